This is an optimization exercise on Yosys and OpenROAD, whose aim is small area, a short achievable clock period and few clock cycles per item, not a production implementation. At most, simulation tests tie the RTL to the original design; equivalence was not proved. Runs are listed by start time; runs that overlapped did not see each other's results, and the first one shown may already differ from the original design. Some runs may be left out. An edit can pass the tests and still lose a function that they never use. No functional check of the RTL was part of run 2. Power figures rest on the tool's default switching activity, not on a simulated workload.

$ cat flow/run.sh
#!/bin/bash
# synth_recipe.tcl (not shown) runs the flow's synth.tcl, then flattens the netlist and writes it again
# the make line also repeats each setting of config.mk as NAME=value (left out here)
make -C /OpenROAD-flow-scripts/flow DESIGN_CONFIG=/design/flow/config.mk WORK_HOME=/design/flow/orfs CLKGATE_MAP_FILE= SYNTH_SCRIPT=/design/flow/synth_recipe.tcl finish
$ cat flow/config.mk
export PLATFORM = sky130hd
export DESIGN_NAME = window_clipped_box_coverage_core
export DESIGN_NICKNAME = window_clipped_box_coverage_core
export VERILOG_FILES = /design/flow/design.v
export SDC_FILE = /design/flow/constraint.sdc
export NUM_CORES = 4
export LEC_CHECK = 0
export CAP_MARGIN = 20
export CORE_MARGIN = 2
export CORE_UTILIZATION = 40
export SLEW_MARGIN = 20
$ cat flow/constraint.sdc
create_clock -name core_clock -period 10.0 [get_ports {clk}]
set_input_delay 2.0000 -clock core_clock [delete_from_list [all_inputs] [get_ports {clk}]]
set_output_delay 2.0000 -clock core_clock [all_outputs]
set_load 0.01 [all_outputs]
$ cat flow/design.v
`timescale 1ns / 1ps
package wcbc_pkg;
  localparam int MAX_DIM_DEF   = 4096;
  localparam int AREA_BITS_DEF = 40;
  localparam int CRD_W      = 15;    
  localparam int RA_W       = 17;
  localparam int CNT_W      = 16;
  localparam int OUT_AREA_W = 40;
  localparam int RATIO_W    = 24;
  localparam int FRAC_W     = 16;
  localparam int QDEPTH     = 2;
  localparam int CFG_ADDR_W = 4;
  localparam int CFG_DATA_W = 32;
  localparam logic [RA_W-1:0]  ONE_Q16 = 17'h10000;
  localparam logic [CNT_W-1:0] CNT_MAX = 16'hFFFF;
  localparam logic [1:0] CMD_BEGIN = 2'd0;
  localparam logic [1:0] CMD_BOX   = 2'd1;
  localparam logic [1:0] CMD_END   = 2'd2;
  localparam logic [1:0] REG_ROOT_ALPHA  = 2'd0;
  localparam logic [1:0] REG_AREA_THR    = 2'd1;
  localparam logic [1:0] REG_COUNT_THR   = 2'd2;
  localparam logic [RA_W-1:0]  ROOT_ALPHA_RST = 17'd65536;
  localparam logic [RA_W-1:0]  AREA_THR_RST   = 17'd32768;
  localparam logic [CNT_W-1:0] COUNT_THR_RST  = 16'd10;
  typedef enum logic [1:0] {
    OP_BEGIN = 2'd0,
    OP_BOX   = 2'd1,
    OP_END   = 2'd2
  } op_t;
  typedef struct packed {
    logic [1:0]  command;
    logic [12:0] image_width;
    logic [12:0] image_height;
    logic [11:0] box_left;
    logic [11:0] box_top;
    logic [12:0] box_width;
    logic [12:0] box_height;
  } in_item_t;
  typedef struct packed {
    logic                  full_screen;
    logic [CNT_W-1:0]      boxes_inside;
    logic [OUT_AREA_W-1:0] covered_area;
    logic [RATIO_W-1:0]    area_ratio;
  } out_item_t;
  typedef struct packed {
    logic [RA_W-1:0]  root_alpha;
    logic [RA_W-1:0]  area_threshold;
    logic [CNT_W-1:0] count_threshold;
  } cfg_t;
  typedef struct packed {
    op_t              op;
    logic [CRD_W-1:0] x0;
    logic [CRD_W-1:0] y0;
    logic [CRD_W-1:0] x1;
    logic [CRD_W-1:0] y1;
  } q_entry_t;
  typedef struct packed {
    logic full;
    logic not_empty;
  } q_stat_t;
endpackage
`timescale 1ns / 1ps
`timescale 1ns / 1ps
`timescale 1ns / 1ps
`timescale 1ns / 1ps
`timescale 1ns / 1ps
module window_clipped_box_coverage_core #(
  parameter int MAX_DIM   = wcbc_pkg::MAX_DIM_DEF,
  parameter int AREA_BITS = wcbc_pkg::AREA_BITS_DEF
) (
  input  logic                  clk,
  input  logic                  rst_n,
  input  logic                  in_valid,
  input  logic [77:0]           in_item,
  output logic                  in_stall,
  output logic                  out_valid,
  output logic [80:0]           out_item,
  input  logic                  out_stall,
  input  logic                  cfg_psel,
  input  logic                  cfg_penable,
  input  logic                  cfg_pwrite,
  input  logic [wcbc_pkg::CFG_ADDR_W-1:0] cfg_paddr,
  input  logic [wcbc_pkg::CFG_DATA_W-1:0] cfg_pwdata,
  output logic [wcbc_pkg::CFG_DATA_W-1:0] cfg_prdata,
  output logic                  cfg_pready
);
  logic [16:0] ra_r, athr_r;
  logic [15:0] cthr_r;
  logic        cfg_wr;
  assign cfg_pready = 1'b1;
  assign cfg_wr     = cfg_psel & cfg_penable & cfg_pwrite;
  always_ff @(posedge clk) begin
    if (!rst_n) begin
      ra_r   <= 17'h10000;
      athr_r <= 17'h08000;
      cthr_r <= 16'd10;
    end else if (cfg_wr) begin
      case (cfg_paddr[3:2])
        2'd0: ra_r   <= cfg_pwdata[16:0];
        2'd1: athr_r <= cfg_pwdata[16:0];
        2'd2: cthr_r <= cfg_pwdata[15:0];
        default: ;
      endcase
    end
  end
  always_comb begin
    case (cfg_paddr[3:2])
      2'd0:    cfg_prdata = {15'd0, ra_r};
      2'd1:    cfg_prdata = {15'd0, athr_r};
      2'd2:    cfg_prdata = {16'd0, cthr_r};
      default: cfg_prdata = 32'd0;
    endcase
  end
  logic [1:0]  cmd;
  logic [12:0] iw, ih, bw, bh;
  logic [11:0] bl, bt;
  logic        is_beg, is_end, take;
  assign cmd = in_item[77:76];
  assign iw  = in_item[75:63];
  assign ih  = in_item[62:50];
  assign bl  = in_item[49:38];
  assign bt  = in_item[37:26];
  assign bw  = in_item[25:13];
  assign bh  = in_item[12:0];
  assign is_beg = (cmd == 2'd0);
  assign is_end = (cmd == 2'd2);
  logic [11:0] wl_r, wt_r;
  logic [12:0] wr_r, wb_r;
  logic [13:0] x1, y1;
  logic [11:0] cl, ct;
  logic [13:0] cr, cb;
  logic        hx, hy;
  logic [12:0] dxc, dyc;
  assign x1  = {2'b00, bl} + {1'b0, bw};
  assign y1  = {2'b00, bt} + {1'b0, bh};
  assign cl  = (bl > wl_r) ? bl : wl_r;
  assign ct  = (bt > wt_r) ? bt : wt_r;
  assign cr  = (x1 < {1'b0, wr_r}) ? x1 : {1'b0, wr_r};
  assign cb  = (y1 < {1'b0, wb_r}) ? y1 : {1'b0, wb_r};
  assign hx  = {2'b00, cl} < cr;
  assign hy  = {2'b00, ct} < cb;
  assign dxc = 13'(cr - {2'b00, cl});
  assign dyc = 13'(cb - {2'b00, ct});
  logic [12:0] dx_r, dy_r;    
  logic        d_hit_r;       
  logic        d_beg_r;       
  logic        ph_r;          
  logic [28:0] mc_r, mp_r;
  logic        mlast_r;
  logic [30:0] acc_r;         
  logic [3:0]  acnt_r;
  logic        a_busy_r;
  typedef enum logic [1:0] {D_IDLE = 2'd0, D_WAIT = 2'd1, D_RUN = 2'd2} dst_t;
  dst_t        dst_r;
  logic [24:0] den_r, rem_r;
  logic [23:0] qx_r;
  logic [3:0]  dcnt_r;
  logic [39:0] so_r;
  logic [15:0] co_r;
  logic        out_valid_r;
  logic beg_block, end_block;
  assign beg_block = a_busy_r | (dst_r == D_WAIT);
  assign end_block = (dst_r != D_IDLE) | (out_valid_r & out_stall);
  assign in_stall  = d_beg_r | (is_beg & beg_block) | (is_end & end_block);
  assign take      = in_valid & ~in_stall;
  always_ff @(posedge clk) begin
    if (!rst_n) begin
      d_hit_r <= 1'b0;
      d_beg_r <= 1'b0;
      ph_r    <= 1'b0;
    end else if (d_beg_r) begin
      ph_r    <= ~ph_r;
      d_beg_r <= ~ph_r;
    end else begin
      d_hit_r <= take & (cmd == 2'd1) & hx & hy;
      d_beg_r <= take & is_beg;
    end
  end
  always_ff @(posedge clk) begin
    if (!d_beg_r) begin
      if (is_beg) begin
        dx_r <= (iw > 13'd4096) ? 13'd4096 : iw;
        dy_r <= (ih > 13'd4096) ? 13'd4096 : ih;
      end else begin
        dx_r <= dxc;
        dy_r <= dyc;
      end
    end
  end
  logic [16:0] ra_c, ma;
  logic [12:0] mb;
  logic [29:0] prod;
  logic [40:0] sum;
  logic [39:0] s_r, s_nxt;
  logic [15:0] c_r, c_nxt;
  assign ra_c = ra_r[16] ? 17'h10000 : ra_r;
  assign ma   = d_beg_r ? ra_c : {4'd0, dy_r};
  assign mb   = (d_beg_r & ph_r) ? dy_r : dx_r;
  assign prod = 30'(ma) * 30'(mb);
  assign sum = {1'b0, s_r} + {16'd0, prod[24:0]};
  always_comb begin
    s_nxt = s_r;
    c_nxt = c_r;
    if (d_beg_r) begin
      s_nxt = '0;
      c_nxt = '0;
    end else if (d_hit_r) begin
      s_nxt = sum[40] ? {40{1'b1}} : sum[39:0];
      c_nxt = (c_r == 16'hFFFF) ? c_r : c_r + 16'd1;
    end
  end
  logic [13:0] lo_t, hi_t;
  assign lo_t = {1'b0, mb} - {1'b0, prod[28:16]} - {13'd0, |prod[15:0]};
  assign hi_t = {1'b0, mb} + {1'b0, prod[28:16]};
  always_ff @(posedge clk) begin
    if (!rst_n) begin
      s_r  <= '0;
      c_r  <= '0;
      wl_r <= '0;
      wr_r <= '0;
      wt_r <= '0;
      wb_r <= '0;
    end else begin
      s_r <= s_nxt;
      c_r <= c_nxt;
      if (d_beg_r & ~ph_r) begin
        wl_r <= lo_t[12:1];
        wr_r <= hi_t[13:1];
      end
      if (d_beg_r & ph_r) begin
        wt_r <= lo_t[12:1];
        wb_r <= hi_t[13:1];
      end
    end
  end
  logic [2:0]  bd;
  logic [31:0] pp, asum;
  assign bd = {mp_r[1:0], mlast_r};
  always_comb begin
    case (bd)
      3'b001, 3'b010: pp = {3'd0, mc_r};
      3'b011:         pp = {2'd0, mc_r, 1'b0};
      3'b100:         pp = ~{2'd0, mc_r, 1'b0} + 32'd1;
      3'b101, 3'b110: pp = ~{3'd0, mc_r} + 32'd1;
      default:        pp = 32'd0;
    endcase
  end
  assign asum = {acc_r[30], acc_r} + pp;
  always_ff @(posedge clk) begin
    if (!rst_n) begin
      acc_r    <= '0;
      a_busy_r <= 1'b0;
      acnt_r   <= '0;
    end else if (d_beg_r & ph_r) begin
      acc_r    <= '0;
      a_busy_r <= 1'b1;
      acnt_r   <= '0;
    end else if (a_busy_r) begin
      acc_r  <= {asum[31], asum[31:2]};
      acnt_r <= acnt_r + 4'd1;
      if (acnt_r == 4'd14) begin
        a_busy_r <= 1'b0;
      end
    end
  end
  always_ff @(posedge clk) begin
    if (d_beg_r & ~ph_r) begin
      mc_r <= prod[28:0];
    end
    if (d_beg_r & ph_r) begin
      mp_r    <= prod[28:0];
      mlast_r <= 1'b0;
    end else if (a_busy_r) begin
      mp_r    <= {2'b00, mp_r[28:2]};
      mlast_r <= mp_r[1];
    end
  end
  logic        sat;
  logic [25:0] t1, d1, t2, d2;
  logic [24:0] r1, r2;
  logic        g1, g2;
  logic        take_end;
  assign take_end = take & is_end;
  assign sat = (|so_r[39:33]) | (rem_r >= den_r);
  assign t1  = {rem_r, qx_r[23]};
  assign d1  = t1 - {1'b0, den_r};
  assign g1  = ~d1[25];
  assign r1  = g1 ? d1[24:0] : t1[24:0];
  assign t2  = {r1, qx_r[22]};
  assign d2  = t2 - {1'b0, den_r};
  assign g2  = ~d2[25];
  assign r2  = g2 ? d2[24:0] : t2[24:0];
  always_ff @(posedge clk) begin
    if (!rst_n) begin
      dst_r       <= D_IDLE;
      out_valid_r <= 1'b0;
    end else begin
      if (out_valid_r & ~out_stall) begin
        out_valid_r <= 1'b0;
      end
      case (dst_r)
        D_IDLE: if (take_end) dst_r <= a_busy_r ? D_WAIT : D_RUN;
        D_WAIT: if (!a_busy_r) dst_r <= D_RUN;
        D_RUN: begin
          if (((dcnt_r == 4'd0) & sat) | (dcnt_r == 4'd11)) begin
            dst_r       <= D_IDLE;
            out_valid_r <= 1'b1;
          end
        end
        default: dst_r <= D_IDLE;
      endcase
    end
  end
  always_ff @(posedge clk) begin
    if (take_end) begin
      so_r   <= s_nxt;
      co_r   <= c_nxt;
      rem_r  <= s_nxt[32:8];
      qx_r   <= {s_nxt[7:0], 16'd0};
      dcnt_r <= '0;
    end else if (dst_r == D_RUN) begin
      if ((dcnt_r == 4'd0) & sat) begin
        qx_r <= {24{1'b1}};
      end else begin
        rem_r <= r2;
        qx_r  <= {qx_r[21:0], g1, g2};
      end
      dcnt_r <= dcnt_r + 4'd1;
    end
    if ((take_end & ~a_busy_r) | ((dst_r == D_WAIT) & ~a_busy_r)) begin
      den_r <= acc_r[26:2];
    end
  end
  logic fs_area, fs;
  assign fs_area = (den_r == 25'd0) ? (|so_r)
                 : ((qx_r > {7'd0, athr_r}) | ((qx_r == {7'd0, athr_r}) & (|rem_r)));
  assign fs      = fs_area & (co_r > cthr_r);
  assign out_valid = out_valid_r;
  assign out_item  = {fs, co_r, so_r, qx_r};
endmodule
==> run summary, run 1 <==
Fin. Hold Viols 0; Final #Nets 5,280; CTS Buf Count 49; CTS root buf clkbuf_16; per-cell routed wire length 19.7 um; Min-Delay Path Class reg2reg; CP max-delay cell or4_1; final slew viol count 0; Seq/Total Area, Yosys 27.5%; DRT antenna net count 0; Area Growth Syn to Fin 14.7%; status finished clean; CP arrival 9.98 ns; syn avg cell area 8.52 sq um; crit end category flip-flop; Ys Warns 1; total global routing track utilization 23.7%; critical path required time 10.41 ns; Initial DRC Count 2,298; setup TNS 0 ns; maximum clock path buffer count 3; hpwl dp 93,100 um; initial antenna violation count 2; number of detailed-route iterations in the first pass 9; min cycle time layout 9.57 ns; RSZ-0062 raised after global routing no; met1 wire length 51,300 um; fmax 104 MHz; period utilization 95.7%; Hold Crit Endpoint den_r[11]; Routed WL 116,000 um; FFs w/ async S/R, synth 0%; Clock Skew 0.0336 ns; drt drc 0; ys flop type dfxtp_1; Slew headroom 28.8%; postcts setup bufs 0; Filler Cells Inserted 9,179; Distinct cells, synth 75; TritonCTS sink count 416; RR Endpoint so_r[39]; initial core utilization 40.3%; Met3 Wirelength 5730 um; GPL Wtd Cong 0.934; origin of the critical flop-to-flop path d_beg_r; most common cell after layout, fill and taps aside nand2_1; Die ar. 0.0961 sq mm; most frequent cells in the layout nand2_1 (602), inv_1 (452), ha_1 (395), nor2_1 (361), o21ai_0 (241); # IOs 237; crit path buf inv count 7; Synth Instances 4,399; final setup fails 0; die height 310 um; Slew @ Worst Pin 1.06 ns; max_cap viols 0; Worst R2R Setup Slack 0.43 ns; DR vias 31,900; clock-pin slew on the worst setup and hold paths 0.06 ns; number of global-route vias before repair 30,300; vias per cell 5.42; clk latency of the worst-skew pair 0.61 ns; H-tree lvl count 2; die width 310 um; #FFs+latches synth 416; Multi-input gate area 0.0248 sq mm; Hold Startpoint acc_r[13]; uppermost layer routed met5; R2R cell count 34; met2 WL 55,000 um; CP max FO 31; largest net degree at the start of global routing 84; CP max stage delay 0.58 ns; startpoint types flip-flop; Site Rows 112; mapped cell area 0.0375 sq mm; Core Footprint 0.0930 sq mm; Post-synth EDFFs 198; CP top delay family simple AND/OR/NAND/NOR gates; first-pass GRT wire length 177,000 um; CTS tree done; hold path cells 0; Crit Path Class reg2reg; number of port buffers 203; GR Overflow Total 0; Most common cell on crit path inv_1; layout cell share with drive strength beyond 1 6.02%; register area 0.0103 sq mm
## cells by family (layout without fill, tap and decap cells)
| logic type | Yosys count | after routing | share of synthesized area, % |
|---|---|---|---|
| AND/OR/NAND/NOR | 1440 | 1440 | 17.3 |
| AO/OA/AOI/OAI | 954 | 954 | 16.5 |
| buffers and inverters | 640 | 858 | 6.65 |
| adder cells (fa/ha/maj) | 568 | 568 | 22.4 |
| flip-flops | 416 | 416 | 27.5 |
| XOR/XNOR | 229 | 229 | 5.39 |
| multiplexers | 150 | 150 | 4.16 |
| other | 2 | 18 | 0.0200 |
## cell type report
type | instances | area share, %
Multi-Input combinational cell | 3357 | 57.7
Sequential cell | 416 | 24.0
Timing Repair Buffer | 308 | 6.66
Inverter | 459 | 4.01
Tap cell | 1254 | 3.65
Clock buffer | 57 | 3.02
Clock inverter | 34 | 0.981
Antenna cell | 2 | 0.0116
## stage by stage
stage / hold WS (ns) / cells / cell area [sq um] / utilization, % / worst slack, ns
CTS: 0.470 / 5885 / 43000 / 46.2 / 0.394
detailed placement: 0.458 / 5794 / 41200 / 44.3 / 0.411
floorplan: 0.429 / 4413 / 37500 / - / 0.818
finish: 0.466 / 5887 / 43000 / 46.2 / 0.427
global placement: 0.458 / 5793 / 41200 / 44.3 / 0.437
global route: 0.486 / 5886 / 43000 / 46.2 / 0.00300
## layer usage
metal | vias to the layer above | global-route usage (%)
li1 | 15500 | -
met1 | 15400 | 31.7
met2 | 857 | 40.5
met3 | 154 | 2.21
met4 | 2 | 7.40
met5 | - | 0
## sequential cells by signal (all words and copies together), names as in the netlist, 16 cells and up
register  count
s_r          40
so_r         40
acc_r        30
mc_r         29
mp_r         29
den_r        25
rem_r        25
qx_r         24
athr_r       17
ra_r         17
c_r          16
co_r         16
cthr_r       16
## cell usage after synthesis, types with 27 or more instances
master	number	area [sq um]
o21ai_0	242	1210
ha_1	395	4940
nand3_1	59	295
o21a_1	49	368
nor3_1	79	395
dfxtp_1	218	4360
xnor2_1	135	1180
mux2_2	46	518
and2_1	74	463
a21oi_1	226	1130
nand2b_1	34	213
a22oi_1	27	203
a21boi_0	79	593
fa_1	173	3460
xor2_1	92	806
edfxtp_1	198	5950
nand2_1	603	2260
or3_1	32	200
inv_1	455	1710
a21o_1	79	593
nand4_1	40	250
nor4_1	39	244
mux2i_1	104	1040
clkbuf_1	140	526
a211oi_1	29	218
nor2_1	362	1360
nor2b_1	36	225
## timing repair
| item | in CTS | in global routing |
|---|---|---|
| hold buffers | 0 | 0 |
| setup endpoints to repair | 0 | 4 |
| gates resized for setup | 0 | 2 |
## worst max path at each step
stage	startpoint	end	slack, ns	cells after the start
3_3_place_gp	d_beg_r	wt_r[9]	0.44	39
6_report	d_beg_r	so_r[39]	0.43	34
2_1_floorplan	d_beg_r	wl_r[9]	0.82	35
3_5_place_dp	in_item[38]	dx_r[12]	0.41	31
4_1_cts	d_beg_r	wt_r[9]	0.39	39
5_1_grt	dy_r[1]	wt_r[9]	0.003	38
Testbench counts, summed over its fixed seeds: cycles 13,244, items 10,966.
Power of run 1 is left out: the tool's default activity adds up to more than one toggle a clock period on the data nets, which glitch-free logic cannot reach.
==> run 2, diff against run 1 <==
--- a/flow/design.v
+++ b/flow/design.v
@@ -114,37 +114,29 @@
   logic [1:0]  cmd;
   logic [12:0] iw, ih, bw, bh;
   logic [11:0] bl, bt;
-  logic        is_beg, is_end, take;
-  assign cmd = in_item[77:76];
-  assign iw  = in_item[75:63];
-  assign ih  = in_item[62:50];
-  assign bl  = in_item[49:38];
-  assign bt  = in_item[37:26];
-  assign bw  = in_item[25:13];
-  assign bh  = in_item[12:0];
+  logic        is_beg, is_box, is_end, take;
+  assign cmd    = in_item[77:76];
+  assign iw     = in_item[75:63];
+  assign ih     = in_item[62:50];
+  assign bl     = in_item[49:38];
+  assign bt     = in_item[37:26];
+  assign bw     = in_item[25:13];
+  assign bh     = in_item[12:0];
   assign is_beg = (cmd == 2'd0);
+  assign is_box = (cmd == 2'd1);
   assign is_end = (cmd == 2'd2);
+  logic        r_box_r, r_beg_r, r_end_r;
+  logic [1:0]  bph_r;         
+  logic [11:0] rx0_r, ry0_r;
+  logic [13:0] rx1_r, ry1_r;
+  logic        d_hit_r, d_end_r;
+  logic [12:0] dx_r, dy_r;
+  logic        p_hit_r, p_end_r;
+  logic [24:0] pr_r;
   logic [11:0] wl_r, wt_r;
   logic [12:0] wr_r, wb_r;
-  logic [13:0] x1, y1;
-  logic [11:0] cl, ct;
-  logic [13:0] cr, cb;
-  logic        hx, hy;
-  logic [12:0] dxc, dyc;
-  assign x1  = {2'b00, bl} + {1'b0, bw};
-  assign y1  = {2'b00, bt} + {1'b0, bh};
-  assign cl  = (bl > wl_r) ? bl : wl_r;
-  assign ct  = (bt > wt_r) ? bt : wt_r;
-  assign cr  = (x1 < {1'b0, wr_r}) ? x1 : {1'b0, wr_r};
-  assign cb  = (y1 < {1'b0, wb_r}) ? y1 : {1'b0, wb_r};
-  assign hx  = {2'b00, cl} < cr;
-  assign hy  = {2'b00, ct} < cb;
-  assign dxc = 13'(cr - {2'b00, cl});
-  assign dyc = 13'(cb - {2'b00, ct});
-  logic [12:0] dx_r, dy_r;    
-  logic        d_hit_r;       
-  logic        d_beg_r;       
-  logic        ph_r;          
+  logic [39:0] s_r;
+  logic [15:0] c_r;
   logic [28:0] mc_r, mp_r;
   logic        mlast_r;
   logic [30:0] acc_r;         
@@ -158,60 +150,102 @@
   logic [39:0] so_r;
   logic [15:0] co_r;
   logic        out_valid_r;
-  logic beg_block, end_block;
+  logic r_hold, beg_block, end_block;
+  assign r_hold    = r_beg_r & (bph_r != 2'd2);
   assign beg_block = a_busy_r | (dst_r == D_WAIT);
-  assign end_block = (dst_r != D_IDLE) | (out_valid_r & out_stall);
-  assign in_stall  = d_beg_r | (is_beg & beg_block) | (is_end & end_block);
+  assign end_block = (dst_r != D_IDLE) | (out_valid_r & out_stall) | r_end_r | d_end_r | p_end_r;
+  assign in_stall  = r_hold | (is_beg & beg_block) | (is_end & end_block);
   assign take      = in_valid & ~in_stall;
   always_ff @(posedge clk) begin
     if (!rst_n) begin
-      d_hit_r <= 1'b0;
-      d_beg_r <= 1'b0;
-      ph_r    <= 1'b0;
-    end else if (d_beg_r) begin
-      ph_r    <= ~ph_r;
-      d_beg_r <= ~ph_r;
+      r_box_r <= 1'b0;
+      r_beg_r <= 1'b0;
+      r_end_r <= 1'b0;
+      bph_r   <= 2'd0;
+    end else if (r_hold) begin
+      if ((bph_r == 2'd1) | ~d_hit_r) begin
+        bph_r <= bph_r + 2'd1;
+      end
     end else begin
-      d_hit_r <= take & (cmd == 2'd1) & hx & hy;
-      d_beg_r <= take & is_beg;
+      r_box_r <= take & is_box;
+      r_beg_r <= take & is_beg;
+      r_end_r <= take & is_end;
+      bph_r   <= 2'd0;
     end
   end
   always_ff @(posedge clk) begin
-    if (!d_beg_r) begin
+    if (!r_hold) begin
+      rx0_r <= bl;
+      ry0_r <= bt;
       if (is_beg) begin
-        dx_r <= (iw > 13'd4096) ? 13'd4096 : iw;
-        dy_r <= (ih > 13'd4096) ? 13'd4096 : ih;
+        rx1_r <= (iw > 13'd4096) ? 14'd4096 : {1'b0, iw};
+        ry1_r <= (ih > 13'd4096) ? 14'd4096 : {1'b0, ih};
       end else begin
-        dx_r <= dxc;
-        dy_r <= dyc;
+        rx1_r <= {2'b00, bl} + {1'b0, bw};
+        ry1_r <= {2'b00, bt} + {1'b0, bh};
       end
     end
   end
-  logic [16:0] ra_c, ma;
+  logic [11:0] cl, ct;
+  logic [13:0] cr, cb;
+  logic [14:0] ex, ey;
+  logic        hx, hy;
+  assign cl = (rx0_r > wl_r) ? rx0_r : wl_r;
+  assign ct = (ry0_r > wt_r) ? ry0_r : wt_r;
+  assign cr = (rx1_r < {1'b0, wr_r}) ? rx1_r : {1'b0, wr_r};
+  assign cb = (ry1_r < {1'b0, wb_r}) ? ry1_r : {1'b0, wb_r};
+  assign ex = {1'b0, cr} - {3'b000, cl};
+  assign ey = {1'b0, cb} - {3'b000, ct};
+  assign hx = ~ex[14] & (|ex[13:0]);
+  assign hy = ~ey[14] & (|ey[13:0]);
+  always_ff @(posedge clk) begin
+    if (!rst_n) begin
+      d_hit_r <= 1'b0;
+      d_end_r <= 1'b0;
+      p_hit_r <= 1'b0;
+      p_end_r <= 1'b0;
+    end else begin
+      d_hit_r <= r_box_r & hx & hy;
+      d_end_r <= r_end_r;
+      p_hit_r <= d_hit_r;
+      p_end_r <= d_end_r;
+    end
+  end
+  always_ff @(posedge clk) begin
+    dx_r <= ex[12:0];
+    dy_r <= ey[12:0];
+  end
+  logic        sel_beg;
+  logic [15:0] ma;
   logic [12:0] mb;
-  logic [29:0] prod;
-  logic [40:0] sum;
-  logic [39:0] s_r, s_nxt;
-  logic [15:0] c_r, c_nxt;
-  assign ra_c = ra_r[16] ? 17'h10000 : ra_r;
-  assign ma   = d_beg_r ? ra_c : {4'd0, dy_r};
-  assign mb   = (d_beg_r & ph_r) ? dy_r : dx_r;
-  assign prod = 30'(ma) * 30'(mb);
-  assign sum = {1'b0, s_r} + {16'd0, prod[24:0]};
-  always_comb begin
-    s_nxt = s_r;
-    c_nxt = c_r;
-    if (d_beg_r) begin
-      s_nxt = '0;
-      c_nxt = '0;
-    end else if (d_hit_r) begin
-      s_nxt = sum[40] ? {40{1'b1}} : sum[39:0];
-      c_nxt = (c_r == 16'hFFFF) ? c_r : c_r + 16'd1;
+  logic [28:0] prod, pfull;
+  logic sel_beg_r;
+  always_ff @(posedge clk) begin
+    if (!rst_n) begin
+      sel_beg_r <= 1'b0;
+    end else if (r_hold) begin
+      sel_beg_r <= (bph_r == 2'd0);
+    end else begin
+      sel_beg_r <= take & is_beg & ~(r_box_r & hx & hy);
     end
   end
+  assign sel_beg = sel_beg_r;
+  assign ma      = sel_beg ? (ra_r[16] ? 16'd0 : ra_r[15:0]) : {3'd0, dy_r};
+  assign mb      = sel_beg ? (bph_r[0] ? ry1_r[12:0] : rx1_r[12:0]) : dx_r;
+  assign prod    = 29'(ma) * 29'(mb);
+  assign pfull   = {prod[28:16] | (ra_r[16] ? mb : 13'd0), prod[15:0]};
+  always_ff @(posedge clk) begin
+    pr_r <= prod[24:0];
+  end
+  logic [40:0] sum;
+  assign sum = {1'b0, s_r} + {16'd0, pr_r};
+  logic [12:0] wv;
+  logic [28:0] wp;
   logic [13:0] lo_t, hi_t;
-  assign lo_t = {1'b0, mb} - {1'b0, prod[28:16]} - {13'd0, |prod[15:0]};
-  assign hi_t = {1'b0, mb} + {1'b0, prod[28:16]};
+  assign wv   = bph_r[1] ? ry1_r[12:0] : rx1_r[12:0];
+  assign wp   = bph_r[1] ? mp_r : mc_r;
+  assign lo_t = {1'b0, wv} - {1'b0, wp[28:16]} - {13'd0, |wp[15:0]};
+  assign hi_t = {1'b0, wv} + {1'b0, wp[28:16]};
   always_ff @(posedge clk) begin
     if (!rst_n) begin
       s_r  <= '0;
@@ -221,37 +255,43 @@
       wt_r <= '0;
       wb_r <= '0;
     end else begin
-      s_r <= s_nxt;
-      c_r <= c_nxt;
-      if (d_beg_r & ~ph_r) begin
+      if (r_beg_r & (bph_r == 2'd2)) begin
+        s_r <= '0;
+        c_r <= '0;
+      end else if (p_hit_r) begin
+        s_r <= sum[40] ? {40{1'b1}} : sum[39:0];
+        if (c_r != 16'hFFFF) begin
+          c_r <= c_r + 16'd1;
+        end
+      end
+      if (r_beg_r & (bph_r == 2'd1)) begin
         wl_r <= lo_t[12:1];
         wr_r <= hi_t[13:1];
       end
-      if (d_beg_r & ph_r) begin
+      if (r_beg_r & (bph_r == 2'd2)) begin
         wt_r <= lo_t[12:1];
         wb_r <= hi_t[13:1];
       end
     end
   end
   logic [2:0]  bd;
-  logic [31:0] pp, asum;
-  assign bd = {mp_r[1:0], mlast_r};
-  always_comb begin
-    case (bd)
-      3'b001, 3'b010: pp = {3'd0, mc_r};
-      3'b011:         pp = {2'd0, mc_r, 1'b0};
-      3'b100:         pp = ~{2'd0, mc_r, 1'b0} + 32'd1;
-      3'b101, 3'b110: pp = ~{3'd0, mc_r} + 32'd1;
-      default:        pp = 32'd0;
-    endcase
-  end
-  assign asum = {acc_r[30], acc_r} + pp;
+  logic        bneg, btwo, bone;
+  logic [29:0] bsel;
+  logic [31:0] asum;
+  assign bd   = {mp_r[1:0], mlast_r};
+  assign bneg = bd[2] & ~(bd[1] & bd[0]);
+  assign btwo = (bd == 3'b011) | (bd == 3'b100);
+  assign bone = bd[1] ^ bd[0];
+  assign bsel = btwo ? {mc_r, 1'b0} : (bone ? {1'b0, mc_r} : 30'd0);
+  assign asum = {acc_r[30], acc_r} + ({2'b00, bsel} ^ {32{bneg}}) + {31'd0, bneg};
+  logic a_start;
+  assign a_start = r_beg_r & (bph_r == 2'd1);
   always_ff @(posedge clk) begin
     if (!rst_n) begin
       acc_r    <= '0;
       a_busy_r <= 1'b0;
       acnt_r   <= '0;
-    end else if (d_beg_r & ph_r) begin
+    end else if (a_start) begin
       acc_r    <= '0;
       a_busy_r <= 1'b1;
       acnt_r   <= '0;
@@ -264,11 +304,11 @@
     end
   end
   always_ff @(posedge clk) begin
-    if (d_beg_r & ~ph_r) begin
-      mc_r <= prod[28:0];
+    if (sel_beg_r & ~bph_r[0]) begin
+      mc_r <= pfull;
     end
-    if (d_beg_r & ph_r) begin
-      mp_r    <= prod[28:0];
+    if (a_start) begin
+      mp_r    <= pfull;
       mlast_r <= 1'b0;
     end else if (a_busy_r) begin
       mp_r    <= {2'b00, mp_r[28:2]};
@@ -279,8 +319,6 @@
   logic [25:0] t1, d1, t2, d2;
   logic [24:0] r1, r2;
   logic        g1, g2;
-  logic        take_end;
-  assign take_end = take & is_end;
   assign sat = (|so_r[39:33]) | (rem_r >= den_r);
   assign t1  = {rem_r, qx_r[23]};
   assign d1  = t1 - {1'b0, den_r};
@@ -299,7 +337,7 @@
         out_valid_r <= 1'b0;
       end
       case (dst_r)
-        D_IDLE: if (take_end) dst_r <= a_busy_r ? D_WAIT : D_RUN;
+        D_IDLE: if (p_end_r) dst_r <= a_busy_r ? D_WAIT : D_RUN;
         D_WAIT: if (!a_busy_r) dst_r <= D_RUN;
         D_RUN: begin
           if (((dcnt_r == 4'd0) & sat) | (dcnt_r == 4'd11)) begin
@@ -312,11 +350,11 @@
     end
   end
   always_ff @(posedge clk) begin
-    if (take_end) begin
-      so_r   <= s_nxt;
-      co_r   <= c_nxt;
-      rem_r  <= s_nxt[32:8];
-      qx_r   <= {s_nxt[7:0], 16'd0};
+    if (p_end_r) begin
+      so_r   <= s_r;
+      co_r   <= c_r;
+      rem_r  <= s_r[32:8];
+      qx_r   <= {s_r[7:0], 16'd0};
       dcnt_r <= '0;
     end else if (dst_r == D_RUN) begin
       if ((dcnt_r == 4'd0) & sat) begin
@@ -327,7 +365,7 @@
       end
       dcnt_r <= dcnt_r + 4'd1;
     end
-    if ((take_end & ~a_busy_r) | ((dst_r == D_WAIT) & ~a_busy_r)) begin
+    if ((p_end_r | (dst_r == D_WAIT)) & ~a_busy_r) begin
       den_r <= acc_r[26:2];
     end
   end
--- a/flow/config.mk
+++ b/flow/config.mk
@@ -8,4 +8,5 @@
 export CAP_MARGIN = 20
 export CORE_MARGIN = 2
 export CORE_UTILIZATION = 40
+export SETUP_SLACK_MARGIN = 4.5
 export SLEW_MARGIN = 20
==> run 2 against run 1 <==
Effect of this change: still clean on timing, DRC and antenna; critical path depth is 7 lower; die area is 0.18% lower; clock skew is 0.031 ns higher; fmax is 47% higher; largest cell class unchanged.
==> run summary, run 2 <==
status finished clean (unchanged); number of detailed-route iterations in the first pass 5 (was 9); CTS Buf Count 57 (was 49); met2 WL 56,000 um (was 55,000 um); cell taking the most area after synthesis edfxtp_1 (unchanged); RSZ-0062 raised after global routing yes (was no); Fin. Hold Viols 0 (unchanged); number of global-route vias before repair 30,700 (was 30,300); critical path required time 10.35 ns (was 10.41 ns); total global routing track utilization 23.9% (was 23.7%); met1 wire length 50,100 um (was 51,300 um); Routed WL 118,000 um (was 116,000 um); initial antenna violation count 2 (unchanged); final setup fails 0 (unchanged); share of the synthesized area in the top cell type 18.0% (was 15.9%); # IOs 237 (unchanged); Distinct cells, synth 77 (was 75); hpwl dp 86,500 um (was 93,100 um); DR vias 31,600 (was 31,900); crit path buf inv count 7 (unchanged); max_cap viols 0 (unchanged); number of port buffers 203 (unchanged); uppermost layer routed met5 (unchanged); FFs w/ async S/R, synth 0% (unchanged); maximum clock path buffer count 3 (unchanged); Area Growth Syn to Fin 24.5% (was 14.7%); die height 310 um (about the same); startpoint types flip-flop (unchanged); vias per cell 5.43 (was 5.42); final slew viol count 0 (unchanged); CP max stage delay 0.59 ns (was 0.58 ns); GPL Wtd Cong 0.908 (was 0.934); crit end category flip-flop (unchanged); CTS Hold Buffers Added 0 (unchanged); Most common cell on crit path inv_1 (unchanged); Die ar. 0.0959 sq mm (was 0.0961 sq mm); count leader, synth nand2_1 (unchanged); clock-pin slew on the worst setup and hold paths 0.07 ns (was 0.06 ns); per-cell routed wire length 20.2 um (was 19.7 um); most frequent cells after synthesis nand2_1 (488), inv_1 (428), ha_1 (376) (was nand2_1 (603), inv_1 (455), ha_1 (395)); Initial DRC Count 1,996 (was 2,298); CP arrival 6.88 ns (was 9.98 ns); fmax 153 MHz (was 104 MHz); Clock Skew 0.0644 ns (was 0.0336 ns); largest registers s_r: 40 flops, so_r: 40 flops, acc_r: 30 flops (unchanged); CTS root buf clkbuf_16 (unchanged); period utilization 65.3% (was 95.7%); Seq/Total Area, Yosys 32.8% (was 27.5%); Slew @ Worst Pin 1.02 ns (was 1.06 ns); H-tree lvl count 2 (unchanged); CP max-delay cell or4b_4 (was or4_1); CTS tree done (unchanged); ys flop type dfxtp_1 (unchanged); die width 310 um (about the same); Core Footprint 0.0930 sq mm (unchanged); syn avg cell area 8.93 sq um (was 8.52 sq um); setup TNS 0 ns (unchanged); min cycle time layout 6.53 ns (was 9.57 ns); Site Rows 112 (unchanged); layout cell share with drive strength beyond 1 15.0% (was 6.02%); mapped cell area 0.0374 sq mm (was 0.0375 sq mm); Met3 Wirelength 6810 um (was 5730 um); Crit Path Class reg2reg (unchanged); initial core utilization 40.2% (was 40.3%); Synth area leaders edfxtp_1 (18%), dfxtp_1 (15%), ha_1 (13%), fa_1 (8.7%), nand2_1 (4.9%) (was edfxtp_1 (16%), ha_1 (13%), dfxtp_1 (12%), fa_1 (9.2%), nand2_1 (6.0%)); Final #Nets 5,176 (was 5,280); TritonCTS sink count 500 (was 416); largest net degree at the start of global routing 77 (was 84); Synth Instances 4,185 (was 4,399); CP top delay family adder cells (was simple AND/OR/NAND/NOR gates); Slew headroom 32.1% (was 28.8%); clk latency of the worst-skew pair 0.65 ns (was 0.61 ns); most frequent cells in the layout nand2_1 (466), inv_1 (396), ha_1 (347), nor2_1 (296), a21oi_1 (290) (was nand2_1 (602), inv_1 (452), ha_1 (395), nor2_1 (361), o21ai_0 (241)); CP max FO 5 (was 31); Post-synth EDFFs 224 (was 198); first-pass GRT wire length 177,000 um (about the same); #FFs+latches synth 500 (was 416); Min-Delay Path Class reg2reg (unchanged); drt drc 0 (unchanged); most common cell after layout, fill and taps aside nand2_1 (unchanged); Ys Warns 1 (unchanged); GR Overflow Total 0 (unchanged); DRT antenna net count 0 (unchanged)
-- run 2: cell count changes after synthesis, moves of 25 or more --
cell	change
nand2_1	-115
a21oi_1	+96
a21boi_0	-64
dfxtp_1	+58
and2_1	-52
clkbuf_1	-35
inv_1	-27
edfxtp_1	+26
nor2_1	-26
and3_1	+25
-- run 2: worst paths after layout --
path                                start         to  slack [ns]  cells after the start
worst max-delay path             bph_r[0]   mp_r[26]        3.47                     27
worst min-delay path            acc_r[16]  den_r[14]        0.47                      0
worst max register to register   bph_r[0]   mp_r[26]        3.47                     27
worst min register to register  acc_r[16]  den_r[14]        0.47                      0
-- run 2: cell families after synthesis --
group                    synth area share (%)
adder cells (fa/ha/maj)                  21.3
AO/OA/AOI/OAI                            14.8
flip-flops                               32.8
AND/OR/NAND/NOR                          15.5
XOR/XNOR                                 5.18
buffers and inverters                    6.03
multiplexers                             4.42
other                                  0.0201
-- run 2: stage by stage --
stage | std cells | hold WS, ns | utilization [%] | worst slack (ns) | instance area [sq um]
floorplan | 4199 | 0.429 | - | 3.94 | 37800
global placement | 5541 | 0.451 | 44.1 | 2.46 | 41000
detailed placement | 5541 | 0.452 | 44.1 | 2.47 | 41000
CTS | 5757 | 0.468 | 48.5 | 3.61 | 45100
global route | 5819 | 0.487 | 50.0 | 3.30 | 46600
finish | 5820 | 0.465 | 50.0 | 3.47 | 46600
-- run 2: cell type report --
cell class,instances,area (sq um)
timing repair buffer,399,4060
fill,8688,46500
sequential,500,12300
antenna,1,2.50
tap,1254,1570
clock inverter,18,216
timing repair inverter,1,7.51
inverter,430,1630
clock buffer,90,1780
multi-input combinational,3127,25000
-- run 2: metal layers --
metal | GRT usage [%] | up-vias
met3 | 3.59 | 270
met5 | 0 | -
met1 | 30.5 | 15100
met4 | 9.02 | 4
met2 | 40.7 | 1036
li1 | - | 15200
-- run 2: timing repair --
item	4_1_cts	5_1_grt
setup endpoints to repair	107	88
resized for setup	264	209
pin swaps	87	116
setup buffers	93	60
gates cloned	15	2
Power of run 2 is left out for the same reason.
==> run 3, diff against run 2 <==
--- a/flow/design.v
+++ b/flow/design.v
@@ -132,7 +132,6 @@
   logic        d_hit_r, d_end_r;
   logic [12:0] dx_r, dy_r;
   logic        p_hit_r, p_end_r;
-  logic [24:0] pr_r;
   logic [11:0] wl_r, wt_r;
   logic [12:0] wr_r, wb_r;
   logic [39:0] s_r;
@@ -218,7 +217,8 @@
   logic        sel_beg;
   logic [15:0] ma;
   logic [12:0] mb;
-  logic [28:0] prod, pfull;
+  logic        p_bw_r, p_bh_r;    
+  logic [28:0] ps_r, pc_r;
   logic sel_beg_r;
   always_ff @(posedge clk) begin
     if (!rst_n) begin
@@ -232,18 +232,61 @@
   assign sel_beg = sel_beg_r;
   assign ma      = sel_beg ? (ra_r[16] ? 16'd0 : ra_r[15:0]) : {3'd0, dy_r};
   assign mb      = sel_beg ? (bph_r[0] ? ry1_r[12:0] : rx1_r[12:0]) : dx_r;
-  assign prod    = 29'(ma) * 29'(mb);
-  assign pfull   = {prod[28:16] | (ra_r[16] ? mb : 13'd0), prod[15:0]};
+  function automatic logic [28:0] csa_s(input logic [28:0] x, input logic [28:0] y, input logic [28:0] z);
+    csa_s = x ^ y ^ z;
+  endfunction
+  function automatic logic [28:0] csa_c(input logic [28:0] x, input logic [28:0] y, input logic [28:0] z);
+    csa_c = {((x[27:0] & y[27:0]) | (x[27:0] & z[27:0]) | (y[27:0] & z[27:0])), 1'b0};
+  endfunction
+  logic [28:0] pp [0:12];
+  logic [28:0] l1 [0:8];
+  logic [28:0] l2 [0:5];
+  logic [28:0] l3 [0:3];
+  logic [28:0] l4 [0:2];
+  logic [28:0] mps, mpc;
+  always_comb begin
+    for (int i = 0; i < 13; i++) begin
+      pp[i] = mb[i] ? (29'(ma) << i) : 29'd0;
+    end
+    for (int i = 0; i < 4; i++) begin
+      l1[2*i]   = csa_s(pp[3*i], pp[3*i+1], pp[3*i+2]);
+      l1[2*i+1] = csa_c(pp[3*i], pp[3*i+1], pp[3*i+2]);
+    end
+    l1[8] = pp[12];
+    for (int i = 0; i < 3; i++) begin
+      l2[2*i]   = csa_s(l1[3*i], l1[3*i+1], l1[3*i+2]);
+      l2[2*i+1] = csa_c(l1[3*i], l1[3*i+1], l1[3*i+2]);
+    end
+    for (int i = 0; i < 2; i++) begin
+      l3[2*i]   = csa_s(l2[3*i], l2[3*i+1], l2[3*i+2]);
+      l3[2*i+1] = csa_c(l2[3*i], l2[3*i+1], l2[3*i+2]);
+    end
+    l4[0] = csa_s(l3[0], l3[1], l3[2]);
+    l4[1] = csa_c(l3[0], l3[1], l3[2]);
+    l4[2] = l3[3];
+    mps = csa_s(l4[0], l4[1], l4[2]);
+    mpc = csa_c(l4[0], l4[1], l4[2]);
+  end
+  always_ff @(posedge clk) begin
+    ps_r <= mps;
+    pc_r <= mpc;
+  end
   always_ff @(posedge clk) begin
-    pr_r <= prod[24:0];
+    if (!rst_n) begin
+      p_bw_r <= 1'b0;
+      p_bh_r <= 1'b0;
+    end else begin
+      p_bw_r <= sel_beg & ~bph_r[0];
+      p_bh_r <= sel_beg & bph_r[0];
+    end
   end
-  logic [40:0] sum;
-  assign sum = {1'b0, s_r} + {16'd0, pr_r};
+  logic [40:0] xs;
+  assign xs = {1'b0, (p_bw_r ? 40'd0 : s_r)} + {12'd0, ps_r} + {12'd0, pc_r};
   logic [12:0] wv;
   logic [28:0] wp;
   logic [13:0] lo_t, hi_t;
-  assign wv   = bph_r[1] ? ry1_r[12:0] : rx1_r[12:0];
-  assign wp   = bph_r[1] ? mp_r : mc_r;
+  assign wv   = p_bh_r ? ry1_r[12:0] : rx1_r[12:0];
+  assign wp   = {xs[28:16] | (ra_r[16] ? wv : 13'd0), xs[15:0]};
   assign lo_t = {1'b0, wv} - {1'b0, wp[28:16]} - {13'd0, |wp[15:0]};
   assign hi_t = {1'b0, wv} + {1'b0, wp[28:16]};
   always_ff @(posedge clk) begin
@@ -255,20 +298,20 @@
       wt_r <= '0;
       wb_r <= '0;
     end else begin
-      if (r_beg_r & (bph_r == 2'd2)) begin
+      if (p_bw_r) begin
         s_r <= '0;
         c_r <= '0;
       end else if (p_hit_r) begin
-        s_r <= sum[40] ? {40{1'b1}} : sum[39:0];
+        s_r <= xs[40] ? {40{1'b1}} : xs[39:0];
         if (c_r != 16'hFFFF) begin
           c_r <= c_r + 16'd1;
         end
       end
-      if (r_beg_r & (bph_r == 2'd1)) begin
+      if (p_bw_r) begin
         wl_r <= lo_t[12:1];
         wr_r <= hi_t[13:1];
       end
-      if (r_beg_r & (bph_r == 2'd2)) begin
+      if (p_bh_r) begin
         wt_r <= lo_t[12:1];
         wb_r <= hi_t[13:1];
       end
@@ -285,7 +328,7 @@
   assign bsel = btwo ? {mc_r, 1'b0} : (bone ? {1'b0, mc_r} : 30'd0);
   assign asum = {acc_r[30], acc_r} + ({2'b00, bsel} ^ {32{bneg}}) + {31'd0, bneg};
   logic a_start;
-  assign a_start = r_beg_r & (bph_r == 2'd1);
+  assign a_start = p_bh_r;
   always_ff @(posedge clk) begin
     if (!rst_n) begin
       acc_r    <= '0;
@@ -304,11 +347,11 @@
     end
   end
   always_ff @(posedge clk) begin
-    if (sel_beg_r & ~bph_r[0]) begin
-      mc_r <= pfull;
+    if (p_bw_r) begin
+      mc_r <= wp;
     end
     if (a_start) begin
-      mp_r    <= pfull;
+      mp_r    <= wp;
       mlast_r <= 1'b0;
     end else if (a_busy_r) begin
       mp_r    <= {2'b00, mp_r[28:2]};
==> run 3 against run 2 <==
Effect of this change: still clean on timing, DRC and antenna; non-clock buffer count up 5; register-to-register slack better by 0.76 ns; core utilization down 0.48 points; sequential share of layout area up 0.95 points; routed wire length up 1.4%; worst hold slack about the same; critical path type unchanged; highest routed layer is now met4.
==> run summary, run 3 <==
placed cell area 0.0418 sq mm (was 0.0410 sq mm); CTS root buf clkbuf_16 (unchanged); CP max-delay cell edfxtp_1 (was or4b_4); Clock Skew 0.0504 ns (was 0.0644 ns); GR Overflow Total 0 (unchanged); post-route core utilization 49.6% (was 50.0%); Final #Nets 5,026 (was 5,176); DR vias 31,100 (was 31,600); initial core utilization 40.4% (was 40.2%); Die ar. 0.0986 sq mm (was 0.0959 sq mm); die height 314 um (was 310 um); CP max stage delay 0.49 ns (was 0.59 ns); clk latency of the worst-skew pair 0.67 ns (was 0.65 ns); Site Rows 113 (was 112); pre-CTS WS 2.59 ns (was 2.47 ns); count leader, synth nor2_1 (was nand2_1); final setup margin 4.23 ns (was 3.47 ns); VDD IR-drop max 0.243 mV; largest registers s_r: 40 flops, so_r: 40 flops, acc_r: 30 flops (unchanged); Distinct cells, synth 104 (was 77); FFs w/ async S/R, synth 0% (unchanged); Min-Delay Path Class reg2reg (unchanged); min cycle time layout 5.77 ns (was 6.53 ns); largest net degree at the start of global routing 77 (unchanged); mapped cell area 0.0385 sq mm (was 0.0374 sq mm); origin of the critical flop-to-flop path den_r[2] (was bph_r[0]); fmax 173 MHz (was 153 MHz); per-cell routed wire length 21.0 um (was 20.2 um); most frequent cells in the layout nor2_1 (354), inv_1 (339), nand2_1 (303), ha_1 (295), dfxtp_1 (287) (was nand2_1 (466), inv_1 (396), ha_1 (347), nor2_1 (296), a21oi_1 (290)); final slew viol count 0 (unchanged); status finished clean (unchanged); layout cell share with drive strength beyond 1 16.5% (was 15.0%); #FFs+latches synth 529 (was 500); CP arrival 6.19 ns (was 6.88 ns); crit end category flip-flop (unchanged); DRT antenna net count 0 (unchanged); CTS tree done (unchanged); register area 0.0129 sq mm (was 0.0123 sq mm); final setup fails 0 (unchanged); Hold Startpoint acc_r[24] (was acc_r[16]); ys flop type dfxtp_1 (unchanged); Crit Path Class reg2reg (unchanged); GPL Wtd Cong 0.908 (about the same); Filler Cells Inserted 8,787 (was 8,688); Seq/Total Area, Yosys 33.4% (was 32.8%); PwrDens 306 mW/mm^2; number of global-route vias before repair 29,900 (was 30,700); setup TNS 0 ns (unchanged); CTS Hold Buffers Added 0 (unchanged); cell taking the most area after synthesis edfxtp_1 (unchanged); critical path required time 10.42 ns (was 10.35 ns); maximum clock path buffer count 3 (unchanged); first-pass GRT wire length 180,000 um (was 177,000 um); Slew headroom 26.5% (was 32.1%); Slew @ Worst Pin 1.08 ns (was 1.02 ns); initial antenna violation count 2 (unchanged); number of port buffers 203 (unchanged); # IOs 237 (unchanged); syn avg cell area 9.46 sq um (was 8.93 sq um); vias per cell 5.47 (was 5.43); CTS Buf Count 61 (was 57); Crit. Startpoint den_r[2] (was bph_r[0]); Post-synth EDFFs 224 (unchanged); TritonCTS sink count 529 (was 500); die width 314 um (was 310 um); Ys Warns 6 (was 1); RSZ-0062 raised after global routing yes (unchanged); Area Growth Syn to Fin 22.6% (was 24.5%); number of detailed-route iterations in the first pass 6 (was 5); Multi-input gate area 0.0252 sq mm (was 0.0250 sq mm); CP max FO 8 (was 5); most common cell after layout, fill and taps aside nor2_1 (was nand2_1); total global routing track utilization 23.5% (was 23.9%); Most common cell on crit path buf_4 (was inv_1); period utilization 57.7% (was 65.3%); Hold WS 0.465 ns (about the same); Core Footprint 0.0952 sq mm (was 0.0930 sq mm); Leak Pwr 0.0197 uW; Initial DRC Count 2,381 (was 1,996); drt drc 0 (unchanged); max_cap viols 0 (unchanged); hpwl dp 89,700 um (was 86,500 um); Synth area leaders edfxtp_1 (17%), dfxtp_1 (16%), ha_1 (11%), fa_1 (9.8%), nor2_1 (3.6%) (was edfxtp_1 (18%), dfxtp_1 (15%), ha_1 (13%), fa_1 (8.7%), nand2_1 (4.9%)); most frequent cells after synthesis nor2_1 (366), inv_1 (363), ha_1 (350) (was nand2_1 (488), inv_1 (428), ha_1 (376)); Synth Instances 4,067 (was 4,185); share of the synthesized area in the top cell type 17.5% (was 18.0%); Fin. Hold Viols 0 (unchanged); final instance area 0.0472 sq mm (was 0.0466 sq mm); startpoint types flip-flop (unchanged); H-tree lvl count 2 (unchanged); Routed WL 120,000 um (was 118,000 um); ant diodes 0 (was 1); clock-pin slew on the worst setup and hold paths 0.07 ns (about the same)
==> run 3: cell count changes after synthesis, moves of 24 or more <==
cell	change
nor2_1	+30
ha_1	-26
dfxtp_1	+29
a21oi_1	-119
nand2_1	-173
o21ai_0	-57
o221a_2	+24
nor2b_1	+60
clkbuf_1	+26
a21boi_0	+41
fa_1	+25
inv_1	-65
==> run 3: power by group <==
group          total [uW]  internal [uW]  leakage, uW  switching (uW)
combinational        9110           3820       0.0140            5280
clock                2450           1480      0.00110             977
sequential           2850           2680      0.00462             172
==> run 3: what timing repair did <==
item / 4_1_cts / 5_1_grt
resized for setup: 256 / 124
pin swaps: 92 / 65
setup buffers: 88 / 65
endpoints found under the setup margin: 89 / 75
gates cloned: 7 / 0
==> run 3: worst max-delay path, delay by kind of cell, from the launching register on <==
family | cells | cell delay [ns]
buffers and inverters | 11 | 1.46
AND/OR/NAND/NOR | 4 | 0.43
multiplexers | 1 | 0.19
flip-flops | 1 | 0.49
XOR/XNOR | 1 | 0.16
adder cells (fa/ha/maj) | 2 | 0.51
AO/OA/AOI/OAI | 11 | 2.26
==> run 3: final cells by class <==
type                            instances  area share (%)
Timing Repair Buffer                  404            8.24
Clock inverter                         29           0.730
Tap cell                             1265            3.36
Clock buffer                           86            4.01
Sequential cell                       529            27.3
Inverter                              365            2.91
Multi-Input combinational cell       3006            53.5
==> run 3: layer usage <==
metal	GRT usage (%)	vias to the layer above	share of wire [%]
met4	8.73	0	3.9
met1	31.5	15200	44
li1	-	14800	-
met2	38.9	883	47
met5	0	-	0
met3	2.94	183	5.3
==> run 3: metrics by stage <==
stage	power, uW	instances
3_5_place_dp	11200	5408
3_3_place_gp	11000	5408
4_1_cts	14200	5618
5_1_grt	15800	5684
2_1_floorplan	8760	4081
6_report	14400	5684
==> run 3: cells by family (layout without fill, tap and decap cells) <==
| logic type | count (synthesis) | count (layout) | synth area share, % |
|---|---|---|---|
| flops | 529 | 529 | 33.4 |
| compound gates | 844 | 844 | 14.9 |
| xor+xnor | 187 | 187 | 4.26 |
| mux | 196 | 196 | 5.34 |
| other cells | 2 | 16 | 0.0195 |
| buf+inv | 546 | 884 | 5.69 |
| fa+ha+maj | 539 | 539 | 21.2 |
| simple gates | 1224 | 1224 | 15.3 |
==> run 3: final timing paths <==
path | to | slack, ns | cells past startpoint
min reg2reg | den_r[22] | 0.47 | 0
max reg2reg | rem_r[18] | 4.23 | 30
max | rem_r[18] | 4.23 | 30
min | den_r[22] | 0.47 | 0
Testbench counts for the RTL of run 3, summed over its fixed seeds: cycles 13,396, items 10,966.
==> run 4, diff against run 3 <==
--- a/flow/design.v
+++ b/flow/design.v
@@ -129,6 +129,7 @@
   logic [1:0]  bph_r;         
   logic [11:0] rx0_r, ry0_r;
   logic [13:0] rx1_r, ry1_r;
+  logic        rnzx_r, rnzy_r;    
   logic        d_hit_r, d_end_r;
   logic [12:0] dx_r, dy_r;
   logic        p_hit_r, p_end_r;
@@ -151,7 +152,7 @@
   logic        out_valid_r;
   logic r_hold, beg_block, end_block;
   assign r_hold    = r_beg_r & (bph_r != 2'd2);
-  assign beg_block = a_busy_r | (dst_r == D_WAIT);
+  assign beg_block = a_busy_r & (acnt_r < 4'd12);
   assign end_block = (dst_r != D_IDLE) | (out_valid_r & out_stall) | r_end_r | d_end_r | p_end_r;
   assign in_stall  = r_hold | (is_beg & beg_block) | (is_end & end_block);
   assign take      = in_valid & ~in_stall;
@@ -174,8 +175,10 @@
   end
   always_ff @(posedge clk) begin
     if (!r_hold) begin
-      rx0_r <= bl;
-      ry0_r <= bt;
+      rx0_r  <= bl;
+      ry0_r  <= bt;
+      rnzx_r <= |bw;
+      rnzy_r <= |bh;
       if (is_beg) begin
         rx1_r <= (iw > 13'd4096) ? 14'd4096 : {1'b0, iw};
         ry1_r <= (ih > 13'd4096) ? 14'd4096 : {1'b0, ih};
@@ -195,8 +198,8 @@
   assign cb = (ry1_r < {1'b0, wb_r}) ? ry1_r : {1'b0, wb_r};
   assign ex = {1'b0, cr} - {3'b000, cl};
   assign ey = {1'b0, cb} - {3'b000, ct};
-  assign hx = ~ex[14] & (|ex[13:0]);
-  assign hy = ~ey[14] & (|ey[13:0]);
+  assign hx = rnzx_r & (rx0_r < wr_r) & (wl_r < rx1_r) & (wl_r < wr_r);
+  assign hy = rnzy_r & (ry0_r < wb_r) & (wt_r < ry1_r) & (wt_r < wb_r);
   always_ff @(posedge clk) begin
     if (!rst_n) begin
       d_hit_r <= 1'b0;
--- a/flow/config.mk
+++ b/flow/config.mk
@@ -8,5 +8,5 @@
 export CAP_MARGIN = 20
 export CORE_MARGIN = 2
 export CORE_UTILIZATION = 40
-export SETUP_SLACK_MARGIN = 4.5
+export SETUP_SLACK_MARGIN = 5
 export SLEW_MARGIN = 20
==> run 4 against run 3 <==
Effect of this change: final cell count increased by 4.0%; worst setup slack improved by 0.12 ns; flip-flop and latch count increased by 2; combinational power increased by 16%; non-clock buffer count decreased by 4; fmax increased by 2.2%; core utilization about the same; clock skew increased by 0.021 ns; synthesized cell count increased by 5.3%; critical path depth decreased by 5; clock power decreased by 7%; global-route usage decreased by 0.25 points; critical path type unchanged; largest cell class unchanged; highest routed layer unchanged.
==> run summary, run 4 <==
status finished clean (unchanged); CTS root buf clkbuf_16 (unchanged); number of global-route vias before repair 31,300 (was 29,900); Area Growth Syn to Fin 22.5% (was 22.6%); Routed WL 119,000 um (was 120,000 um); fmax 177 MHz (was 173 MHz); Ys Warns 6 (unchanged); GPL Wtd Cong 0.921 (was 0.908); #FFs+latches synth 531 (was 529); H-tree lvl count 2 (unchanged); cell internal pwr 8550 uW (was 7980 uW); FFs w/ async S/R, synth 0% (unchanged); critical path required time 10.59 ns (was 10.42 ns); layout cell share with drive strength beyond 1 14.3% (was 16.5%); largest registers s_r: 40 flops, so_r: 40 flops, acc_r: 30 flops (unchanged); Synth Instances 4,283 (was 4,067); Seq/Total Area, Yosys 32.9% (was 33.4%); final setup fails 0 (unchanged); Sw Pwr 7250 uW (was 6430 uW); GR Overflow Total 0 (unchanged); TritonCTS sink count 531 (was 529); per-cell routed wire length 20.1 um (was 21.0 um); Post-synth EDFFs 226 (was 224); ant diodes 0 (unchanged); maximum clock path buffer count 3 (unchanged); vias per cell 5.41 (was 5.47); Initial DRC Count 2,326 (was 2,381); mapped cell area 0.0392 sq mm (was 0.0385 sq mm); hpwl dp 90,000 um (was 89,700 um); VDD IR-drop max 0.557 mV (was 0.243 mV); final slew viol count 0 (unchanged); Min-Delay Path Class reg2reg (unchanged); largest net degree at the start of global routing 69 (was 77); Clock power frac 14.3% (was 17.0%); die width 317 um (was 314 um); CP arrival 6.24 ns (was 6.19 ns); DR vias 32,000 (was 31,100); Final #Nets 5,307 (was 5,026); Fin. Hold Viols 0 (unchanged); most frequent cells in the layout nor2_1 (389), inv_1 (366), nand2_1 (366), ha_1 (364), dfxtp_1 (286) (was nor2_1 (354), inv_1 (339), nand2_1 (303), ha_1 (295), dfxtp_1 (287)); Slew headroom 27.4% (was 26.5%); Crit Path Class reg2reg (unchanged); first-pass GRT wire length 181,000 um (was 180,000 um); crit path buf inv count 0 (was 11); overall power 15,800 uW (was 14,400 uW); CP max stage delay 0.59 ns (was 0.49 ns); die height 317 um (was 314 um); Die ar. 0.101 sq mm (was 0.0986 sq mm); CP top delay family compound AO/OA/AOI/OAI gates (unchanged); period utilization 56.5% (was 57.7%); syn avg cell area 9.16 sq um (was 9.46 sq um); RSZ-0062 raised after global routing yes (unchanged); total global routing track utilization 23.3% (was 23.5%); Slew @ Worst Pin 1.09 ns (was 1.08 ns); number of port buffers 203 (unchanged); # IOs 237 (unchanged); Site Rows 114 (was 113); clock-pin slew on the worst setup and hold paths 0.07 ns (about the same); CP max-delay cell fa_2 (was edfxtp_1); Synth area leaders edfxtp_1 (17%), dfxtp_1 (16%), ha_1 (13%), fa_1 (9.6%), nor2_1 (3.9%) (was edfxtp_1 (17%), dfxtp_1 (16%), ha_1 (11%), fa_1 (9.8%), nor2_1 (3.6%)); Comb power frac 67.3% (was 63.2%); Hold WS 0.461 ns (was 0.465 ns); most frequent cells after synthesis ha_1 (416), nor2_1 (408), inv_1 (391) (was nor2_1 (366), inv_1 (363), ha_1 (350)); initial antenna violation count 1 (was 2); cell taking the most area after synthesis edfxtp_1 (unchanged); Core Footprint 0.0970 sq mm (was 0.0952 sq mm); CTS Buf Count 61 (unchanged); most common cell after layout, fill and taps aside nor2_1 (unchanged); ys flop type dfxtp_1 (unchanged); PwrDens 329 mW/mm^2 (was 306 mW/mm^2); drt drc 0 (unchanged); startpoint types flip-flop (unchanged); initial core utilization 40.4% (about the same); DRT antenna net count 0 (unchanged); max_cap viols 0 (unchanged); crit end category flip-flop (unchanged); post-route insts no fill 5,910 (was 5,684); Distinct cells, synth 73 (was 104); Leak Pwr 0.0199 uW (was 0.0197 uW); number of detailed-route iterations in the first pass 5 (was 6); Clock Skew 0.0716 ns (was 0.0504 ns); clk latency of the worst-skew pair 0.67 ns (about the same); placed insts 5,641 (was 5,408); CP max FO 7 (was 8); share of the synthesized area in the top cell type 17.3% (was 17.5%); CTS tree done (unchanged); min cycle time layout 5.65 ns (was 5.77 ns); count leader, synth ha_1 (was nor2_1); setup TNS 0 ns (unchanged); share of power burned in registers 18.4% (was 19.8%); sw frac 45.9% (was 44.6%)
==> run 4: final timing paths <==
| check | startpoint | endpoint | slack [ns] | cells after the start |
|---|---|---|---|---|
| setup / recovery | p_bw_r | wl_r[11] | 4.35 | 25 |
| hold / removal | s_r[18] | so_r[18] | 0.46 | 0 |
| setup reg to reg | p_bw_r | wl_r[11] | 4.35 | 25 |
| hold reg to reg | s_r[18] | so_r[18] | 0.46 | 0 |
==> run 4: cell families after synthesis <==
kind of cell | after synthesis | synth area share (%)
DFF | 531 | 32.9
adders and majority gates | 604 | 22.9
xor gates and xnor gates | 186 | 4.17
other | 2 | 0.0192
buffers and inverters | 571 | 5.64
and+or+nand+nor | 1307 | 15.5
muxes | 160 | 4.19
AOI/OAI and AO/OA | 922 | 14.7
==> run 4: area by class of cell <==
| class | instances | area, sq um |
|---|---|---|
| Timing Repair Buffer | 400 | 3740 |
| Clock inverter | 42 | 433 |
| Sequential cell | 531 | 12900 |
| Fill cell | 9019 | 49000 |
| Inverter | 392 | 1480 |
| Tap cell | 1276 | 1600 |
| Clock buffer | 73 | 1580 |
| Multi-Input combinational cell | 3196 | 26300 |
==> run 4: what timing repair did <==
item | in CTS | in global routing
gates resized for setup | 321 | 151
setup buffers | 112 | 35
gates cloned | 4 | 3
hold buffers | 0 | 0
pin swaps | 124 | 97
endpoints found under the setup margin | 145 | 112
==> run 4: per-stage QoR <==
step	area [sq um]	setup WS [ns]	utilization [%]
after floorplan	39700	4.42	-
after global placement	43000	3.16	44.3
after detailed placement	43000	3.12	44.3
after CTS	47200	4.34	48.6
after global routing	48000	4.20	49.5
final	48000	4.35	49.5
==> run 4: metal layers <==
| layer | part of all wire [%] | GRT usage (%) |
|---|---|---|
| met5 | 0 | 0 |
| met4 | 3.6 | 7.74 |
| met3 | 6.3 | 3.50 |
| met2 | 46 | 38.0 |
| met1 | 44 | 31.5 |
==> run 4: worst reg2reg max path, cell delays in order (launching register included) <==
cell and delay [ns]:
dfxtp_4 0.48, nor2b_4 0.08, fa_2 0.59, ha_4 0.23, a211o_4 0.35, o311ai_4 0.35, a21oi_2 0.13, o21a_1 0.20
nor2_2 0.13, xor2_2 0.22, nand4_1 0.15, nor2_2 0.14, ha_1 0.25, a21o_1 0.22, fa_2 0.40, o21a_1 0.20
o21a_1 0.20, o21ai_2 0.16, a21boi_2 0.11, o21ai_2 0.18, a21oi_2 0.08, a21o_1 0.18, a21oi_2 0.18, xnor2_2 0.16
mux2i_1 0.10, nor2b_1 0.13
==> run 4: power groups by stage <==
| stage | registers, uW | clock network, uW | logic (uW) |
|---|---|---|---|
| 2_1_floorplan | 2880 | 0 | 6180 |
| 3_3_place_gp | 2950 | 0 | 9010 |
| 3_5_place_dp | 2950 | 0 | 9090 |
| 4_1_cts | 2910 | 2300 | 10100 |
| 5_1_grt | 2930 | 2390 | 12000 |
| 6_report | 2910 | 2270 | 10600 |
Testbench counts for the RTL of run 4, summed over its fixed seeds: cycles 12,854, items 10,966.
==> run 5, diff against run 4 <==
--- a/flow/design.v
+++ b/flow/design.v
@@ -129,7 +129,6 @@
   logic [1:0]  bph_r;         
   logic [11:0] rx0_r, ry0_r;
   logic [13:0] rx1_r, ry1_r;
-  logic        rnzx_r, rnzy_r;    
   logic        d_hit_r, d_end_r;
   logic [12:0] dx_r, dy_r;
   logic        p_hit_r, p_end_r;
@@ -152,7 +151,7 @@
   logic        out_valid_r;
   logic r_hold, beg_block, end_block;
   assign r_hold    = r_beg_r & (bph_r != 2'd2);
-  assign beg_block = a_busy_r & (acnt_r < 4'd12);
+  assign beg_block = a_busy_r | (dst_r == D_WAIT);
   assign end_block = (dst_r != D_IDLE) | (out_valid_r & out_stall) | r_end_r | d_end_r | p_end_r;
   assign in_stall  = r_hold | (is_beg & beg_block) | (is_end & end_block);
   assign take      = in_valid & ~in_stall;
@@ -175,10 +174,8 @@
   end
   always_ff @(posedge clk) begin
     if (!r_hold) begin
-      rx0_r  <= bl;
-      ry0_r  <= bt;
-      rnzx_r <= |bw;
-      rnzy_r <= |bh;
+      rx0_r <= bl;
+      ry0_r <= bt;
       if (is_beg) begin
         rx1_r <= (iw > 13'd4096) ? 14'd4096 : {1'b0, iw};
         ry1_r <= (ih > 13'd4096) ? 14'd4096 : {1'b0, ih};
@@ -198,8 +195,8 @@
   assign cb = (ry1_r < {1'b0, wb_r}) ? ry1_r : {1'b0, wb_r};
   assign ex = {1'b0, cr} - {3'b000, cl};
   assign ey = {1'b0, cb} - {3'b000, ct};
-  assign hx = rnzx_r & (rx0_r < wr_r) & (wl_r < rx1_r) & (wl_r < wr_r);
-  assign hy = rnzy_r & (ry0_r < wb_r) & (wt_r < ry1_r) & (wt_r < wb_r);
+  assign hx = ~ex[14] & (|ex[13:0]);
+  assign hy = ~ey[14] & (|ey[13:0]);
   always_ff @(posedge clk) begin
     if (!rst_n) begin
       d_hit_r <= 1'b0;
==> flow/flow/run.sh (new file) <==
#!/bin/bash
# The standard layout, with cell resizing not restricted to equal footprints
# (the platform default restricts it, which keeps the port buffers and adder cells
# at their smallest sizes). Full make output goes to standard.log.
set -euo pipefail
bash standard.sh MATCH_CELL_FOOTPRINT=0 finish > standard.log 2>&1
==> flow/standard.sh (new file) <==
#!/bin/bash
# synth_recipe.tcl (not shown) runs the flow's synth.tcl, then flattens the netlist and writes it again
# the make line also repeats each setting of config.mk as NAME=value (left out here)
make -C /OpenROAD-flow-scripts/flow DESIGN_CONFIG=/design/flow/config.mk WORK_HOME=/design/flow/orfs CLKGATE_MAP_FILE= SYNTH_SCRIPT=/design/flow/synth_recipe.tcl "${@:-finish}"
--- a/flow/config.mk
+++ b/flow/config.mk
@@ -8,5 +8,5 @@
 export CAP_MARGIN = 20
 export CORE_MARGIN = 2
 export CORE_UTILIZATION = 40
-export SETUP_SLACK_MARGIN = 5
+export SETUP_SLACK_MARGIN = 4.5
 export SLEW_MARGIN = 20
removed: flow/run.sh
==> run 5 against run 4 <==
Effect of this change: still clean on timing, DRC and antenna; largest cell class unchanged; largest power group unchanged; cell area is 2.8% lower; global-route usage is 0.33 points higher; highest routed layer is now met5; core utilization fell by 0.46 points; worst hold slack lost 0.023 ns; critical path type unchanged; synthesized area down 1.9%; clock power increased by 4%; sequential power shrank 2%; non-clock buffer count down 10; synthesized cell count is 5.0% lower; critical path depth increased by 3; total power decreased by 7.6%.
==> run summary, run 5 <==
status finished clean (unchanged); FFs w/ async S/R, synth 0% (unchanged); placed cell area 0.0418 sq mm (was 0.0430 sq mm); DR vias 30,900 (was 32,000); per-cell routed wire length 20.9 um (was 20.1 um); die width 314 um (was 317 um); Initial DRC Count 2,121 (was 2,326); CTS tree done (unchanged); syn avg cell area 9.46 sq um (was 9.16 sq um); TritonCTS sink count 529 (was 531); share of power burned in registers 19.5% (was 18.4%); Routed WL 119,000 um (about the same); Distinct cells, synth 104 (was 73); Slew @ Worst Pin 1.07 ns (was 1.09 ns); CP arrival 6.41 ns (was 6.24 ns); H-tree lvl count 2 (unchanged); final slew viol count 0 (unchanged); ys flop type dfxtp_1 (unchanged); Area Growth Syn to Fin 21.4% (was 22.5%); crit path buf inv count 4 (was 0); #FFs+latches synth 529 (was 531); most common cell after layout, fill and taps aside nor2_1 (unchanged); largest registers s_r: 40 flops, so_r: 40 flops, acc_r: 30 flops (unchanged); CTS Buf Count 61 (unchanged); Min-Delay Path Class reg2reg (unchanged); GR Overflow Total 0 (unchanged); Crit. Startpoint p_bw_r (unchanged); Final #Nets 5,012 (was 5,307); critical path required time 10.56 ns (was 10.59 ns); share of the synthesized area in the top cell type 17.5% (was 17.3%); CP max-delay cell or4_4 (was fa_2); sw frac 44.5% (was 45.9%); total global routing track utilization 23.6% (was 23.3%); layout cell share with drive strength beyond 1 15.5% (was 14.3%); Worst R2R Setup Slack 4.15 ns (was 4.35 ns); Die ar. 0.0986 sq mm (was 0.101 sq mm); worst setup path endpoint wl_r[11] (unchanged); min cycle time layout 5.85 ns (was 5.65 ns); Sw Pwr 6500 uW (was 7250 uW); Seq/Total Area, Yosys 33.4% (was 32.9%); Clock Skew 0.0623 ns (was 0.0716 ns); Core Footprint 0.0952 sq mm (was 0.0970 sq mm); CTS Hold Buffers Added 0 (unchanged); maximum clock path buffer count 3 (unchanged); cell taking the most area after synthesis edfxtp_1 (unchanged); number of port buffers 203 (unchanged); final instance area 0.0467 sq mm (was 0.0480 sq mm); RR Endpoint wl_r[11] (unchanged); GPL Wtd Cong 0.940 (was 0.921); crit end category flip-flop (unchanged); startpoint types flip-flop (unchanged); setup TNS 0 ns (unchanged); Synth Instances 4,067 (was 4,283); R2R cell count 28 (was 25); final setup fails 0 (unchanged); initial core utilization 40.4% (about the same); Leak Pwr 0.0198 uW (was 0.0199 uW); die height 314 um (was 317 um); Synth area leaders edfxtp_1 (17%), dfxtp_1 (16%), ha_1 (11%), fa_1 (9.8%), nor2_1 (3.6%) (was edfxtp_1 (17%), dfxtp_1 (16%), ha_1 (13%), fa_1 (9.6%), nor2_1 (3.9%)); drt drc 0 (unchanged); number of detailed-route iterations in the first pass 8 (was 5); clk latency of the worst-skew pair 0.69 ns (was 0.67 ns); most frequent cells in the layout nor2_1 (357), inv_1 (339), ha_1 (308), nand2_1 (304), dfxtp_1 (288) (was nor2_1 (389), inv_1 (366), nand2_1 (366), ha_1 (364), dfxtp_1 (286)); # IOs 237 (unchanged); Crit Path Class reg2reg (unchanged); most frequent cells after synthesis nor2_1 (366), inv_1 (363), ha_1 (350) (was ha_1 (416), nor2_1 (408), inv_1 (391)); max_cap viols 0 (unchanged); period utilization 58.5% (was 56.5%); DRT antenna net count 0 (unchanged); CP Depth 28 (was 25); mapped cell area 0.0385 sq mm (was 0.0392 sq mm); number of global-route vias before repair 30,200 (was 31,300); vias per cell 5.44 (was 5.41); CP top delay family simple AND/OR/NAND/NOR gates (was compound AO/OA/AOI/OAI gates); Site Rows 113 (was 114); CTS root buf clkbuf_16 (unchanged); cell internal pwr 8100 uW (was 8550 uW); largest net degree at the start of global routing 78 (was 69); initial antenna violation count 3 (was 1); VDD IR-drop max 0.317 mV (was 0.557 mV); Ys Warns 6 (unchanged); CP max FO 8 (was 7); origin of the critical flop-to-flop path p_bw_r (unchanged); hpwl dp 89,300 um (was 90,000 um); Clock power frac 16.3% (was 14.3%); RSZ-0062 raised after global routing yes (unchanged); PwrDens 313 mW/mm^2 (was 329 mW/mm^2); Post-synth EDFFs 224 (was 226); Slew headroom 27.1% (was 27.4%); Fin. Hold Viols 0 (unchanged); clock-pin slew on the worst setup and hold paths 0.06 ns (was 0.07 ns); fmax 171 MHz (was 177 MHz); count leader, synth nor2_1 (was ha_1); first-pass GRT wire length 180,000 um (was 181,000 um); CP max stage delay 0.56 ns (was 0.59 ns); post-route core utilization 49.1% (was 49.5%); Comb power frac 64.2% (was 67.3%)
-- run 5: cell types whose count changed in the layout (fill, tap and decap cells not counted), sizes merged, moves of 26 or more --
cell,previous run,this run
nor2,408,368
a21o,122,93
inv,398,367
o21ai,267,188
ha,416,350
mux2,29,73
buf,209,183
nand2,372,315
-- run 5: cell type report --
class                      instances  area, sq um
fill                            8805        48500
multi-input combinational       3006        24900
sequential                       529        12900
timing repair buffer             390         3780
clock buffer                      82         1720
tap                             1265         1580
inverter                         365         1370
clock inverter                    34          409
antenna                            2         5.00
-- run 5: what timing repair did --
item,4_1_cts,5_1_grt
setup buffers,93,48
cloned,5,1
setup endpoints to repair,89,63
pin swaps,97,85
resized for setup,237,112
-- run 5: per-layer routing --
| metal | GRT usage (%) | share of wire (%) | up-vias |
|---|---|---|---|
| met1 | 30.7 | 43 | 14900 |
| met3 | 3.33 | 5.7 | 246 |
| met2 | 39.4 | 47 | 928 |
| met4 | 9.53 | 4.7 | 4 |
| li1 | - | - | 14800 |
| met5 | 0 | 0.026 | - |
-- run 5: power groups by stage --
stage,sequential [uW],clock (uW),combinational (uW)
after global placement,2900,0,8030
after global routing,2870,2500,10700
after floorplan,2840,0,5910
after detailed placement,2900,0,8270
after CTS,2850,2410,8990
final,2850,2370,9380
-- run 5: logic make-up after synthesis --
group,Yosys count,synth area share [%]
other cells,2,0.0195
flops,529,33.4
simple gates,1224,15.3
compound gates,844,14.9
fa+ha+maj,539,21.2
xor+xnor,187,4.26
buf+inv,546,5.69
mux,196,5.34
-- run 5: metrics by stage --
step	setup slack [ns]	std cells	total power (uW)	hold WS (ns)
2_1_floorplan	4.41	4081	8740	0.423
3_3_place_gp	2.82	5408	10900	0.439
3_5_place_dp	2.80	5408	11200	0.440
4_1_cts	4.22	5622	14200	0.445
5_1_grt	3.97	5671	16100	0.443
6_report	4.15	5673	14600	0.438
-- run 5: worst min path at each step --
stage	start	end	cells past startpoint
after floorplan	s_r[38]	so_r[38]	0
after global placement	d_end_r	p_end_r	1
after detailed placement	d_end_r	p_end_r	1
after CTS	s_r[29]	so_r[29]	0
after global routing	s_r[29]	so_r[29]	0
final	s_r[29]	so_r[29]	0
-- run 5: worst register-to-register path: cells and delay by family (launching register included) --
family	cells	cell delay [ns]
AO/OA/AOI/OAI	9	1.48
XOR/XNOR	2	0.25
adder cells (fa/ha/maj)	4	1.11
buffers and inverters	4	0.46
flip-flops	1	0.40
multiplexers	1	0.12
AND/OR/NAND/NOR	8	1.93
Testbench counts for the RTL of run 5, summed over its fixed seeds: cycles 13,396, items 10,966.
==> run 6, diff against run 5 <==
--- a/flow/design.v
+++ b/flow/design.v
@@ -129,6 +129,7 @@
   logic [1:0]  bph_r;         
   logic [11:0] rx0_r, ry0_r;
   logic [13:0] rx1_r, ry1_r;
+  logic        rnzx_r, rnzy_r;    
   logic        d_hit_r, d_end_r;
   logic [12:0] dx_r, dy_r;
   logic        p_hit_r, p_end_r;
@@ -151,7 +152,7 @@
   logic        out_valid_r;
   logic r_hold, beg_block, end_block;
   assign r_hold    = r_beg_r & (bph_r != 2'd2);
-  assign beg_block = a_busy_r | (dst_r == D_WAIT);
+  assign beg_block = a_busy_r & (acnt_r < 4'd12);
   assign end_block = (dst_r != D_IDLE) | (out_valid_r & out_stall) | r_end_r | d_end_r | p_end_r;
   assign in_stall  = r_hold | (is_beg & beg_block) | (is_end & end_block);
   assign take      = in_valid & ~in_stall;
@@ -174,8 +175,10 @@
   end
   always_ff @(posedge clk) begin
     if (!r_hold) begin
-      rx0_r <= bl;
-      ry0_r <= bt;
+      rx0_r  <= bl;
+      ry0_r  <= bt;
+      rnzx_r <= |bw;
+      rnzy_r <= |bh;
       if (is_beg) begin
         rx1_r <= (iw > 13'd4096) ? 14'd4096 : {1'b0, iw};
         ry1_r <= (ih > 13'd4096) ? 14'd4096 : {1'b0, ih};
@@ -195,8 +198,8 @@
   assign cb = (ry1_r < {1'b0, wb_r}) ? ry1_r : {1'b0, wb_r};
   assign ex = {1'b0, cr} - {3'b000, cl};
   assign ey = {1'b0, cb} - {3'b000, ct};
-  assign hx = ~ex[14] & (|ex[13:0]);
-  assign hy = ~ey[14] & (|ey[13:0]);
+  assign hx = rnzx_r & (rx0_r < wr_r) & (wl_r < rx1_r) & (wl_r < wr_r);
+  assign hy = rnzy_r & (ry0_r < wb_r) & (wt_r < ry1_r) & (wt_r < wb_r);
   always_ff @(posedge clk) begin
     if (!rst_n) begin
       d_hit_r <= 1'b0;
--- a/flow/config.mk
+++ b/flow/config.mk
@@ -7,6 +7,6 @@
 export LEC_CHECK = 0
 export CAP_MARGIN = 20
 export CORE_MARGIN = 2
-export CORE_UTILIZATION = 40
-export SETUP_SLACK_MARGIN = 4.5
+export CORE_UTILIZATION = 60
+export SETUP_SLACK_MARGIN = 5
 export SLEW_MARGIN = 20
==> run 6 against run 5 <==
Effect of this change: critical path depth fell by 1; synthesized area increased by 2.0%; via count is 6.1% higher; count of clock-buffer cells in the layout is 12 lower; largest cell class unchanged.
==> run summary, run 6 <==
status finished clean (unchanged); initial core utilization 60.7% (was 40.4%); GPL Wtd Cong 0.963 (was 0.940); Fin. Hold Viols 0 (unchanged); most frequent cells in the layout nor2_1 (392), inv_1 (368), ha_1 (368), nand2_1 (366), dfxtp_1 (288) (was nor2_1 (357), inv_1 (339), ha_1 (308), nand2_1 (304), dfxtp_1 (288)); Compound-Gate Fraction of Synth Area 14.7% (was 14.9%); RR Endpoint rem_r[12] (was wl_r[11]); Die ar. 0.0674 sq mm (was 0.0986 sq mm); RSZ-0062 raised after global routing yes (unchanged); most frequent cells after synthesis ha_1 (416), nor2_1 (408), inv_1 (391) (was nor2_1 (366), inv_1 (363), ha_1 (350)); worst setup path endpoint rem_r[12] (was wl_r[11]); CTS Buf Count 57 (was 61); hpwl dp 88,600 um (was 89,300 um); Min-Delay Path Class reg2reg (unchanged); post-route insts no fill 5,491 (was 5,673); share of the synthesized area in the top cell type 17.3% (was 17.5%); Filler Cells Inserted 4,846 (was 8,805); mux contribution to synthesized area 4.19% (was 5.34%); most common cell after layout, fill and taps aside nor2_1 (unchanged); largest registers s_r: 40 flops, so_r: 40 flops, acc_r: 30 flops (unchanged); CP max FO 6 (was 8); Seq/Total Area, Yosys 32.9% (was 33.4%); origin of the critical flop-to-flop path den_r[16] (was p_bw_r); R2R cell count 27 (was 28); cell taking the most area after synthesis edfxtp_1 (unchanged); Slew @ Worst Pin 1.13 ns (was 1.07 ns); final slew viol count 0 (unchanged); mapped cell area 0.0392 sq mm (was 0.0385 sq mm); Post-synth EDFFs 226 (was 224); Worst R2R Setup Slack 3.88 ns (was 4.15 ns); Site Rows 93 (was 113); count leader, synth ha_1 (was nor2_1); simple logic cell fraction of the synthesized area 15.5% (was 15.3%); layout cell share with drive strength beyond 1 13.7% (was 15.5%); vias per cell 5.96 (was 5.44); maximum clock path buffer count 3 (unchanged); initial antenna violation count 1 (was 3); final setup fails 0 (unchanged); CTS tree done (unchanged); XOR/XNOR Fraction of Synth Area 4.17% (was 4.26%); H-tree lvl count 2 (unchanged); Crit. Startpoint den_r[16] (was p_bw_r); fmax 163 MHz (was 171 MHz); ys flop type dfxtp_1 (unchanged); FFs w/ async S/R, synth 0% (unchanged); die height 260 um (was 314 um); period utilization 61.2% (was 58.5%); startpoint types flip-flop (unchanged); TritonCTS sink count 531 (was 529); total global routing track utilization 35.0% (was 23.6%); Ys Warns 6 (unchanged); max_cap viols 0 (unchanged); Slew headroom 24.1% (was 27.1%); Synth Instances 4,283 (was 4,067); Initial DRC Count 2,468 (was 2,121); Final #Nets 5,312 (was 5,012); setup TNS 0 ns (unchanged); Clock Skew 0.0290 ns (was 0.0623 ns); Synth area leaders edfxtp_1 (17%), dfxtp_1 (16%), ha_1 (13%), fa_1 (9.6%), nor2_1 (3.9%) (was edfxtp_1 (17%), dfxtp_1 (16%), ha_1 (11%), fa_1 (9.8%), nor2_1 (3.6%)); GR Overflow Total 0 (unchanged); DRT antenna net count 0 (unchanged); clock-pin slew on the worst setup and hold paths 0.07 ns (was 0.06 ns); main combinational cell family by area after synthesis adder cells (unchanged); Hold Startpoint s_r[17] (was s_r[29]); #FFs+latches synth 531 (was 529); Adder-Cell Fraction of Synth Area 22.9% (was 21.2%); Distinct cells, synth 73 (was 104); CTS root buf clkbuf_16 (unchanged); crit end category flip-flop (unchanged); largest net degree at the start of global routing 69 (was 78); # IOs 237 (unchanged); drt drc 0 (unchanged); number of port buffers 203 (unchanged); number of global-route vias before repair 31,800 (was 30,200); critical path required time 10.38 ns (was 10.56 ns); Area Growth Syn to Fin 21.0% (was 21.4%); clk latency of the worst-skew pair 0.64 ns (was 0.69 ns); CP arrival 6.50 ns (was 6.41 ns); die width 260 um (was 314 um); first-pass GRT wire length 182,000 um (was 180,000 um); Core Footprint 0.0646 sq mm (was 0.0952 sq mm); DR vias 32,700 (was 30,900); syn avg cell area 9.16 sq um (was 9.46 sq um); min cycle time layout 6.12 ns (was 5.85 ns); post-route core utilization 73.5% (was 49.1%); per-cell routed wire length 21.5 um (was 20.9 um); number of detailed-route iterations in the first pass 6 (was 8); Routed WL 118,000 um (was 119,000 um); Crit Path Class reg2reg (unchanged); placed insts 5,229 (was 5,408)
[run 6: cell count changes after synthesis, moves of 25 or more]
cell     before  now
a21o_1       91  122
ha_1        350  416
inv_1       363  391
mux2_2       71   28
nor2_1      366  408
nand2_1     315  372
o21ai_0     165  254
a21oi_1     203  228
[run 6: worst min-delay path by stage]
stage	endpoint	slack, ns	depth (start not counted)
floorplan	so_r[13]	0.42	0
global placement	so_r[13]	0.43	0
CTS	so_r[17]	0.45	0
global route	so_r[18]	0.46	0
detailed placement	so_r[17]	0.44	0
finish	so_r[17]	0.45	0
[run 6: stage by stage]
stage / area [sq um] / setup WS, ns / hold slack, ns
after CTS: 46600 / 4.09 / 0.453
after floorplan: 39700 / 4.45 / 0.425
after detailed placement: 42500 / 2.84 / 0.437
after global placement: 42500 / 2.95 / 0.433
after global routing: 47500 / 3.76 / 0.460
final: 47500 / 3.88 / 0.451
[run 6: final cells by class]
type	instances	area [sq um]	area share [%]
Sequential cell	531	12900	27.2
Clock buffer	70	1600	3.37
Clock inverter	37	440	0.928
Multi-Input combinational cell	3196	26000	54.9
Timing Repair Buffer	409	3900	8.22
Inverter	392	1480	3.12
Antenna cell	1	2.50	0.00527
Tap cell	855	1070	2.25
[run 6: timing repair]
item / 4_1_cts / 5_1_grt
hold buffers: 0 / 0
cloned: 4 / 2
setup endpoints to repair: 119 / 90
pin swaps: 81 / 64
setup buffers: 105 / 43
gates resized for setup: 247 / 131
[run 6: worst max-delay path, cell delays in order, from the launching register on]
cell       delay (ns)
edfxtp_1         0.52
inv_2            0.15
ha_4             0.24
a21oi_4          0.13
o21a_1           0.16
o2bb2ai_2        0.08
or3_1            0.36
o221a_4          0.24
o41ai_4          0.31
buf_4            0.19
xor2_4           0.28
clkbuf_16        0.23
buf_8            0.12
o21ai_4          0.07
ha_4             0.28
o21a_1           0.17
o31ai_4          0.10
a211oi_2         0.32
or2_4            0.21
nor3_4           0.04
o21ai_2          0.22
a31oi_4          0.15
o31ai_4          0.39
xnor2_4          0.11
buf_12           0.16
buf_6            0.12
nor2b_4          0.14
a221o_1          0.34
[run 6: cell families after synthesis]
family                     after synthesis
DFF                                    531
xor gates and xnor gates               186
buffers and inverters                  571
and+or+nand+nor                       1307
other                                    2
adders and majority gates              604
muxes                                  160
AOI/OAI and AO/OA                      922
[run 6: metal layers]
layer / wire length, um / track usage, %
met1: 50500 / 47.9
met2: 53200 / 55.3
met3: 8370 / 4.77
met4: 6120 / 15.9
met5: 0 / 0
Testbench counts for the RTL of run 6, summed over its fixed seeds: cycles 12,854, items 10,966.
Power of run 6 is not shown: the default activity estimate is doubtful for this run.
==> run 7, diff against run 6 <==
--- a/flow/design.v
+++ b/flow/design.v
@@ -63,6 +63,43 @@
 `timescale 1ns / 1ps
 `timescale 1ns / 1ps
 `timescale 1ns / 1ps
+module wcbc_bk_add #(
+  parameter int N = 32
+) (
+  input  logic [N-1:0] a,
+  input  logic [N-1:0] b,
+  input  logic         cin,
+  output logic [N-1:0] s,
+  output logic         cout
+);
+  logic [N-1:0] g0, p0;
+  logic [N:0]   c;
+  assign g0 = a & b;
+  assign p0 = a ^ b;
+  always_comb begin
+    logic [N-1:0] gx, px;
+    gx = {g0[N-1:1], g0[0] | (p0[0] & cin)};
+    px = p0;
+    for (int d = 1; d < N; d = d * 2) begin
+      for (int k = 2 * d - 1; k < N; k = k + 2 * d) begin
+        gx[k] = gx[k] | (px[k] & gx[k-d]);
+        px[k] = px[k] & px[k-d];
+      end
+    end
+    for (int d = (1 << ($clog2(N) - 1)); d >= 1; d = d / 2) begin
+      for (int k = 3 * d - 1; k < N; k = k + 2 * d) begin
+        gx[k] = gx[k] | (px[k] & gx[k-d]);
+        px[k] = px[k] & px[k-d];
+      end
+    end
+    c[0] = cin;
+    for (int k = 0; k < N; k++) begin
+      c[k+1] = gx[k];
+    end
+  end
+  assign s    = p0 ^ c[N-1:0];
+  assign cout = c[N];
+endmodule
 `timescale 1ns / 1ps
 module window_clipped_box_coverage_core #(
   parameter int MAX_DIM   = wcbc_pkg::MAX_DIM_DEF,
@@ -218,7 +255,7 @@
     dy_r <= ey[12:0];
   end
   logic        sel_beg;
-  logic [15:0] ma;
+  logic [16:0] ma;
   logic [12:0] mb;
   logic        p_bw_r, p_bh_r;    
   logic [28:0] ps_r, pc_r;
@@ -233,7 +270,7 @@
     end
   end
   assign sel_beg = sel_beg_r;
-  assign ma      = sel_beg ? (ra_r[16] ? 16'd0 : ra_r[15:0]) : {3'd0, dy_r};
+  assign ma      = sel_beg ? (ra_r[16] ? 17'h10000 : ra_r) : {4'd0, dy_r};
   assign mb      = sel_beg ? (bph_r[0] ? ry1_r[12:0] : rx1_r[12:0]) : dx_r;
   function automatic logic [28:0] csa_s(input logic [28:0] x, input logic [28:0] y, input logic [28:0] z);
     csa_s = x ^ y ^ z;
@@ -284,28 +321,47 @@
     end
   end
   logic [40:0] xs;
-  assign xs = {1'b0, (p_bw_r ? 40'd0 : s_r)} + {12'd0, ps_r} + {12'd0, pc_r};
+  logic [39:0] s_full;
+  logic        sov_r;
+  assign xs     = {1'b0, (p_bw_r ? 40'd0 : s_r)} + {12'd0, ps_r} + {12'd0, pc_r};
+  assign s_full = s_r | {40{sov_r}};
   logic [12:0] wv;
-  logic [28:0] wp;
-  logic [13:0] lo_t, hi_t;
-  assign wv   = p_bh_r ? ry1_r[12:0] : rx1_r[12:0];
-  assign wp   = {xs[28:16] | (ra_r[16] ? wv : 13'd0), xs[15:0]};
-  assign lo_t = {1'b0, wv} - {1'b0, wp[28:16]} - {13'd0, |wp[15:0]};
-  assign hi_t = {1'b0, wv} + {1'b0, wp[28:16]};
+  logic [15:0] plo, pz;
+  logic        c16, nz16;
+  logic [13:0] hs, hc, ls, lc, lo_t, hi_t;
+  logic        hco, lco;
+  assign wv = p_bh_r ? ry1_r[12:0] : rx1_r[12:0];
+  wcbc_bk_add #(.N(16)) u_plo (.a(ps_r[15:0]), .b(pc_r[15:0]), .cin(1'b0), .s(plo), .cout(c16));
+  assign pz   = (ps_r[15:0] ^ pc_r[15:0]) ^ {(ps_r[14:0] | pc_r[14:0]), 1'b0};
+  assign nz16 = |pz;
+  assign hs = {1'b0, wv} ^ {1'b0, ps_r[28:16]} ^ {1'b0, pc_r[28:16]};
+  assign hc = {(wv & ps_r[28:16]) | (wv & pc_r[28:16]) | (ps_r[28:16] & pc_r[28:16]), 1'b0};
+  wcbc_bk_add #(.N(14)) u_hi (.a(hs), .b(hc), .cin(c16), .s(hi_t), .cout(hco));
+  logic [13:0] nps, npc;
+  assign nps = ~{1'b0, ps_r[28:16]};
+  assign npc = ~{1'b0, pc_r[28:16]};
+  assign ls  = {1'b0, wv} ^ nps ^ npc;
+  logic [13:0] lmaj;
+  assign lmaj = ({1'b0, wv} & nps) | ({1'b0, wv} & npc) | (nps & npc);
+  assign lc   = {lmaj[12:0], ~c16};
+  wcbc_bk_add #(.N(14)) u_lo (.a(ls), .b(lc), .cin(~nz16), .s(lo_t), .cout(lco));
   always_ff @(posedge clk) begin
     if (!rst_n) begin
-      s_r  <= '0;
-      c_r  <= '0;
-      wl_r <= '0;
-      wr_r <= '0;
-      wt_r <= '0;
-      wb_r <= '0;
+      s_r   <= '0;
+      sov_r <= 1'b0;
+      c_r   <= '0;
+      wl_r  <= '0;
+      wr_r  <= '0;
+      wt_r  <= '0;
+      wb_r  <= '0;
     end else begin
       if (p_bw_r) begin
-        s_r <= '0;
-        c_r <= '0;
+        s_r   <= '0;
+        sov_r <= 1'b0;
+        c_r   <= '0;
       end else if (p_hit_r) begin
-        s_r <= xs[40] ? {40{1'b1}} : xs[39:0];
+        s_r   <= xs[39:0];
+        sov_r <= sov_r | xs[40];
         if (c_r != 16'hFFFF) begin
           c_r <= c_r + 16'd1;
         end
@@ -351,10 +407,10 @@
   end
   always_ff @(posedge clk) begin
     if (p_bw_r) begin
-      mc_r <= wp;
+      mc_r <= xs[28:0];
     end
     if (a_start) begin
-      mp_r    <= wp;
+      mp_r    <= xs[28:0];
       mlast_r <= 1'b0;
     end else if (a_busy_r) begin
       mp_r    <= {2'b00, mp_r[28:2]};
@@ -362,18 +418,19 @@
     end
   end
   logic        sat;
-  logic [25:0] t1, d1, t2, d2;
-  logic [24:0] r1, r2;
-  logic        g1, g2;
+  logic [26:0] tq;
+  logic [27:0] e1, e2, e3;
+  logic        g1, g2, g3;
+  logic [24:0] r2;
   assign sat = (|so_r[39:33]) | (rem_r >= den_r);
-  assign t1  = {rem_r, qx_r[23]};
-  assign d1  = t1 - {1'b0, den_r};
-  assign g1  = ~d1[25];
-  assign r1  = g1 ? d1[24:0] : t1[24:0];
-  assign t2  = {r1, qx_r[22]};
-  assign d2  = t2 - {1'b0, den_r};
-  assign g2  = ~d2[25];
-  assign r2  = g2 ? d2[24:0] : t2[24:0];
+  assign tq  = {rem_r, qx_r[23:22]};
+  assign e1  = {1'b0, tq} - {3'b000, den_r};
+  assign e2  = {1'b0, tq} - {2'b00, den_r, 1'b0};
+  assign e3  = {1'b0, tq} - {3'b000, den_r} - {2'b00, den_r, 1'b0};
+  assign g1  = ~e1[27];
+  assign g2  = ~e2[27];
+  assign g3  = ~e3[27];
+  assign r2  = g3 ? e3[24:0] : (g2 ? e2[24:0] : (g1 ? e1[24:0] : tq[24:0]));
   always_ff @(posedge clk) begin
     if (!rst_n) begin
       dst_r       <= D_IDLE;
@@ -397,17 +454,17 @@
   end
   always_ff @(posedge clk) begin
     if (p_end_r) begin
-      so_r   <= s_r;
+      so_r   <= s_full;
       co_r   <= c_r;
-      rem_r  <= s_r[32:8];
-      qx_r   <= {s_r[7:0], 16'd0};
+      rem_r  <= s_full[32:8];
+      qx_r   <= {s_full[7:0], 16'd0};
       dcnt_r <= '0;
     end else if (dst_r == D_RUN) begin
       if ((dcnt_r == 4'd0) & sat) begin
         qx_r <= {24{1'b1}};
       end else begin
         rem_r <= r2;
-        qx_r  <= {qx_r[21:0], g1, g2};
+        qx_r  <= {qx_r[21:0], g2, g3 | (g1 & ~g2)};
       end
       dcnt_r <= dcnt_r + 4'd1;
     end
==> flow/run.sh (new file) <==
#!/bin/bash
# synth_recipe.tcl (not shown) runs the flow's synth.tcl, then flattens the netlist and writes it again
# the make line also repeats each setting of config.mk as NAME=value (left out here)
make -C /OpenROAD-flow-scripts/flow DESIGN_CONFIG=/design/flow/config.mk WORK_HOME=/design/flow/orfs CLKGATE_MAP_FILE= SYNTH_SCRIPT=/design/flow/synth_recipe.tcl finish
--- a/flow/config.mk
+++ b/flow/config.mk
@@ -7,6 +7,6 @@
 export LEC_CHECK = 0
 export CAP_MARGIN = 20
 export CORE_MARGIN = 2
-export CORE_UTILIZATION = 60
+export CORE_UTILIZATION = 40
 export SETUP_SLACK_MARGIN = 5
 export SLEW_MARGIN = 20
removed: flow/flow/run.sh
removed: flow/standard.sh
==> run 7 against run 6 <==
Effect of this change: fmax grew 15%; routed wire length rose by 4.1%; worst setup slack gained 0.81 ns; critical path type unchanged; highest routed layer unchanged; die area rose by 57%.
==> run summary, run 7 <==
status finished clean (unchanged); total global routing track utilization 22.9% (was 35.0%); GPL Wtd Cong 0.921 (was 0.963); R2R cell count 19 (was 27); initial antenna violation count 4 (was 1); simple logic cell fraction of the synthesized area 15.0% (was 15.5%); Ys Warns 8 (was 6); setup TNS 0 ns (unchanged); Clock Skew 0.0293 ns (was 0.0290 ns); DRT antenna net count 0 (unchanged); fmax 188 MHz (was 163 MHz); Die ar. 0.106 sq mm (was 0.0674 sq mm); RR Endpoint wl_r[11] (was rem_r[12]); PwrDens 280 mW/mm^2; die height 325 um (was 260 um); Final #Nets 5,482 (was 5,312); # IOs 237 (unchanged); Synth area leaders edfxtp_1 (16%), dfxtp_1 (15%), ha_1 (14%), fa_1 (11%), nor2_1 (4.6%) (was edfxtp_1 (17%), dfxtp_1 (16%), ha_1 (13%), fa_1 (9.6%), nor2_1 (3.9%)); period utilization 53.1% (was 61.2%); drt drc 0 (unchanged); crit end category flip-flop (unchanged); first-pass GRT wire length 190,000 um (was 182,000 um); clk latency of the worst-skew pair 0.65 ns (was 0.64 ns); startpoint types flip-flop (unchanged); CP arrival 5.85 ns (was 6.50 ns); syn avg cell area 9.33 sq um (was 9.16 sq um); Most common cell on crit path a21o_1; Crit. Startpoint p_bh_r (was den_r[16]); XOR/XNOR Fraction of Synth Area 4.83% (was 4.17%); Crit Path Class reg2reg (unchanged); hpwl dp 94,700 um (was 88,600 um); VDD IR-drop max 0.292 mV; die width 325 um (was 260 um); ys flop type dfxtp_1 (unchanged); final slew viol count 0 (unchanged); CP Cell Sequence mux2_2 > fa_1 > ha_4 > nor4b_4 > nand4_1 > nor2_1 > a41o_1 > fa_2 > a21o_1 > a21o_1 > a21o_1 > a21o_1 > a21o_1 > a211oi_2 > o21bai_2 > a21o_1 > a21o_1 > or4_1 > o311ai_1; most frequent cells after synthesis nor2_1 (505), ha_1 (446), inv_1 (397) (was ha_1 (416), nor2_1 (408), inv_1 (391)); Initial DRC Count 2,169 (was 2,468); largest net degree at the start of global routing 75 (was 69); final setup fails 0 (unchanged); Worst R2R Setup Slack 4.69 ns (was 3.88 ns); Min-Delay Path Class reg2reg (unchanged); vias per cell 5.35 (was 5.96); critical path required time 10.53 ns (was 10.38 ns); Compound-Gate Fraction of Synth Area 13.9% (was 14.7%); Area Growth Syn to Fin 18.5% (was 21.0%); DR vias 32,700 (about the same); max_cap viols 0 (unchanged); main combinational cell family by area after synthesis adder cells (unchanged); Fin. Hold Viols 0 (unchanged); Adder-Cell Fraction of Synth Area 25.0% (was 22.9%); initial core utilization 40.5% (was 60.7%); Post-synth EDFFs 226 (unchanged); mapped cell area 0.0413 sq mm (was 0.0392 sq mm); maximum clock path buffer count 3 (unchanged); CP top delay family compound AO/OA/AOI/OAI gates (unchanged); Synth Instances 4,428 (was 4,283); FFs w/ async S/R, synth 0% (unchanged); CTS tree done (unchanged); largest registers s_r: 40 flops, so_r: 40 flops, acc_r: 30 flops (unchanged); CP max-delay cell dfxtp_4 (was edfxtp_1); number of global-route vias before repair 32,800 (was 31,800); crit path buf inv count 0 (was 6); origin of the critical flop-to-flop path p_bh_r (was den_r[16]); RSZ-0062 raised after global routing yes (unchanged); Core Footprint 0.102 sq mm (was 0.0646 sq mm); worst setup path endpoint wl_r[11] (was rem_r[12]); GR Overflow Total 0 (unchanged); Distinct cells, synth 83 (was 73); CTS root buf clkbuf_16 (unchanged); CP Depth 19 (was 27); Hold WS 0.458 ns (was 0.451 ns); Routed WL 123,000 um (was 118,000 um); count leader, synth nor2_1 (was ha_1); number of port buffers 203 (unchanged); min cycle time layout 5.31 ns (was 6.12 ns); most common cell after layout, fill and taps aside nor2_1 (unchanged); CP max stage delay 0.82 ns (was 0.52 ns); H-tree lvl count 3 (was 2); layout cell share with drive strength beyond 1 11.3% (was 13.7%); TritonCTS sink count 532 (was 531); CTS Buf Count 66 (was 57); share of the synthesized area in the top cell type 16.4% (was 17.3%); Site Rows 117 (was 93); Leak Pwr 0.0208 uW; mux contribution to synthesized area 4.54% (was 4.19%); overall power 13,700 uW; per-cell routed wire length 20.2 um (was 21.5 um); Slew headroom 27.8% (was 24.1%); clock-pin slew on the worst setup and hold paths 0.06 ns (was 0.07 ns); number of detailed-route iterations in the first pass 5 (was 6); Seq/Total Area, Yosys 31.3% (was 32.9%); most frequent cells in the layout nor2_1 (500), ha_1 (438), inv_1 (387), nand2_1 (297), dfxtp_1 (291) (was nor2_1 (392), inv_1 (368), ha_1 (368), nand2_1 (366), dfxtp_1 (288)); Slew @ Worst Pin 1.08 ns (was 1.13 ns); CP max FO 62 (was 6); #FFs+latches synth 532 (was 531); cell taking the most area after synthesis edfxtp_1 (unchanged)
[run 7: cell type report]
cell class	instances	area, sq um
diodes	4	10.0
multi-input cells	3338	27200
clock inverters	34	402
fillers	9636	53100
flip-flops and latches	532	12900
clock buffers	88	1810
inverters	397	1490
repair buffers	344	3360
well taps	1368	1710
[run 7: metrics by stage]
step           instances  util [%]  cell area [sq um]  setup slack, ns
3_5_place_dp        5880      43.9              44800             3.44
6_report            6105      47.9              48900             4.69
3_3_place_gp        5880      43.9              44800             3.41
2_1_floorplan       4442         -              41400             4.91
4_1_cts             6064      47.3              48200             4.63
5_1_grt             6104      47.9              48900             4.37
[run 7: how the worst min path moves through the flow]
stage,from,endpoint,cells past startpoint
floorplan,d_end_r,p_end_r,1
global placement,d_end_r,p_end_r,1
detailed placement,d_end_r,p_end_r,1
CTS,d_end_r,p_end_r,1
global route,d_end_r,p_end_r,1
finish,d_end_r,p_end_r,1
[run 7: layer usage]
layer  vias to the layer above  global-route usage, %  part of all wire (%)
li1                      15800                      -                     -
met1                     15800                   28.4                    42
met2                       813                   39.6                    49
met3                       258                   2.59                   4.3
met4                         0                   11.2                   5.2
met5                         -                      0                     0
[run 7: kinds of logic after synthesis]
family | after synthesis
other | 2
xor gates and xnor gates | 226
buffers and inverters | 573
and+or+nand+nor | 1331
adders and majority gates | 682
AOI/OAI and AO/OA | 899
DFF | 532
muxes | 183
[run 7: report_power, final]
group          switching [uW]  internal (uW)
combinational            4720           3500
sequential                278           2720
clock                    1020           1470
[run 7: worst reg2reg max path: stages, from the launching register on]
cell	delay [ns]
dfxtp_4	0.82
mux2_2	0.53
fa_1	0.63
ha_4	0.25
nor4b_4	0.13
nand4_1	0.09
nor2_1	0.05
a41o_1	0.23
fa_2	0.39
a21o_1	0.17
a21o_1	0.18
a21o_1	0.17
a21o_1	0.19
a21o_1	0.20
a211oi_2	0.25
o21bai_2	0.10
a21o_1	0.16
a21o_1	0.18
or4_1	0.41
o311ai_1	0.08
[run 7: repair_timing]
item | CTS | global route
setup endpoints to repair | 84 | 87
hold buffers | 0 | 0
gates cloned | 5 | 2
pin swaps | 76 | 44
gates resized for setup | 242 | 82
setup buffers | 57 | 34
Testbench counts for the RTL of run 7, summed over its fixed seeds: cycles 12,854, items 10,966.
==> run 8, diff against run 7 <==
==> flow/flow/run.sh (new file) <==
#!/bin/bash
# The standard layout with two sizing changes: the port buffers are plain
# buf_4 cells (the default choice is a slow delay buffer) and resizing is not
# restricted to equal cell footprints. Full make output goes to standard.log.
set -euo pipefail
bash standard.sh MATCH_CELL_FOOTPRINT=0 "BUFFER_PORTS_ARGS=-buffer_cell sky130_fd_sc_hd__buf_4" finish > standard.log 2>&1
==> flow/standard.sh (new file) <==
#!/bin/bash
# synth_recipe.tcl (not shown) runs the flow's synth.tcl, then flattens the netlist and writes it again
# the make line also repeats each setting of config.mk as NAME=value (left out here)
make -C /OpenROAD-flow-scripts/flow DESIGN_CONFIG=/design/flow/config.mk WORK_HOME=/design/flow/orfs CLKGATE_MAP_FILE= SYNTH_SCRIPT=/design/flow/synth_recipe.tcl "${@:-finish}"
removed: flow/run.sh
==> run 8 against run 7 <==
Effect of this change: final cell count fell by 0.38%; register-to-register slack barely moved; combinational power barely moved; clock power rose by 3%; cell area fell by 1.7%; non-clock buffer count fell by 20.
==> run summary, run 8 <==
Most common cell on crit path a21o_1 (unchanged); min cycle time layout 5.30 ns (was 5.31 ns); Leak Pwr 0.0209 uW (was 0.0208 uW); status finished clean (unchanged); final slew viol count 0 (unchanged); CP max FO 4 (was 62); ys flop type dfxtp_1 (unchanged); fmax 189 MHz (was 188 MHz); share of the synthesized area in the top cell type 16.4% (unchanged); final instance area 0.0481 sq mm (was 0.0489 sq mm); largest registers s_r: 40 flops, so_r: 40 flops, acc_r: 30 flops (unchanged); Die ar. 0.106 sq mm (unchanged); vias per cell 5.41 (was 5.35); Final #Nets 5,462 (was 5,482); Min-Delay Path Class reg2reg (unchanged); CTS Buf Count 66 (unchanged); die width 325 um (unchanged); GR Overflow Total 0 (unchanged); syn avg cell area 9.33 sq um (unchanged); mapped cell area 0.0413 sq mm (unchanged); CP max stage delay 0.41 ns (was 0.82 ns); layout cell share with drive strength beyond 1 14.3% (was 11.3%); Clock Skew 0.0261 ns (was 0.0293 ns); Distinct cells, synth 83 (unchanged); period utilization 53.0% (was 53.1%); #FFs+latches synth 532 (unchanged); hpwl dp 94,500 um (was 94,700 um); CP max-delay cell or4_1 (was dfxtp_4); Area Growth Syn to Fin 16.5% (was 18.5%); cell taking the most area after synthesis edfxtp_1 (unchanged); critical path required time 10.53 ns (about the same); number of global-route vias before repair 32,800 (about the same); final setup margin 4.70 ns (was 4.69 ns); Synth Instances 4,428 (unchanged); startpoint types flip-flop (unchanged); CTS root buf clkbuf_16 (unchanged); Synth area leaders edfxtp_1 (16%), dfxtp_1 (15%), ha_1 (14%), fa_1 (11%), nor2_1 (4.6%) (unchanged); Hold WS 0.472 ns (was 0.458 ns); number of port buffers 203 (unchanged); Seq/Total Area, Yosys 31.3% (unchanged); CP arrival 5.83 ns (was 5.85 ns); Site Rows 117 (unchanged); pre-CTS WS 3.74 ns (was 3.44 ns); Core Footprint 0.102 sq mm (unchanged); largest net degree at the start of global routing 79 (was 75); initial core utilization 40.5% (unchanged); Filler Cells Inserted 9,767 (was 9,636); Routed WL 122,000 um (was 123,000 um); initial antenna violation count 1 (was 4); drt drc 0 (unchanged); Slew headroom 22.1% (was 27.8%); setup TNS 0 ns (unchanged); CTS tree done (unchanged); clock-pin slew on the worst setup and hold paths 0.06 ns (about the same); die height 325 um (unchanged); GPL Wtd Cong 0.919 (was 0.921); Multi-input gate area 0.0270 sq mm (was 0.0272 sq mm); VDD IR-drop max 0.350 mV (was 0.292 mV); PwrDens 287 mW/mm^2 (was 280 mW/mm^2); Ys Warns 8 (unchanged); count leader, synth nor2_1 (unchanged); most common cell after layout, fill and taps aside nor2_1 (unchanged); Crit Path Class reg2reg (unchanged); crit end category flip-flop (unchanged); placed cell area 0.0443 sq mm (was 0.0448 sq mm); Slew @ Worst Pin 1.16 ns (was 1.08 ns); FFs w/ async S/R, synth 0% (unchanged); final setup fails 0 (unchanged); Initial DRC Count 2,147 (was 2,169); DR vias 32,900 (was 32,700); most frequent cells after synthesis nor2_1 (505), ha_1 (446), inv_1 (397) (unchanged); DRT antenna net count 0 (unchanged); clk latency of the worst-skew pair 0.64 ns (was 0.65 ns); maximum clock path buffer count 3 (unchanged); max_cap viols 0 (unchanged); number of detailed-route iterations in the first pass 6 (was 5); most frequent cells in the layout nor2_1 (499), ha_1 (438), inv_1 (387), nand2_1 (299), dfxtp_1 (291) (was nor2_1 (500), ha_1 (438), inv_1 (387), nand2_1 (297), dfxtp_1 (291)); Fin. Hold Viols 0 (unchanged); H-tree lvl count 3 (unchanged); # IOs 237 (unchanged); first-pass GRT wire length 189,000 um (was 190,000 um); TritonCTS sink count 532 (unchanged); Post-synth EDFFs 226 (unchanged); per-cell routed wire length 20.0 um (was 20.2 um); RSZ-0062 raised after global routing yes (unchanged); register area 0.0129 sq mm (about the same); total global routing track utilization 22.7% (was 22.9%)
[run 8: changes by cell type in the layout (fill, tap and decap cells not counted), sizes merged]
cell and delta:
buf +162, bufinv +2, clkbuf +3, clkdlybuf4s15 -1
clkdlybuf4s50 -179, clkinv -6, clkinvlp +1, diode -2
dlygate4sd2 -2, inv -1
[run 8: layer usage]
metal | track usage [%] | share of wire (%) | vias up
li1 | - | - | 15800
met1 | 28.4 | 42 | 16000
met2 | 39.8 | 49 | 844
met3 | 2.59 | 4.2 | 209
met4 | 9.22 | 4.3 | 0
met5 | 0 | 0 | -
[run 8: final cells by class]
cell class | count | share of cell area [%]
repair buffers | 324 | 5.54
clock buffers | 91 | 3.90
clock inverters | 30 | 0.884
well taps | 1368 | 3.56
multi-input cells | 3338 | 56.1
flip-flops and latches | 532 | 26.9
inverters | 397 | 3.11
diodes | 2 | 0.0104
[run 8: cells by family (layout without fill, tap and decap cells)]
family / count (synthesis) / in the layout / share of synthesized area (%)
XOR/XNOR: 226 / 226 / 4.83
multiplexers: 183 / 183 / 4.54
AO/OA/AOI/OAI: 899 / 900 / 13.9
flip-flops: 532 / 532 / 31.3
buffers and inverters: 573 / 842 / 5.41
AND/OR/NAND/NOR: 1331 / 1331 / 15.0
adder cells (fa/ha/maj): 682 / 682 / 25.0
other: 2 / 18 / 0.0182
[run 8: worst max-delay path, delay by kind of cell, from the launching register on]
family	cells	cell delay [ns]
and+or+nand+nor	6	0.82
buffers and inverters	1	0.05
AOI/OAI and AO/OA	19	3.11
adders and majority gates	3	0.86
DFF	1	0.34
[run 8: worst paths after layout]
path | slack, ns | cells after the start | start | end
max | 4.70 | 29 | pc_r[7] | wl_r[11]
min reg2reg | 0.47 | 2 | athr_r[4] | athr_r[4]
min | 0.47 | 2 | athr_r[4] | athr_r[4]
max reg2reg | 4.70 | 29 | pc_r[7] | wl_r[11]
[run 8: power by group]
part	leakage, uW	switching, uW	internal [uW]
Combinational	0.0151	4750	3480
Clock	0.00112	1010	1550
Sequential	0.00473	282	2720
[run 8: per-stage QoR]
stage / utilization, % / cells / power [uW]
floorplan: - / 4442 / 8650
global placement: 43.4 / 5878 / 10800
detailed placement: 43.4 / 5879 / 11000
CTS: 46.7 / 6066 / 13800
global route: 47.1 / 6081 / 15200
finish: 47.1 / 6082 / 13800
[run 8: repair_timing]
action,4_1_cts,5_1_grt
hold buffers,0,0
resized for setup,125,63
pin swaps,86,31
setup endpoints to repair,70,84
setup buffers,64,13
cloned,2,1
==> run 9, diff against run 8 <==
--- a/flow/design.v
+++ b/flow/design.v
@@ -210,7 +210,13 @@
       bph_r   <= 2'd0;
     end
   end
+  logic r_swap;
+  assign r_swap = r_hold & ((bph_r == 2'd1) | ((bph_r == 2'd0) & ~d_hit_r));
   always_ff @(posedge clk) begin
+    if (r_swap) begin
+      rx1_r <= ry1_r;
+      ry1_r <= rx1_r;
+    end
     if (!r_hold) begin
       rx0_r  <= bl;
       ry0_r  <= bt;
@@ -271,7 +277,7 @@
   end
   assign sel_beg = sel_beg_r;
   assign ma      = sel_beg ? (ra_r[16] ? 17'h10000 : ra_r) : {4'd0, dy_r};
-  assign mb      = sel_beg ? (bph_r[0] ? ry1_r[12:0] : rx1_r[12:0]) : dx_r;
+  assign mb      = sel_beg ? rx1_r[12:0] : dx_r;
   function automatic logic [28:0] csa_s(input logic [28:0] x, input logic [28:0] y, input logic [28:0] z);
     csa_s = x ^ y ^ z;
   endfunction
@@ -326,25 +332,45 @@
   assign xs     = {1'b0, (p_bw_r ? 40'd0 : s_r)} + {12'd0, ps_r} + {12'd0, pc_r};
   assign s_full = s_r | {40{sov_r}};
   logic [12:0] wv;
-  logic [15:0] plo, pz;
+  logic [15:0] pz, cg, cp;
   logic        c16, nz16;
-  logic [13:0] hs, hc, ls, lc, lo_t, hi_t;
-  logic        hco, lco;
-  assign wv = p_bh_r ? ry1_r[12:0] : rx1_r[12:0];
-  wcbc_bk_add #(.N(16)) u_plo (.a(ps_r[15:0]), .b(pc_r[15:0]), .cin(1'b0), .s(plo), .cout(c16));
+  logic [13:0] hs, hc, ls, lc, lmaj, nps, npc;
+  logic [14:0] hi_x, lo_x;
+  logic [13:0] lo_t, hi_t;
+  assign wv = ry1_r[12:0];
+  assign cg = ps_r[15:0] & pc_r[15:0];
+  assign cp = ps_r[15:0] | pc_r[15:0];
+  always_comb begin
+    logic [7:0] g1, p1;
+    logic [3:0] g2, p2;
+    logic [1:0] g3, p3;
+    for (int i = 0; i < 8; i++) begin
+      g1[i] = cg[2*i+1] | (cp[2*i+1] & cg[2*i]);
+      p1[i] = cp[2*i+1] & cp[2*i];
+    end
+    for (int i = 0; i < 4; i++) begin
+      g2[i] = g1[2*i+1] | (p1[2*i+1] & g1[2*i]);
+      p2[i] = p1[2*i+1] & p1[2*i];
+    end
+    for (int i = 0; i < 2; i++) begin
+      g3[i] = g2[2*i+1] | (p2[2*i+1] & g2[2*i]);
+      p3[i] = p2[2*i+1] & p2[2*i];
+    end
+    c16 = g3[1] | (p3[1] & g3[0]);
+  end
   assign pz   = (ps_r[15:0] ^ pc_r[15:0]) ^ {(ps_r[14:0] | pc_r[14:0]), 1'b0};
   assign nz16 = |pz;
-  assign hs = {1'b0, wv} ^ {1'b0, ps_r[28:16]} ^ {1'b0, pc_r[28:16]};
-  assign hc = {(wv & ps_r[28:16]) | (wv & pc_r[28:16]) | (ps_r[28:16] & pc_r[28:16]), 1'b0};
-  wcbc_bk_add #(.N(14)) u_hi (.a(hs), .b(hc), .cin(c16), .s(hi_t), .cout(hco));
-  logic [13:0] nps, npc;
-  assign nps = ~{1'b0, ps_r[28:16]};
-  assign npc = ~{1'b0, pc_r[28:16]};
-  assign ls  = {1'b0, wv} ^ nps ^ npc;
-  logic [13:0] lmaj;
+  assign hs   = {1'b0, wv} ^ {1'b0, ps_r[28:16]} ^ {1'b0, pc_r[28:16]};
+  assign hc   = {(wv & ps_r[28:16]) | (wv & pc_r[28:16]) | (ps_r[28:16] & pc_r[28:16]), 1'b0};
+  assign hi_x = {hs, 1'b1} + {hc, c16};
+  assign hi_t = hi_x[14:1];
+  assign nps  = ~{1'b0, ps_r[28:16]};
+  assign npc  = ~{1'b0, pc_r[28:16]};
+  assign ls   = {1'b0, wv} ^ nps ^ npc;
   assign lmaj = ({1'b0, wv} & nps) | ({1'b0, wv} & npc) | (nps & npc);
   assign lc   = {lmaj[12:0], ~c16};
-  wcbc_bk_add #(.N(14)) u_lo (.a(ls), .b(lc), .cin(~nz16), .s(lo_t), .cout(lco));
+  assign lo_x = {ls, 1'b1} + {lc, ~nz16};
+  assign lo_t = lo_x[14:1];
   always_ff @(posedge clk) begin
     if (!rst_n) begin
       s_r   <= '0;
==> flow/run.sh (new file) <==
#!/bin/bash
# synth_recipe.tcl (not shown) runs the flow's synth.tcl, then flattens the netlist and writes it again
# the make line also repeats each setting of config.mk as NAME=value (left out here)
make -C /OpenROAD-flow-scripts/flow DESIGN_CONFIG=/design/flow/config.mk WORK_HOME=/design/flow/orfs CLKGATE_MAP_FILE= SYNTH_SCRIPT=/design/flow/synth_recipe.tcl finish
removed: flow/flow/run.sh
removed: flow/standard.sh
==> run 9 against run 8 <==
Effect of this change: cell area grew 1.0%; core utilization shrank 0.33 points; global-route usage rose by 0.56 points; first-iteration DRC count increased by 13%; flip-flop and latch count unchanged; die area grew 1.5%; largest cell class unchanged; highest routed layer unchanged; count of clock-buffer cells in the layout is 12 lower; critical path type unchanged; critical path depth shrank 6; non-clock buffer count down 23; fmax is 2.5% higher; worst hold slack worse by 0.013 ns; synthesized cell count is 2.9% higher.
==> run summary, run 9 <==
final slew viol count 0 (unchanged); DR vias 33,700 (was 32,900); Sw Pwr 6110 uW (was 6040 uW); RSZ-0062 raised after global routing yes (unchanged); mapped cell area 0.0419 sq mm (was 0.0413 sq mm); #FFs+latches synth 532 (unchanged); Crit Path Class reg2reg (unchanged); Clock power frac 17.6% (was 18.6%); Fin. Hold Viols 0 (unchanged); most common cell after layout, fill and taps aside nor2_1 (unchanged); GPL Wtd Cong 0.953 (was 0.919); ant diodes 0 (was 2); Routed WL 127,000 um (was 122,000 um); setup TNS 0 ns (unchanged); Synth Instances 4,555 (was 4,428); most frequent cells after synthesis nor2_1 (474), ha_1 (451), inv_1 (432) (was nor2_1 (505), ha_1 (446), inv_1 (397)); FFs w/ async S/R, synth 0% (unchanged); min cycle time layout 5.17 ns (was 5.30 ns); Ys Warns 6 (was 8); Post-synth EDFFs 226 (unchanged); clock-pin slew on the worst setup and hold paths 0.06 ns (about the same); largest registers s_r: 40 flops, so_r: 40 flops, acc_r: 30 flops (unchanged); crit end category flip-flop (unchanged); Distinct cells, synth 90 (was 83); total global routing track utilization 23.3% (was 22.7%); Comb power frac 60.1% (was 59.7%); layout cell share with drive strength beyond 1 9.00% (was 14.3%); CP max FO 8 (was 4); Final #Nets 5,542 (was 5,462); TritonCTS sink count 532 (unchanged); Slew headroom 28.3% (was 22.1%); Core Footprint 0.104 sq mm (was 0.102 sq mm); Site Rows 118 (was 117); maximum clock path buffer count 3 (unchanged); fmax 194 MHz (was 189 MHz); per-cell routed wire length 20.5 um (was 20.0 um); Die ar. 0.107 sq mm (was 0.106 sq mm); GR Overflow Total 0 (unchanged); initial antenna violation count 1 (unchanged); CTS tree done (unchanged); Clock Skew 0.0431 ns (was 0.0261 ns); sw frac 45.2% (was 43.8%); number of port buffers 203 (unchanged); Area Growth Syn to Fin 16.0% (was 16.5%); cell internal pwr 7420 uW (was 7750 uW); cell taking the most area after synthesis edfxtp_1 (unchanged); final setup margin 4.83 ns (was 4.70 ns); hpwl dp 99,400 um (was 94,500 um); die width 328 um (was 325 um); share of power burned in registers 22.3% (was 21.7%); CP arrival 5.61 ns (was 5.83 ns); Min-Delay Path Class reg2reg (unchanged); Slew @ Worst Pin 1.07 ns (was 1.16 ns); Initial DRC Count 2,420 (was 2,147); period utilization 51.7% (was 53.0%); PwrDens 278 mW/mm^2 (was 287 mW/mm^2); DRT antenna net count 0 (unchanged); Leak Pwr 0.0205 uW (was 0.0209 uW); pre-CTS WS 3.26 ns (was 3.74 ns); H-tree lvl count 2 (was 3); most frequent cells in the layout nor2_1 (469), ha_1 (442), inv_1 (422), nand2_1 (334), dfxtp_1 (289) (was nor2_1 (499), ha_1 (438), inv_1 (387), nand2_1 (299), dfxtp_1 (291)); number of detailed-route iterations in the first pass 8 (was 6); die height 328 um (was 325 um); initial core utilization 40.4% (was 40.5%); number of global-route vias before repair 33,000 (was 32,800); Hold WS 0.459 ns (was 0.472 ns); post-route core utilization 46.8% (was 47.1%); critical path required time 10.44 ns (was 10.53 ns); startpoint types flip-flop (unchanged); share of the synthesized area in the top cell type 16.2% (was 16.4%); clk latency of the worst-skew pair 0.69 ns (was 0.64 ns); final setup fails 0 (unchanged); Synth area leaders edfxtp_1 (16%), dfxtp_1 (15%), ha_1 (13%), fa_1 (11%), nor2_1 (4.2%) (was edfxtp_1 (16%), dfxtp_1 (15%), ha_1 (14%), fa_1 (11%), nor2_1 (4.6%)); largest net degree at the start of global routing 74 (was 79); syn avg cell area 9.20 sq um (was 9.33 sq um); drt drc 0 (unchanged); status finished clean (unchanged); first-pass GRT wire length 194,000 um (was 189,000 um); # IOs 237 (unchanged); CTS Buf Count 61 (was 66); max_cap viols 0 (unchanged); CTS root buf clkbuf_16 (unchanged); count leader, synth nor2_1 (unchanged); Seq/Total Area, Yosys 30.8% (was 31.3%); ys flop type dfxtp_1 (unchanged); VDD IR-drop max 0.415 mV (was 0.350 mV); vias per cell 5.45 (was 5.41)
-- run 9: cell count changes in the layout (fill, tap and decap cells not counted), moves of 20 or more --
cell	delta
a21boi_0	+48
mux2i_1	-31
or2_2	-20
xnor2_1	+29
xor2_1	-20
nor2b_1	+38
inv_1	+35
nand2_1	+35
buf_4	-208
nor2_1	-30
clkdlybuf4s50_1	+178
-- run 9: what timing repair did --
| item | 4_1_cts | 5_1_grt |
|---|---|---|
| gates resized for setup | 159 | 99 |
| setup buffers | 28 | 21 |
| pin swaps | 39 | 27 |
| endpoints found under the setup margin | 66 | 65 |
| hold buffers | 0 | 0 |
| cloned | 4 | 3 |
-- run 9: layer usage --
metal / GRT usage, % / share of wire (%)
met2: 37.9 / 46
met4: 8.26 / 4.0
met3: 3.64 / 6.0
met5: 0 / 0
met1: 31.3 / 44
-- run 9: cells by family after synthesis --
family | after synthesis | share of synthesized area (%)
AO/OA/AOI/OAI | 948 | 14.8
flip-flops | 532 | 30.8
AND/OR/NAND/NOR | 1390 | 15.7
adder cells (fa/ha/maj) | 674 | 24.1
multiplexers | 160 | 3.93
XOR/XNOR | 229 | 4.79
buffers and inverters | 620 | 5.81
other | 2 | 0.0179
-- run 9: path summary, 6_finish.rpt --
kind / start / endpoint / slack [ns] / cells past startpoint
worst max-delay path: qx_r[22] / rem_r[24] / 4.83 / 23
worst min-delay path: d_end_r / p_end_r / 0.46 / 1
worst max register to register: qx_r[22] / rem_r[24] / 4.83 / 23
worst min register to register: d_end_r / p_end_r / 0.46 / 1
-- run 9: power groups by stage --
stage | sequential, uW | clock (uW) | combinational, uW
floorplan | 2930 | 0 | 5920
global placement | 3060 | 0 | 8000
detailed placement | 3060 | 0 | 8150
CTS | 3020 | 2430 | 8260
global route | 3040 | 2510 | 9570
finish | 3020 | 2380 | 8130
-- run 9: worst max-delay path: stages, from the launching register on --
cell	delay, ns
edfxtp_1	0.41
inv_2	0.13
ha_4	0.15
inv_2	0.04
fa_2	0.38
a211oi_4	0.26
o21ai_2	0.12
and3_4	0.17
a21o_1	0.15
a21o_1	0.18
a311oi_2	0.29
xnor2_1	0.22
ha_1	0.30
a21o_1	0.16
a21o_1	0.16
a21oi_2	0.16
o21ai_2	0.09
a31oi_4	0.23
o21ai_4	0.12
o21ba_4	0.22
o21ai_4	0.22
clkbuf_16	0.20
mux2_4	0.30
mux2_2	0.25
-- run 9: cell type report --
class / count / area (sq um)
Timing Repair Buffer: 301 / 2890
Sequential cell: 532 / 12900
Inverter: 432 / 1620
Fill cell: 9870 / 55200
Multi-Input combinational cell: 3419 / 27300
Tap cell: 1380 / 1730
Clock inverter: 36 / 422
Clock buffer: 79 / 1720
-- run 9: per-stage QoR --
| step | instance area (sq um) | std cells | total power [uW] |
|---|---|---|---|
| 5_1_grt | 48600 | 6179 | 15100 |
| 2_1_floorplan | 42000 | 4569 | 8850 |
| 6_report | 48600 | 6179 | 13500 |
| 3_5_place_dp | 45300 | 6008 | 11200 |
| 4_1_cts | 48100 | 6155 | 13700 |
| 3_3_place_gp | 45300 | 6006 | 11100 |
Testbench counts for the RTL of run 9, summed over its fixed seeds: cycles 12,854, items 10,966.
==> run 10, diff against run 9 <==
--- a/flow/design.v
+++ b/flow/design.v
@@ -187,6 +187,7 @@
   logic [39:0] so_r;
   logic [15:0] co_r;
   logic        out_valid_r;
+  logic        fs_s_r, fs_c_r, fs_z_r;    
   logic r_hold, beg_block, end_block;
   assign r_hold    = r_beg_r & (bph_r != 2'd2);
   assign beg_block = a_busy_r & (acnt_r < 4'd12);
@@ -482,26 +483,29 @@
     if (p_end_r) begin
       so_r   <= s_full;
       co_r   <= c_r;
+      fs_s_r <= |s_full;
+      fs_c_r <= c_r > cthr_r;
       rem_r  <= s_full[32:8];
       qx_r   <= {s_full[7:0], 16'd0};
       dcnt_r <= '0;
     end else if (dst_r == D_RUN) begin
+      rem_r <= r2;
       if ((dcnt_r == 4'd0) & sat) begin
         qx_r <= {24{1'b1}};
       end else begin
-        rem_r <= r2;
-        qx_r  <= {qx_r[21:0], g2, g3 | (g1 & ~g2)};
+        qx_r <= {qx_r[21:0], g2, g3 | (g1 & ~g2)};
       end
       dcnt_r <= dcnt_r + 4'd1;
     end
     if ((p_end_r | (dst_r == D_WAIT)) & ~a_busy_r) begin
-      den_r <= acc_r[26:2];
+      den_r  <= acc_r[26:2];
+      fs_z_r <= ~|acc_r[26:2];
     end
   end
   logic fs_area, fs;
-  assign fs_area = (den_r == 25'd0) ? (|so_r)
+  assign fs_area = fs_z_r ? fs_s_r
                  : ((qx_r > {7'd0, athr_r}) | ((qx_r == {7'd0, athr_r}) & (|rem_r)));
-  assign fs      = fs_area & (co_r > cthr_r);
+  assign fs      = fs_area & fs_c_r;
   assign out_valid = out_valid_r;
   assign out_item  = {fs, co_r, so_r, qx_r};
 endmodule
==> run 10 against run 9 <==
Effect of this change: still clean on timing, DRC and antenna; clock power about the same; critical path depth decreased by 4; count of clock-buffer cells in the layout increased by 4; routed wire length increased by 3.1%; critical path type unchanged; critical endpoint is now rem_r[3].
==> run summary, run 10 <==
status finished clean (unchanged); RR Endpoint rem_r[3] (was rem_r[24]); per-cell routed wire length 21.1 um (was 20.5 um); number of global-route vias before repair 32,600 (was 33,000); CTS Hold Buffers Added 0 (unchanged); GR Overflow Total 0 (unchanged); Distinct cells, synth 85 (was 90); Synth area leaders edfxtp_1 (16%), dfxtp_1 (15%), ha_1 (13%), fa_1 (11%), nor2_1 (4.5%) (was edfxtp_1 (16%), dfxtp_1 (15%), ha_1 (13%), fa_1 (11%), nor2_1 (4.2%)); Clock Skew 0.0492 ns (was 0.0431 ns); min cycle time layout 5.33 ns (was 5.17 ns); Hold Crit Endpoint acc_r[27] (was p_end_r); Slew headroom 38.6% (was 28.3%); clock-pin slew on the worst setup and hold paths 0.06 ns (about the same); total global routing track utilization 23.9% (was 23.3%); Initial DRC Count 2,376 (was 2,420); layout cell share with drive strength beyond 1 8.91% (was 9.00%); Fin. Hold Viols 0 (unchanged); Crit Path Class reg2reg (unchanged); Min-Delay Path Class reg2reg (unchanged); setup TNS 0 ns (unchanged); final setup fails 0 (unchanged); most common cell after layout, fill and taps aside nor2_1 (unchanged); Site Rows 118 (unchanged); vias per cell 5.47 (was 5.45); largest registers s_r: 40 flops, so_r: 40 flops, acc_r: 30 flops (unchanged); CP arrival 5.73 ns (was 5.61 ns); most frequent cells after synthesis nor2_1 (500), ha_1 (451), inv_1 (407) (was nor2_1 (474), ha_1 (451), inv_1 (432)); fmax 188 MHz (was 194 MHz); final setup margin 4.67 ns (was 4.83 ns); number of detailed-route iterations in the first pass 7 (was 8); FFs w/ async S/R, synth 0% (unchanged); Ys Warns 6 (unchanged); initial antenna violation count 3 (was 1); CTS root buf clkbuf_16 (unchanged); PwrDens 299 mW/mm^2 (was 278 mW/mm^2); die width 328 um (about the same); Area Growth Syn to Fin 15.8% (was 16.0%); #FFs+latches synth 535 (was 532); R2R cell count 19 (was 23); final slew viol count 0 (unchanged); overall power 14,500 uW (was 13,500 uW); largest net degree at the start of global routing 69 (was 74); mapped cell area 0.0419 sq mm (about the same); most frequent cells in the layout nor2_1 (495), ha_1 (445), inv_1 (402), nand2_1 (321), dfxtp_1 (297) (was nor2_1 (469), ha_1 (442), inv_1 (422), nand2_1 (334), dfxtp_1 (289)); Final #Nets 5,568 (was 5,542); clk latency of the worst-skew pair 0.68 ns (was 0.69 ns); RSZ-0062 raised after global routing yes (unchanged); Routed WL 131,000 um (was 127,000 um); hpwl dp 102,000 um (was 99,400 um); ys flop type dfxtp_1 (unchanged); Worst R2R Setup Slack 4.67 ns (was 4.83 ns); crit end category flip-flop (unchanged); Leak Pwr 0.0206 uW (was 0.0205 uW); H-tree lvl count 2 (unchanged); CTS tree done (unchanged); period utilization 53.3% (was 51.7%); DRT antenna net count 0 (unchanged); CTS Buf Count 60 (was 61); count leader, synth nor2_1 (unchanged); pre-CTS WS 3.48 ns (was 3.26 ns); cell taking the most area after synthesis edfxtp_1 (unchanged); max_cap viols 0 (unchanged); Seq/Total Area, Yosys 31.0% (was 30.8%); Hold WS 0.462 ns (was 0.459 ns); Slew @ Worst Pin 0.922 ns (was 1.07 ns); Post-synth EDFFs 229 (was 226); origin of the critical flop-to-flop path den_r[15] (was qx_r[22]); initial core utilization 40.4% (about the same); number of port buffers 203 (unchanged); Core Footprint 0.104 sq mm (unchanged); share of the synthesized area in the top cell type 16.4% (was 16.2%); drt drc 0 (unchanged); DR vias 34,000 (was 33,700); Synth Instances 4,563 (was 4,555); first-pass GRT wire length 198,000 um (was 194,000 um); # IOs 237 (unchanged); CP max FO 6 (was 8); hold path cells 2 (was 1); Die ar. 0.107 sq mm (about the same); die height 328 um (about the same); Hold Startpoint acc_r[27] (was d_end_r); TritonCTS sink count 535 (was 532); critical path required time 10.41 ns (was 10.44 ns); syn avg cell area 9.19 sq um (was 9.20 sq um); GPL Wtd Cong 0.956 (was 0.953); VDD IR-drop max 0.474 mV (was 0.415 mV); startpoint types flip-flop (unchanged); maximum clock path buffer count 3 (unchanged)
[run 10: cell type report]
type	instances	area [sq um]
repair buffers	312	2890
flip-flops and latches	535	13000
well taps	1380	1730
fillers	9875	55200
clock inverters	30	289
inverters	408	1530
multi-input cells	3456	27300
clock buffers	83	1840
diodes	2	5.00
[run 10: cells by family (layout without fill, tap and decap cells)]
| logic type | Yosys count | in the layout | share of synthesized area, % |
|---|---|---|---|
| adders and majority gates | 674 | 674 | 24.1 |
| other | 2 | 18 | 0.0179 |
| DFF | 535 | 535 | 31.0 |
| AOI/OAI and AO/OA | 940 | 940 | 14.1 |
| muxes | 199 | 199 | 4.86 |
| and+or+nand+nor | 1394 | 1395 | 15.7 |
| xor gates and xnor gates | 232 | 232 | 4.84 |
| buffers and inverters | 587 | 833 | 5.44 |
[run 10: per-layer routing]
| layer | wire (um) | vias up | global-route usage (%) |
|---|---|---|---|
| li1 | - | 16300 | - |
| met1 | 56800 | 16400 | 31.7 |
| met2 | 61800 | 980 | 40.0 |
| met3 | 6750 | 224 | 2.84 |
| met4 | 5290 | 2 | 8.74 |
| met5 | 14 | - | 0 |
[run 10: worst max-delay path by stage]
stage | slack (ns) | end | from | cells after the start
3_5_place_dp | 3.48 | cfg_prdata[13] | cfg_paddr[3] | 5
3_3_place_gp | 3.15 | cfg_prdata[15] | cfg_paddr[3] | 5
6_report | 4.67 | rem_r[3] | den_r[15] | 19
5_1_grt | 4.53 | rem_r[3] | qx_r[22] | 23
2_1_floorplan | 5.04 | rem_r[19] | qx_r[22] | 21
4_1_cts | 4.78 | rem_r[3] | qx_r[22] | 23
[run 10: critical path, cell delays in order (launching register included)]
cell and delay, ns:
edfxtp_1 0.37, inv_1 0.27, ha_1 0.34, a21oi_1 0.57, and2_1 0.35, nor2_1 0.13
a41oi_2 0.27, xnor2_2 0.12, ha_1 0.32, a21o_1 0.16, a21o_1 0.15, a21o_1 0.19
a2111oi_4 0.31, o21ai_2 0.11, a2111oi_4 0.34, buf_6 0.19, nand2_2 0.19, o22ai_1 0.29
a222oi_1 0.14, mux2_4 0.28
[run 10: where the power goes]
group | internal, uW | leakage, uW | switching [uW]
registers | 2730 | 0.00468 | 273
logic | 3660 | 0.0149 | 5510
clock network | 1370 | 0.00104 | 995
[run 10: per-stage QoR]
step / instances / utilization [%] / area (sq um)
after floorplan: 4577 / - / 42000
after global placement: 6032 / 43.8 / 45400
after detailed placement: 6032 / 43.8 / 45400
after CTS: 6188 / 46.3 / 48100
after global routing: 6204 / 46.8 / 48500
final: 6206 / 46.8 / 48600
[run 10: timing repair]
action	in CTS	in global routing
pin swaps	28	49
endpoints found under the setup margin	48	63
setup buffers	39	16
endpoints found under the hold margin	0	0
gates cloned	4	0
gates resized for setup	154	91
Testbench counts for the RTL of run 10, summed over its fixed seeds: cycles 12,854, items 10,966.
==> run 11, diff against run 10 <==
==> flow/flow/run.sh (new file) <==
#!/bin/bash
# The standard layout with two sizing changes: the port buffers are plain
# buf_4 cells (the default choice is a slow delay buffer) and resizing is not
# restricted to equal cell footprints. Full make output goes to standard.log.
set -euo pipefail
bash standard.sh MATCH_CELL_FOOTPRINT=0 "BUFFER_PORTS_ARGS=-buffer_cell sky130_fd_sc_hd__buf_4" finish > standard.log 2>&1
==> flow/standard.sh (new file) <==
#!/bin/bash
# synth_recipe.tcl (not shown) runs the flow's synth.tcl, then flattens the netlist and writes it again
# the make line also repeats each setting of config.mk as NAME=value (left out here)
make -C /OpenROAD-flow-scripts/flow DESIGN_CONFIG=/design/flow/config.mk WORK_HOME=/design/flow/orfs CLKGATE_MAP_FILE= SYNTH_SCRIPT=/design/flow/synth_recipe.tcl "${@:-finish}"
removed: flow/run.sh
==> run 11 against run 10 <==
Effect of this change: clock power up 8%; core utilization fell by 0.37 points; synthesized cell count is the same; fmax up 1.5%; worst setup slack improved by 0.079 ns; critical path type unchanged.
==> run summary, run 11 <==
status finished clean (unchanged); Post-synth EDFFs 229 (unchanged); post-route insts no fill 6,197 (was 6,206); DRT antenna net count 0 (unchanged); Site Rows 118 (unchanged); Clock Skew 0.0235 ns (was 0.0492 ns); most frequent cells in the layout nor2_1 (496), ha_1 (447), inv_1 (399), nand2_1 (321), dfxtp_1 (298) (was nor2_1 (495), ha_1 (445), inv_1 (402), nand2_1 (321), dfxtp_1 (297)); per-cell routed wire length 21.0 um (was 21.1 um); most common cell after layout, fill and taps aside nor2_1 (unchanged); overall power 14,400 uW (was 14,500 uW); CP max FO 5 (was 6); R2R cell count 24 (was 19); PwrDens 299 mW/mm^2 (about the same); drt drc 0 (unchanged); Slew @ Worst Pin 0.982 ns (was 0.922 ns); Fin. Hold Viols 0 (unchanged); RR Endpoint rem_r[3] (unchanged); clock-pin slew on the worst setup and hold paths 0.07 ns (was 0.06 ns); origin of the critical flop-to-flop path qx_r[22] (was den_r[15]); clk latency of the worst-skew pair 0.63 ns (was 0.68 ns); max_cap viols 0 (unchanged); die height 328 um (unchanged); worst setup path endpoint rem_r[3] (unchanged); die width 328 um (unchanged); Crit. Startpoint qx_r[22] (was den_r[15]); number of port buffers 203 (unchanged); Worst R2R Setup Slack 4.75 ns (was 4.67 ns); count leader, synth nor2_1 (unchanged); Hold Startpoint acc_r[27] (unchanged); #FFs+latches synth 535 (unchanged); Ys Warns 6 (unchanged); Filler Cells Inserted 9,959 (was 9,875); total global routing track utilization 23.7% (was 23.9%); H-tree lvl count 3 (was 2); Initial DRC Count 2,404 (was 2,376); Final #Nets 5,557 (was 5,568); largest registers s_r: 40 flops, so_r: 40 flops, acc_r: 30 flops (unchanged); number of global-route vias before repair 32,900 (was 32,600); VDD IR-drop max 0.420 mV (was 0.474 mV); final slew viol count 0 (unchanged); layout cell share with drive strength beyond 1 12.4% (was 8.91%); mapped cell area 0.0419 sq mm (unchanged); final setup fails 0 (unchanged); TritonCTS sink count 535 (unchanged); Area Growth Syn to Fin 14.8% (was 15.8%); largest net degree at the start of global routing 77 (was 69); GPL Wtd Cong 0.950 (was 0.956); Distinct cells, synth 85 (unchanged); Synth area leaders edfxtp_1 (16%), dfxtp_1 (15%), ha_1 (13%), fa_1 (11%), nor2_1 (4.5%) (unchanged); Seq/Total Area, Yosys 31.0% (unchanged); number of detailed-route iterations in the first pass 5 (was 7); Leak Pwr 0.0208 uW (was 0.0206 uW); Synth Instances 4,563 (unchanged); placed insts 6,026 (was 6,032); maximum clock path buffer count 3 (unchanged); vias per cell 5.45 (was 5.47); syn avg cell area 9.19 sq um (unchanged); FFs w/ async S/R, synth 0% (unchanged); first-pass GRT wire length 196,000 um (was 198,000 um); CTS tree done (unchanged); CTS root buf clkbuf_16 (unchanged); Die ar. 0.107 sq mm (unchanged); fmax 190 MHz (was 188 MHz); CTS Buf Count 66 (was 60); Hold WS 0.465 ns (was 0.462 ns); Slew headroom 34.5% (was 38.6%); Core Footprint 0.104 sq mm (unchanged); GR Overflow Total 0 (unchanged); ys flop type dfxtp_1 (unchanged); critical path required time 10.49 ns (was 10.41 ns); most frequent cells after synthesis nor2_1 (500), ha_1 (451), inv_1 (407) (unchanged); cell taking the most area after synthesis edfxtp_1 (unchanged); Min-Delay Path Class reg2reg (unchanged); setup TNS 0 ns (unchanged); initial core utilization 40.4% (unchanged); Routed WL 130,000 um (was 131,000 um); # IOs 237 (unchanged); DR vias 33,800 (was 34,000); share of the synthesized area in the top cell type 16.4% (unchanged); Crit Path Class reg2reg (unchanged); min cycle time layout 5.25 ns (was 5.33 ns); CTS Hold Buffers Added 0 (unchanged); period utilization 52.5% (was 53.3%); initial antenna violation count 1 (was 3); CP arrival 5.74 ns (was 5.73 ns); RSZ-0062 raised after global routing yes (unchanged); hpwl dp 102,000 um (about the same); crit end category flip-flop (unchanged); startpoint types flip-flop (unchanged)
-- run 11: how the worst min path moves through the flow --
stage	end	slack (ns)	depth (start not counted)
after floorplan	p_end_r	0.43	1
after global placement	acc_r[27]	0.45	2
after detailed placement	acc_r[27]	0.45	2
after CTS	acc_r[27]	0.46	2
after global routing	p_hit_r	0.48	2
final	acc_r[27]	0.47	2
-- run 11: final cells by class --
type	count	area, sq um	area share, %
antenna	1	2.50	0.00520
clock buffer	90	1900	3.95
clock inverter	32	399	0.829
inverter	408	1540	3.19
multi-input combinational	3456	27300	56.6
sequential	535	13000	27.0
tap	1380	1730	3.58
timing repair buffer	295	2330	4.84
-- run 11: repair_timing --
action | CTS | global route
setup buffers | 28 | 17
setup endpoints to repair | 46 | 71
gates resized for setup | 67 | 60
gates cloned | 3 | 0
pin swaps | 36 | 42
-- run 11: per-stage QoR --
step	worst slack [ns]	util, %	cell area, sq um
global route	4.56	46.4	48200
floorplan	5.04	-	42000
finish	4.75	46.4	48200
global placement	4.01	43.2	44900
detailed placement	4.01	43.2	44900
CTS	4.85	46.0	47800
-- run 11: cell families after synthesis --
| logic type | after synthesis | synth area share, % |
|---|---|---|
| multiplexers | 199 | 4.86 |
| AND/OR/NAND/NOR | 1394 | 15.7 |
| XOR/XNOR | 232 | 4.84 |
| flip-flops | 535 | 31.0 |
| other | 2 | 0.0179 |
| buffers and inverters | 587 | 5.44 |
| AO/OA/AOI/OAI | 940 | 14.1 |
| adder cells (fa/ha/maj) | 674 | 24.1 |
-- run 11: layer usage --
layer | part of all wire [%] | global-route usage [%]
met3 | 4.9 | 2.70
met5 | 0 | 0
met4 | 4.7 | 10.9
met1 | 44 | 31.4
met2 | 47 | 38.9
-- run 11: worst max-delay path, stage by stage, from the launching register on --
cell and delay, ns:
edfxtp_1 0.40, inv_2 0.11, ha_4 0.14, inv_2 0.04
fa_2 0.37, a211oi_2 0.26, o211ai_1 0.26, a31oi_4 0.35
buf_6 0.15, a31oi_4 0.11, nand2_1 0.13, a21boi_0 0.12
nor3_2 0.25, nor2_1 0.07, ha_1 0.33, a21o_1 0.21
a2111oi_4 0.31, o21ai_2 0.10, a2111oi_4 0.21, buf_6 0.18
buf_6 0.10, or2_4 0.16, o22ai_2 0.07, a222oi_1 0.45
mux2_4 0.22
-- run 11: where the power goes --
group	internal, uW	switching [uW]	total (uW)
sequential	2730	281	3010
combinational	3540	5320	8860
clock	1530	1020	2550
total	7800	6620	14400
==> run 12, diff against run 11 <==
==> flow/flow/run.sh (replaced) <==
#!/bin/bash
# The standard layout with two sizing changes: every port still gets a
# buffer, but a plain buf_1 (the default choice is a larger, slow delay buffer;
# repair resizes it where timing needs), and resizing is not restricted to equal
# cell footprints. Full make output goes to standard.log.
set -euo pipefail
bash standard.sh MATCH_CELL_FOOTPRINT=0 "BUFFER_PORTS_ARGS=-buffer_cell sky130_fd_sc_hd__buf_1" finish > standard.log 2>&1
==> run 12 against run 11 <==
Effect of this change: register-to-register slack worse by 0.03 ns; synthesized cell count is the same; highest routed layer is now met5; worst hold slack got worse by 0.012 ns; critical path depth fell by 1; first-iteration DRC count grew 11%; fmax is 0.48% lower; sequential share of layout area grew 0.49 points; still clean; critical path type unchanged; flip-flop and latch count stayed put; die area is the same; largest cell class unchanged.
==> run summary, run 12 <==
maximum clock path buffer count 3 (unchanged); Site Rows 118 (unchanged); fmax 190 MHz (about the same); startpoint types flip-flop (unchanged); # IOs 237 (unchanged); most frequent cells after synthesis nor2_1 (500), ha_1 (451), inv_1 (407) (unchanged); setup TNS 0 ns (unchanged); Worst R2R Setup Slack 4.72 ns (was 4.75 ns); Min-Delay Path Class reg2reg (unchanged); clock-pin slew on the worst setup and hold paths 0.06 ns (was 0.07 ns); CTS Buf Count 67 (was 66); CP arrival 5.66 ns (was 5.74 ns); die height 328 um (unchanged); mapped cell area 0.0419 sq mm (unchanged); largest registers s_r: 40 flops, so_r: 40 flops, acc_r: 30 flops (unchanged); Clock Skew 0.0243 ns (was 0.0235 ns); status finished clean (unchanged); hold path cells 2 (unchanged); Hold Startpoint d_hit_r (was acc_r[27]); ant diodes 0 (was 1); GR Overflow Total 0 (unchanged); Die ar. 0.107 sq mm (unchanged); #FFs+latches synth 535 (unchanged); vias per cell 5.48 (was 5.45); die width 328 um (unchanged); layout cell share with drive strength beyond 1 8.17% (was 12.4%); Synth area leaders edfxtp_1 (16%), dfxtp_1 (15%), ha_1 (13%), fa_1 (11%), nor2_1 (4.5%) (unchanged); overall power 14,300 uW (was 14,400 uW); period utilization 52.8% (was 52.5%); origin of the critical flop-to-flop path qx_r[22] (unchanged); number of global-route vias before repair 32,900 (about the same); Leak Pwr 0.0201 uW (was 0.0208 uW); Most common cell on crit path a21o_1 (was buf_6); RSZ-0062 raised after global routing yes (unchanged); Post-synth EDFFs 229 (unchanged); H-tree lvl count 3 (unchanged); drt drc 0 (unchanged); Filler Cells Inserted 9,974 (was 9,959); max_cap viols 0 (unchanged); Synth Instances 4,563 (unchanged); PwrDens 303 mW/mm^2 (was 299 mW/mm^2); R2R cell count 23 (was 24); Core Footprint 0.104 sq mm (unchanged); final slew viol count 0 (unchanged); Multi-input gate area 0.0272 sq mm (was 0.0273 sq mm); RR Endpoint rem_r[3] (unchanged); initial antenna violation count 4 (was 1); CTS tree done (unchanged); Hold Crit Endpoint p_hit_r (was acc_r[27]); number of port buffers 203 (unchanged); largest net degree at the start of global routing 78 (was 77); Crit Path Class reg2reg (unchanged); Ys Warns 6 (unchanged); per-cell routed wire length 20.8 um (was 21.0 um); Fin. Hold Viols 0 (unchanged); cell taking the most area after synthesis edfxtp_1 (unchanged); Distinct cells, synth 85 (unchanged); DR vias 34,000 (was 33,800); final setup fails 0 (unchanged); TritonCTS sink count 535 (unchanged); CP max FO 7 (was 5); first-pass GRT wire length 197,000 um (was 196,000 um); crit end category flip-flop (unchanged); share of the synthesized area in the top cell type 16.4% (unchanged); CTS root buf clkbuf_16 (unchanged); count leader, synth nor2_1 (unchanged); initial core utilization 40.4% (unchanged); DRT antenna net count 0 (unchanged); number of detailed-route iterations in the first pass 6 (was 5); crit path buf inv count 5 (unchanged); Initial DRC Count 2,672 (was 2,404); most common cell after layout, fill and taps aside nor2_1 (unchanged); FFs w/ async S/R, synth 0% (unchanged); hpwl dp 101,000 um (was 102,000 um); clk latency of the worst-skew pair 0.64 ns (was 0.63 ns); GPL Wtd Cong 0.969 (was 0.950); CP max stage delay 0.40 ns (was 0.45 ns); register area 0.0130 sq mm (unchanged); Slew @ Worst Pin 0.926 ns (was 0.982 ns); ys flop type dfxtp_1 (unchanged); CP top delay family compound AO/OA/AOI/OAI gates (unchanged); critical path required time 10.38 ns (was 10.49 ns); Final #Nets 5,560 (was 5,557); CP Cell Sequence inv_2 > ha_4 > inv_2 > fa_2 > a211oi_2 > o211ai_1 > a31oi_4 > nand3_2 > a41oi_2 > xnor2_2 > ha_1 > a21o_1 > a21o_1 > a21o_1 > a2111oi_4 > o21ai_2 > a2111oi_4 > buf_6 > xor2_4 > buf_6 > buf_8 > a222oi_1 > mux2_4 (was inv_2 > ha_4 > inv_2 > fa_2 > a211oi_2 > o211ai_1 > a31oi_4 > buf_6 > a31oi_4 > nand2_1 > a21boi_0 > nor3_2 > nor2_1 > ha_1 > a21o_1 > a2111oi_4 > o21ai_2 > a2111oi_4 > buf_6 > buf_6 > or2_4 > o22ai_2 > a222oi_1 > mux2_4); most frequent cells in the layout nor2_1 (496), ha_1 (446), inv_1 (402), nand2_1 (322), dfxtp_1 (298) (was nor2_1 (496), ha_1 (447), inv_1 (399), nand2_1 (321), dfxtp_1 (298)); Seq/Total Area, Yosys 31.0% (unchanged); Routed WL 129,000 um (was 130,000 um); syn avg cell area 9.19 sq um (unchanged); min cycle time layout 5.28 ns (was 5.25 ns); CP max-delay cell edfxtp_1 (was a222oi_1); VDD IR-drop max 0.436 mV (was 0.420 mV); total global routing track utilization 23.7% (about the same); Area Growth Syn to Fin 12.8% (was 14.8%); Slew headroom 38.2% (was 34.5%)
-- run 12: cell counts after synthesis --
Identical to the previous run, type by type.
-- run 12: tightest hold or removal path, cell delays in order, from the launching register on --
cell and delay, ns:
dfxtp_1 0.31, inv_1 0.07, nor2_1 0.04
-- run 12: metal layers --
| layer | vias to the layer above | wire length (um) | global-route usage [%] |
|---|---|---|---|
| li1 | 16300 | - | - |
| met5 | - | 7 | 0 |
| met4 | 2 | 4570 | 8.50 |
| met2 | 925 | 61100 | 39.3 |
| met3 | 179 | 6330 | 2.45 |
| met1 | 16600 | 57200 | 32.0 |
-- run 12: cells by family after synthesis --
kind of cell | synth area share (%)
XOR/XNOR | 4.84
flip-flops | 31.0
adder cells (fa/ha/maj) | 24.1
multiplexers | 4.86
AO/OA/AOI/OAI | 14.1
other | 0.0179
AND/OR/NAND/NOR | 15.7
buffers and inverters | 5.44
-- run 12: how the worst max path moves through the flow --
stage | startpoint | end | slack [ns] | depth (start not counted)
after floorplan | qx_r[22] | rem_r[19] | 5.04 | 21
after CTS | qx_r[22] | rem_r[3] | 4.89 | 23
after global placement | rem_r[1] | rem_r[23] | 4.02 | 17
after detailed placement | rem_r[2] | rem_r[23] | 4.02 | 19
after global routing | qx_r[22] | rem_r[3] | 4.55 | 23
final | qx_r[22] | rem_r[3] | 4.72 | 23
-- run 12: layout make-up --
type | instances | area share, %
multi-input combinational | 3456 | 57.4
sequential | 535 | 27.5
clock buffer | 88 | 3.91
tap | 1380 | 3.65
timing repair buffer | 297 | 3.31
inverter | 408 | 3.24
clock inverter | 36 | 0.936
-- run 12: repair_timing --
item | 4_1_cts | 5_1_grt
hold buffers | 0 | 0
pin swaps | 40 | 26
resized for setup | 78 | 60
cloned | 4 | 0
setup buffers | 24 | 16
endpoints found under the setup margin | 46 | 68
-- run 12: metrics by stage --
| stage | util, % | setup slack [ns] | hold slack, ns | cells | area (sq um) |
|---|---|---|---|---|---|
| after floorplan | - | 5.04 | 0.431 | 4577 | 42000 |
| after global placement | 42.5 | 4.02 | 0.440 | 6032 | 44200 |
| after detailed placement | 42.5 | 4.02 | 0.439 | 6032 | 44200 |
| after CTS | 45.3 | 4.89 | 0.448 | 6184 | 47000 |
| after global routing | 45.6 | 4.55 | 0.496 | 6200 | 47300 |
| final | 45.6 | 4.72 | 0.453 | 6200 | 47300 |
-- run 12: where the power goes --
group	total, uW	internal [uW]	switching (uW)	leakage [uW]
Clock	2540	1500	1030	0.00111
Combinational	8790	3490	5300	0.0143
Sequential	3000	2730	274	0.00467
==> run 13, diff against run 12 <==
--- a/flow/design.v
+++ b/flow/design.v
@@ -182,6 +182,7 @@
   typedef enum logic [1:0] {D_IDLE = 2'd0, D_WAIT = 2'd1, D_RUN = 2'd2} dst_t;
   dst_t        dst_r;
   logic [24:0] den_r, rem_r;
+  logic [26:0] den3_r;        
   logic [23:0] qx_r;
   logic [3:0]  dcnt_r;
   logic [39:0] so_r;
@@ -453,7 +454,7 @@
   assign tq  = {rem_r, qx_r[23:22]};
   assign e1  = {1'b0, tq} - {3'b000, den_r};
   assign e2  = {1'b0, tq} - {2'b00, den_r, 1'b0};
-  assign e3  = {1'b0, tq} - {3'b000, den_r} - {2'b00, den_r, 1'b0};
+  assign e3  = {1'b0, tq} - {1'b0, den3_r};
   assign g1  = ~e1[27];
   assign g2  = ~e2[27];
   assign g3  = ~e3[27];
@@ -499,6 +500,7 @@
     end
     if ((p_end_r | (dst_r == D_WAIT)) & ~a_busy_r) begin
       den_r  <= acc_r[26:2];
+      den3_r <= {2'b00, acc_r[26:2]} + {1'b0, acc_r[26:2], 1'b0};
       fs_z_r <= ~|acc_r[26:2];
     end
   end
==> flow/run.sh (new file) <==
#!/bin/bash
# synth_recipe.tcl (not shown) runs the flow's synth.tcl, then flattens the netlist and writes it again
# the make line also repeats each setting of config.mk as NAME=value (left out here)
make -C /OpenROAD-flow-scripts/flow DESIGN_CONFIG=/design/flow/config.mk WORK_HOME=/design/flow/orfs CLKGATE_MAP_FILE= SYNTH_SCRIPT=/design/flow/synth_recipe.tcl finish
removed: flow/flow/run.sh
removed: flow/standard.sh
==> run 13 against run 12 <==
Effect of this change: synthesized area grew 5.1%; total power shrank 2.3%; worst setup slack better by 0.12 ns; final cell count is 3.1% higher; via count up 3.5%; fmax is 2.4% higher; synthesized cell count increased by 3.9%; core utilization increased by 0.56 points; sequential share of layout area hardly changed; register-to-register slack improved by 0.42 ns; critical endpoint is now out_item[80]; still clean; sequential power rose by 6%.
==> run summary, run 13 <==
Die ar. 0.113 sq mm (was 0.107 sq mm); Routed WL 134,000 um (was 129,000 um); GPL Wtd Cong 0.926 (was 0.969); XOR/XNOR Fraction of Synth Area 4.69% (was 4.84%); max_cap viols 0 (unchanged); Initial DRC Count 2,483 (was 2,672); crit end category output pin (was flip-flop); layout cell share with drive strength beyond 1 7.65% (was 8.17%); mux contribution to synthesized area 4.27% (was 4.86%); Seq/Total Area, Yosys 31.3% (was 31.0%); #FFs+latches synth 561 (was 535); CP Cell Sequence inv_2 > ha_4 > nand4b_1 > nor4_1 > buf_4 > nand4_1 > o31ai_2 > a31oi_1 > buf_2 (was inv_2 > ha_4 > inv_2 > fa_2 > a211oi_2 > o211ai_1 > a31oi_4 > nand3_2 > a41oi_2 > xnor2_2 > ha_1 > a21o_1 > a21o_1 > a21o_1 > a2111oi_4 > o21ai_2 > a2111oi_4 > buf_6 > xor2_4 > buf_6 > buf_8 > a222oi_1 > mux2_4); FFs w/ async S/R, synth 0% (unchanged); Slew @ Worst Pin 1.12 ns (was 0.926 ns); syn avg cell area 9.30 sq um (was 9.19 sq um); vias per cell 5.50 (was 5.48); Min-Delay Path Class reg2reg (unchanged); PwrDens 278 mW/mm^2 (was 303 mW/mm^2); CTS tree done (unchanged); post-route core utilization 46.1% (was 45.6%); H-tree lvl count 3 (unchanged); CP max stage delay 0.43 ns (was 0.40 ns); overall power 14,000 uW (was 14,300 uW); Site Rows 121 (was 118); CP max FO 2 (was 7); setup TNS 0 ns (unchanged); number of port buffers 203 (unchanged); cell internal pwr 7700 uW (was 7730 uW); post-route insts no fill 6,393 (was 6,200); Core Footprint 0.109 sq mm (was 0.104 sq mm); placed cell area 0.0476 sq mm (was 0.0442 sq mm); # IOs 237 (unchanged); drt drc 0 (unchanged); largest registers s_r: 40 flops, so_r: 40 flops, acc_r: 30 flops (unchanged); Adder-Cell Fraction of Synth Area 24.1% (about the same); Post-synth EDFFs 255 (was 229); Slew headroom 24.8% (was 38.2%); CP arrival 3.15 ns (was 5.66 ns); most common cell after layout, fill and taps aside ha_1 (was nor2_1); Clock Skew 0.0251 ns (was 0.0243 ns); Sw Pwr 6300 uW (was 6610 uW); GR Overflow Total 0 (unchanged); critical path required time 8.00 ns (was 10.38 ns); clock-pin slew on the worst setup and hold paths 0.06 ns (about the same); placed insts 6,247 (was 6,032); Area Growth Syn to Fin 14.2% (was 12.8%); Synth Instances 4,739 (was 4,563); largest net degree at the start of global routing 75 (was 78); Crit Path Class reg2out (was reg2reg); final slew viol count 0 (unchanged); period utilization 51.5% (was 52.8%); die width 336 um (was 328 um); CP max-delay cell nand4b_1 (was edfxtp_1); simple logic cell fraction of the synthesized area 15.2% (was 15.7%); total global routing track utilization 23.4% (was 23.7%); share of the synthesized area in the top cell type 17.4% (was 16.4%); initial antenna violation count 4 (unchanged); die height 336 um (was 328 um); ant diodes 0 (unchanged); CTS Buf Count 66 (was 67); cell taking the most area after synthesis edfxtp_1 (unchanged); RSZ-0062 raised after global routing yes (unchanged); Distinct cells, synth 91 (was 85); Synth area leaders edfxtp_1 (17%), ha_1 (14%), dfxtp_1 (14%), fa_1 (10%), inv_1 (4.1%) (was edfxtp_1 (16%), dfxtp_1 (15%), ha_1 (13%), fa_1 (11%), nor2_1 (4.5%)); main combinational cell family by area after synthesis adder cells (unchanged); CTS root buf clkbuf_16 (unchanged); DRT antenna net count 0 (unchanged); status finished clean (unchanged); first-pass GRT wire length 204,000 um (was 197,000 um); Ys Warns 6 (unchanged); Compound-Gate Fraction of Synth Area 14.7% (was 14.1%); mapped cell area 0.0441 sq mm (was 0.0419 sq mm); final setup fails 0 (unchanged); maximum clock path buffer count 3 (unchanged); count leader, synth ha_1 (was nor2_1); hpwl dp 106,000 um (was 101,000 um); Leak Pwr 0.0216 uW (was 0.0201 uW); DR vias 35,100 (was 34,000); per-cell routed wire length 20.9 um (was 20.8 um); ys flop type dfxtp_1 (unchanged); initial core utilization 40.4% (about the same); share of power burned in registers 22.6% (was 20.9%); most frequent cells in the layout ha_1 (484), inv_1 (479), nor2_1 (446), nand2_1 (343), a21oi_1 (302) (was nor2_1 (496), ha_1 (446), inv_1 (402), nand2_1 (322), dfxtp_1 (298)); VDD IR-drop max 0.366 mV (was 0.436 mV); TritonCTS sink count 561 (was 535); number of detailed-route iterations in the first pass 5 (was 6); Filler Cells Inserted 10,400 (was 9,974); fmax 194 MHz (was 190 MHz); clk latency of the worst-skew pair 0.63 ns (was 0.64 ns); Comb power frac 59.4% (was 61.3%); final instance area 0.0503 sq mm (was 0.0473 sq mm); Final #Nets 5,761 (was 5,560); most frequent cells after synthesis ha_1 (490), inv_1 (484), nor2_1 (448) (was nor2_1 (500), ha_1 (451), inv_1 (407)); min cycle time layout 5.15 ns (was 5.28 ns); Clock power frac 18.0% (was 17.7%); number of global-route vias before repair 34,700 (was 32,900); sw frac 45.0% (was 46.1%); startpoint types flip-flop (unchanged); Fin. Hold Viols 0 (unchanged)
run 13: changes by cell type in the layout (fill, tap and decap cells not counted), moves of 18 or more:
| cell | change |
|---|---|
| buf_1 | -193 |
| edfxtp_1 | +26 |
| nor3_1 | +23 |
| a21o_1 | +25 |
| ha_1 | +38 |
| mux2i_1 | -22 |
| xnor2_1 | +18 |
| nor2_1 | -50 |
| nand2_1 | +21 |
| inv_1 | +77 |
| o21ai_0 | -37 |
| a211oi_1 | +29 |
| clkdlybuf4s50_1 | +178 |
run 13: power by group through the flow:
stage	sequential [uW]	clock (uW)	combinational (uW)
after floorplan	3070	0	5950
after global placement	3210	0	8100
after detailed placement	3220	0	8230
after CTS	3160	2550	8340
after global routing	3200	2650	9710
final	3170	2510	8320
run 13: critical path: cells and delay by family (launching register included):
| family | cells | cell delay [ns] |
|---|---|---|
| AO/OA/AOI/OAI | 2 | 0.46 |
| flip-flops | 1 | 0.40 |
| buffers and inverters | 3 | 0.45 |
| adder cells (fa/ha/maj) | 1 | 0.27 |
| AND/OR/NAND/NOR | 3 | 0.95 |
run 13: area by class of cell:
cell class	instances	area, sq um	area share, %
Tap cell	1414	1770	3.52
Multi-Input combinational cell	3538	28100	55.8
Timing Repair Buffer	273	2560	5.10
Inverter	486	1830	3.64
Clock inverter	25	239	0.475
Sequential cell	561	13800	27.5
Clock buffer	96	1990	3.95
run 13: path summary, 6_finish.rpt:
kind	from	end	slack, ns	cells past startpoint
max	athr_r[3]	out_item[80]	4.85	9
min	d_hit_r	p_hit_r	0.46	2
max reg2reg	wb_r[1]	dy_r[12]	5.14	24
min reg2reg	d_hit_r	p_hit_r	0.46	2
run 13: repair_timing:
item / 4_1_cts / 5_1_grt
endpoints found under the setup margin: 21 / 34
resized for setup: 146 / 45
gates cloned: 3 / 0
endpoints found under the hold margin: 0 / 0
setup buffers: 16 / 6
pin swaps: 11 / 10
hold buffers: 0 / 0
run 13: cell families after synthesis:
logic type | Yosys count
other cells | 2
xor+xnor | 236
mux | 183
buf+inv | 655
simple gates | 1399
compound gates | 989
flops | 561
fa+ha+maj | 714
run 13: stage by stage:
| stage | hold slack (ns) | setup slack, ns |
|---|---|---|
| finish | 0.458 | 4.85 |
| global route | 0.494 | 4.85 |
| global placement | 0.444 | 3.26 |
| floorplan | 0.431 | 5.09 |
| detailed placement | 0.446 | 3.30 |
| CTS | 0.461 | 4.89 |
run 13: routing by layer:
layer	vias up	track usage (%)	share of wire (%)
met2	855	41.5	50
met1	17200	29.3	42
met3	183	2.91	4.5
li1	16900	-	-
met5	-	0	0
met4	0	7.72	3.4
Testbench counts for the RTL of run 13, summed over its fixed seeds: cycles 12,854, items 10,966.
==> run 14, diff against run 13 <==
==> flow/flow/run.sh (new file) <==
#!/bin/bash
# The standard layout with two sizing changes: every port still gets a
# buffer, but a plain buf_1 (the default choice is a larger, slow delay buffer;
# repair resizes it where timing needs), and resizing is not restricted to equal
# cell footprints. Full make output goes to standard.log.
set -euo pipefail
bash standard.sh MATCH_CELL_FOOTPRINT=0 "BUFFER_PORTS_ARGS=-buffer_cell sky130_fd_sc_hd__buf_1" finish > standard.log 2>&1
==> flow/standard.sh (new file) <==
#!/bin/bash
# synth_recipe.tcl (not shown) runs the flow's synth.tcl, then flattens the netlist and writes it again
# the make line also repeats each setting of config.mk as NAME=value (left out here)
make -C /OpenROAD-flow-scripts/flow DESIGN_CONFIG=/design/flow/config.mk WORK_HOME=/design/flow/orfs CLKGATE_MAP_FILE= SYNTH_SCRIPT=/design/flow/synth_recipe.tcl "${@:-finish}"
removed: flow/run.sh
==> run 14 against run 13 <==
Effect of this change: sequential share of layout area is 0.59 points higher; non-clock buffer count decreased by 12; fmax up 2.7%; largest power group unchanged; synthesized cell count unchanged; still clean on timing, DRC and antenna; critical path depth fell by 1; clock power is 6% higher; synthesized area is the same; first-iteration DRC count decreased by 5.4%; worst setup slack better by 0.14 ns; core utilization shrank 1.0 points.
==> run summary, run 14 <==
die width 336 um (unchanged); H-tree lvl count 3 (unchanged); cell internal pwr 7700 uW (about the same); initial antenna violation count 2 (was 4); setup TNS 0 ns (unchanged); crit end category output pin (unchanged); TritonCTS sink count 561 (unchanged); die height 336 um (unchanged); Initial DRC Count 2,350 (was 2,483); main combinational cell family by area after synthesis adder cells (unchanged); GR Overflow Total 0 (unchanged); mapped cell area 0.0441 sq mm (unchanged); ys flop type dfxtp_1 (unchanged); number of detailed-route iterations in the first pass 5 (unchanged); vias per cell 5.50 (about the same); min cycle time layout 5.02 ns (was 5.15 ns); Crit Path Class in2out (was reg2out); final setup fails 0 (unchanged); CTS Hold Buffers Added 0 (unchanged); count leader, synth ha_1 (unchanged); startpoint types input pin (was flip-flop); final slew viol count 0 (unchanged); RSZ-0062 raised after global routing yes (unchanged); CTS root buf clkbuf_16 (unchanged); Clock power frac 19.2% (was 18.0%); Slew headroom 23.8% (was 24.8%); Post-synth EDFFs 255 (unchanged); clock-pin slew on the worst setup and hold paths 0.05 ns (was 0.06 ns); Fin. Hold Viols 0 (unchanged); Final #Nets 5,752 (was 5,761); most frequent cells in the layout ha_1 (488), inv_1 (482), nor2_1 (446), nand2_1 (345), a21oi_1 (304) (was ha_1 (484), inv_1 (479), nor2_1 (446), nand2_1 (343), a21oi_1 (302)); post-route insts no fill 6,389 (was 6,393); Ys Warns 6 (unchanged); number of port buffers 203 (unchanged); period utilization 50.2% (was 51.5%); CTS Buf Count 69 (was 66); final instance area 0.0492 sq mm (was 0.0503 sq mm); maximum clock path buffer count 3 (unchanged); #FFs+latches synth 561 (unchanged); clk latency of the worst-skew pair 0.62 ns (was 0.63 ns); Seq/Total Area, Yosys 31.3% (unchanged); DR vias 35,200 (was 35,100); largest registers s_r: 40 flops, so_r: 40 flops, acc_r: 30 flops (unchanged); sw frac 44.5% (was 45.0%); CP max FO 2 (unchanged); Area Growth Syn to Fin 11.7% (was 14.2%); share of the synthesized area in the top cell type 17.4% (unchanged); Compound-Gate Fraction of Synth Area 14.7% (unchanged); max_cap viols 0 (unchanged); total global routing track utilization 22.8% (was 23.4%); post-route core utilization 45.1% (was 46.1%); fmax 199 MHz (was 194 MHz); hpwl dp 103,000 um (was 106,000 um); Sw Pwr 6190 uW (was 6300 uW); Slew @ Worst Pin 1.13 ns (was 1.12 ns); Synth Instances 4,739 (unchanged); most common cell after layout, fill and taps aside ha_1 (unchanged); mux contribution to synthesized area 4.27% (unchanged); CP Cell Sequence buf_8 > nand2_8 > nor4b_4 > buf_6 > nor3b_4 > a211oi_2 > inv_1 > buf_2 (was inv_2 > ha_4 > nand4b_1 > nor4_1 > buf_4 > nand4_1 > o31ai_2 > a31oi_1 > buf_2); initial core utilization 40.4% (unchanged); most frequent cells after synthesis ha_1 (490), inv_1 (484), nor2_1 (448) (unchanged); number of global-route vias before repair 34,500 (was 34,700); # IOs 237 (unchanged); Min-Delay Path Class reg2reg (unchanged); placed cell area 0.0463 sq mm (was 0.0476 sq mm); Die ar. 0.113 sq mm (unchanged); Comb power frac 58.2% (was 59.4%); CP max stage delay 0.23 ns (was 0.43 ns); Leak Pwr 0.0211 uW (was 0.0216 uW); PwrDens 282 mW/mm^2 (was 278 mW/mm^2); status finished clean (unchanged); largest net degree at the start of global routing 69 (was 75); Clock Skew 0.0277 ns (was 0.0251 ns); Distinct cells, synth 91 (unchanged); Synth area leaders edfxtp_1 (17%), ha_1 (14%), dfxtp_1 (14%), fa_1 (10%), inv_1 (4.1%) (unchanged); Core Footprint 0.109 sq mm (unchanged); per-cell routed wire length 20.4 um (was 20.9 um); CP max-delay cell a211oi_2 (was nand4b_1); FFs w/ async S/R, synth 0% (unchanged); CTS tree done (unchanged); GPL Wtd Cong 0.945 (was 0.926); Site Rows 121 (unchanged); VDD IR-drop max 0.253 mV (was 0.366 mV); share of power burned in registers 22.6% (about the same); Routed WL 130,000 um (was 134,000 um); syn avg cell area 9.30 sq um (unchanged); layout cell share with drive strength beyond 1 7.24% (was 7.65%); DRT antenna net count 0 (unchanged); cell taking the most area after synthesis edfxtp_1 (unchanged); placed insts 6,243 (was 6,247); CP arrival 3.02 ns (was 3.15 ns); Adder-Cell Fraction of Synth Area 24.1% (unchanged); critical path required time 8.00 ns (about the same); simple logic cell fraction of the synthesized area 15.2% (unchanged); XOR/XNOR Fraction of Synth Area 4.69% (unchanged); drt drc 0 (unchanged); first-pass GRT wire length 199,000 um (was 204,000 um)
[run 14: critical path: cells and delay by family]
family	cells	cell delay (ns)
AOI/OAI and AO/OA	1	0.23
buffers and inverters	4	0.47
and+or+nand+nor	3	0.31
[run 14: layer usage]
layer	GRT usage (%)	up-vias	wire length (um)
met4	9.55	0	6240
met3	2.51	241	5560
met5	0	-	0
li1	-	16900	-
met2	39.4	913	62700
met1	29.0	17100	55900
[run 14: cell type report]
type,instances,area (sq um)
Inverter,486,1830
Fill cell,10600,59800
Timing Repair Buffer,261,1340
Sequential cell,561,13800
Antenna cell,2,5.00
Clock buffer,100,2120
Tap cell,1414,1770
Clock inverter,27,300
Multi-Input combinational cell,3538,28000
[run 14: cells by family (layout without fill, tap and decap cells)]
family                   count (synthesis)  after routing
AO/OA/AOI/OAI                          989            989
XOR/XNOR                               236            236
adder cells (fa/ha/maj)                714            714
buffers and inverters                  655            874
flip-flops                             561            561
multiplexers                           183            183
other                                    2             18
AND/OR/NAND/NOR                       1399           1400
[run 14: worst paths after layout]
kind,start,end,slack (ns),cells after the start
worst max-delay path,out_stall,in_stall,4.98,8
worst max register to register,rx0_r[1],dx_r[12],5.15,23
worst min register to register,acc_r[1],acc_r[1],0.47,2
worst min-delay path,acc_r[1],acc_r[1],0.47,2
[run 14: stage by stage]
step	power [uW]	worst slack, ns	hold WS, ns
floorplan	9020	5.07	0.431
global placement	11100	4.35	0.443
detailed placement	11200	4.34	0.445
CTS	14000	4.96	0.475
global route	15400	4.77	0.501
finish	13900	4.98	0.474
[run 14: power by group through the flow]
stage	registers, uW	clock network (uW)	logic (uW)
5_1_grt	3170	2800	9390
3_5_place_dp	3190	0	8050
3_3_place_gp	3190	0	7900
2_1_floorplan	3070	0	5950
4_1_cts	3140	2720	8130
6_report	3140	2660	8080
[run 14: repair_timing]
action / 4_1_cts / 5_1_grt
setup endpoints to repair: 21 / 38
pin swaps: 5 / 11
setup buffers: 7 / 7
gates cloned: 1 / 2
resized for setup: 34 / 81
hold endpoints to repair: 0 / 0
==> run 15, diff against run 14 <==
--- a/flow/design.v
+++ b/flow/design.v
@@ -182,7 +182,6 @@
   typedef enum logic [1:0] {D_IDLE = 2'd0, D_WAIT = 2'd1, D_RUN = 2'd2} dst_t;
   dst_t        dst_r;
   logic [24:0] den_r, rem_r;
-  logic [26:0] den3_r;        
   logic [23:0] qx_r;
   logic [3:0]  dcnt_r;
   logic [39:0] so_r;
@@ -454,7 +453,7 @@
   assign tq  = {rem_r, qx_r[23:22]};
   assign e1  = {1'b0, tq} - {3'b000, den_r};
   assign e2  = {1'b0, tq} - {2'b00, den_r, 1'b0};
-  assign e3  = {1'b0, tq} - {1'b0, den3_r};
+  assign e3  = {1'b0, tq} - {3'b000, den_r} - {2'b00, den_r, 1'b0};
   assign g1  = ~e1[27];
   assign g2  = ~e2[27];
   assign g3  = ~e3[27];
@@ -500,7 +499,6 @@
     end
     if ((p_end_r | (dst_r == D_WAIT)) & ~a_busy_r) begin
       den_r  <= acc_r[26:2];
-      den3_r <= {2'b00, acc_r[26:2]} + {1'b0, acc_r[26:2], 1'b0};
       fs_z_r <= ~|acc_r[26:2];
     end
   end
--- a/flow/config.mk
+++ b/flow/config.mk
@@ -8,5 +8,5 @@
 export CAP_MARGIN = 20
 export CORE_MARGIN = 2
 export CORE_UTILIZATION = 40
-export SETUP_SLACK_MARGIN = 5
+export SETUP_SLACK_MARGIN = 4.6
 export SLEW_MARGIN = 20
==> run 15 against run 14 <==
Effect of this change: fmax is 4.6% lower; total power is 4.1% higher; non-clock buffer count is 10 higher; highest routed layer is now met5; global-route usage is 0.75 points higher; sequential share of layout area is 0.33 points lower; final cell count is 3.4% lower; register-to-register slack worse by 0.41 ns; synthesized cell count is 3.7% lower; die area is 4.8% lower; still clean; sequential power is 4% lower; cell area is 4.7% lower.
==> run summary, run 15 <==
PwrDens 308 mW/mm^2 (was 282 mW/mm^2); most frequent cells after synthesis nor2_1 (500), ha_1 (451), inv_1 (407) (was ha_1 (490), inv_1 (484), nor2_1 (448)); Multi-input gate area 0.0270 sq mm (was 0.0280 sq mm); H-tree lvl count 3 (unchanged); clk latency of the worst-skew pair 0.64 ns (was 0.62 ns); TritonCTS sink count 535 (was 561); Initial DRC Count 2,421 (was 2,350); crit end category flip-flop (was output pin); Die ar. 0.107 sq mm (was 0.113 sq mm); Slew headroom 41.9% (was 23.8%); startpoint types flip-flop (was input pin); Core Footprint 0.104 sq mm (was 0.109 sq mm); first-pass GRT wire length 195,000 um (was 199,000 um); GR Overflow Total 0 (unchanged); Crit Path Class reg2reg (was in2out); layout cell share with drive strength beyond 1 6.97% (was 7.24%); number of detailed-route iterations in the first pass 6 (was 5); DR vias 33,700 (was 35,200); number of global-route vias before repair 32,700 (was 34,500); GPL Wtd Cong 0.954 (was 0.945); largest net degree at the start of global routing 72 (was 69); critical path required time 10.49 ns (was 8.00 ns); max_cap viols 0 (unchanged); CTS Buf Count 67 (was 69); Hold WS 0.459 ns (was 0.474 ns); die width 328 um (was 336 um); vias per cell 5.45 (was 5.50); VDD IR-drop max 0.565 mV (was 0.253 mV); status finished clean (unchanged); min cycle time layout 5.26 ns (was 5.02 ns); Fin. Hold Viols 0 (unchanged); Routed WL 129,000 um (was 130,000 um); count leader, synth nor2_1 (was ha_1); Synth area leaders edfxtp_1 (16%), dfxtp_1 (15%), ha_1 (13%), fa_1 (11%), nor2_1 (4.5%) (was edfxtp_1 (17%), ha_1 (14%), dfxtp_1 (14%), fa_1 (10%), inv_1 (4.1%)); Synth Instances 4,563 (was 4,739); Ys Warns 6 (unchanged); Area Growth Syn to Fin 11.9% (was 11.7%); total global routing track utilization 23.6% (was 22.8%); initial core utilization 40.4% (about the same); maximum clock path buffer count 3 (unchanged); Distinct cells, synth 85 (was 91); most frequent cells in the layout nor2_1 (498), ha_1 (448), inv_1 (404), nand2_1 (323), dfxtp_1 (299) (was ha_1 (488), inv_1 (482), nor2_1 (446), nand2_1 (345), a21oi_1 (304)); Final #Nets 5,533 (was 5,752); syn avg cell area 9.19 sq um (was 9.30 sq um); ant diodes 0 (was 2); Post-synth EDFFs 229 (was 255); final setup fails 0 (unchanged); CP max FO 6 (was 2); Seq/Total Area, Yosys 31.0% (was 31.3%); number of port buffers 203 (unchanged); most common cell after layout, fill and taps aside nor2_1 (was ha_1); fmax 190 MHz (was 199 MHz); CTS tree done (unchanged); Min-Delay Path Class reg2reg (unchanged); Clock Skew 0.0278 ns (was 0.0277 ns); cell taking the most area after synthesis edfxtp_1 (unchanged); final slew viol count 0 (unchanged); setup TNS 0 ns (unchanged); share of the synthesized area in the top cell type 16.4% (was 17.4%); Leak Pwr 0.0198 uW (was 0.0211 uW); CP arrival 5.75 ns (was 3.02 ns); per-cell routed wire length 20.8 um (was 20.4 um); initial antenna violation count 2 (unchanged); DRT antenna net count 0 (unchanged); hpwl dp 101,000 um (was 103,000 um); post-route core utilization 45.2% (was 45.1%); period utilization 52.6% (was 50.2%); CTS Hold Buffers Added 0 (unchanged); Site Rows 118 (was 121); largest registers s_r: 40 flops, so_r: 40 flops, acc_r: 30 flops (unchanged); # IOs 237 (unchanged); Filler Cells Inserted 10,000 (was 10,600); die height 328 um (was 336 um); RSZ-0062 raised after global routing yes (unchanged); clock-pin slew on the worst setup and hold paths 0.06 ns (was 0.05 ns); CTS root buf clkbuf_16 (unchanged); #FFs+latches synth 535 (was 561); ys flop type dfxtp_1 (unchanged); drt drc 0 (unchanged); FFs w/ async S/R, synth 0% (unchanged); register area 0.0130 sq mm (was 0.0138 sq mm); Slew @ Worst Pin 0.847 ns (was 1.13 ns); mapped cell area 0.0419 sq mm (was 0.0441 sq mm)
-- run 15: changes by cell type in the layout (fill, tap and decap cells not counted), sizes merged, moves of 25 or more --
| cell | before | now |
|---|---|---|
| inv | 490 | 412 |
| edfxtp | 255 | 229 |
| a211oi | 70 | 39 |
| a21o | 131 | 106 |
| o21ai | 195 | 227 |
| ha | 490 | 451 |
| nor2 | 448 | 500 |
-- run 15: timing repair --
action | 4_1_cts | 5_1_grt
cloned | 0 | 1
setup buffers | 11 | 7
gates resized for setup | 21 | 43
pin swaps | 6 | 32
endpoints found under the setup margin | 27 | 26
-- run 15: per-layer routing --
layer / GRT usage (%) / vias up / routed length, um
met3: 2.48 / 223 / 6310
li1: - / 16300 / -
met5: 0 / - / 10
met2: 39.1 / 871 / 60600
met1: 31.5 / 16300 / 56100
met4: 9.56 / 2 / 5660
-- run 15: path summary, 6_finish.rpt --
check	end	start	cells after the start	slack, ns
worst max register to register	rem_r[3]	qx_r[22]	22	4.74
worst min register to register	p_hit_r	d_hit_r	2	0.46
worst max-delay path	rem_r[3]	qx_r[22]	22	4.74
worst min-delay path	p_hit_r	d_hit_r	2	0.46
-- run 15: cell type report --
| type | instances | share of cell area [%] |
|---|---|---|
| clock inverter | 34 | 0.696 |
| sequential | 535 | 27.7 |
| timing repair buffer | 271 | 2.84 |
| multi-input combinational | 3455 | 57.6 |
| clock buffer | 89 | 4.17 |
| inverter | 408 | 3.27 |
| tap | 1380 | 3.68 |
-- run 15: critical path, cell delays in order, from the launching register on --
cell and delay, ns:
edfxtp_1 0.41, inv_2 0.11, ha_4 0.14, inv_2 0.04, fa_2 0.38, a211oi_2 0.22
o211ai_1 0.27, and2_4 0.26, a21o_1 0.19, a21oi_2 0.18, xnor2_2 0.10, ha_1 0.36
a21o_1 0.20, a22oi_2 0.25, nand2_2 0.15, a41o_4 0.27, a2111oi_4 0.38, buf_6 0.19
buf_6 0.12, or2_4 0.17, o22ai_2 0.07, a222oi_1 0.41, mux2_4 0.22
-- run 15: per-stage QoR --
step	instance area [sq um]	cells	total power, uW	setup WS, ns
2_1_floorplan	42000	4577	8920	4.70
3_3_place_gp	44100	6030	11800	3.95
3_5_place_dp	44100	6030	12000	3.93
4_1_cts	46600	6164	14600	4.61
5_1_grt	46900	6172	15900	4.52
6_report	46900	6172	14500	4.74
-- run 15: logic make-up after synthesis --
| group | synth area share, % |
|---|---|
| AO/OA/AOI/OAI | 14.1 |
| AND/OR/NAND/NOR | 15.7 |
| adder cells (fa/ha/maj) | 24.1 |
| multiplexers | 4.86 |
| flip-flops | 31.0 |
| XOR/XNOR | 4.84 |
| other | 0.0179 |
| buffers and inverters | 5.44 |
-- run 15: power by group --
| group | switching [uW] | internal (uW) |
|---|---|---|
| logic | 5410 | 3530 |
| clock network | 1030 | 1470 |
| registers | 277 | 2730 |
| total | 6730 | 7730 |
Testbench counts for the RTL of run 15, summed over its fixed seeds: cycles 12,854, items 10,966.
==> run 16, diff against run 15 <==
--- a/flow/design.v
+++ b/flow/design.v
@@ -182,6 +182,7 @@
   typedef enum logic [1:0] {D_IDLE = 2'd0, D_WAIT = 2'd1, D_RUN = 2'd2} dst_t;
   dst_t        dst_r;
   logic [24:0] den_r, rem_r;
+  logic [26:0] den3_r;        
   logic [23:0] qx_r;
   logic [3:0]  dcnt_r;
   logic [39:0] so_r;
@@ -218,11 +219,11 @@
       rx1_r <= ry1_r;
       ry1_r <= rx1_r;
     end
+    rx0_r  <= bl;
+    ry0_r  <= bt;
+    rnzx_r <= |bw;
+    rnzy_r <= |bh;
     if (!r_hold) begin
-      rx0_r  <= bl;
-      ry0_r  <= bt;
-      rnzx_r <= |bw;
-      rnzy_r <= |bh;
       if (is_beg) begin
         rx1_r <= (iw > 13'd4096) ? 14'd4096 : {1'b0, iw};
         ry1_r <= (ih > 13'd4096) ? 14'd4096 : {1'b0, ih};
@@ -439,7 +440,7 @@
     if (a_start) begin
       mp_r    <= xs[28:0];
       mlast_r <= 1'b0;
-    end else if (a_busy_r) begin
+    end else begin
       mp_r    <= {2'b00, mp_r[28:2]};
       mlast_r <= mp_r[1];
     end
@@ -453,7 +454,7 @@
   assign tq  = {rem_r, qx_r[23:22]};
   assign e1  = {1'b0, tq} - {3'b000, den_r};
   assign e2  = {1'b0, tq} - {2'b00, den_r, 1'b0};
-  assign e3  = {1'b0, tq} - {3'b000, den_r} - {2'b00, den_r, 1'b0};
+  assign e3  = {1'b0, tq} - {1'b0, den3_r};
   assign g1  = ~e1[27];
   assign g2  = ~e2[27];
   assign g3  = ~e3[27];
@@ -499,6 +500,7 @@
     end
     if ((p_end_r | (dst_r == D_WAIT)) & ~a_busy_r) begin
       den_r  <= acc_r[26:2];
+      den3_r <= {2'b00, acc_r[26:2]} + {1'b0, acc_r[26:2], 1'b0};
       fs_z_r <= ~|acc_r[26:2];
     end
   end
--- a/flow/config.mk
+++ b/flow/config.mk
@@ -8,5 +8,5 @@
 export CAP_MARGIN = 20
 export CORE_MARGIN = 2
 export CORE_UTILIZATION = 40
-export SETUP_SLACK_MARGIN = 4.6
+export SETUP_SLACK_MARGIN = 5
 export SLEW_MARGIN = 20
==> run 16 against run 15 <==
Effect of this change: register-to-register slack better by 0.42 ns; sequential share of layout area down 0.55 points; synthesized area up 4.7%; critical path depth down 17; synthesized cell count up 4.7%; worst hold slack worse by 0.010 ns.
==> run summary, run 16 <==
pre-CTS WS 4.08 ns (was 3.93 ns); CTS tree done (unchanged); TritonCTS sink count 561 (was 535); DRT antenna net count 0 (unchanged); first-pass GRT wire length 205,000 um (was 195,000 um); Synth area leaders dfxtp_1 (16%), ha_1 (14%), edfxtp_1 (14%), fa_1 (10%), inv_1 (4.1%) (was edfxtp_1 (16%), dfxtp_1 (15%), ha_1 (13%), fa_1 (11%), nor2_1 (4.5%)); # IOs 237 (unchanged); layout cell share with drive strength beyond 1 6.51% (was 6.97%); ys flop type dfxtp_1 (unchanged); CTS root buf clkbuf_16 (unchanged); #FFs+latches synth 561 (was 535); number of detailed-route iterations in the first pass 9 (was 6); Fin. Hold Viols 0 (unchanged); syn avg cell area 9.19 sq um (about the same); final setup fails 0 (unchanged); number of port buffers 203 (unchanged); period utilization 49.5% (was 52.6%); H-tree lvl count 3 (unchanged); Leak Pwr 0.0209 uW (was 0.0198 uW); VDD IR-drop max 0.376 mV (was 0.565 mV); total global routing track utilization 23.8% (was 23.6%); max_cap viols 0 (unchanged); PwrDens 284 mW/mm^2 (was 308 mW/mm^2); Area Growth Syn to Fin 11.0% (was 11.9%); critical path required time 8.00 ns (was 10.49 ns); number of global-route vias before repair 34,200 (was 32,700); CTS Hold Buffers Added 0 (unchanged); Min-Delay Path Class reg2reg (unchanged); fmax 202 MHz (was 190 MHz); min cycle time layout 4.95 ns (was 5.26 ns); Die ar. 0.112 sq mm (was 0.107 sq mm); Site Rows 121 (was 118); startpoint types input pin (was flip-flop); most frequent cells after synthesis ha_1 (490), inv_1 (479), nor2_1 (395) (was nor2_1 (500), ha_1 (451), inv_1 (407)); CP max FO 23 (was 6); clock-pin slew on the worst setup and hold paths 0.06 ns (about the same); CTS Buf Count 69 (was 67); Slew @ Worst Pin 1.24 ns (was 0.847 ns); CP arrival 2.95 ns (was 5.75 ns); Seq/Total Area, Yosys 30.1% (was 31.0%); share of the synthesized area in the top cell type 16.5% (was 16.4%); Routed WL 135,000 um (was 129,000 um); maximum clock path buffer count 3 (unchanged); Initial DRC Count 2,970 (was 2,421); largest net degree at the start of global routing 76 (was 72); GR Overflow Total 0 (unchanged); clk latency of the worst-skew pair 0.65 ns (was 0.64 ns); setup TNS 0 ns (unchanged); GPL Wtd Cong 0.960 (was 0.954); Core Footprint 0.109 sq mm (was 0.104 sq mm); mapped cell area 0.0439 sq mm (was 0.0419 sq mm); cell taking the most area after synthesis dfxtp_1 (was edfxtp_1); per-cell routed wire length 21.1 um (was 20.8 um); RSZ-0062 raised after global routing yes (unchanged); initial core utilization 40.3% (was 40.4%); CP max-delay cell mux2i_1 (was edfxtp_1); most common cell after layout, fill and taps aside ha_1 (was nor2_1); Distinct cells, synth 90 (was 85); final slew viol count 0 (unchanged); Filler Cells Inserted 10,600 (was 10,000); drt drc 0 (unchanged); initial antenna violation count 2 (unchanged); Ys Warns 6 (unchanged); hpwl dp 109,000 um (was 101,000 um); Slew headroom 16.8% (was 41.9%); FFs w/ async S/R, synth 0% (unchanged); CP Cell Sequence buf_1 > buf_6 > mux2i_1 > o21ai_0 > buf_1 (was inv_2 > ha_4 > inv_2 > fa_2 > a211oi_2 > o211ai_1 > and2_4 > a21o_1 > a21oi_2 > xnor2_2 > ha_1 > a21o_1 > a22oi_2 > nand2_2 > a41o_4 > a2111oi_4 > buf_6 > buf_6 > or2_4 > o22ai_2 > a222oi_1 > mux2_4); largest registers s_r: 40 flops, so_r: 40 flops, acc_r: 30 flops (unchanged); Crit Path Class in2out (was reg2reg); Final #Nets 5,776 (was 5,533); die height 335 um (was 328 um); Most common cell on crit path buf_1; CP max stage delay 0.30 ns (was 0.41 ns); DR vias 35,500 (was 33,700); most frequent cells in the layout ha_1 (488), inv_1 (478), nor2_1 (392), nand2_1 (374), dfxtp_1 (349) (was nor2_1 (498), ha_1 (448), inv_1 (404), nand2_1 (323), dfxtp_1 (299)); Clock Skew 0.0452 ns (was 0.0278 ns); Synth Instances 4,776 (was 4,563); vias per cell 5.53 (was 5.45); status finished clean (unchanged); Post-synth EDFFs 200 (was 229); crit end category output pin (was flip-flop); final setup margin 5.05 ns (was 4.74 ns); count leader, synth ha_1 (was nor2_1); die width 335 um (was 328 um)
run 16: cell types whose count changed in the layout (fill, tap and decap cells not counted), sizes merged, moves of 23 or more:
cell    change
o21a       +29
edfxtp     -29
dfxtp      +55
ha         +39
inv        +72
nor3       +26
nor2      -104
a21oi      -49
xnor2      +23
a21boi     +50
nor2b      +42
nand2      +49
run 16: metrics by stage:
stage	hold WS, ns	power, uW	instance area, sq um	util (%)	instances
6_report	0.449	13800	48700	44.8	6412
5_1_grt	0.461	15300	48700	44.8	6409
4_1_cts	0.455	14000	48600	44.6	6405
3_5_place_dp	0.440	11300	46100	42.4	6274
3_3_place_gp	0.435	11200	46100	42.4	6273
2_1_floorplan	0.431	8930	44000	-	4790
run 16: logic make-up (layout without fill, tap and decap cells):
logic type / after synthesis / count (layout) / share of synthesized area, %
xor+xnor: 238 / 238 / 4.75
flops: 561 / 561 / 30.1
fa+ha+maj: 714 / 714 / 24.2
buf+inv: 652 / 856 / 5.74
compound gates: 1009 / 1009 / 15.3
mux: 180 / 180 / 4.21
simple gates: 1420 / 1421 / 15.6
other cells: 2 / 19 / 0.0171
run 16: area by class of cell:
| class | instances | area [sq um] | area share (%) |
|---|---|---|---|
| clock buffer | 84 | 1860 | 3.83 |
| antenna | 3 | 7.51 | 0.0154 |
| tap | 1414 | 1770 | 3.63 |
| clock inverter | 41 | 473 | 0.970 |
| multi-input combinational | 3578 | 28400 | 58.3 |
| sequential | 561 | 13300 | 27.2 |
| timing repair buffer | 251 | 1170 | 2.40 |
| inverter | 480 | 1800 | 3.70 |
run 16: worst paths after layout:
check	startpoint	end	slack [ns]	cells past startpoint
min	mp_r[19]	mp_r[17]	0.45	1
max reg2reg	wb_r[1]	dy_r[12]	5.16	24
min reg2reg	mp_r[19]	mp_r[17]	0.45	1
max	cfg_paddr[2]	cfg_prdata[10]	5.05	5
run 16: critical path, delay by kind of cell:
family                 cells  cell delay, ns
buffers and inverters      3            0.51
multiplexers               1            0.30
AO/OA/AOI/OAI              1            0.13
run 16: power by group:
part,internal (uW),switching (uW)
clock,1550,1060
sequential,2810,314
combinational,3230,4870
total,7580,6250
run 16: timing repair:
action                                  in CTS  in global routing
cloned                                       1                  0
resized for setup                           12                 35
endpoints found under the setup margin      22                 67
pin swaps                                    3                  2
setup buffers                                5                  4
run 16: per-layer routing:
layer,wire (um),part of all wire [%],track usage [%]
met2,60300,45,37.4
met1,61300,45,33.2
met3,8960,6.6,3.60
met5,13,0.0096,0
met4,4830,3.6,8.05
Testbench counts for the RTL of run 16, summed over its fixed seeds: cycles 12,854, items 10,966.
==> run 17, diff against run 16 <==
--- a/flow/config.mk
+++ b/flow/config.mk
@@ -8,5 +8,6 @@
 export CAP_MARGIN = 20
 export CORE_MARGIN = 2
 export CORE_UTILIZATION = 40
+export CTS_BUF_LIST = sky130_fd_sc_hd__clkbuf_4 sky130_fd_sc_hd__clkbuf_8
 export SETUP_SLACK_MARGIN = 5
 export SLEW_MARGIN = 20
==> run 17 against run 16 <==
Effect of this change: via count increased by 0.73%; clock power decreased by 5%; routed wire length is 0.23% higher; total power down 0.78%; clock skew is 0.0065 ns higher; core utilization barely moved; sequential share of layout area hardly changed; critical path depth increased by 1; fmax is 0.17% lower; worst hold slack gained 0.0035 ns; synthesized area did not move; largest cell class unchanged; highest routed layer unchanged.
==> run summary, run 17 <==
TritonCTS sink count 561 (unchanged); CP max FO 6 (was 23); RSZ-0062 raised after global routing yes (unchanged); syn avg cell area 9.19 sq um (unchanged); pre-CTS WS 4.08 ns (unchanged); vias per cell 5.52 (was 5.53); simple logic cell fraction of the synthesized area 15.6% (unchanged); most common cell after layout, fill and taps aside ha_1 (unchanged); per-cell routed wire length 21.0 um (was 21.1 um); #FFs+latches synth 561 (unchanged); Min-Delay Path Class reg2reg (unchanged); share of power burned in registers 22.7% (was 22.6%); DR vias 35,700 (was 35,500); Site Rows 121 (unchanged); Final #Nets 5,812 (was 5,776); initial antenna violation count 3 (was 2); GR peak layer met2 (unchanged); fmax 202 MHz (about the same); final setup margin 5.04 ns (was 5.05 ns); Multi-input gate area 0.0284 sq mm (about the same); number of detailed-route iterations in the first pass 5 (was 9); H-tree lvl count 3 (unchanged); min cycle time layout 4.96 ns (was 4.95 ns); CTS root buf clkbuf_8 (was clkbuf_16); clock-pin slew on the worst setup and hold paths 0.06 ns (about the same); layout cell share with drive strength beyond 1 8.02% (was 6.51%); GRT met3 Usage 4.39% (was 3.60%); Comb power frac 59.2% (was 58.6%); most frequent cells after synthesis ha_1 (490), inv_1 (479), nor2_1 (395) (unchanged); PwrDens 281 mW/mm^2 (was 284 mW/mm^2); hpwl dp 109,000 um (unchanged); met1 usage 32.9% (was 33.2%); Global Route met2 Usage 37.0% (was 37.4%); post-route insts no fill 6,481 (was 6,412); Adder-Cell Fraction of Synth Area 24.2% (unchanged); Slew @ Worst Pin 1.13 ns (was 1.24 ns); Compound-Gate Fraction of Synth Area 15.3% (unchanged); CTS Hold Buffers Added 0 (unchanged); drt drc 0 (unchanged); Leak Pwr 0.0210 uW (was 0.0209 uW); main combinational cell family by area after synthesis adder cells (unchanged); placed insts 6,274 (unchanged); sw frac 45.5% (was 45.2%); Distinct cells, synth 90 (unchanged); DRT antenna net count 0 (unchanged); number of global-route vias before repair 34,500 (was 34,200); total global routing track utilization 23.8% (about the same); die height 335 um (unchanged); # IOs 237 (unchanged); ys flop type dfxtp_1 (unchanged); Synth area leaders dfxtp_1 (16%), ha_1 (14%), edfxtp_1 (14%), fa_1 (10%), inv_1 (4.1%) (unchanged); clk latency of the worst-skew pair 0.76 ns (was 0.65 ns); period utilization 49.6% (was 49.5%); register area 0.0133 sq mm (about the same); cell taking the most area after synthesis dfxtp_1 (unchanged); final slew viol count 0 (unchanged); count leader, synth ha_1 (unchanged); number of port buffers 203 (unchanged); setup TNS 0 ns (unchanged); Routed WL 136,000 um (was 135,000 um); Post-synth EDFFs 200 (unchanged); Worst R2R Setup Slack 5.15 ns (was 5.16 ns); initial core utilization 40.3% (unchanged); Seq/Total Area, Yosys 30.1% (unchanged); crit end category output pin (unchanged); die width 335 um (unchanged); critical path required time 8.00 ns (about the same); RR Endpoint dy_r[12] (unchanged); largest net degree at the start of global routing 76 (unchanged); Sw Pwr 6250 uW (about the same); Hold WS 0.452 ns (was 0.449 ns); Area Growth Syn to Fin 11.0% (about the same); VDD IR-drop max 0.363 mV (was 0.376 mV); startpoint types input pin (unchanged); Filler Cells Inserted 10,600 (about the same); Initial DRC Count 2,810 (was 2,970); Clock power frac 18.1% (was 18.9%); cell internal pwr 7470 uW (was 7580 uW); GPL Wtd Cong 0.960 (unchanged); share of the synthesized area in the top cell type 16.5% (unchanged); Ys Warns 6 (unchanged); max_cap viols 0 (unchanged); status finished clean (unchanged); GR Overflow Total 0 (unchanged); Clock Skew 0.0517 ns (was 0.0452 ns); XOR/XNOR Fraction of Synth Area 4.75% (unchanged); Die ar. 0.112 sq mm (unchanged); largest registers s_r: 40 flops, so_r: 40 flops, acc_r: 30 flops (unchanged); origin of the critical flop-to-flop path wb_r[1] (unchanged); Synth Instances 4,776 (unchanged); final setup fails 0 (unchanged); R2R cell count 24 (unchanged); CTS Buf Count 102 (was 69); Slew headroom 23.3% (was 16.8%); maximum clock path buffer count 3 (unchanged); mux contribution to synthesized area 4.21% (unchanged); Crit Path Class in2out (unchanged); CP arrival 2.96 ns (was 2.95 ns); CTS tree done (unchanged); FFs w/ async S/R, synth 0% (unchanged); Core Footprint 0.109 sq mm (unchanged); first-pass GRT wire length 206,000 um (was 205,000 um); Fin. Hold Viols 0 (unchanged); Crit. Startpoint in_item[77] (was cfg_paddr[2]); most frequent cells in the layout ha_1 (488), inv_1 (478), nor2_1 (392), nand2_1 (374), dfxtp_1 (348) (was ha_1 (488), inv_1 (478), nor2_1 (392), nand2_1 (374), dfxtp_1 (349)); worst setup path endpoint in_stall (was cfg_prdata[10]); mapped cell area 0.0439 sq mm (unchanged)
-- run 17: cells by family after synthesis --
group           after synthesis
buf+inv                     652
xor+xnor                    238
flops                       561
fa+ha+maj                   714
compound gates             1009
other cells                   2
simple gates               1420
mux                         180
-- run 17: through the flow --
step	cell area [sq um]	power (uW)	util [%]
6_report	48700	13700	44.8
5_1_grt	48700	15200	44.8
4_1_cts	48600	13900	44.6
3_5_place_dp	46100	11300	42.4
3_3_place_gp	46100	11200	42.4
2_1_floorplan	44000	8930	-
-- run 17: repair_timing --
action	4_1_cts	5_1_grt
resized for setup	20	28
setup buffers	7	5
gates cloned	1	0
endpoints found under the setup margin	22	64
pin swaps	4	5
-- run 17: final cells by class --
cell class                      instances  share of cell area (%)
Sequential cell                       561                    27.2
Multi-Input combinational cell       3578                    58.3
Timing Repair Buffer                  254                    2.45
Inverter                              480                    3.70
Clock buffer                          154                    3.90
Tap cell                             1414                    3.63
Antenna cell                            3                  0.0154
Clock inverter                         37                   0.865
-- run 17: how the worst min path moves through the flow --
stage                         from        to  slack, ns  depth (start not counted)
final                     mp_r[27]  mp_r[25]       0.45                          1
after global routing      mp_r[27]  mp_r[25]       0.47                          1
after CTS                 mp_r[27]  mp_r[25]       0.46                          1
after detailed placement   d_end_r   p_end_r       0.44                          1
after global placement     d_end_r   p_end_r       0.44                          1
after floorplan            d_end_r   p_end_r       0.43                          1
-- run 17: worst max-delay path, cell delays in order --
cell      delay, ns
buf_1          0.14
or2_4          0.28
a21oi_2        0.21
a221oi_4       0.10
inv_1          0.07
buf_1          0.14
-- run 17: power groups by stage --
stage	Combinational (uW)	Clock, uW	Sequential, uW
floorplan	5910	0	3020
global placement	8010	0	3160
detailed placement	8160	0	3170
CTS	8230	2540	3120
global route	9400	2640	3140
finish	8120	2490	3120
-- run 17: routing by layer --
layer	wire length, um	share of wire [%]	vias up
li1	-	-	17000
met1	61000	45	17300
met2	60400	44	1194
met3	9450	7.0	247
met4	4870	3.6	2
met5	13	0.0096	-
==> run 18, diff against run 17 <==
--- a/flow/config.mk
+++ b/flow/config.mk
@@ -8,6 +8,7 @@
 export CAP_MARGIN = 20
 export CORE_MARGIN = 2
 export CORE_UTILIZATION = 40
-export CTS_BUF_LIST = sky130_fd_sc_hd__clkbuf_4 sky130_fd_sc_hd__clkbuf_8
+export CTS_CLUSTER_DIAMETER = 100
+export CTS_CLUSTER_SIZE = 30
 export SETUP_SLACK_MARGIN = 5
 export SLEW_MARGIN = 20
==> run 18 against run 17 <==
Effect of this change: still clean; clock power fell by 38%; core utilization fell by 1.2 points; die area did not move; via count fell by 1.7%; highest routed layer unchanged.
==> run summary, run 18 <==
GR Overflow Total 0 (unchanged); GRT met3 Usage 2.95% (was 4.39%); CP max stage delay 0.29 ns (was 0.28 ns); RR Endpoint ps_r[12] (was dy_r[12]); # IOs 237 (unchanged); first-pass GRT wire length 204,000 um (was 206,000 um); initial core utilization 40.3% (unchanged); Hold Startpoint mp_r[22] (was mp_r[27]); cell internal pwr 6700 uW (was 7470 uW); critical path required time 8.00 ns (about the same); Fin. Hold Viols 0 (unchanged); ys flop type dfxtp_1 (unchanged); sw frac 47.6% (was 45.5%); largest net degree at the start of global routing 76 (unchanged); final slew viol count 0 (unchanged); CTS root buf clkbuf_16 (was clkbuf_8); mapped cell area 0.0439 sq mm (unchanged); Core Footprint 0.109 sq mm (unchanged); Comb power frac 63.6% (was 59.2%); number of port buffers 203 (unchanged); VDD IR-drop max 0.376 mV (was 0.363 mV); DRT antenna net count 0 (unchanged); Synth Instances 4,776 (unchanged); Slew headroom 13.9% (was 23.3%); hpwl dp 109,000 um (unchanged); Die ar. 0.112 sq mm (unchanged); Distinct cells, synth 90 (unchanged); R2R cell count 11 (was 24); min cycle time layout 4.97 ns (was 4.96 ns); final setup fails 0 (unchanged); Initial DRC Count 2,918 (was 2,810); Sw Pwr 6100 uW (was 6250 uW); CTS Buf Count 29 (was 102); number of detailed-route iterations in the first pass 5 (unchanged); initial antenna violation count 3 (unchanged); layout cell share with drive strength beyond 1 5.42% (was 8.02%); largest registers s_r: 40 flops, so_r: 40 flops, acc_r: 30 flops (unchanged); syn avg cell area 9.19 sq um (unchanged); Site Rows 121 (unchanged); GPL Wtd Cong 0.960 (unchanged); Routed WL 134,000 um (was 136,000 um); Seq/Total Area, Yosys 30.1% (unchanged); per-cell routed wire length 21.2 um (was 21.0 um); Clock power frac 12.1% (was 18.1%); RSZ-0062 raised after global routing yes (unchanged); CP arrival 2.97 ns (was 2.96 ns); Leak Pwr 0.0203 uW (was 0.0210 uW); share of power burned in registers 24.3% (was 22.7%); CTS tree done (unchanged); cell taking the most area after synthesis dfxtp_1 (unchanged); most common cell after layout, fill and taps aside ha_1 (unchanged); GR peak layer met2 (unchanged); most frequent cells in the layout ha_1 (488), inv_1 (478), nor2_1 (392), nand2_1 (374), dfxtp_1 (347) (was ha_1 (488), inv_1 (478), nor2_1 (392), nand2_1 (374), dfxtp_1 (348)); startpoint types input pin (unchanged); Slew @ Worst Pin 1.28 ns (was 1.13 ns); most frequent cells after synthesis ha_1 (490), inv_1 (479), nor2_1 (395) (unchanged); Crit Path Class in2out (unchanged); status finished clean (unchanged); Final #Nets 5,736 (was 5,812); Global Route met2 Usage 37.4% (was 37.0%); Worst R2R Setup Slack 5.21 ns (was 5.15 ns); drt drc 0 (unchanged); vias per cell 5.54 (was 5.52); Ys Warns 6 (unchanged); Post-synth EDFFs 200 (unchanged); Area Growth Syn to Fin 8.15% (was 11.0%); met1 usage 33.2% (was 32.9%); CP max FO 6 (unchanged); total global routing track utilization 23.5% (was 23.8%); maximum clock path buffer count 3 (unchanged); PwrDens 270 mW/mm^2 (was 281 mW/mm^2); clk latency of the worst-skew pair 0.67 ns (was 0.76 ns); period utilization 49.7% (was 49.6%); DR vias 35,100 (was 35,700); overall power 12,800 uW (was 13,700 uW); Crit. Startpoint in_item[76] (was in_item[77]); origin of the critical flop-to-flop path ra_r[16] (was wb_r[1]); fmax 201 MHz (was 202 MHz); #FFs+latches synth 561 (unchanged); setup TNS 0 ns (unchanged); Synth area leaders dfxtp_1 (16%), ha_1 (14%), edfxtp_1 (14%), fa_1 (10%), inv_1 (4.1%) (unchanged); number of global-route vias before repair 33,800 (was 34,500); clock-pin slew on the worst setup and hold paths 0.11 ns (was 0.06 ns); crit end category output pin (unchanged); TritonCTS sink count 561 (unchanged); max_cap viols 0 (unchanged); H-tree lvl count 1 (was 3); FFs w/ async S/R, synth 0% (unchanged); Hold Crit Endpoint mp_r[20] (was mp_r[25]); hold path cells 1 (unchanged); die height 335 um (unchanged); Min-Delay Path Class reg2reg (unchanged); Clock Skew 0.0378 ns (was 0.0517 ns); count leader, synth ha_1 (unchanged); die width 335 um (unchanged); share of the synthesized area in the top cell type 16.5% (unchanged); CP Cell Sequence clkbuf_2 > or2_4 > a21oi_2 > a221oi_4 > inv_1 > buf_1 (was buf_1 > or2_4 > a21oi_2 > a221oi_4 > inv_1 > buf_1); CP max-delay cell or2_4 (unchanged)
run 18: cell counts after synthesis:
Identical to the previous run, type by type.
run 18: worst max path at each step:
stage,end,depth (start not counted)
final,in_stall,6
after global routing,dy_r[12],24
after CTS,out_item[80],12
after detailed placement,cfg_prdata[3],5
after global placement,cfg_prdata[14],5
after floorplan,s_r[35],17
run 18: timing repair:
item                                    4_1_cts  5_1_grt
gates cloned                                  1        0
endpoints found under the setup margin       22       64
pin swaps                                     3        3
setup buffers                                 5        4
hold buffers                                  0        0
hold endpoints to repair                      0        0
resized for setup                            16       36
run 18: layout make-up:
class	count	area (sq um)
Tap cell	1414	1770
Antenna cell	3	7.51
Fill cell	10700	61400
Multi-Input combinational cell	3578	28400
Sequential cell	561	13300
Clock buffer	34	766
Clock inverter	19	308
Timing Repair Buffer	251	1170
Inverter	480	1800
run 18: routing by layer:
layer	part of all wire (%)	wire length [um]
met4	3.3	4450
met2	45	60500
met1	45	60800
met3	6.4	8630
met5	0.0097	13
run 18: cell families after synthesis:
family                   Yosys count  share of synthesized area, %
AO/OA/AOI/OAI                   1009                          15.3
XOR/XNOR                         238                          4.75
adder cells (fa/ha/maj)          714                          24.2
buffers and inverters            652                          5.74
flip-flops                       561                          30.1
multiplexers                     180                          4.21
other                              2                        0.0171
AND/OR/NAND/NOR                 1420                          15.6
run 18: power groups by stage:
stage	logic (uW)	registers [uW]	clock network [uW]
CTS	8250	3110	1590
global route	9410	3140	1660
finish	8140	3110	1550
floorplan	5910	3020	0
global placement	8010	3160	0
detailed placement	8160	3170	0
run 18: critical path: cells and delay by family:
| kind | cells | cell delay, ns |
|---|---|---|
| buffers and inverters | 3 | 0.34 |
| AOI/OAI and AO/OA | 2 | 0.33 |
| and+or+nand+nor | 1 | 0.29 |
run 18: metrics by stage:
step	cells	cell area (sq um)	worst slack, ns	utilization (%)	hold slack [ns]
2_1_floorplan	4790	44000	5.05	-	0.431
3_3_place_gp	6273	46100	4.10	42.4	0.435
3_5_place_dp	6274	46100	4.08	42.4	0.440
4_1_cts	6333	47300	5.00	43.5	0.470
5_1_grt	6337	47500	4.94	43.6	0.477
6_report	6340	47500	5.03	43.6	0.469
==> run 19, diff against run 18 <==
--- a/flow/config.mk
+++ b/flow/config.mk
@@ -8,7 +8,7 @@
 export CAP_MARGIN = 20
 export CORE_MARGIN = 2
 export CORE_UTILIZATION = 40
-export CTS_CLUSTER_DIAMETER = 100
-export CTS_CLUSTER_SIZE = 30
+export CTS_CLUSTER_DIAMETER = 80
+export CTS_CLUSTER_SIZE = 24
 export SETUP_SLACK_MARGIN = 5
 export SLEW_MARGIN = 20
==> run 19 against run 18 <==
Effect of this change: register-to-register slack worse by 0.09 ns; combinational power about the same; sequential power about the same; worst setup slack got worse by 0.0090 ns; synthesized area stayed put; count of clock-buffer cells in the layout up 9; critical path depth is 1 lower; total power grew 1.6%; global-route usage grew 0.075 points; sequential share of layout area down 0.15 points; core utilization is 0.21 points higher; die area unchanged; highest routed layer unchanged.
==> run summary, run 19 <==
CTS tree done (unchanged); count leader, synth ha_1 (unchanged); die width 335 um (unchanged); number of port buffers 203 (unchanged); pre-CTS WS 4.08 ns (unchanged); H-tree lvl count 2 (was 1); register area 0.0133 sq mm (about the same); Die ar. 0.112 sq mm (unchanged); fmax 201 MHz (about the same); DRT antenna net count 0 (unchanged); CP max FO 23 (was 6); setup TNS 0 ns (unchanged); Clock Skew 0.0396 ns (was 0.0378 ns); layout cell share with drive strength beyond 1 5.59% (was 5.42%); Post-synth EDFFs 200 (unchanged); status finished clean (unchanged); initial antenna violation count 2 (was 3); final setup margin 5.02 ns (was 5.03 ns); FFs w/ async S/R, synth 0% (unchanged); vias per cell 5.56 (was 5.54); Routed WL 135,000 um (was 134,000 um); startpoint types input pin (unchanged); CP arrival 2.98 ns (was 2.97 ns); largest net degree at the start of global routing 76 (unchanged); final setup fails 0 (unchanged); clock-pin slew on the worst setup and hold paths 0.09 ns (was 0.11 ns); max_cap viols 0 (unchanged); min cycle time layout 4.98 ns (was 4.97 ns); #FFs+latches synth 561 (unchanged); Slew @ Worst Pin 1.15 ns (was 1.28 ns); Min-Delay Path Class reg2reg (unchanged); Crit Path Class in2out (unchanged); initial core utilization 40.3% (unchanged); drt drc 0 (unchanged); Core Footprint 0.109 sq mm (unchanged); Final #Nets 5,744 (was 5,736); mapped cell area 0.0439 sq mm (unchanged); total global routing track utilization 23.5% (about the same); final instance area 0.0477 sq mm (was 0.0475 sq mm); CTS root buf clkbuf_16 (unchanged); Synth area leaders dfxtp_1 (16%), ha_1 (14%), edfxtp_1 (14%), fa_1 (10%), inv_1 (4.1%) (unchanged); per-cell routed wire length 21.2 um (about the same); Synth Instances 4,776 (unchanged); Most common cell on crit path buf_1; most common cell after layout, fill and taps aside ha_1 (unchanged); Seq/Total Area, Yosys 30.1% (unchanged); CTS Hold Buffers Added 0 (unchanged); DR vias 35,300 (was 35,100); cell taking the most area after synthesis dfxtp_1 (unchanged); CTS Buf Count 37 (was 29); GPL Wtd Cong 0.960 (unchanged); ys flop type dfxtp_1 (unchanged); number of global-route vias before repair 33,900 (was 33,800); hpwl dp 109,000 um (unchanged); most frequent cells in the layout ha_1 (488), inv_1 (478), nor2_1 (392), nand2_1 (374), dfxtp_1 (350) (was ha_1 (488), inv_1 (478), nor2_1 (392), nand2_1 (374), dfxtp_1 (347)); Site Rows 121 (unchanged); share of the synthesized area in the top cell type 16.5% (unchanged); # IOs 237 (unchanged); critical path required time 8.00 ns (about the same); Filler Cells Inserted 10,600 (was 10,700); most frequent cells after synthesis ha_1 (490), inv_1 (479), nor2_1 (395) (unchanged); first-pass GRT wire length 204,000 um (about the same); Multi-input gate area 0.0284 sq mm (about the same); PwrDens 272 mW/mm^2 (was 270 mW/mm^2); Initial DRC Count 3,020 (was 2,918); period utilization 49.8% (was 49.7%); R2R cell count 24 (was 11); GR Overflow Total 0 (unchanged); CP max stage delay 0.32 ns (was 0.29 ns); CP top delay family buffers and inverters (unchanged); placed cell area 0.0461 sq mm (unchanged); Hold WS 0.427 ns (was 0.469 ns); Area Growth Syn to Fin 8.67% (was 8.15%); die height 335 um (unchanged); Ys Warns 6 (unchanged); VDD IR-drop max 0.372 mV (was 0.376 mV); clk latency of the worst-skew pair 0.62 ns (was 0.67 ns); crit path buf inv count 3 (unchanged); final slew viol count 0 (unchanged); hold path cells 1 (unchanged); Distinct cells, synth 90 (unchanged); RSZ-0062 raised after global routing yes (unchanged); CP Depth 5 (was 6); largest registers s_r: 40 flops, so_r: 40 flops, acc_r: 30 flops (unchanged); maximum clock path buffer count 3 (unchanged); Leak Pwr 0.0204 uW (was 0.0203 uW); crit end category output pin (unchanged); Fin. Hold Viols 0 (unchanged); syn avg cell area 9.19 sq um (unchanged); TritonCTS sink count 561 (unchanged); CP max-delay cell mux2i_1 (was or2_4); CP Cell Sequence buf_1 > buf_6 > mux2i_1 > o21ai_0 > buf_1 (was clkbuf_2 > or2_4 > a21oi_2 > a221oi_4 > inv_1 > buf_1); Slew headroom 22.3% (was 13.9%); number of detailed-route iterations in the first pass 6 (was 5)
## run 19: cell counts after synthesis
No cell type changed its count.
## run 19: per-stage QoR
stage | utilization (%) | total power (uW) | instances
after CTS | 43.7 | 13100 | 6346
after global routing | 43.8 | 14400 | 6350
final | 43.8 | 13000 | 6351
after detailed placement | 42.4 | 11300 | 6274
after global placement | 42.4 | 11200 | 6273
after floorplan | - | 8930 | 4790
## run 19: cell type report
cell class	instances	share of cell area, %
multi-input combinational	3578	59.5
sequential	561	27.8
inverter	480	3.78
clock buffer	43	2.10
clock inverter	23	0.677
antenna	1	0.00524
timing repair buffer	251	2.44
tap	1414	3.71
## run 19: repair_timing
| action | CTS | global route |
|---|---|---|
| endpoints found under the setup margin | 22 | 62 |
| resized for setup | 13 | 30 |
| pin swaps | 3 | 3 |
| setup buffers | 5 | 4 |
| gates cloned | 1 | 0 |
## run 19: routing by layer
metal  part of all wire, %  up-vias  routed length, um  track usage, %
li1                      -    16800                  -               -
met1                    45    17200              61100            33.2
met2                    45     1093              60600            37.2
met3                   6.2      182               8380            3.01
met4                   3.3        2               4480            7.80
met5                0.0097        -                 13               0
## run 19: report_power, final
part           switching, uW  internal [uW]  total (uW)  leakage (uW)
clock network            929            832        1760      0.000654
logic                   4890           3240        8130        0.0149
registers                311           2800        3110       0.00488
total                   6130           6880       13000        0.0204
## run 19: cell families after synthesis
group	after synthesis	share of synthesized area, %
other	2	0.0171
adders and majority gates	714	24.2
DFF	561	30.1
and+or+nand+nor	1420	15.6
buffers and inverters	652	5.74
AOI/OAI and AO/OA	1009	15.3
muxes	180	4.21
xor gates and xnor gates	238	4.75
## run 19: path summary, 6_finish.rpt
path / to / slack [ns] / startpoint
worst min register to register: mp_r[25] / 0.43 / mp_r[27]
worst max register to register: dy_r[12] / 5.12 / wb_r[1]
worst max-delay path: cfg_prdata[10] / 5.02 / cfg_paddr[2]
worst min-delay path: mp_r[25] / 0.43 / mp_r[27]
==> run 20, diff against run 19 <==
--- a/flow/config.mk
+++ b/flow/config.mk
@@ -8,7 +8,7 @@
 export CAP_MARGIN = 20
 export CORE_MARGIN = 2
 export CORE_UTILIZATION = 40
-export CTS_CLUSTER_DIAMETER = 80
-export CTS_CLUSTER_SIZE = 24
-export SETUP_SLACK_MARGIN = 5
+export CTS_CLUSTER_DIAMETER = 100
+export CTS_CLUSTER_SIZE = 30
+export SETUP_SLACK_MARGIN = 4.7
 export SLEW_MARGIN = 20
==> run 20 against run 19 <==
Effect of this change: critical path type unchanged; count of clock-buffer cells in the layout is 4 lower; combinational power increased by 3.2%; non-clock buffer count fell by 8; largest power group unchanged.
==> run summary, run 20 <==
crit end category output pin (unchanged); RSZ-0062 raised after global routing no (was yes); hold path cells 1 (unchanged); origin of the critical flop-to-flop path ps_r[7] (was wb_r[1]); Die ar. 0.112 sq mm (unchanged); most common cell after layout, fill and taps aside ha_1 (unchanged); hpwl dp 108,000 um (was 109,000 um); clk latency of the worst-skew pair 0.66 ns (was 0.62 ns); Slew @ Worst Pin 1.22 ns (was 1.15 ns); largest net degree at the start of global routing 98 (was 76); Synth Instances 4,776 (unchanged); Filler Cells Inserted 10,700 (was 10,600); CP max FO 3 (was 23); most frequent cells after synthesis ha_1 (490), inv_1 (479), nor2_1 (395) (unchanged); R2R cell count 17 (was 24); die height 335 um (unchanged); CTS root buf clkbuf_16 (unchanged); per-cell routed wire length 21.0 um (was 21.2 um); FFs w/ async S/R, synth 0% (unchanged); CP top delay family compound AO/OA/AOI/OAI gates (was buffers and inverters); Core Footprint 0.109 sq mm (unchanged); max_cap viols 0 (unchanged); Initial DRC Count 2,925 (was 3,020); critical path required time 8.00 ns (about the same); layout cell share with drive strength beyond 1 4.70% (was 5.59%); VDD IR-drop max 0.415 mV (was 0.372 mV); number of port buffers 203 (unchanged); # IOs 237 (unchanged); initial antenna violation count 1 (was 2); final setup fails 0 (unchanged); Slew headroom 17.5% (was 22.3%); Synth area leaders dfxtp_1 (16%), ha_1 (14%), edfxtp_1 (14%), fa_1 (10%), inv_1 (4.1%) (unchanged); Hold Startpoint mp_r[28] (was mp_r[27]); period utilization 52.2% (was 49.8%); DR vias 35,000 (was 35,300); initial core utilization 40.3% (unchanged); crit path buf inv count 3 (unchanged); status finished clean (unchanged); fmax 192 MHz (was 201 MHz); Ys Warns 6 (unchanged); GR Overflow Total 0 (unchanged); total global routing track utilization 23.1% (was 23.5%); Hold Crit Endpoint mp_r[26] (was mp_r[25]); Routed WL 133,000 um (was 135,000 um); startpoint types input pin (unchanged); Fin. Hold Viols 0 (unchanged); ys flop type dfxtp_1 (unchanged); vias per cell 5.52 (was 5.56); Compound-Gate Fraction of Synth Area 15.3% (unchanged); PwrDens 275 mW/mm^2 (was 272 mW/mm^2); Clock Skew 0.0436 ns (was 0.0396 ns); Area Growth Syn to Fin 7.54% (was 8.67%); Site Rows 121 (unchanged); number of detailed-route iterations in the first pass 6 (unchanged); drt drc 0 (unchanged); clock-pin slew on the worst setup and hold paths 0.12 ns (was 0.09 ns); CP max stage delay 0.46 ns (was 0.32 ns); CTS tree done (unchanged); number of global-route vias before repair 33,400 (was 33,900); main combinational cell family by area after synthesis adder cells (unchanged); die width 335 um (unchanged); final setup margin 4.78 ns (was 5.02 ns); CP arrival 3.22 ns (was 2.98 ns); DRT antenna net count 0 (unchanged); CTS Buf Count 28 (was 37); Distinct cells, synth 90 (unchanged); Leak Pwr 0.0202 uW (was 0.0204 uW); Worst R2R Setup Slack 4.88 ns (was 5.12 ns); cell taking the most area after synthesis dfxtp_1 (unchanged); pre-CTS WS 4.05 ns (was 4.08 ns); final slew viol count 0 (unchanged); GPL Wtd Cong 0.937 (was 0.960); Most common cell on crit path buf_1 (unchanged); post-route core utilization 43.4% (was 43.8%); most frequent cells in the layout ha_1 (490), inv_1 (479), nor2_1 (393), nand2_1 (374), dfxtp_1 (354) (was ha_1 (488), inv_1 (478), nor2_1 (392), nand2_1 (374), dfxtp_1 (350)); CTS Hold Buffers Added 0 (unchanged); largest registers s_r: 40 flops, so_r: 40 flops, acc_r: 30 flops (unchanged); min cycle time layout 5.22 ns (was 4.98 ns); mapped cell area 0.0439 sq mm (unchanged); Seq/Total Area, Yosys 30.1% (unchanged); XOR/XNOR Fraction of Synth Area 4.75% (unchanged); setup TNS 0 ns (unchanged); CP max-delay cell a221oi_4 (was mux2i_1); maximum clock path buffer count 3 (unchanged); simple logic cell fraction of the synthesized area 15.6% (unchanged); count leader, synth ha_1 (unchanged); share of the synthesized area in the top cell type 16.5% (unchanged); Adder-Cell Fraction of Synth Area 24.2% (unchanged); #FFs+latches synth 561 (unchanged); mux contribution to synthesized area 4.21% (unchanged); RR Endpoint wt_r[7] (was dy_r[12]); TritonCTS sink count 561 (unchanged); first-pass GRT wire length 201,000 um (was 204,000 um); Post-synth EDFFs 200 (unchanged); CP Cell Sequence buf_1 > nand2_1 > nand3_1 > a221oi_4 > inv_1 > buf_1 (was buf_1 > buf_6 > mux2i_1 > o21ai_0 > buf_1); Crit Path Class in2out (unchanged); Min-Delay Path Class reg2reg (unchanged); syn avg cell area 9.19 sq um (unchanged); Final #Nets 5,727 (was 5,744); H-tree lvl count 1 (was 2)
==> run 20: worst reg2reg max path: cells and delay by family (launching register included) <==
family / cells / cell delay (ns)
AOI/OAI and AO/OA: 5 / 1.13
buffers and inverters: 2 / 0.12
adders and majority gates: 2 / 0.72
and+or+nand+nor: 6 / 1.86
muxes: 1 / 0.22
DFF: 1 / 0.41
xor gates and xnor gates: 1 / 0.58
==> run 20: repair_timing <==
action                     in CTS  in global routing
pin swaps                       0                  1
setup endpoints to repair      17                  3
hold endpoints to repair        0                  0
gates cloned                    0                  1
setup buffers                   0                  4
gates resized for setup         5                  5
==> run 20: metrics by stage <==
| step | hold WS (ns) | cell area [sq um] | std cells | total power, uW |
|---|---|---|---|---|
| 6_report | 0.463 | 47200 | 6330 | 13000 |
| 5_1_grt | 0.484 | 47200 | 6328 | 14400 |
| 4_1_cts | 0.470 | 47100 | 6323 | 13200 |
| 3_5_place_dp | 0.441 | 46100 | 6271 | 11600 |
| 3_3_place_gp | 0.437 | 46100 | 6271 | 11400 |
| 2_1_floorplan | 0.431 | 44000 | 4790 | 8930 |
==> run 20: layer usage <==
metal  global-route usage [%]  part of all wire (%)  up-vias
met4                     6.08                   2.8        0
met2                     37.1                    45      954
met5                        0                     0        -
met3                     2.52                   5.5      153
met1                     33.0                    47    17000
li1                         -                     -    16800
==> run 20: where the power goes <==
part           internal (uW)  switching [uW]  total [uW]
clock                    607             884        1490
sequential              2800             288        3090
combinational           3280            5110        8390
==> run 20: how the worst max path moves through the flow <==
stage | startpoint | depth (start not counted) | end | slack, ns
2_1_floorplan | cfg_paddr[2] | 4 | cfg_prdata[10] | 4.70
3_3_place_gp | cfg_paddr[3] | 5 | cfg_prdata[15] | 4.07
3_5_place_dp | cfg_paddr[3] | 5 | cfg_prdata[12] | 4.05
4_1_cts | in_item[77] | 6 | in_stall | 4.76
5_1_grt | qx_r[1] | 12 | out_item[80] | 4.71
6_report | out_stall | 6 | in_stall | 4.78
==> run 20: cell type report <==
class	instances	area, sq um	share of cell area, %
Antenna cell	2	5.00	0.0106
Clock inverter	13	205	0.435
Clock buffer	39	795	1.68
Inverter	480	1800	3.82
Sequential cell	561	13200	28.1
Tap cell	1414	1770	3.75
Multi-Input combinational cell	3578	28300	60.0
Timing Repair Buffer	243	1070	2.26
==> run 20: logic make-up (layout without fill, tap and decap cells) <==
group                      count (synthesis)  in the layout
other                                      2             18
adders and majority gates                714            714
muxes                                    180            180
xor gates and xnor gates                 238            238
and+or+nand+nor                         1420           1421
buffers and inverters                    652            775
DFF                                      561            561
AOI/OAI and AO/OA                       1009           1009
==> run 21, diff against run 20 <==
--- a/flow/config.mk
+++ b/flow/config.mk
@@ -7,8 +7,8 @@
 export LEC_CHECK = 0
 export CAP_MARGIN = 20
 export CORE_MARGIN = 2
-export CORE_UTILIZATION = 40
+export CORE_UTILIZATION = 50
 export CTS_CLUSTER_DIAMETER = 100
 export CTS_CLUSTER_SIZE = 30
-export SETUP_SLACK_MARGIN = 4.7
+export SETUP_SLACK_MARGIN = 5
 export SLEW_MARGIN = 20
==> run 21 against run 20 <==
Effect of this change: clock skew decreased by 0.0099 ns; global-route usage increased by 5.5 points; critical path depth is 1 lower; clock power up 5%; core utilization rose by 11 points; critical endpoint is now cfg_prdata[14]; largest cell class unchanged; largest power group unchanged.
==> run summary, run 21 <==
count leader, synth ha_1 (unchanged); fmax 201 MHz (was 192 MHz); Core Footprint 0.0869 sq mm (was 0.109 sq mm); most frequent cells in the layout ha_1 (489), inv_1 (479), nor2_1 (393), nand2_1 (373), dfxtp_1 (347) (was ha_1 (490), inv_1 (479), nor2_1 (393), nand2_1 (374), dfxtp_1 (354)); Post-synth EDFFs 200 (unchanged); Multi-input gate area 0.0284 sq mm (was 0.0283 sq mm); DRT antenna net count 0 (unchanged); first-pass GRT wire length 200,000 um (was 201,000 um); post-route core utilization 54.4% (was 43.4%); total global routing track utilization 28.6% (was 23.1%); cell taking the most area after synthesis dfxtp_1 (unchanged); min cycle time layout 4.96 ns (was 5.22 ns); post-route insts no fill 6,096 (was 6,330); Crit Path Class in2out (unchanged); die height 300 um (was 335 um); Min-Delay Path Class reg2reg (unchanged); Clock Skew 0.0338 ns (was 0.0436 ns); Distinct cells, synth 90 (unchanged); per-cell routed wire length 21.3 um (was 21.0 um); XOR/XNOR Fraction of Synth Area 4.75% (unchanged); main combinational cell family by area after synthesis adder cells (unchanged); syn avg cell area 9.19 sq um (unchanged); CTS Buf Count 30 (was 28); VDD IR-drop max 0.308 mV (was 0.415 mV); Leak Pwr 0.0204 uW (was 0.0202 uW); largest registers s_r: 40 flops, so_r: 40 flops, acc_r: 30 flops (unchanged); Slew @ Worst Pin 1.11 ns (was 1.22 ns); PwrDens 273 mW/mm^2 (was 275 mW/mm^2); final setup fails 0 (unchanged); Site Rows 108 (was 121); # IOs 237 (unchanged); period utilization 49.6% (was 52.2%); layout cell share with drive strength beyond 1 5.79% (was 4.70%); most common cell after layout, fill and taps aside ha_1 (unchanged); Fin. Hold Viols 0 (unchanged); Final #Nets 5,752 (was 5,727); DR vias 34,500 (was 35,000); Slew headroom 24.0% (was 17.5%); TritonCTS sink count 561 (unchanged); die width 300 um (was 335 um); register area 0.0133 sq mm (was 0.0132 sq mm); setup TNS 0 ns (unchanged); Initial DRC Count 2,206 (was 2,925); number of detailed-route iterations in the first pass 6 (unchanged); Seq/Total Area, Yosys 30.1% (unchanged); clk latency of the worst-skew pair 0.65 ns (was 0.66 ns); CTS root buf clkbuf_16 (unchanged); final slew viol count 0 (unchanged); clock-pin slew on the worst setup and hold paths 0.12 ns (about the same); Synth area leaders dfxtp_1 (16%), ha_1 (14%), edfxtp_1 (14%), fa_1 (10%), inv_1 (4.1%) (unchanged); startpoint types input pin (unchanged); crit end category output pin (unchanged); share of the synthesized area in the top cell type 16.5% (unchanged); status finished clean (unchanged); placed insts 6,024 (was 6,271); ant diodes 0 (was 2); initial core utilization 50.5% (was 40.3%); CTS tree done (unchanged); largest net degree at the start of global routing 92 (was 98); Filler Cells Inserted 8,100 (was 10,700); hpwl dp 105,000 um (was 108,000 um); Ys Warns 6 (unchanged); simple logic cell fraction of the synthesized area 15.6% (unchanged); maximum clock path buffer count 3 (unchanged); Synth Instances 4,776 (unchanged); Routed WL 130,000 um (was 133,000 um); drt drc 0 (unchanged); GR Overflow Total 0 (unchanged); mapped cell area 0.0439 sq mm (unchanged); Area Growth Syn to Fin 7.66% (was 7.54%); ys flop type dfxtp_1 (unchanged); Compound-Gate Fraction of Synth Area 15.3% (unchanged); RSZ-0062 raised after global routing yes (was no); Adder-Cell Fraction of Synth Area 24.2% (unchanged); H-tree lvl count 1 (unchanged); GPL Wtd Cong 0.934 (was 0.937); max_cap viols 0 (unchanged); FFs w/ async S/R, synth 0% (unchanged); critical path required time 8.00 ns (about the same); mux contribution to synthesized area 4.21% (unchanged); CP max FO 23 (was 3); Die ar. 0.0902 sq mm (was 0.112 sq mm); vias per cell 5.66 (was 5.52); number of port buffers 203 (unchanged); most frequent cells after synthesis ha_1 (490), inv_1 (479), nor2_1 (395) (unchanged); CTS Hold Buffers Added 0 (unchanged); number of global-route vias before repair 34,000 (was 33,400); initial antenna violation count 3 (was 1); #FFs+latches synth 561 (unchanged); CP arrival 2.96 ns (was 3.22 ns)
[run 21: cell counts after synthesis]
No cell type changed its count.
[run 21: final timing paths]
| check | slack (ns) | cells past startpoint | endpoint | startpoint |
|---|---|---|---|---|
| min | 0.44 | 1 | mp_r[5] | mp_r[7] |
| max | 5.04 | 5 | cfg_prdata[14] | cfg_paddr[2] |
| max reg2reg | 5.23 | 22 | dx_r[12] | rx1_r[2] |
| min reg2reg | 0.44 | 1 | mp_r[5] | mp_r[7] |
[run 21: critical path: stages]
cell	delay, ns
buf_1	0.09
buf_6	0.27
mux2i_1	0.34
o21ai_0	0.12
buf_1	0.13
[run 21: timing repair]
item,in CTS,in global routing
setup buffers,12,3
endpoints found under the setup margin,20,46
resized for setup,28,23
cloned,1,0
pin swaps,2,6
[run 21: cell type report]
type / count / share of cell area [%]
clock buffer: 35 / 1.72
inverter: 480 / 3.81
multi-input combinational: 3578 / 60.1
sequential: 561 / 28.1
clock inverter: 21 / 0.654
tap: 1155 / 3.06
timing repair buffer: 266 / 2.66
[run 21: through the flow]
stage               cell area [sq um]  worst slack [ns]  power, uW  hold WS [ns]
detailed placement              45900              4.10      11400         0.443
CTS                             47200              5.00      13100         0.441
floorplan                       44000              5.05       8930         0.431
global placement                45900              4.14      11200         0.435
finish                          47300              5.04      12900         0.438
global route                    47300              4.91      14400         0.459
[run 21: routing by layer]
metal	GRT usage [%]	part of all wire [%]
met1	37.2	43
met2	50.0	49
met3	1.99	3.8
met4	10.3	4.0
met5	0	0
[run 21: where the power goes]
| part | total [uW] | switching [uW] | internal [uW] |
|---|---|---|---|
| Clock | 1570 | 922 | 647 |
| Combinational | 8270 | 4960 | 3310 |
| Sequential | 3080 | 273 | 2800 |
[run 21: cells by family after synthesis]
kind of cell,after synthesis
AOI/OAI and AO/OA,1009
xor gates and xnor gates,238
adders and majority gates,714
buffers and inverters,652
DFF,561
muxes,180
other,2
and+or+nand+nor,1420

==> what the ideal ports hide <==
The results above use ideal ports. As a check the final layouts listed here were re-extracted and re-timed, cells and wires unchanged.
Step 1 (the two cells are an assumption about what drives the block):
set clk [get_ports {clk}]
set_driving_cell -lib_cell sky130_fd_sc_hd__clkbuf_16 $clk
set_driving_cell -lib_cell sky130_fd_sc_hd__buf_2 [delete_from_list [all_inputs] $clk]
Step 2 also shifts input and output timing later by t, the mid clock arrival at the registers, as if the neighbouring blocks saw the same clock.
Three values: ideal ports, drivers, drivers and shift; two values: the first two.
run	t, ns	slack for setup (ns)	worst setup path after step 2	cell pins on the clock port's net
run 1	0.663	0.427 / 0.427 / 0.427	register to register	1
run 2	0.690	3.470 / 3.470 / 3.470	register to register	1
run 3	0.712	4.227 / 4.227 / 4.227	register to register	1
run 4	0.703	4.351 / 4.351 / 4.351	register to register	1
run 5	0.722	4.145 / 4.145 / 4.145	register to register	1
run 6	0.695	3.880 / 3.880 / 3.880	register to register	1
run 7	0.697	4.688 / 4.688 / 4.688	register to register	1
run 8	0.699	4.702 / 4.702 / 4.702	register to register	1
run 9	0.730	4.832 / 4.832 / 4.726	input to register	1
run 10	0.722	4.671 / 4.671 / 4.671	register to register	1
run 11	0.690	4.750 / 4.750 / 4.750	register to register	1
run 12	0.700	4.725 / 4.725 / 4.725	register to register	1
run 13	0.688	4.847 / 4.776 / 4.821	input to register	1
run 14	0.685	4.984 / 4.943 / 4.943	input to output	1
run 15	0.694	4.740 / 4.740 / 4.740	register to register	1
run 16	0.699	5.046 / 5.022 / 5.020	input to register	1
run 17	0.813	5.038 / 4.997 / 5.016	input to output	1
run 18	0.728	5.033 / 5.011 / 5.011	input to output	1
run 19	0.685	5.024 / 5.000 / 5.000	input to output	1
run 20	0.726	4.784 / 4.724 / 4.759	input to output	1
run 21	0.706	5.035 / 5.009 / 5.000	input to register	1
After both steps setup and hold are still met in every run listed. The setup slack of run 9, which loses most, moves by 0.000 ns with the drivers and by -0.106 ns with both steps.
